Context: an optimization exercise on an open-source flow, tuned for small area. The choices shown serve that exercise and are no tape-out recipe.
Where RTL was checked, it was by simulation tests only, not by an equivalence proof against the original.
Runs are listed by start time; runs that overlapped did not see each other's results, and the first one shown may already differ from the original design.
Not every run is shown, and edits may drop behaviour that the tests do not exercise.
Function not checked in runs 1 to 3 and 13: the RTL went through the layout flow alone.
Power and IR drop assume default switching activity.

--- flow/config.mk ---
export PLATFORM = sky130hd
export DESIGN_NAME = thumb_core
export DESIGN_NICKNAME = thumb_core
export VERILOG_FILES = /design/flow/design.v
export SDC_FILE = /design/flow/constraint.sdc
export NUM_CORES = 4
export LEC_CHECK = 0
export CAP_MARGIN = 20
export CORE_MARGIN = 2
export CORE_UTILIZATION = 40
export SLEW_MARGIN = 20
--- flow/constraint.sdc ---
create_clock -name core_clock -period 12.0 [get_ports {clk}]
set_input_delay 2.4000 -clock core_clock [delete_from_list [all_inputs] [get_ports {clk}]]
set_output_delay 2.4000 -clock core_clock [all_outputs]
set_load 0.01 [all_outputs]
--- flow/design.v ---
package thumb_isa_pkg;
	typedef logic [16-1:0] instr_t;                
	typedef logic [$clog2(8)-1:0] reg_idx_t;     
	typedef logic [32-1:0] imm_t;                  
	typedef enum logic [4:0] {
		CMD_MOV_I8,    
		CMD_ADD_REG,   
		CMD_SUB_REG,   
		CMD_ADD_I3,    
		CMD_SUB_I3,    
		CMD_ADD_I8,    
		CMD_SUB_I8,    
		CMD_LSL_I5,    
		CMD_LSR_I5,    
		CMD_ASR_I5,    
		CMD_AND,       
		CMD_EOR,       
		CMD_ORR,       
		CMD_MUL,       
		CMD_BIC,       
		CMD_MVN,       
		CMD_STR,       
		CMD_LDR,       
		CMD_STRB,      
		CMD_LDRB,      
		CMD_STRH,      
		CMD_LDRH,      
		CMD_UNDEF
	} cmd_e;
endpackage
package thumb_core_pkg;
	typedef logic [32-1:0] word_t;    
	typedef logic [32-1:0] addr_t;    
	typedef enum logic [3:0] {
		ALU_ADD,
		ALU_SUB,
		ALU_AND,
		ALU_EOR,
		ALU_ORR,
		ALU_BIC,
		ALU_MVN,
		ALU_MOV,
		ALU_LSL,
		ALU_LSR,
		ALU_ASR,
		ALU_MUL
	} alu_op_e;
	typedef enum logic [1:0] {
		SIZE_BYTE = 2'd0,
		SIZE_HALF = 2'd1,
		SIZE_WORD = 2'd2
	} mem_size_e;
	typedef enum logic {
		WB_ALU,
		WB_MEM
	} wb_sel_e;
	typedef enum logic [2:0] {
		ST_IDLE,
		ST_FETCH,
		ST_DECODE,
		ST_EXEC,
		ST_MEM,
		ST_WB
	} seq_state_e;
endpackage
`timescale 1ns/1ps
module thumb_core (
	input  logic        clk,
	input  logic        rst,
	output logic [31:0] prog_addr,
	input  logic [31:0] prog_data,
	output logic [31:0] mem_addr,
	output logic [31:0] mem_wdata,
	output logic [1:0]  mem_size,
	output logic        mem_we,
	input  logic [31:0] mem_rdata
);
	logic [4:0]  ph;
	logic        rot2;
	logic [31:1] pc;
	logic        stp;
	logic [1:0]  sz;
	logic        c;
	logic        mb;
	logic [31:0] mar;
	logic [31:0] p;
	logic [31:0] r0, r1, r2, r3, r4, r5, r6, r7;
	logic [15:0] ins;
	assign ins = pc[1] ? prog_data[31:16] : prog_data[15:0];
	logic [4:0] op5;
	logic d_shift, d_as3, d_mov8, d_i8, d_sub8, d_dp, d_mem, d_load, d_store;
	logic dp_and, dp_eor, dp_orr, dp_mul, dp_bic, dp_mvn, dp_ok;
	logic tworot, we1, sub, inv, a_zero, use_imm;
	logic lg_and, lg_eor, lg_or;
	logic [1:0] msize;  
	logic [2:0] ra, rb, rd;
	assign op5     = ins[15:11];
	assign d_shift = (op5[4:2] == 3'b000) && (op5[1:0] != 2'b11);
	assign d_as3   = (op5 == 5'b00011);
	assign d_mov8  = (op5 == 5'b00100);
	assign d_sub8  = (op5 == 5'b00111);
	assign d_i8    = d_mov8 || (op5 == 5'b00110) || d_sub8;
	assign d_dp    = (ins[15:10] == 6'b010000);
	assign dp_and  = d_dp && (ins[9:6] == 4'b0000);
	assign dp_eor  = d_dp && (ins[9:6] == 4'b0001);
	assign dp_orr  = d_dp && (ins[9:6] == 4'b1100);
	assign dp_mul  = d_dp && (ins[9:6] == 4'b1101);
	assign dp_bic  = d_dp && (ins[9:6] == 4'b1110);
	assign dp_mvn  = d_dp && (ins[9:6] == 4'b1111);
	assign dp_ok   = dp_and || dp_eor || dp_orr || dp_bic || dp_mvn;
	assign d_mem   = (op5[4:2] == 3'b011) || (op5[4:1] == 4'b1000);
	assign d_load  = d_mem && ins[11];
	assign d_store = d_mem && !ins[11];
	assign msize   = ins[15] ? 2'd1 : (ins[12] ? 2'd0 : 2'd2);
	assign tworot  = d_shift || dp_mul || d_load;
	assign we1     = d_as3 || d_i8 || dp_ok;
	assign sub     = (d_as3 && ins[9]) || d_sub8;
	assign inv     = sub || dp_bic || dp_mvn;
	assign a_zero  = d_mov8 || dp_mvn;
	assign use_imm = (d_as3 && ins[10]) || d_i8 || d_mem;
	assign lg_and  = dp_and || dp_bic;
	assign lg_eor  = dp_eor;
	assign lg_or   = dp_orr || dp_mvn;
	assign ra = d_i8 ? ins[10:8] : (d_dp ? ins[2:0] : ins[5:3]);
	assign rb = d_as3 ? ins[8:6] : (d_mem ? ins[2:0] : ins[5:3]);
	assign rd = d_i8 ? ins[10:8] : ins[2:0];
	logic [7:0] bit0, bit1;
	assign bit0 = {r7[0], r6[0], r5[0], r4[0], r3[0], r2[0], r1[0], r0[0]};
	assign bit1 = {r7[1], r6[1], r5[1], r4[1], r3[1], r2[1], r1[1], r0[1]};
	logic a_bit, b_bit, b_next;
	assign a_bit  = bit0[ra];
	assign b_bit  = bit0[rb];
	assign b_next = bit1[rb];
	logic       imm_bit;
	logic [4:0] k5;
	always_comb begin
		k5 = ph - ((d_mem && msize != 2'd0) ? {3'b000, ~msize[0], msize[0]} : 5'd0);
		if (d_i8) begin
			imm_bit = (ph[4:3] == 2'b00) && ins[ph[2:0]];
		end else begin
			imm_bit = (k5 < (d_as3 ? 5'd3 : 5'd5)) && ins[5'd6 + k5];
		end
	end
	logic aa, bb, cin, s_sum, s_cout, alu_out;
	assign aa     = a_bit && !a_zero;
	assign bb     = (use_imm ? imm_bit : ((d_shift || dp_mul) ? 1'b0 : b_bit)) ^ inv;
	assign cin    = (ph == 5'd0) ? sub : c;
	assign s_sum  = aa ^ bb ^ cin;
	assign s_cout = (aa & bb) | (aa & cin) | (bb & cin);
	always_comb begin
		if (lg_and)      alu_out = aa & bb;
		else if (lg_eor) alu_out = aa ^ bb;
		else if (lg_or)  alu_out = aa | bb;
		else             alu_out = s_sum;
	end
	logic [31:0] padd, psum;
	logic [32:0] pc_ch;
	assign padd = mb ? mar : 32'd0;
	always_comb begin
		pc_ch[0] = 1'b0;
		for (int i = 0; i < 32; i++) begin
			psum[i]    = p[i] ^ padd[i] ^ pc_ch[i];
			pc_ch[i+1] = (p[i] & padd[i]) | (p[i] & pc_ch[i]) | (padd[i] & pc_ch[i]);
		end
	end
	logic [4:0] sh;
	logic [5:0] sidx;
	logic       sh_bit, ld_bit, mul_bit, w2_bit;
	logic [4:0] lidx;
	assign sh = ins[10:6];
	always_comb begin
		if (op5[1:0] == 2'b00) begin  
			sidx   = {1'b0, ph} - {1'b0, sh};
			sh_bit = !sidx[5] && mar[sidx[4:0]];
		end else begin                
			sidx   = {1'b0, ph} + {1'b0, sh};
			sh_bit = sidx[5] ? (op5[1] && mar[31]) : mar[sidx[4:0]];
		end
	end
	always_comb begin
		case (msize)
			2'd0:    lidx = {ph[4:3] + mar[1:0], ph[2:0]};
			2'd1:    lidx = {ph[4] ^ mar[1], ph[3:0]};
			default: lidx = ph;
		endcase
	end
	assign ld_bit  = mem_rdata[lidx] && ((msize == 2'd0) ? (ph[4:3] == 2'b00) :
	                                     (msize == 2'd1) ? !ph[4] : 1'b1);
	assign mul_bit = psum[0];
	assign w2_bit  = d_load ? ld_bit : (dp_mul ? mul_bit : sh_bit);
	logic       we, wbit;
	assign we   = rot2 || we1;
	assign wbit = rot2 ? w2_bit : alu_out;
	logic [7:0] wsel;
	always_comb begin
		for (int i = 0; i < 8; i++) wsel[i] = we && (rd == 3'(i));
	end
	always_ff @(posedge clk) begin
		r0 <= {wsel[0] ? wbit : r0[0], r0[31:1]};
		r1 <= {wsel[1] ? wbit : r1[0], r1[31:1]};
		r2 <= {wsel[2] ? wbit : r2[0], r2[31:1]};
		r3 <= {wsel[3] ? wbit : r3[0], r3[31:1]};
		r4 <= {wsel[4] ? wbit : r4[0], r4[31:1]};
		r5 <= {wsel[5] ? wbit : r5[0], r5[31:1]};
		r6 <= {wsel[6] ? wbit : r6[0], r6[31:1]};
		r7 <= {wsel[7] ? wbit : r7[0], r7[31:1]};
	end
	logic last, rot2_next;
	assign last      = (ph == 5'd31) && (rot2 || !tworot);
	assign rot2_next = (ph == 5'd31) ? (!rot2 && tworot) : rot2;
	logic [31:1] pc_inc;
	logic [31:1] inc_c;
	always_comb begin
		inc_c[1] = last;
		for (int i = 1; i < 31; i++) inc_c[i+1] = inc_c[i] & pc[i];
		for (int i = 1; i < 32; i++) pc_inc[i] = pc[i] ^ inc_c[i];
	end
	always_ff @(posedge clk) begin
		if (rst) begin
			ph   <= 5'd0;
			rot2 <= 1'b0;
			pc   <= '0;
			stp  <= 1'b0;
		end else begin
			ph   <= ph + 5'd1;
			rot2 <= rot2_next;
			pc   <= pc_inc;
			stp  <= (ph == 5'd31) && !rot2 && d_store;
		end
	end
	always_ff @(posedge clk) begin
		sz  <= msize;
		c   <= s_cout;
		mb  <= rot2_next && dp_mul && b_next;
		mar <= rot2 ? mar : {alu_out, mar[31:1]};
		p   <= {(!rot2 && d_store) ? b_bit : 1'b0, psum[31:1]};
	end
	assign prog_addr = {pc, 1'b0};
	assign mem_addr  = mar;
	assign mem_wdata = p;
	assign mem_size  = sz;
	assign mem_we    = stp;
endmodule
--- flow/run.sh ---
#!/bin/bash
# synth_recipe.tcl (not shown) runs the flow's synth.tcl, then flattens the netlist and writes it again
# the make line also repeats each setting of config.mk as NAME=value (left out here)
make -C /OpenROAD-flow-scripts/flow DESIGN_CONFIG=/design/flow/config.mk WORK_HOME=/design/flow/orfs CLKGATE_MAP_FILE= SYNTH_SCRIPT=/design/flow/synth_recipe.tcl finish
==> results of run 1 <==
## worst paths after layout
kind | startpoint | endpoint | slack (ns) | cells after the start
worst max-delay path | mar[0] | p[30] | 0.32 | 36
worst min-delay path | r7[15] | r7[14] | 0.32 | 0
worst max register to register | mar[0] | p[30] | 0.32 | 36
worst min register to register | r7[15] | r7[14] | 0.32 | 0
## critical path, delay by kind of cell (launching register included)
kind | cells | cell delay (ns)
AND/OR/NAND/NOR | 1 | 0.17
adder cells (fa/ha/maj) | 31 | 10.60
flip-flops | 1 | 0.38
buffers and inverters | 2 | 0.13
XOR/XNOR | 2 | 0.29
## per-stage QoR
stage	util, %	total power, mW	cells	hold WS, ns	area [µm²]
3_5_place_dp	47.54	1.680	1463	0.3121	14660
6_report	51.98	2.892	1528	0.3199	16020
3_3_place_gp	47.54	1.679	1463	0.3099	14660
4_1_cts	51.94	2.930	1528	0.3194	16010
5_1_grt	51.98	3.003	1528	0.3269	16020
2_1_floorplan	-	1.516	923	0.3096	12620
## registers in the layout (all words and copies together) (netlist names)
signal / count
r0: 32
pc: 31
r3: 32
r6: 32
mar: 32
r7: 32
r4: 32
p: 32
stp: 1
r5: 32
ph: 5
c: 1
mb: 1
r1: 32
sz: 2
rot2: 1
r2: 32
## report_power, final
part           internal (mW)  switching, mW
Sequential              1.28         0.0574
Combinational          0.173          0.147
Clock                  0.774          0.463
## metal layers
layer  up-vias  routed length [µm]
met2       264               11170
met1      3665               12970
met4         0                 518
met5         -                   0
li1       3607                   -
met3        40                1859
## timing repair
item	in CTS	in global routing
gates resized for setup	10	4
endpoints found under the setup margin	2	2
pin swaps	3	4
## logic make-up (layout without fill, tap and decap cells)
| group | count (synthesis) | in the layout | synth area share, % |
|---|---|---|---|
| simple gates | 196 | 196 | 9.115 |
| mux | 78 | 78 | 8.995 |
| flops | 362 | 362 | 60.11 |
| other cells | 1 | 1 | 0.02979 |
| buf+inv | 59 | 268 | 2.226 |
| xor+xnor | 18 | 18 | 1.312 |
| fa+ha+maj | 86 | 86 | 10.58 |
| compound gates | 123 | 123 | 7.634 |
## layout make-up
| class | instances | area (µm²) | share of cell area, % |
|---|---|---|---|
| Multi-Input combinational cell | 502 | 4803 | 29.98 |
| Timing Repair Buffer | 174 | 1714 | 10.70 |
| Clock inverter | 17 | 317.8 | 1.983 |
| Inverter | 29 | 108.9 | 0.6793 |
| Clock buffer | 48 | 1016 | 6.340 |
| Tap cell | 396 | 495.5 | 3.092 |
| Sequential cell | 362 | 7569 | 47.23 |
## layout by cell type, fill, tap and decap left out, drive strengths merged, types with 12 or more instances in the layout
master         Yosys  routed
dfxtp            330     330
a21oi             18      18
o21ai             39      39
clkbuf            16      48
fa                34      34
and2              33      33
xnor2             12      12
nand3             20      20
mux2i             43      43
mux4              26      26
inv               29      31
nor2b             40      40
clkdlybuf4s50      0     163
edfxtp            32      32
nor2              27      27
nand2             21      21
ha                52      52
==> flow_summary_export.csv, run 1 <==
group,metric,value,unit
outcome,status,"no timing/DRC/antenna violations",
routing,detail-route-antenna-nets,0,
synthesis,post_synth_instance_area,12590,µm²
die,io-pin-count,165,
sta,report.final.setup_viol,0,
die,core.rowCount,64,
sta,max_clock_freq,85.60,MHz
critical_path,timing.critical_path.arrival,12.09,ns
global_routing,antenna_found_initial,0,
layout,nFillCells,2636,
synthesis,yosysUniqueCellTypes,83,
layout,areaGrowthSynthToFinish,27.29,%
sta,final_critical_path_setup_slack,0.3184,ns
global_routing,first_global_vias,7559,
global_routing,largest_net_degree_at_the_start_of_global_routing,40,
routing,vias_per_cell,4.958,
sta,slew_headroom,37.14,%
critical_path,delay_of_the_slowest_critical_path_stage,0.40,ns
critical_path,worstSetupEndpointType,"register",
critical_path,critical_path.max_fanout,2,
power,vdd_drop_max,0.0001020,V
global_routing,globalRouteOverflowTotal,0,
synthesis,synth_sequential_area_ratio,60.11,%
routing,drcViolationCount,0,
synthesis,synth-main-ff-cell,"sky130_fd_sc_hd__dfxtp_1",
sta,fin_worst_skew,0.01430,ns
place,place_congestion,0.8651,
synthesis,synth_warnings,1,
die,die_h,181.4,µm
die,total_die_area,32910,µm²
die,die_width,181.4,µm
sta,final.setup.tns,0,ns
worst_hold_path,hold_class,"reg2reg",
critical_path,critical_path_required,12.41,ns
global_routing,met2_usage,23.49,%
cts,cts_tree,"done",
die,coreArea,30830,µm²
place,place_hpwl,18.87,mm
sta,maxSlewViolCount,0,
synthesis,syn_inst,923,
sta,tightest_slew,0.9397,ns
sta,finalHoldViolCount,0,
power,p_leak,6.421,nW
sta,min_period_over_period,97.35,%
cts,cts-htree-levels,2,
sta,min_period,11.68,ns
layout,drive_gt1_share,14.84,%
global_routing,grt_use_met1,23.65,%
power,power.density,180.5,nW/µm²
synthesis,post_synth_most_frequent_cells,"sky130_fd_sc_hd__dfxtp_1, sky130_fd_sc_hd__ha_1, sky130_fd_sc_hd__mux2i_1, sky130_fd_sc_hd__nor2b_1, sky130_fd_sc_hd__fa_1",
layout,antenna-diode-count,0,
place,placement.io_buffers,163,
die,initial_standard_cell_utilization_of_the_core,40.83,%
routing,routedWlPerCell,17.35,µm
synthesis,synth_top_area_share,52.48,%
place,post-place-ws,-0.3767,ns
routing,firstDrtPassIters,6,
layout,fin_nets,1257,
cts,root_buffer,"sky130_fd_sc_hd__clkbuf_16",
global_routing,first_pass_grt_wire_length,41.97,mm
sta,setup_repair_after_global_routing_missed_its_margin,"no",
critical_path,crit_type,"reg2reg",
cts,clock_path_buffers,3,
global_routing,grt.met3_usage,4.272,%
cts,setup_repair_bufs_after_cts,0,
global_routing,grt_busiest_layer,"met1",
routing,routed_wirelength,26.51,mm
cts,clock_sink_count,362,
critical_path,critPathSlowestCell,"sky130_fd_sc_hd__fa_2",
critical_path,crit_top_cell,"sky130_fd_sc_hd__fa_2",
synthesis,avgSynthCellArea,13.64,µm²
routing,detailedRoute.firstIterationViolations,493,
cts,clk_pin_slew,0.06,ns
routing,routed-via-count,7576,
job,drv_cap,0,
synthesis,synth_seq_cells,362,
synthesis,ys_top_cells_by_area,"sky130_fd_sc_hd__dfxtp_1, sky130_fd_sc_hd__edfxtp_1, sky130_fd_sc_hd__fa_1, sky130_fd_sc_hd__ha_1, sky130_fd_sc_hd__mux4_2",
synthesis,most_numerous_cell_in_the_yosys_netlist,"sky130_fd_sc_hd__dfxtp_1",
cts,clk_latency,0.52,ns
critical_path,timing.critical_path.from_type,"register",
global_routing,gr-usage-all-layers,16.12,%
synthesis,synth_async_sr_flop_share,0,%
cts,tritoncts.num_buffers,36,
cts,postCtsHoldBufs,0,
synthesis,synth_enable_flop_cells,32,
synthesis,synth_largest_area_cell,"sky130_fd_sc_hd__dfxtp_1",
==> run 2, diff against run 1 <==
--- a/flow/design.v
+++ b/flow/design.v
@@ -163,29 +163,25 @@
 			pc_ch[i+1] = (p[i] & padd[i]) | (p[i] & pc_ch[i]) | (padd[i] & pc_ch[i]);
 		end
 	end
-	logic [4:0] sh;
-	logic [5:0] sidx;
-	logic       sh_bit, ld_bit, mul_bit, w2_bit;
-	logic [4:0] lidx;
-	assign sh = ins[10:6];
-	always_comb begin
-		if (op5[1:0] == 2'b00) begin  
-			sidx   = {1'b0, ph} - {1'b0, sh};
-			sh_bit = !sidx[5] && mar[sidx[4:0]];
-		end else begin                
-			sidx   = {1'b0, ph} + {1'b0, sh};
-			sh_bit = sidx[5] ? (op5[1] && mar[31]) : mar[sidx[4:0]];
-		end
-	end
-	always_comb begin
-		case (msize)
-			2'd0:    lidx = {ph[4:3] + mar[1:0], ph[2:0]};
-			2'd1:    lidx = {ph[4] ^ mar[1], ph[3:0]};
-			default: lidx = ph;
-		endcase
-	end
-	assign ld_bit  = mem_rdata[lidx] && ((msize == 2'd0) ? (ph[4:3] == 2'b00) :
-	                                     (msize == 2'd1) ? !ph[4] : 1'b1);
+	logic       lsl;
+	logic [4:0] off, tidx;
+	logic       tcout, sh_bit, ld_bit, mul_bit, w2_bit;
+	assign lsl = (op5[1:0] == 2'b00);
+	always_comb begin
+		if (d_load) begin
+			case (msize)
+				2'd0:    off = {mar[1:0], 3'b000};
+				2'd1:    off = {mar[1], 4'b0000};
+				default: off = 5'd0;
+			endcase
+		end else begin
+			off = lsl ? ~ins[10:6] : ins[10:6];
+		end
+	end
+	assign {tcout, tidx} = {1'b0, ph} + {1'b0, off} + {5'd0, lsl && !d_load};
+	assign sh_bit = (tcout == lsl) ? mar[tidx] : (op5[1] && mar[31]);
+	assign ld_bit = mem_rdata[tidx] && ((msize == 2'd0) ? (ph[4:3] == 2'b00) :
+	                                    (msize == 2'd1) ? !ph[4] : 1'b1);
 	assign mul_bit = psum[0];
 	assign w2_bit  = d_load ? ld_bit : (dp_mul ? mul_bit : sh_bit);
 	logic       we, wbit;
==> flow/flow/run.sh (new file) <==
#!/bin/bash
# Standard ORFS layout; only the port buffers use the smallest buffer cell.
set -euo pipefail
export BUFFER_PORTS_ARGS="-buffer_cell sky130_fd_sc_hd__buf_1"
bash standard.sh > standard_flow.log 2>&1
==> flow/standard.sh (new file) <==
#!/bin/bash
# synth_recipe.tcl (not shown) runs the flow's synth.tcl, then flattens the netlist and writes it again
# the make line also repeats each setting of config.mk as NAME=value (left out here)
make -C /OpenROAD-flow-scripts/flow DESIGN_CONFIG=/design/flow/config.mk WORK_HOME=/design/flow/orfs CLKGATE_MAP_FILE= SYNTH_SCRIPT=/design/flow/synth_recipe.tcl "${@:-finish}"
--- a/flow/config.mk
+++ b/flow/config.mk
@@ -8,4 +8,7 @@
 export CAP_MARGIN = 20
 export CORE_MARGIN = 2
 export CORE_UTILIZATION = 40
+export CTS_BUF_LIST = sky130_fd_sc_hd__clkbuf_8
+export CTS_CLUSTER_DIAMETER = 60
+export CTS_CLUSTER_SIZE = 16
 export SLEW_MARGIN = 20
removed: flow/run.sh
==> run 2 against run 1 <==
Against the previous run: still clean; global-route usage down 1.6 points; combinational power decreased by 7.8%; clock power shrank about 50%; sequential cell count did not move; sequential power up 4%; worst setup slack lost 0.014 ns; register-to-register slack about the same; core utilization shrank 6.2 points; highest routed layer unchanged.
==> flow_summary_export.csv, run 2 <==
group,metric,value,unit
synthesis,yosysUniqueCellTypes,70,
die,core.rowCount,63,
sta,max_clock_freq,85.50,MHz
layout,areaGrowthSynthToFinish,13.38,%
synthesis,synth_top_area_share,55.61,%
synthesis,post_synth_instance_area,11880,µm²
sta,tightest_slew,0.8739,ns
cts,clock_path_buffers,3,
layout,finish.cell_count_without_fillers,1419,
global_routing,globalRouteOverflowTotal,0,
synthesis,synth_async_sr_flop_share,0,%
critical_path,crit_top_cell,"sky130_fd_sc_hd__fa_2",
cts,cts_tree,"done",
cts,clk_pin_slew,0.10,ns
place,place_congestion,0.8893,
global_routing,first_pass_grt_wire_length,35.83,mm
critical_path,timing.critical_path.arrival,12.15,ns
synthesis,synth_warnings,1,
routing,routedWlPerCell,15.85,µm
die,total_die_area,31090,µm²
worst_hold_path,worst_min_delay_path_startpoint,"r1[30]",
place,placement.io_buffers,163,
die,die_width,176.3,µm
critical_path,critPathLaunch,"mar[0]",
die,coreArea,29400,µm²
cts,clk_latency,0.57,ns
sta,setup_repair_after_global_routing_missed_its_margin,"no",
cts,postCtsHoldBufs,0,
synthesis,synth-main-ff-cell,"sky130_fd_sc_hd__dfxtp_1",
layout,fin_nets,1162,
outcome,status,"no timing/DRC/antenna violations",
global_routing,gr-usage-all-layers,14.50,%
sta,fin_worst_skew,0.03453,ns
place,post-place-ws,-0.2643,ns
critical_path,timing.critical_path.from_type,"register",
place,post_dp_cell_area,12910,µm²
power,vdd_drop_max,0.00006863,V
global_routing,first_global_vias,6584,
sta,slew_headroom,41.67,%
synthesis,synth_sequential_area_ratio,63.70,%
cts,cts-htree-levels,1,
sta,min_period,11.70,ns
place,place_hpwl,16.19,mm
critical_path,delay_of_the_slowest_critical_path_stage,0.39,ns
synthesis,synth_largest_area_cell,"sky130_fd_sc_hd__dfxtp_1",
power,power.density,170.6,nW/µm²
layout,antenna-diode-count,0,
synthesis,avgSynthCellArea,14.18,µm²
routing,firstDrtPassIters,5,
global_routing,largest_net_degree_at_the_start_of_global_routing,47,
synthesis,synth_seq_cells,362,
critical_path,critical_path.max_fanout,2,
routing,detail-route-antenna-nets,0,
layout,layout_commonest_cell,"sky130_fd_sc_hd__dfxtp_1",
die,die_h,176.3,µm
synthesis,syn_inst,838,
critical_path,critical_path.reg2reg.startpoint,"mar[0]",
layout,layout.cell_area.non_filler,13470,µm²
critical_path,crit_type,"reg2reg",
layout,most_frequent_cells_in_the_layout,"sky130_fd_sc_hd__dfxtp_1, sky130_fd_sc_hd__buf_1, sky130_fd_sc_hd__ha_1",
power,p_leak,5.425,nW
die,initial_standard_cell_utilization_of_the_core,40.40,%
cts,tritoncts.num_buffers,29,
worst_hold_path,hold_class,"reg2reg",
synthesis,post_synth_most_frequent_cells,"sky130_fd_sc_hd__dfxtp_1, sky130_fd_sc_hd__ha_1, sky130_fd_sc_hd__mux2i_1, sky130_fd_sc_hd__nor2b_1, sky130_fd_sc_hd__fa_1",
sta,final.hold.worst_slack,0.3193,ns
sta,final_critical_path_setup_slack,0.3041,ns
synthesis,ys_top_cells_by_area,"sky130_fd_sc_hd__dfxtp_1, sky130_fd_sc_hd__edfxtp_1, sky130_fd_sc_hd__fa_1, sky130_fd_sc_hd__mux4_2, sky130_fd_sc_hd__ha_1",
sta,maxSlewViolCount,0,
global_routing,antenna_found_initial,0,
critical_path,critical_path_required,12.45,ns
sta,report.final.setup_viol,0,
sta,min_period_over_period,97.47,%
cts,clock_sink_count,362,
synthesis,most_numerous_cell_in_the_yosys_netlist,"sky130_fd_sc_hd__dfxtp_1",
routing,routed-via-count,6767,
routing,detailedRoute.firstIterationViolations,365,
critical_path,worstSetupEndpointType,"register",
routing,drcViolationCount,0,
synthesis,synth_enable_flop_cells,32,
cts,root_buffer,"sky130_fd_sc_hd__clkbuf_8",
job,drv_cap,0,
routing,vias_per_cell,4.769,
layout,finalCoreUtilization,45.81,%
routing,routed_wirelength,22.50,mm
critical_path,critPathSlowestCell,"sky130_fd_sc_hd__edfxtp_1",
layout,drive_gt1_share,11.86,%
place,placed_cells,1376,
sta,finalHoldViolCount,0,
die,io-pin-count,165,
-- run 2: cell count changes after synthesis, moves of 5 or more --
cell | previous run | this run
sky130_fd_sc_hd__o21a_1 | 7 | 1
sky130_fd_sc_hd__or3_1 | 8 | 1
sky130_fd_sc_hd__inv_1 | 27 | 18
sky130_fd_sc_hd__o21ai_1 | 11 | 4
sky130_fd_sc_hd__nor3b_1 | 6 | 1
sky130_fd_sc_hd__nand3_1 | 19 | 12
sky130_fd_sc_hd__a21oi_1 | 17 | 25
sky130_fd_sc_hd__o2111ai_1 | 7 | 2
sky130_fd_sc_hd__ha_1 | 52 | 45
sky130_fd_sc_hd__o21ai_0 | 27 | 10
sky130_fd_sc_hd__nand2_1 | 21 | 29
sky130_fd_sc_hd__nor3_1 | 5 | 13
-- run 2: worst paths after layout --
kind | to | slack [ns] | cells past startpoint
hold / removal | r1[29] | 0.32 | 0
setup reg to reg | p[30] | 0.30 | 36
setup / recovery | p[30] | 0.30 | 36
hold reg to reg | r1[29] | 0.32 | 0
-- run 2: what timing repair did --
item                                    CTS  global route
pin swaps                                 0             0
setup buffers                             0             0
hold endpoints to repair                  0             0
endpoints found under the setup margin    2             1
resized for setup                         7             5
-- run 2: worst max-delay path: cells and delay by family, from the launching register on --
family        cells  cell delay (ns)
fa+ha+maj        31            10.61
buf+inv           2             0.13
simple gates      1             0.15
flops             1             0.39
xor+xnor          2             0.30
-- run 2: metal layers --
layer	track usage, %	routed length, µm
met5	0	0
met4	4.373	468
met3	2.864	1479
met2	21.18	9696
met1	21.73	10850
-- run 2: logic make-up (layout without fill, tap and decap cells) --
group | Yosys count | after routing | synth area share [%]
compound gates | 79 | 79 | 4.698
xor+xnor | 17 | 17 | 1.253
flops | 362 | 362 | 63.70
simple gates | 179 | 179 | 8.321
buf+inv | 43 | 234 | 1.896
other cells | 1 | 1 | 0.03157
fa+ha+maj | 79 | 79 | 10.47
mux | 78 | 78 | 9.627
-- run 2: layout make-up --
class | count | area (µm²)
clock buffer | 32 | 440.4
clock inverter | 11 | 82.58
fill | 2669 | 15930
inverter | 21 | 78.83
multi-input combinational | 433 | 4141
sequential | 362 | 7571
tap | 390 | 488.0
timing repair buffer | 170 | 665.6
-- run 2: where the power goes --
part | switching [mW] | internal, mW | leakage (nW) | total (mW)
combinational | 0.159 | 0.135 | 2.13 | 0.295
sequential | 0.0695 | 1.31 | 3.01 | 1.38
clock | 0.373 | 0.250 | 0.288 | 0.623
total | 0.602 | 1.70 | 5.43 | 2.30
-- run 2: per-stage QoR --
stage                     power (mW)  setup TNS, ns
after floorplan                1.572              0
after global placement         1.703       -0.07311
after detailed placement       1.706        -0.2884
after CTS                      2.332              0
after global routing           2.414              0
final                          2.297              0
==> run 3, diff against run 2 <==
--- a/flow/config.mk
+++ b/flow/config.mk
@@ -8,7 +8,7 @@
 export CAP_MARGIN = 20
 export CORE_MARGIN = 2
 export CORE_UTILIZATION = 40
-export CTS_BUF_LIST = sky130_fd_sc_hd__clkbuf_8
-export CTS_CLUSTER_DIAMETER = 60
-export CTS_CLUSTER_SIZE = 16
+export CTS_BUF_LIST = sky130_fd_sc_hd__clkbuf_16
+export CTS_CLUSTER_DIAMETER = 80
+export CTS_CLUSTER_SIZE = 36
 export SLEW_MARGIN = 20
==> run 3 against run 2 <==
Against the previous run: core utilization is essentially flat; clock skew grew 0.0014 ns; register-to-register slack lost 0.04 ns; synthesized cell count is the same; critical path type unchanged.
==> flow_summary_export.csv, run 3 <==
group,metric,value,unit
outcome,status,"no timing/DRC/antenna violations",
critical_path,delay_of_the_slowest_critical_path_stage,0.40,ns
layout,layout.cell_area.non_filler,13470,µm²
synthesis,synth-main-ff-cell,"sky130_fd_sc_hd__dfxtp_1",
routing,routedWlPerCell,15.97,µm
layout,layout_commonest_cell,"sky130_fd_sc_hd__dfxtp_1",
synthesis,ys_top_cells_by_area,"sky130_fd_sc_hd__dfxtp_1, sky130_fd_sc_hd__edfxtp_1, sky130_fd_sc_hd__fa_1, sky130_fd_sc_hd__mux4_2, sky130_fd_sc_hd__ha_1",
routing,drcViolationCount,0,
worst_hold_path,worst_min_delay_path_startpoint,"r1[19]",
cts,clock_sink_count,362,
critical_path,crit_top_cell,"sky130_fd_sc_hd__fa_2",
synthesis,synth_sequential_area_ratio,63.70,%
critical_path,timing.critical_path.arrival,12.17,ns
layout,finish.cell_count_without_fillers,1400,
sta,final_critical_path_setup_slack,0.2639,ns
routing,detail-route-antenna-nets,0,
place,place_congestion,0.8893,
cts,clk_latency,0.53,ns
routing,routed_wirelength,22.36,mm
sta,setup_repair_after_global_routing_missed_its_margin,"no",
sta,slew_headroom,43.21,%
critical_path,timing.critical_path.from_type,"register",
layout,drive_gt1_share,10.30,%
die,die_h,176.3,µm
synthesis,avgSynthCellArea,14.18,µm²
die,die_width,176.3,µm
synthesis,synth_async_sr_flop_share,0,%
synthesis,most_numerous_cell_in_the_yosys_netlist,"sky130_fd_sc_hd__dfxtp_1",
synthesis,syn_inst,838,
global_routing,first_pass_grt_wire_length,35.38,mm
global_routing,globalRouteOverflowTotal,0,
sta,min_period_over_period,97.80,%
cts,tritoncts.num_buffers,16,
place,placed_cells,1376,
routing,vias_per_cell,4.779,
critical_path,crit_type,"reg2reg",
sta,min_period,11.74,ns
layout,finalCoreUtilization,45.82,%
layout,fin_nets,1149,
routing,routed-via-count,6690,
power,power.density,173.2,nW/µm²
synthesis,synth_largest_area_cell,"sky130_fd_sc_hd__dfxtp_1",
critical_path,worstSetupEndpointType,"register",
die,coreArea,29400,µm²
global_routing,largest_net_degree_at_the_start_of_global_routing,47,
power,p_leak,5.404,nW
synthesis,synth_top_area_share,55.61,%
critical_path,critical_path.reg2reg.startpoint,"mar[0]",
critical_path,critPathLaunch,"mar[0]",
critical_path,critical_path.max_fanout,2,
global_routing,antenna_found_initial,0,
die,initial_standard_cell_utilization_of_the_core,40.40,%
sta,maxSlewViolCount,0,
cts,cts-htree-levels,1,
die,io-pin-count,165,
critical_path,critPathSlowestCell,"sky130_fd_sc_hd__fa_1",
place,post-place-ws,-0.2643,ns
synthesis,post_synth_instance_area,11880,µm²
cts,clk_pin_slew,0.12,ns
cts,cts_tree,"done",
job,drv_cap,0,
layout,most_frequent_cells_in_the_layout,"sky130_fd_sc_hd__dfxtp_1, sky130_fd_sc_hd__buf_1, sky130_fd_sc_hd__ha_1",
place,post_dp_cell_area,12910,µm²
worst_hold_path,hold_class,"reg2reg",
routing,detailedRoute.firstIterationViolations,349,
synthesis,yosysUniqueCellTypes,70,
sta,report.final.setup_viol,0,
layout,antenna-diode-count,0,
cts,clock_path_buffers,3,
critical_path,critical_path_required,12.43,ns
routing,firstDrtPassIters,5,
sta,max_clock_freq,85.21,MHz
sta,tightest_slew,0.8509,ns
synthesis,synth_enable_flop_cells,32,
layout,areaGrowthSynthToFinish,13.41,%
synthesis,synth_warnings,1,
die,core.rowCount,63,
sta,finalHoldViolCount,0,
power,vdd_drop_max,0.00008053,V
sta,fin_worst_skew,0.03595,ns
die,total_die_area,31090,µm²
cts,root_buffer,"sky130_fd_sc_hd__clkbuf_16",
power,power.total,2.333,mW
global_routing,gr-usage-all-layers,14.39,%
place,place_hpwl,16.19,mm
synthesis,post_synth_most_frequent_cells,"sky130_fd_sc_hd__dfxtp_1, sky130_fd_sc_hd__ha_1, sky130_fd_sc_hd__mux2i_1, sky130_fd_sc_hd__nor2b_1, sky130_fd_sc_hd__fa_1",
place,placement.io_buffers,163,
synthesis,synth_seq_cells,362,
global_routing,first_global_vias,6450,
run 3: worst max-delay path, delay by kind of cell (launching register included):
| kind | cells | cell delay [ns] |
|---|---|---|
| fa+ha+maj | 31 | 10.73 |
| flops | 1 | 0.39 |
| xor+xnor | 2 | 0.29 |
| simple gates | 1 | 0.15 |
| buf+inv | 2 | 0.13 |
run 3: kinds of logic (layout without fill, tap and decap cells):
logic type,Yosys count,in the layout,synth area share (%)
fa+ha+maj,79,79,10.47
simple gates,179,179,8.321
mux,78,78,9.627
other cells,1,1,0.03157
buf+inv,43,215,1.896
flops,362,362,63.70
compound gates,79,79,4.698
xor+xnor,17,17,1.253
run 3: worst paths after layout:
| kind | endpoint | slack, ns | depth (start not counted) |
|---|---|---|---|
| worst min-delay path | r1[18] | 0.30 | 0 |
| worst min register to register | r1[18] | 0.30 | 0 |
| worst max register to register | p[30] | 0.26 | 36 |
| worst max-delay path | p[30] | 0.26 | 36 |
run 3: layer usage:
layer  global-route usage, %  vias up  wire length [µm]
met3                   2.649       38              1306
li1                        -     3229                 -
met1                   21.53     3237             10760
met2                   20.96      186              9677
met4                   4.821        0               621
met5                       0        -                 0
run 3: report_power, final:
part	leakage (nW)	internal [mW]	switching (mW)
clock	0.261	0.268	0.390
sequential	3.01	1.31	0.0691
combinational	2.13	0.135	0.160
total	5.40	1.71	0.619
run 3: timing repair:
action | CTS | global route
setup endpoints to repair | 1 | 1
setup buffers | 0 | 0
hold endpoints to repair | 0 | 0
gates resized for setup | 5 | 5
hold buffers | 0 | 0
run 3: area by class of cell:
cell class	count	area [µm²]
fillers	2667	15930
clock buffers	16	400.4
repair buffers	170	665.6
well taps	390	488.0
multi-input cells	433	4136
flip-flops and latches	362	7571
clock inverters	8	131.4
inverters	21	78.83
run 3: through the flow:
stage / hold slack (ns) / TNS (ns)
final: 0.2968 / 0
after CTS: 0.2968 / 0
after detailed placement: 0.3121 / -0.2884
after global placement: 0.3103 / -0.07311
after floorplan: 0.3096 / 0
after global routing: 0.2979 / 0
==> run 4, diff against run 3 <==
--- a/flow/design.v
+++ b/flow/design.v
@@ -131,28 +131,31 @@
 	assign a_bit  = bit0[ra];
 	assign b_bit  = bit0[rb];
 	assign b_next = bit1[rb];
-	logic       imm_bit;
-	logic [4:0] k5;
-	always_comb begin
-		k5 = ph - ((d_mem && msize != 2'd0) ? {3'b000, ~msize[0], msize[0]} : 5'd0);
-		if (d_i8) begin
-			imm_bit = (ph[4:3] == 2'b00) && ins[ph[2:0]];
-		end else begin
-			imm_bit = (k5 < (d_as3 ? 5'd3 : 5'd5)) && ins[5'd6 + k5];
-		end
-	end
-	logic aa, bb, cin, s_sum, s_cout, alu_out;
+	logic       imm_bit, low8, kok;
+	logic [2:0] sc, kk;
+	logic       imm5_bit;
+	assign low8 = (ph[4:3] == 2'b00);
+	assign sc   = d_mem ? {1'b0, ~msize[0] & ~ins[12], msize[0]} : 3'd0;
+	assign kk   = ph[2:0] - sc;
+	assign kok  = (ph[2:0] >= sc) && (kk < (d_as3 ? 3'd3 : 3'd5));
+	always_comb begin
+		case (kk)
+			3'd0:    imm5_bit = ins[6];
+			3'd1:    imm5_bit = ins[7];
+			3'd2:    imm5_bit = ins[8];
+			3'd3:    imm5_bit = ins[9];
+			default: imm5_bit = ins[10];
+		endcase
+	end
+	assign imm_bit = low8 && (d_i8 ? ins[ph[2:0]] : (kok && imm5_bit));
+	logic aa, bb, cin, s_sum, s_cout, alu_out, arith;
+	assign arith  = !(lg_and || lg_eor || lg_or);
 	assign aa     = a_bit && !a_zero;
 	assign bb     = (use_imm ? imm_bit : ((d_shift || dp_mul) ? 1'b0 : b_bit)) ^ inv;
 	assign cin    = (ph == 5'd0) ? sub : c;
 	assign s_sum  = aa ^ bb ^ cin;
 	assign s_cout = (aa & bb) | (aa & cin) | (bb & cin);
-	always_comb begin
-		if (lg_and)      alu_out = aa & bb;
-		else if (lg_eor) alu_out = aa ^ bb;
-		else if (lg_or)  alu_out = aa | bb;
-		else             alu_out = s_sum;
-	end
+	assign alu_out = lg_and ? s_cout : (lg_or ? (s_sum | s_cout) : s_sum);
 	logic [31:0] padd, psum;
 	logic [32:0] pc_ch;
 	assign padd = mb ? mar : 32'd0;
@@ -163,27 +166,23 @@
 			pc_ch[i+1] = (p[i] & padd[i]) | (p[i] & pc_ch[i]) | (padd[i] & pc_ch[i]);
 		end
 	end
-	logic       lsl;
-	logic [4:0] off, tidx;
-	logic       tcout, sh_bit, ld_bit, mul_bit, w2_bit;
-	assign lsl = (op5[1:0] == 2'b00);
-	always_comb begin
-		if (d_load) begin
-			case (msize)
-				2'd0:    off = {mar[1:0], 3'b000};
-				2'd1:    off = {mar[1], 4'b0000};
-				default: off = 5'd0;
-			endcase
-		end else begin
-			off = lsl ? ~ins[10:6] : ins[10:6];
-		end
-	end
-	assign {tcout, tidx} = {1'b0, ph} + {1'b0, off} + {5'd0, lsl && !d_load};
-	assign sh_bit = (tcout == lsl) ? mar[tidx] : (op5[1] && mar[31]);
-	assign ld_bit = mem_rdata[tidx] && ((msize == 2'd0) ? (ph[4:3] == 2'b00) :
+	logic       lsl, shr;
+	logic [4:0] lidx;
+	logic       sh_bit, ld_bit, mul_bit, w2_bit;
+	assign lsl = d_shift && (op5[1:0] == 2'b00);
+	assign shr = d_shift && (op5[1:0] != 2'b00);
+	always_comb begin
+		case (msize)
+			2'd0:    lidx = {ph[4:3] + mar[1:0], ph[2:0]};
+			2'd1:    lidx = {ph[4] ^ mar[1], ph[3:0]};
+			default: lidx = ph;
+		endcase
+	end
+	assign sh_bit = p[ins[10:6]];
+	assign ld_bit = mem_rdata[lidx] && ((msize == 2'd0) ? low8 :
 	                                    (msize == 2'd1) ? !ph[4] : 1'b1);
 	assign mul_bit = psum[0];
-	assign w2_bit  = d_load ? ld_bit : (dp_mul ? mul_bit : sh_bit);
+	assign w2_bit  = d_load ? ld_bit : (shr ? sh_bit : mul_bit);
 	logic       we, wbit;
 	assign we   = rot2 || we1;
 	assign wbit = rot2 ? w2_bit : alu_out;
@@ -202,6 +201,8 @@
 		r7 <= {wsel[7] ? wbit : r7[0], r7[31:1]};
 	end
 	logic last, rot2_next;
+	logic [4:0] ph_inc;
+	assign ph_inc = ph + 5'd1;
 	assign last      = (ph == 5'd31) && (rot2 || !tworot);
 	assign rot2_next = (ph == 5'd31) ? (!rot2 && tworot) : rot2;
 	logic [31:1] pc_inc;
@@ -218,7 +219,7 @@
 			pc   <= '0;
 			stp  <= 1'b0;
 		end else begin
-			ph   <= ph + 5'd1;
+			ph   <= ph_inc;
 			rot2 <= rot2_next;
 			pc   <= pc_inc;
 			stp  <= (ph == 5'd31) && !rot2 && d_store;
@@ -226,10 +227,10 @@
 	end
 	always_ff @(posedge clk) begin
 		sz  <= msize;
-		c   <= s_cout;
-		mb  <= rot2_next && dp_mul && b_next;
+		c   <= s_cout && arith;
+		mb  <= rot2_next && (dp_mul ? b_next : (lsl && (ph_inc == ins[10:6])));
 		mar <= rot2 ? mar : {alu_out, mar[31:1]};
-		p   <= {(!rot2 && d_store) ? b_bit : 1'b0, psum[31:1]};
+		p   <= {rot2 ? (op5[1] && shr && p[31]) : ((d_store || shr) && b_bit), psum[31:1]};
 	end
 	assign prog_addr = {pc, 1'b0};
 	assign mem_addr  = mar;
--- a/flow/config.mk
+++ b/flow/config.mk
@@ -8,7 +8,7 @@
 export CAP_MARGIN = 20
 export CORE_MARGIN = 2
 export CORE_UTILIZATION = 40
-export CTS_BUF_LIST = sky130_fd_sc_hd__clkbuf_16
-export CTS_CLUSTER_DIAMETER = 80
-export CTS_CLUSTER_SIZE = 36
+export CTS_BUF_LIST = sky130_fd_sc_hd__clkbuf_8
+export CTS_CLUSTER_DIAMETER = 60
+export CTS_CLUSTER_SIZE = 16
 export SLEW_MARGIN = 20
==> run 4 against run 3 <==
Against the previous run: die area decreased by 0.57%; still clean; sequential cell count unchanged; hold slack improved by 0.020 ns; register-to-register slack improved by 0.099 ns.
==> flow_summary_export.csv, run 4 <==
group,metric,value,unit
place,place_congestion,0.8349,
die,total_die_area,30920,µm²
critical_path,delay_of_the_slowest_critical_path_stage,0.39,ns
routing,routed-via-count,6854,
synthesis,synth_seq_cells,362,
place,post-place-ws,-0.2893,ns
layout,finalCoreUtilization,46.41,%
cts,clock_path_buffers,3,
place,post_dp_cell_area,12850,µm²
critical_path,critical_path.max_fanout,2,
layout,layout.cell_area.non_filler,13390,µm²
routing,vias_per_cell,4.780,
layout,finish.cell_count_without_fillers,1434,
layout,fin_nets,1178,
synthesis,synth_enable_flop_cells,32,
routing,detail-route-antenna-nets,0,
place,placed_cells,1394,
routing,routed_wirelength,22.38,mm
routing,routedWlPerCell,15.61,µm
layout,layout_commonest_cell,"sky130_fd_sc_hd__dfxtp_1",
worst_hold_path,hold_class,"reg2reg",
power,sw_frac_of_total,25.35,%
place,place_hpwl,16.01,mm
layout,register_area,7569,µm²
synthesis,post_synth_instance_area,11810,µm²
critical_path,critical_path.reg2reg.startpoint,"mar[0]",
routing,detailedRoute.firstIterationViolations,398,
global_routing,largest_net_degree_at_the_start_of_global_routing,50,
sta,final_critical_path_setup_slack,0.3630,ns
global_routing,antenna_found_initial,0,
routing,firstDrtPassIters,4,
synthesis,synth_largest_area_cell,"sky130_fd_sc_hd__dfxtp_1",
critical_path,worstSetupEndpointType,"register",
cts,cts_tree,"done",
layout,antenna-diode-count,0,
cts,postCtsHoldBufs,0,
die,die_h,175.8,µm
synthesis,synth_sequential_area_ratio,64.07,%
sta,min_period,11.64,ns
sta,min_period_over_period,96.98,%
job,drv_cap,0,
synthesis,ys_top_cells_by_area,"sky130_fd_sc_hd__dfxtp_1, sky130_fd_sc_hd__edfxtp_1, sky130_fd_sc_hd__fa_1, sky130_fd_sc_hd__ha_1, sky130_fd_sc_hd__mux2i_1",
sta,maxSlewViolCount,0,
power,intPower,1.635,mW
critical_path,crit_type,"reg2reg",
routing,drcViolationCount,0,
sta,tightest_slew,0.9394,ns
sta,fin_worst_skew,0.02757,ns
global_routing,globalRouteOverflowTotal,0,
power,p_seq_share,62.3,%
worst_hold_path,worst_min_delay_path_startpoint,"r0[16]",
sta,report.final.setup_viol,0,
layout,most_frequent_cells_in_the_layout,"sky130_fd_sc_hd__dfxtp_1, sky130_fd_sc_hd__buf_1, sky130_fd_sc_hd__mux2i_1, sky130_fd_sc_hd__ha_1, sky130_fd_sc_hd__nor2b_1",
cts,clk_pin_slew,0.10,ns
cts,clk_latency,0.59,ns
die,coreArea,28860,µm²
power,netSwitchingPower,555.0,µW
critical_path,timing.critical_path.arrival,12.11,ns
global_routing,gr-usage-all-layers,14.20,%
global_routing,first_global_vias,6651,
cts,cts-htree-levels,1,
layout,drive_gt1_share,11.33,%
sta,max_clock_freq,85.93,MHz
synthesis,syn_inst,864,
sta,setup_repair_after_global_routing_missed_its_margin,"no",
synthesis,most_numerous_cell_in_the_yosys_netlist,"sky130_fd_sc_hd__dfxtp_1",
synthesis,synth_warnings,1,
cts,root_buffer,"sky130_fd_sc_hd__clkbuf_8",
critical_path,critPathLaunch,"mar[0]",
synthesis,yosysUniqueCellTypes,78,
synthesis,synth_top_area_share,55.94,%
die,die_width,175.8,µm
sta,final.setup.tns,0,ns
power,power_frac_clock,28.5,%
sta,slew_headroom,36.80,%
critical_path,critical_path_required,12.47,ns
die,initial_standard_cell_utilization_of_the_core,40.93,%
critical_path,critPathSlowestCell,"sky130_fd_sc_hd__edfxtp_1",
critical_path,timing.critical_path.from_type,"register",
layout,multi_input_comb_area,4081,µm²
cts,tritoncts.num_buffers,29,
die,core.rowCount,62,
place,placement.io_buffers,163,
outcome,status,"no timing/DRC/antenna violations",
global_routing,first_pass_grt_wire_length,35.29,mm
power,power.share.combinational,9.2,%
critical_path,crit_top_cell,"sky130_fd_sc_hd__fa_2",
synthesis,avgSynthCellArea,13.67,µm²
power,power.total,2.190,mW
synthesis,post_synth_most_frequent_cells,"sky130_fd_sc_hd__dfxtp_1, sky130_fd_sc_hd__ha_1, sky130_fd_sc_hd__mux2i_1, sky130_fd_sc_hd__nor2b_1, sky130_fd_sc_hd__o21ai_0",
layout,areaGrowthSynthToFinish,13.39,%
layout,nFillCells,2661,
power,power.density,163.5,nW/µm²
power,vdd_drop_max,0.00009298,V
sta,final.hold.worst_slack,0.3164,ns
sta,finalHoldViolCount,0,
synthesis,synth_async_sr_flop_share,0,%
cts,clock_sink_count,362,
synthesis,synth-main-ff-cell,"sky130_fd_sc_hd__dfxtp_1",
power,p_leak,5.264,nW
die,io-pin-count,165,
==> run 4: final cells by class <==
cell class / count / share of cell area (%)
clock buffer: 31 / 3.186
multi-input combinational: 457 / 30.48
tap: 384 / 3.588
timing repair buffer: 172 / 5.083
inverter: 19 / 0.5326
sequential: 362 / 56.52
clock inverter: 9 / 0.6166
==> run 4: repair_timing <==
| action | CTS | global route |
|---|---|---|
| setup endpoints to repair | 2 | 2 |
| gates resized for setup | 7 | 7 |
| pin swaps | 0 | 1 |
| setup buffers | 0 | 0 |
==> run 4: power groups by stage <==
stage | combinational [mW] | clock, mW | sequential [mW]
finish | 0.201 | 0.625 | 1.36
global placement | 0.203 | 0 | 1.39
CTS | 0.203 | 0.651 | 1.37
global route | 0.222 | 0.694 | 1.38
detailed placement | 0.202 | 0 | 1.39
floorplan | 0.0898 | 0 | 1.41
==> run 4: kinds of logic (layout without fill, tap and decap cells) <==
logic type	count (synthesis)	after routing	share of synthesized area, %
AOI/OAI and AO/OA	119	119	7.416
xor gates and xnor gates	12	12	0.8899
buffers and inverters	45	231	1.875
DFF	362	362	64.07
muxes	64	64	6.950
other	1	1	0.03175
and+or+nand+nor	190	190	9.206
adders and majority gates	71	71	9.556
==> run 4: path summary, 6_finish.rpt <==
check,endpoint,slack (ns),cells past startpoint
setup / recovery,p[30],0.36,36
hold / removal,r0[15],0.32,0
setup reg to reg,p[30],0.36,36
hold reg to reg,r0[15],0.32,0
==> run 4: critical path, delay by kind of cell (launching register included) <==
| family | cells | cell delay [ns] |
|---|---|---|
| adder cells (fa/ha/maj) | 31 | 10.55 |
| flip-flops | 1 | 0.39 |
| XOR/XNOR | 2 | 0.29 |
| AND/OR/NAND/NOR | 1 | 0.15 |
| buffers and inverters | 2 | 0.12 |
==> run 4: metal layers <==
layer / vias up / routed length [µm] / global-route usage, %
met5: - / 0 / 0
met4: 0 / 422 / 3.512
met3: 31 / 1200 / 2.641
met2: 170 / 10030 / 22.28
met1: 3293 / 10730 / 20.34
li1: 3360 / - / -
==> run 5, diff against run 4 <==
--- a/flow/design.v
+++ b/flow/design.v
@@ -78,11 +78,12 @@
 	logic [4:0]  ph;
 	logic        rot2;
 	logic [31:1] pc;
-	logic        stp;
-	logic [1:0]  sz;
 	logic        c;
 	logic        mb;
-	logic [31:0] mar;
+	logic [31:1] mar;
+	logic        a31;
+	logic [31:0] maddr;
+	logic        st_cyc;
 	logic [31:0] p;
 	logic [31:0] r0, r1, r2, r3, r4, r5, r6, r7;
 	logic [15:0] ins;
@@ -158,7 +159,7 @@
 	assign alu_out = lg_and ? s_cout : (lg_or ? (s_sum | s_cout) : s_sum);
 	logic [31:0] padd, psum;
 	logic [32:0] pc_ch;
-	assign padd = mb ? mar : 32'd0;
+	assign padd = mb ? maddr : 32'd0;
 	always_comb begin
 		pc_ch[0] = 1'b0;
 		for (int i = 0; i < 32; i++) begin
@@ -173,8 +174,8 @@
 	assign shr = d_shift && (op5[1:0] != 2'b00);
 	always_comb begin
 		case (msize)
-			2'd0:    lidx = {ph[4:3] + mar[1:0], ph[2:0]};
-			2'd1:    lidx = {ph[4] ^ mar[1], ph[3:0]};
+			2'd0:    lidx = {ph[4:3] + maddr[1:0], ph[2:0]};
+			2'd1:    lidx = {ph[4] ^ maddr[1], ph[3:0]};
 			default: lidx = ph;
 		endcase
 	end
@@ -217,24 +218,24 @@
 			ph   <= 5'd0;
 			rot2 <= 1'b0;
 			pc   <= '0;
-			stp  <= 1'b0;
 		end else begin
 			ph   <= ph_inc;
 			rot2 <= rot2_next;
 			pc   <= pc_inc;
-			stp  <= (ph == 5'd31) && !rot2 && d_store;
 		end
 	end
 	always_ff @(posedge clk) begin
-		sz  <= msize;
 		c   <= s_cout && arith;
 		mb  <= rot2_next && (dp_mul ? b_next : (lsl && (ph_inc == ins[10:6])));
-		mar <= rot2 ? mar : {alu_out, mar[31:1]};
+		if (!rot2 && ph != 5'd31) mar <= {alu_out, mar[31:2]};
+		if (st_cyc) a31 <= alu_out;
 		p   <= {rot2 ? (op5[1] && shr && p[31]) : ((d_store || shr) && b_bit), psum[31:1]};
 	end
 	assign prog_addr = {pc, 1'b0};
-	assign mem_addr  = mar;
-	assign mem_wdata = p;
-	assign mem_size  = sz;
-	assign mem_we    = stp;
+	assign st_cyc    = !rot2 && (ph == 5'd31);
+	assign maddr     = {a31, mar};
+	assign mem_addr  = {st_cyc ? alu_out : a31, mar};
+	assign mem_wdata = {b_bit, p[31:1]};
+	assign mem_size  = msize;
+	assign mem_we    = st_cyc && d_store;
 endmodule
==> run 5 against run 4 <==
Against the previous run: routed wire length is 3.9% higher; clock power barely moved; sequential share of layout area grew 0.22 points; core utilization down 1.5 points; via count is 2.3% lower; sequential cell count decreased by 3; area after synthesis increased by 0.53%; critical path depth stayed put; die area increased by 0.52%; maximum frequency is 0.70% lower; hold slack better by 0.0072 ns; global-route usage is 0.82 points higher; critical endpoint unchanged; highest routed layer unchanged.
==> flow_summary_export.csv, run 5 <==
group,metric,value,unit
outcome,status,"no timing/DRC/antenna violations",
place,placement.io_buffers,163,
die,core.rowCount,63,
critical_path,critical_path.reg2reg.startpoint,"mar[1]",
synthesis,synth_warnings,1,
critical_path,cp-endpoint,"p[30]",
layout,antenna-diode-count,0,
die,initial_standard_cell_utilization_of_the_core,40.38,%
cts,cts-htree-levels,1,
synthesis,post_synth_most_frequent_cells,"sky130_fd_sc_hd__dfxtp_1, sky130_fd_sc_hd__nand2_1, sky130_fd_sc_hd__ha_1, sky130_fd_sc_hd__nor2b_1, sky130_fd_sc_hd__buf_4",
global_routing,first_pass_grt_wire_length,36.71,mm
routing,drcViolationCount,0,
synthesis,synth-main-ff-cell,"sky130_fd_sc_hd__dfxtp_1",
die,coreArea,29400,µm²
sta,tightest_slew,0.9417,ns
routing,detailedRoute.firstIterationViolations,354,
sta,final.hold.worst_slack,0.3236,ns
cts,clk_latency,0.58,ns
place,place_hpwl,16.98,mm
job,drv_cap,0,
critical_path,timing.reg2reg.setup_slack,0.28,ns
cts,clk_pin_slew,0.10,ns
cts,setup_repair_bufs_after_cts,0,
critical_path,crit_type,"reg2reg",
synthesis,synth_seq_cells,359,
critical_path,timing.critical_path.from_type,"register",
worst_hold_path,hold_class,"reg2reg",
layout,most_frequent_cells_in_the_layout,"sky130_fd_sc_hd__dfxtp_1, sky130_fd_sc_hd__buf_1, sky130_fd_sc_hd__nand2_1",
sta,maxSlewViolCount,0,
routing,firstDrtPassIters,5,
global_routing,largest_net_degree_at_the_start_of_global_routing,38,
critical_path,critical_path_buf_inv_count,2,
sta,slew_headroom,35.42,%
synthesis,ys_top_cells_by_area,"sky130_fd_sc_hd__dfxtp_1, sky130_fd_sc_hd__edfxtp_1, sky130_fd_sc_hd__fa_1, sky130_fd_sc_hd__ha_1, sky130_fd_sc_hd__mux4_2",
cts,root_buffer,"sky130_fd_sc_hd__clkbuf_8",
place,place_congestion,0.8541,
cts,clock_path_buffers,3,
global_routing,antenna_found_initial,0,
critical_path,critPathSlowestCell,"sky130_fd_sc_hd__fa_1",
critical_path,reg2regPathDepth,36,
synthesis,synth_async_sr_flop_share,0,%
sta,fin_worst_skew,0.01366,ns
global_routing,gr-usage-all-layers,15.02,%
sta,setup_repair_after_global_routing_missed_its_margin,"no",
critical_path,crit_top_cell,"sky130_fd_sc_hd__fa_2",
layout,register_area,7498,µm²
sta,min_period_over_period,97.66,%
synthesis,synth_top_area_share,55.31,%
critical_path,reg2reg_to,"p[30]",
routing,detail-route-antenna-nets,0,
critical_path,critical_path.max_fanout,2,
place,placed_cells,1367,
critical_path,delay_of_the_slowest_critical_path_stage,0.39,ns
synthesis,post_synth_instance_area,11870,µm²
critical_path,critPathTopFamily,"adder cells",
layout,multi_input_comb_area,3936,µm²
cts,clock_sink_count,359,
sta,report.final.setup_viol,0,
synthesis,syn_inst,858,
die,total_die_area,31080,µm²
layout,fin_nets,1144,
cts,tritoncts.num_buffers,28,
sta,final.setup.tns,0,ns
power,vdd_drop_max,0.00006549,V
die,die_width,176.3,µm
sta,min_period,11.72,ns
routing,routed_wirelength,23.26,mm
synthesis,yosysUniqueCellTypes,81,
critical_path,path_depth,36,
die,io-pin-count,165,
global_routing,first_global_vias,6602,
layout,areaGrowthSynthToFinish,11.31,%
cts,postCtsHoldBufs,0,
layout,drive_gt1_share,12.56,%
cts,cts_tree,"done",
synthesis,avgSynthCellArea,13.84,µm²
sta,max_clock_freq,85.33,MHz
layout,finish.cell_count_without_fillers,1409,
die,die_h,176.3,µm
critical_path,critPathLaunch,"mar[1]",
routing,routed-via-count,6697,
synthesis,synth_enable_flop_cells,31,
critical_path,worstSetupEndpointType,"register",
critical_path,timing.critical_path.arrival,12.20,ns
routing,routedWlPerCell,16.51,µm
critical_path,critical_path_required,12.48,ns
layout,layout_commonest_cell,"sky130_fd_sc_hd__dfxtp_1",
power,p_leak,5.394,nW
routing,vias_per_cell,4.753,
sta,finalHoldViolCount,0,
global_routing,globalRouteOverflowTotal,0,
synthesis,synth_sequential_area_ratio,63.15,%
synthesis,synth_largest_area_cell,"sky130_fd_sc_hd__dfxtp_1",
synthesis,most_numerous_cell_in_the_yosys_netlist,"sky130_fd_sc_hd__dfxtp_1",
layout,nFillCells,2749,
power,power.density,165.0,nW/µm²
-- run 5: changes by cell type after synthesis, moves of 8 or more --
cell                       before  now
sky130_fd_sc_hd__a211oi_1       9    1
sky130_fd_sc_hd__mux2i_1       39   28
sky130_fd_sc_hd__inv_1         18   27
sky130_fd_sc_hd__o21ai_0       33   16
sky130_fd_sc_hd__buf_4          2   34
sky130_fd_sc_hd__nand2_1       24   40
-- run 5: logic make-up (layout without fill, tap and decap cells) --
family | after synthesis | in the layout | synth area share (%)
AND/OR/NAND/NOR | 193 | 193 | 9.253
XOR/XNOR | 12 | 12 | 0.8852
flip-flops | 359 | 359 | 63.15
adder cells (fa/ha/maj) | 71 | 71 | 9.506
other | 1 | 1 | 0.03159
AO/OA/AOI/OAI | 80 | 80 | 5.512
buffers and inverters | 82 | 243 | 4.184
multiplexers | 60 | 60 | 7.482
-- run 5: cell type report --
| cell class | instances | area share, % |
|---|---|---|
| well taps | 390 | 3.692 |
| repair buffers | 171 | 5.094 |
| clock buffers | 30 | 3.124 |
| inverters | 30 | 0.8521 |
| clock inverters | 12 | 0.7101 |
| multi-input cells | 417 | 29.79 |
| flip-flops and latches | 359 | 56.74 |
-- run 5: timing repair --
action                                  in CTS  in global routing
gates cloned                                 0                  0
resized for setup                            7                  5
endpoints found under the setup margin       2                  1
-- run 5: layer usage --
| layer | share of wire [%] | up-vias | wire [µm] | GRT usage (%) |
|---|---|---|---|---|
| met5 | 0 | - | 0 | 0 |
| met4 | 2.2 | 0 | 514 | 3.753 |
| met3 | 5.5 | 35 | 1290 | 2.239 |
| met2 | 44 | 192 | 10180 | 22.91 |
| met1 | 48 | 3285 | 11280 | 22.43 |
| li1 | - | 3185 | - | - |
-- run 5: where the power goes --
part	switching, mW	internal (mW)
logic	0.122	0.0765
registers	0.0560	1.30
clock network	0.370	0.255
total	0.548	1.63
-- run 5: stage by stage --
stage / worst slack, ns / cell area [µm²] / total power [mW] / utilization (%)
finish: 0.2811 / 13220 / 2.180 / 44.95
global route: 0.02599 / 13220 / 2.284 / 44.95
floorplan: 0.02338 / 11900 / 1.488 / -
detailed placement: -0.3142 / 12680 / 1.583 / 43.12
CTS: 0.02927 / 13200 / 2.206 / 44.90
global placement: -0.05318 / 12680 / 1.580 / 43.12
-- run 5: worst min path at each step --
stage | depth (start not counted) | startpoint | slack, ns | endpoint
CTS | 0 | r5[6] | 0.33 | r5[5]
floorplan | 0 | r0[11] | 0.31 | r0[10]
detailed placement | 0 | r2[12] | 0.31 | r2[11]
finish | 0 | r3[3] | 0.32 | r3[2]
global route | 0 | r3[3] | 0.33 | r3[2]
global placement | 0 | r4[19] | 0.31 | r4[18]
==> run 6, diff against run 5 <==
==> flow/design.v (replaced) <==
package thumb_isa_pkg;
	typedef logic [16-1:0] instr_t;                
	typedef logic [$clog2(8)-1:0] reg_idx_t;     
	typedef logic [32-1:0] imm_t;                  
	typedef enum logic [4:0] {
		CMD_MOV_I8,    
		CMD_ADD_REG,   
		CMD_SUB_REG,   
		CMD_ADD_I3,    
		CMD_SUB_I3,    
		CMD_ADD_I8,    
		CMD_SUB_I8,    
		CMD_LSL_I5,    
		CMD_LSR_I5,    
		CMD_ASR_I5,    
		CMD_AND,       
		CMD_EOR,       
		CMD_ORR,       
		CMD_MUL,       
		CMD_BIC,       
		CMD_MVN,       
		CMD_STR,       
		CMD_LDR,       
		CMD_STRB,      
		CMD_LDRB,      
		CMD_STRH,      
		CMD_LDRH,      
		CMD_UNDEF
	} cmd_e;
endpackage
package thumb_core_pkg;
	typedef logic [32-1:0] word_t;    
	typedef logic [32-1:0] addr_t;    
	typedef enum logic [3:0] {
		ALU_ADD,
		ALU_SUB,
		ALU_AND,
		ALU_EOR,
		ALU_ORR,
		ALU_BIC,
		ALU_MVN,
		ALU_MOV,
		ALU_LSL,
		ALU_LSR,
		ALU_ASR,
		ALU_MUL
	} alu_op_e;
	typedef enum logic [1:0] {
		SIZE_BYTE = 2'd0,
		SIZE_HALF = 2'd1,
		SIZE_WORD = 2'd2
	} mem_size_e;
	typedef enum logic {
		WB_ALU,
		WB_MEM
	} wb_sel_e;
	typedef enum logic [2:0] {
		ST_IDLE,
		ST_FETCH,
		ST_DECODE,
		ST_EXEC,
		ST_MEM,
		ST_WB
	} seq_state_e;
endpackage
`timescale 1ns/1ps
module thumb_core (
	input  logic        clk,
	input  logic        rst,
	output logic [31:0] prog_addr,
	input  logic [31:0] prog_data,
	output logic [31:0] mem_addr,
	output logic [31:0] mem_wdata,
	output logic [1:0]  mem_size,
	output logic        mem_we,
	input  logic [31:0] mem_rdata
);
	logic [4:0]  ph;
	logic        rot2;
	logic [31:1] pc;
	logic        c;
	logic        mb;
	logic [31:1] mar;
	logic        a31;
	logic [31:0] p;
	logic [31:0] r0, r1, r2, r3, r4, r5, r6, r7;
	logic [15:0] ins;
	tc_half u_half (.w(prog_data), .hi(pc[1]), .ins(ins));
	logic [2:0] ra, rb, rd;
	logic [1:0] msize;
	logic d_shift, d_load, d_store, d_mem, d_as3, d_i8, dp_mul, lsl, shr, asr;
	logic tworot, we1, sub, inv, a_zero, use_imm, b_zero, lg_and, lg_or, arith;
	tc_dec u_dec (
		.ins(ins), .ra(ra), .rb(rb), .rd(rd), .msize(msize),
		.d_shift(d_shift), .d_load(d_load), .d_store(d_store), .d_mem(d_mem),
		.d_as3(d_as3), .d_i8(d_i8), .dp_mul(dp_mul), .lsl(lsl), .shr(shr), .asr(asr),
		.tworot(tworot), .we1(we1), .sub(sub), .inv(inv), .a_zero(a_zero),
		.use_imm(use_imm), .b_zero(b_zero), .lg_and(lg_and), .lg_or(lg_or), .arith(arith)
	);
	logic [7:0] bit0, bit1;
	assign bit0 = {r7[0], r6[0], r5[0], r4[0], r3[0], r2[0], r1[0], r0[0]};
	assign bit1 = {r7[1], r6[1], r5[1], r4[1], r3[1], r2[1], r1[1], r0[1]};
	logic a_bit, b_bit, b_next;
	tc_mux8 u_rda (.v(bit0), .i(ra), .o(a_bit));
	tc_mux8 u_rdb (.v(bit0), .i(rb), .o(b_bit));
	tc_mux8 u_rdn (.v(bit1), .i(rb), .o(b_next));
	logic imm_bit;
	tc_imm u_imm (
		.ins(ins), .ph(ph), .d_mem(d_mem), .d_as3(d_as3), .d_i8(d_i8),
		.imm_bit(imm_bit)
	);
	logic ph0, ph31;
	assign ph0  = (ph == 5'd0);
	assign ph31 = (ph == 5'd31);
	logic alu_out, s_cout;
	tc_alu u_alu (
		.a_bit(a_bit), .b_bit(b_bit), .imm_bit(imm_bit), .c(c), .ph0(ph0),
		.use_imm(use_imm), .b_zero(b_zero), .a_zero(a_zero), .sub(sub), .inv(inv),
		.lg_and(lg_and), .lg_or(lg_or), .alu_out(alu_out), .s_cout(s_cout)
	);
	logic [31:0] maddr, psum;
	assign maddr = {a31, mar};
	tc_padd u_padd (.p(p), .maddr(maddr), .mb(mb), .psum(psum));
	logic [4:0] lidx;
	logic       sh_bit, ld_raw, ld_bit, w2_bit;
	logic       ld_ok;
	tc_lidx u_lidx (.ph(ph), .a(maddr[1:0]), .msize(msize), .lidx(lidx), .ok(ld_ok));
	tc_mux32 u_shtap (.v(p), .i(ins[10:6]), .o(sh_bit));
	tc_mux32 u_ldtap (.v(mem_rdata), .i(lidx), .o(ld_raw));
	assign ld_bit = ld_raw && ld_ok;
	assign w2_bit = d_load ? ld_bit : (shr ? sh_bit : psum[0]);
	logic       wbit;
	logic [7:0] wsel;
	assign wbit = rot2 ? w2_bit : alu_out;
	tc_wdec u_wdec (.we(rot2 || we1), .rd(rd), .wsel(wsel));
	always_ff @(posedge clk) begin
		r0 <= {wsel[0] ? wbit : r0[0], r0[31:1]};
		r1 <= {wsel[1] ? wbit : r1[0], r1[31:1]};
		r2 <= {wsel[2] ? wbit : r2[0], r2[31:1]};
		r3 <= {wsel[3] ? wbit : r3[0], r3[31:1]};
		r4 <= {wsel[4] ? wbit : r4[0], r4[31:1]};
		r5 <= {wsel[5] ? wbit : r5[0], r5[31:1]};
		r6 <= {wsel[6] ? wbit : r6[0], r6[31:1]};
		r7 <= {wsel[7] ? wbit : r7[0], r7[31:1]};
	end
	logic last, rot2_next;
	logic [4:0] ph_inc;
	assign ph_inc    = ph + 5'd1;
	assign last      = ph31 && (rot2 || !tworot);
	assign rot2_next = ph31 ? (!rot2 && tworot) : rot2;
	logic [31:1] pc_inc;
	tc_pcinc u_pcinc (.pc(pc), .last(last), .pc_inc(pc_inc));
	always_ff @(posedge clk) begin
		if (rst) begin
			ph   <= 5'd0;
			rot2 <= 1'b0;
			pc   <= '0;
		end else begin
			ph   <= ph_inc;
			rot2 <= rot2_next;
			pc   <= pc_inc;
		end
	end
	logic st_cyc;
	assign st_cyc = !rot2 && ph31;
	always_ff @(posedge clk) begin
		c  <= s_cout && arith;
		mb <= rot2_next && (dp_mul ? b_next : (lsl && (ph_inc == ins[10:6])));
		if (!rot2 && !ph31) mar <= {alu_out, mar[31:2]};
		if (st_cyc) a31 <= alu_out;
		p  <= {rot2 ? (asr && p[31]) : ((d_store || shr) && b_bit), psum[31:1]};
	end
	assign prog_addr = {pc, 1'b0};
	assign mem_addr  = {st_cyc ? alu_out : a31, mar};
	assign mem_wdata = {b_bit, p[31:1]};
	assign mem_size  = msize;
	assign mem_we    = st_cyc && d_store;
endmodule
module tc_half (input logic [31:0] w, input logic hi, output logic [15:0] ins);
	assign ins = hi ? w[31:16] : w[15:0];
endmodule
module tc_dec (
	input  logic [15:0] ins,
	output logic [2:0]  ra, rb, rd,
	output logic [1:0]  msize,    
	output logic        d_shift, d_load, d_store, d_mem, d_as3, d_i8, dp_mul,
	output logic        lsl, shr, asr,
	output logic        tworot,   
	output logic        we1,      
	output logic        sub, inv, a_zero, use_imm, b_zero, lg_and, lg_or, arith
);
	logic [4:0] op5;
	logic d_mov8, d_sub8, d_dp, dp_and, dp_eor, dp_orr, dp_bic, dp_mvn, dp_ok;
	assign op5     = ins[15:11];
	assign d_shift = (op5[4:2] == 3'b000) && (op5[1:0] != 2'b11);
	assign lsl     = d_shift && (op5[1:0] == 2'b00);
	assign shr     = d_shift && (op5[1:0] != 2'b00);
	assign asr     = d_shift && op5[1];
	assign d_as3   = (op5 == 5'b00011);
	assign d_mov8  = (op5 == 5'b00100);
	assign d_sub8  = (op5 == 5'b00111);
	assign d_i8    = d_mov8 || (op5 == 5'b00110) || d_sub8;
	assign d_dp    = (ins[15:10] == 6'b010000);
	assign dp_and  = d_dp && (ins[9:6] == 4'b0000);
	assign dp_eor  = d_dp && (ins[9:6] == 4'b0001);
	assign dp_orr  = d_dp && (ins[9:6] == 4'b1100);
	assign dp_mul  = d_dp && (ins[9:6] == 4'b1101);
	assign dp_bic  = d_dp && (ins[9:6] == 4'b1110);
	assign dp_mvn  = d_dp && (ins[9:6] == 4'b1111);
	assign dp_ok   = dp_and || dp_eor || dp_orr || dp_bic || dp_mvn;
	assign d_mem   = (op5[4:2] == 3'b011) || (op5[4:1] == 4'b1000);
	assign d_load  = d_mem && ins[11];
	assign d_store = d_mem && !ins[11];
	assign msize   = ins[15] ? 2'd1 : (ins[12] ? 2'd0 : 2'd2);
	assign tworot  = d_shift || dp_mul || d_load;
	assign we1     = d_as3 || d_i8 || dp_ok;
	assign sub     = (d_as3 && ins[9]) || d_sub8;
	assign inv     = sub || dp_bic || dp_mvn;
	assign a_zero  = d_mov8 || dp_mvn;
	assign use_imm = (d_as3 && ins[10]) || d_i8 || d_mem;
	assign b_zero  = d_shift || dp_mul;
	assign lg_and  = dp_and || dp_bic;
	assign lg_or   = dp_orr || dp_mvn;
	assign arith   = !(lg_and || dp_eor || lg_or);
	assign ra = d_i8 ? ins[10:8] : (d_dp ? ins[2:0] : ins[5:3]);
	assign rb = d_as3 ? ins[8:6] : (d_mem ? ins[2:0] : ins[5:3]);
	assign rd = d_i8 ? ins[10:8] : ins[2:0];
endmodule
module tc_imm (
	input  logic [15:0] ins,
	input  logic [4:0]  ph,
	input  logic        d_mem, d_as3, d_i8,
	output logic        imm_bit
);
	logic       kok, imm5_bit;
	logic [2:0] sc, kk;
	assign sc  = d_mem ? {1'b0, !ins[15] && !ins[12], ins[15]} : 3'd0;
	assign kk  = ph[2:0] - sc;
	assign kok = (ph[2:0] >= sc) && (kk < (d_as3 ? 3'd3 : 3'd5));
	always_comb begin
		case (kk)
			3'd0:    imm5_bit = ins[6];
			3'd1:    imm5_bit = ins[7];
			3'd2:    imm5_bit = ins[8];
			3'd3:    imm5_bit = ins[9];
			default: imm5_bit = ins[10];
		endcase
	end
	assign imm_bit = (ph[4:3] == 2'b00) && (d_i8 ? ins[ph[2:0]] : (kok && imm5_bit));
endmodule
module tc_alu (
	input  logic a_bit, b_bit, imm_bit, c, ph0,
	input  logic use_imm, b_zero, a_zero, sub, inv, lg_and, lg_or,
	output logic alu_out, s_cout
);
	logic aa, bb, cin, s_sum;
	assign aa      = a_bit && !a_zero;
	assign bb      = (use_imm ? imm_bit : (!b_zero && b_bit)) ^ inv;
	assign cin     = ph0 ? sub : c;
	assign s_sum   = aa ^ bb ^ cin;
	assign s_cout  = (aa & bb) | (aa & cin) | (bb & cin);
	assign alu_out = lg_and ? s_cout : (lg_or ? (s_sum | s_cout) : s_sum);
endmodule
module tc_padd (input logic [31:0] p, input logic [31:0] maddr, input logic mb, output logic [31:0] psum);
	logic [31:0] padd;
	logic [32:0] pc_ch;
	assign padd = mb ? maddr : 32'd0;
	always_comb begin
		pc_ch[0] = 1'b0;
		for (int i = 0; i < 32; i++) begin
			psum[i]    = p[i] ^ padd[i] ^ pc_ch[i];
			pc_ch[i+1] = (p[i] & padd[i]) | (p[i] & pc_ch[i]) | (padd[i] & pc_ch[i]);
		end
	end
endmodule
module tc_pcinc (input logic [31:1] pc, input logic last, output logic [31:1] pc_inc);
	logic [31:1] inc_c;
	always_comb begin
		inc_c[1] = last;
		for (int i = 1; i < 31; i++) inc_c[i+1] = inc_c[i] & pc[i];
		for (int i = 1; i < 32; i++) pc_inc[i] = pc[i] ^ inc_c[i];
	end
endmodule
module tc_lidx (
	input  logic [4:0] ph,
	input  logic [1:0] a,
	input  logic [1:0] msize,
	output logic [4:0] lidx,
	output logic       ok
);
	always_comb begin
		case (msize)
			2'd0:    lidx = {ph[4:3] + a, ph[2:0]};
			2'd1:    lidx = {ph[4] ^ a[1], ph[3:0]};
			default: lidx = ph;
		endcase
	end
	assign ok = (msize == 2'd0) ? (ph[4:3] == 2'b00) : (msize == 2'd1) ? !ph[4] : 1'b1;
endmodule
module tc_wdec (input logic we, input logic [2:0] rd, output logic [7:0] wsel);
	always_comb begin
		for (int i = 0; i < 8; i++) wsel[i] = we && (rd == 3'(i));
	end
endmodule
module tc_mux2 (input logic a, input logic b, input logic s, output logic o);
	assign o = s ? b : a;
endmodule
module tc_mux4 (input logic [3:0] v, input logic [1:0] i, output logic o);
	assign o = v[i];
endmodule
module tc_mux8 (input logic [7:0] v, input logic [2:0] i, output logic o);
	logic [1:0] m;
	tc_mux4 u0 (.v(v[3:0]), .i(i[1:0]), .o(m[0]));
	tc_mux4 u1 (.v(v[7:4]), .i(i[1:0]), .o(m[1]));
	tc_mux2 u2 (.a(m[0]), .b(m[1]), .s(i[2]), .o(o));
endmodule
module tc_mux32 (input logic [31:0] v, input logic [4:0] i, output logic o);
	logic [7:0] m;
	for (genvar k = 0; k < 8; k++) begin : g_l1
		tc_mux4 u (.v(v[4*k+3:4*k]), .i(i[1:0]), .o(m[k]));
	end
	tc_mux8 u_l2 (.v(m), .i(i[4:2]), .o(o));
endmodule
==> flow/flow/run.sh (replaced) <==
#!/bin/bash
# Standard ORFS layout; the port buffers use the smallest buffer cell, and
# after global routing, gates off the critical paths are downsized
# (ORFS's power recovery).
set -euo pipefail
export BUFFER_PORTS_ARGS="-buffer_cell sky130_fd_sc_hd__buf_1"
export RECOVER_POWER=100
bash standard.sh > standard_flow.log 2>&1
--- a/flow/config.mk
+++ b/flow/config.mk
@@ -12,3 +12,4 @@
 export CTS_CLUSTER_DIAMETER = 60
 export CTS_CLUSTER_SIZE = 16
 export SLEW_MARGIN = 20
+export SYNTH_HIERARCHICAL = 1
==> run 6 against run 5 <==
Against the previous run: the layout now fails its checks (max-capacitance violations, max-slew violations); cell count fell by 6.2%; total power fell by 10%; first-iteration DRC count fell by 11%; maximum frequency rose by 0.31%; count of clock-buffer cells in the layout fell by 2; sequential power fell by 7%; sequential share of layout area rose by 1.5 points; critical endpoint unchanged.
==> flow_summary_export.csv, run 6 <==
group,metric,value,unit
power,netSwitchingPower,443.5,µW
die,io-pin-count,165,
synthesis,avgSynthCellArea,14.87,µm²
routing,routed_wirelength,19.74,mm
cts,clk_latency,0.59,ns
outcome,so_faults,"max-capacitance violations, max-slew violations",
sta,report.final.setup_viol,0,
critical_path,critPathSlowestCell,"sky130_fd_sc_hd__fa_1",
global_routing,largest_net_degree_at_the_start_of_global_routing,38,
power,sw_frac_of_total,22.62,%
cts,tritoncts.num_buffers,28,
routing,firstDrtPassIters,4,
sta,finalHoldViolCount,0,
critical_path,critical_path.max_fanout,2,
critical_path,timing.critical_path.from_type,"register",
layout,finish.cell_count_without_fillers,1322,
routing,routed-via-count,6017,
power,intPower,1.517,mW
critical_path,crit_top_cell,"sky130_fd_sc_hd__fa_2",
cts,clock_path_buffers,3,
power,power.total,1.960,mW
routing,detailedRoute.firstIterationViolations,315,
global_routing,antenna_found_initial,0,
die,die_h,174.4,µm
cts,clk_pin_slew,0.10,ns
cts,root_buffer,"sky130_fd_sc_hd__clkbuf_8",
die,die_width,174.4,µm
layout,areaGrowthSynthToFinish,10.79,%
sta,tightest_slew,1.744,ns
global_routing,first_pass_grt_wire_length,31.22,mm
layout,most_frequent_cells_in_the_layout,"sky130_fd_sc_hd__dfxtp_1, sky130_fd_sc_hd__buf_1, sky130_fd_sc_hd__nor2b_1, sky130_fd_sc_hd__ha_1",
routing,vias_per_cell,4.551,
critical_path,delay_of_the_slowest_critical_path_stage,0.39,ns
worst_hold_path,hold_class,"reg2reg",
sta,maxSlewViolCount,70,
power,p_seq_share,64.9,%
cts,clock_sink_count,359,
sta,min_period_over_period,97.35,%
layout,layout_commonest_cell,"sky130_fd_sc_hd__dfxtp_1",
global_routing,gr-usage-all-layers,12.78,%
global_routing,globalRouteOverflowTotal,0,
critical_path,crit_type,"reg2reg",
cts,cts_tree,"done",
synthesis,synth_warnings,12,
critical_path,worstSetupEndpointType,"register",
place,placement.io_buffers,163,
sta,min_period,11.68,ns
power,power_frac_clock,29.9,%
synthesis,syn_inst,781,
outcome,status,"finished with violations",
place,placed_cells,1283,
cts,postCtsHoldBufs,0,
die,total_die_area,30410,µm²
power,vdd_drop_max,0.00007923,V
die,coreArea,28630,µm²
routing,routedWlPerCell,14.93,µm
sta,setup_repair_after_global_routing_missed_its_margin,"no",
sta,slew_headroom,-16.26,%
sta,max_clock_freq,85.60,MHz
sta,final.hold.worst_slack,0.3111,ns
die,initial_standard_cell_utilization_of_the_core,40.56,%
cts,cts-htree-levels,1,
place,post_dp_cell_area,12410,µm²
place,place_hpwl,13.94,mm
job,drv_cap,2,
layout,drive_gt1_share,14.50,%
layout,layout.cell_area.non_filler,12860,µm²
routing,drcViolationCount,0,
routing,detail-route-antenna-nets,0,
place,place_congestion,0.7797,
power,power.density,152.4,nW/µm²
die,core.rowCount,62,
critical_path,timing.critical_path.arrival,12.16,ns
power,p_leak,5.200,nW
sta,fin_worst_skew,0.04698,ns
global_routing,first_global_vias,5863,
critical_path,critical_path_required,12.47,ns
layout,fin_nets,1067,
synthesis,post_synth_instance_area,11610,µm²
power,power.share.combinational,5.2,%
layout,antenna-diode-count,0,
-- run 6: timing repair --
| item | CTS | global route |
|---|---|---|
| setup endpoints to repair | 2 | 2 |
| setup buffers | 0 | 1 |
| endpoints found under the hold margin | 0 | 0 |
| gates resized for setup | 5 | 6 |
-- run 6: per-layer routing --
layer  GRT usage [%]  part of all wire (%)  vias up
met3           2.668                   7.1       30
li1                -                     -     2932
met2           19.18                    43      165
met1           18.66                    48     2890
met4           3.676                   1.8        0
met5               0                     0        -
-- run 6: layout make-up --
cell class	count	area, µm²
Multi-Input combinational cell	356	3710
Fill cell	2632	15760
Clock inverter	10	76.32
Inverter	14	53.80
Clock buffer	28	385.4
Tap cell	384	480.5
Sequential cell	359	7497
Timing Repair Buffer	171	660.6
-- run 6: path summary, 6_finish.rpt --
check	startpoint	end	slack [ns]	cells past startpoint
worst max-delay path	mar[1]	p[30]	0.32	36
worst min-delay path	r6[9]	r6[8]	0.31	0
worst max register to register	mar[1]	p[30]	0.32	36
worst min register to register	r6[9]	r6[8]	0.31	0
-- run 6: stage by stage --
| stage | setup TNS (ns) | worst slack, ns | utilization, % |
|---|---|---|---|
| after floorplan | 0 | 0.02377 | - |
| after global placement | -0.02801 | -0.02801 | 43.35 |
| after detailed placement | -0.2539 | -0.2483 | 43.35 |
| after CTS | 0 | 0.007728 | 45.01 |
| after global routing | 0 | 0.04527 | 44.94 |
| final | 0 | 0.3178 | 44.94 |
-- run 6: critical path: cells and delay by family, from the launching register on --
kind | cells | cell delay (ns)
xor+xnor | 2 | 0.32
fa+ha+maj | 31 | 10.60
buf+inv | 2 | 0.12
flops | 1 | 0.38
simple gates | 1 | 0.17
-- run 6: power by group through the flow --
stage / clock [mW] / combinational (mW) / sequential [mW]
6_report: 0.587 / 0.102 / 1.27
2_1_floorplan: 0 / 0.0600 / 1.30
5_1_grt: 0.661 / 0.112 / 1.28
4_1_cts: 0.618 / 0.104 / 1.27
3_3_place_gp: 0 / 0.103 / 1.30
3_5_place_dp: 0 / 0.103 / 1.30
==> run 7, diff against run 6 <==
==> flow/flow/run.sh (replaced) <==
#!/bin/bash
# Standard ORFS layout; only the port buffers use the smallest buffer cell.
set -euo pipefail
export BUFFER_PORTS_ARGS="-buffer_cell sky130_fd_sc_hd__buf_1"
bash standard.sh > standard_flow.log 2>&1
==> run 7 against run 6 <==
Against the previous run: the run now finishes clean; critical path depth did not move; non-clock buffer count did not move; cell count did not move; clock power barely moved; maximum frequency barely moved; critical endpoint unchanged; largest power group unchanged; highest routed layer unchanged.
==> flow_summary_export.csv, run 7 <==
group,metric,value,unit
sta,report.final.setup_viol,0,
layout,fin_nets,1067,
critical_path,timing.reg2reg.setup_slack,0.32,ns
sta,final_critical_path_setup_slack,0.3187,ns
place,place_congestion,0.7797,
layout,most_frequent_cells_in_the_layout,"sky130_fd_sc_hd__dfxtp_1, sky130_fd_sc_hd__buf_1, sky130_fd_sc_hd__nor2b_1, sky130_fd_sc_hd__ha_1, sky130_fd_sc_hd__and2_1",
die,initial_standard_cell_utilization_of_the_core,40.56,%
sta,min_period,11.68,ns
layout,layout_commonest_cell,"sky130_fd_sc_hd__dfxtp_1",
critical_path,critical_path.reg2reg.startpoint,"mar[1]",
sta,fin_worst_skew,0.04731,ns
sta,slew_headroom,43.01,%
synthesis,post_synth_instance_area,11610,µm²
routing,routedWlPerCell,14.93,µm
critical_path,worstSetupEndpointType,"register",
die,coreArea,28630,µm²
layout,areaGrowthSynthToFinish,11.15,%
sta,max_clock_freq,85.61,MHz
global_routing,first_global_vias,5863,
critical_path,reg2regPathDepth,36,
critical_path,cp-endpoint,"p[30]",
sta,setup_repair_after_global_routing_missed_its_margin,"no",
synthesis,avgSynthCellArea,14.87,µm²
global_routing,first_pass_grt_wire_length,31.22,mm
sta,final.hold.worst_slack,0.3059,ns
critical_path,timing.critical_path.from_type,"register",
sta,finalHoldViolCount,0,
routing,detailedRoute.firstIterationViolations,375,
cts,root_buffer,"sky130_fd_sc_hd__clkbuf_8",
sta,tightest_slew,0.8537,ns
critical_path,timing.critical_path.arrival,12.16,ns
outcome,status,"no timing/DRC/antenna violations",
critical_path,critical_path.max_fanout,2,
cts,clk_latency,0.59,ns
place,placement.io_buffers,163,
cts,clock_path_buffers,3,
sta,min_period_over_period,97.34,%
die,core.rowCount,62,
power,p_leak,5.228,nW
cts,tritoncts.num_buffers,28,
critical_path,reg2reg_to,"p[30]",
power,vdd_drop_max,0.00007910,V
critical_path,critPathSlowestCell,"sky130_fd_sc_hd__fa_1",
routing,vias_per_cell,4.572,
die,io-pin-count,165,
layout,drive_gt1_share,15.46,%
power,power.total,1.963,mW
place,post-place-ws,-0.2483,ns
power,power.density,152.1,nW/µm²
layout,antenna-diode-count,0,
critical_path,crit_top_cell,"sky130_fd_sc_hd__fa_2",
global_routing,globalRouteOverflowTotal,0,
global_routing,gr-usage-all-layers,12.78,%
critical_path,crit_type,"reg2reg",
global_routing,antenna_found_initial,0,
worst_hold_path,hold_class,"reg2reg",
sta,maxSlewViolCount,0,
routing,drcViolationCount,0,
cts,cts-htree-levels,1,
die,die_width,174.4,µm
critical_path,delay_of_the_slowest_critical_path_stage,0.39,ns
layout,nFillCells,2627,
cts,clock_sink_count,359,
global_routing,largest_net_degree_at_the_start_of_global_routing,38,
synthesis,syn_inst,781,
job,drv_cap,0,
routing,routed_wirelength,19.73,mm
die,total_die_area,30410,µm²
cts,cts_tree,"done",
die,die_h,174.4,µm
routing,detail-route-antenna-nets,0,
synthesis,synth_warnings,12,
critical_path,critical_path_required,12.48,ns
cts,clk_pin_slew,0.10,ns
critical_path,critPathLaunch,"mar[1]",
routing,routed-via-count,6044,
routing,firstDrtPassIters,4,
place,place_hpwl,13.94,mm
==> run 7: cell types whose count changed in the layout (fill, tap and decap cells not counted), moves of 2 or more <==
cell                       before  now
sky130_fd_sc_hd__buf_4          4    8
sky130_fd_sc_hd__clkbuf_1       3    0
sky130_fd_sc_hd__mux2_1         3    0
sky130_fd_sc_hd__and2_0         2    0
sky130_fd_sc_hd__and2_1        31   33
sky130_fd_sc_hd__mux2_2        10   12
==> run 7: cell type report <==
type / count / area [µm²] / area share (%)
clock buffer: 28 / 385.4 / 2.986
multi-input combinational: 356 / 3741 / 28.99
timing repair buffer: 171 / 671.9 / 5.206
tap: 384 / 480.5 / 3.723
clock inverter: 10 / 76.32 / 0.5914
inverter: 14 / 53.80 / 0.4169
sequential: 359 / 7497 / 58.09
==> run 7: per-layer routing <==
metal  global-route usage [%]  routed length, µm  vias up
li1                         -                  -     2935
met1                    18.66               9706     2911
met2                    19.18               8465      165
met3                    2.668               1181       33
met4                    3.676                381        0
met5                        0                  0        -
==> run 7: worst min path at each step <==
stage / startpoint / slack [ns] / endpoint / cells after the start
2_1_floorplan: r0[11] / 0.31 / r0[10] / 0
4_1_cts: r6[9] / 0.32 / r6[8] / 0
5_1_grt: r3[3] / 0.33 / r3[2] / 0
6_report: r6[9] / 0.31 / r6[8] / 0
3_5_place_dp: r7[26] / 0.31 / r7[25] / 0
3_3_place_gp: r7[15] / 0.31 / r7[14] / 0
==> run 7: power by group <==
part | leakage [nW] | internal [mW] | switching [mW]
sequential | 3.02 | 1.25 | 0.0235
clock | 0.255 | 0.223 | 0.365
combinational | 1.96 | 0.0475 | 0.0566
total | 5.23 | 1.52 | 0.445
==> run 7: critical path, delay by kind of cell (launching register included) <==
kind	cells	cell delay (ns)
buf+inv	2	0.12
xor+xnor	2	0.32
fa+ha+maj	31	10.60
simple gates	1	0.17
flops	1	0.38
==> run 7: what timing repair did <==
item | 4_1_cts | 5_1_grt
endpoints found under the setup margin | 2 | 2
hold buffers | 0 | 0
endpoints found under the hold margin | 0 | 0
setup buffers | 0 | 1
resized for setup | 5 | 6
gates cloned | 0 | 0
==> run 7: stage by stage <==
stage	instance area, µm²	cells	util (%)	setup TNS (ns)
after global routing	12910	1322	45.09	0
after detailed placement	12410	1283	43.35	-0.2539
after global placement	12410	1283	43.35	-0.02801
after CTS	12880	1321	45.01	0
final	12910	1322	45.09	0
after floorplan	11640	781	-	0
==> run 8, diff against run 7 <==
--- a/flow/config.mk
+++ b/flow/config.mk
@@ -7,9 +7,10 @@
 export LEC_CHECK = 0
 export CAP_MARGIN = 20
 export CORE_MARGIN = 2
-export CORE_UTILIZATION = 40
+export CORE_UTILIZATION = 65
 export CTS_BUF_LIST = sky130_fd_sc_hd__clkbuf_8
 export CTS_CLUSTER_DIAMETER = 60
 export CTS_CLUSTER_SIZE = 16
+export PLACE_DENSITY = 0.75
 export SLEW_MARGIN = 20
 export SYNTH_HIERARCHICAL = 1
==> run 8 against run 7 <==
Against the previous run: routed wire length rose by 2.6%; total power decreased by 2.1%; first-iteration DRC count down 47%; sequential cell count did not move; register-to-register slack gained 0.02 ns; via count up 1.1%; maximum frequency increased by 0.17%; die area decreased by 38%; sequential share of layout area is 1.1 points higher; non-clock buffer count decreased by 1.
==> flow_summary_export.csv, run 8 <==
group,metric,value,unit
cts,root_buffer,"sky130_fd_sc_hd__clkbuf_8",
synthesis,synth_warnings,12,
power,power.density,151.7,nW/µm²
routing,drcViolationCount,0,
routing,routedWlPerCell,17.48,µm
layout,areaGrowthSynthToFinish,9.084,%
cts,clk_latency,0.56,ns
global_routing,gr-usage-all-layers,21.44,%
layout,layout_commonest_cell,"sky130_fd_sc_hd__dfxtp_1",
place,placement.io_buffers,163,
routing,routed_wirelength,20.26,mm
place,post-place-ws,-0.3418,ns
die,coreArea,17360,µm²
routing,detail-route-antenna-nets,0,
power,p_leak,5.188,nW
sta,min_period_over_period,97.18,%
place,place_congestion,0.8977,
sta,slew_headroom,41.78,%
layout,nFillCells,1118,
routing,detailedRoute.firstIterationViolations,197,
sta,setup_repair_after_global_routing_missed_its_margin,"no",
routing,met3WireLength,1.045,mm
critical_path,reg2reg_to,"p[30]",
sta,finalHoldViolCount,0,
routing,routed-via-count,6110,
global_routing,first_global_vias,6181,
layout,register_area,7497,µm²
die,die_h,137.7,µm
critical_path,crit_type,"reg2reg",
place,placed_cells,1123,
routing,wl_met2,10.22,mm
layout,multi_input_comb_area,3761,µm²
critical_path,crit_top_cell,"sky130_fd_sc_hd__fa_2",
sta,max_clock_freq,85.76,MHz
global_routing,antenna_found_initial,0,
outcome,status,"no timing/DRC/antenna violations",
die,die_width,137.7,µm
global_routing,largest_net_degree_at_the_start_of_global_routing,38,
sta,fin_worst_skew,0.02624,ns
die,core.rowCount,48,
critical_path,timing.reg2reg.setup_slack,0.34,ns
routing,routed.top_layer,"met4",
layout,fin_nets,1064,
layout,most_frequent_cells_in_the_layout,"sky130_fd_sc_hd__dfxtp_1, sky130_fd_sc_hd__buf_1, sky130_fd_sc_hd__nor2b_1, sky130_fd_sc_hd__ha_1, sky130_fd_sc_hd__and2_1",
sta,final.hold.worst_slack,0.3208,ns
routing,firstDrtPassIters,4,
cts,clock_sink_count,359,
die,total_die_area,18950,µm²
cts,tritoncts.num_buffers,26,
layout,finish.cell_count_without_fillers,1159,
cts,clk_pin_slew,0.11,ns
cts,postCtsHoldBufs,0,
critical_path,critical_path_required,12.46,ns
critical_path,critical_path.reg2reg.startpoint,"mar[1]",
sta,final_critical_path_setup_slack,0.3389,ns
die,initial_standard_cell_utilization_of_the_core,66.90,%
sta,report.final.setup_viol,0,
synthesis,post_synth_instance_area,11610,µm²
power,vdd_drop_max,0.0001331,V
global_routing,first_pass_grt_wire_length,31.44,mm
sta,maxSlewViolCount,0,
global_routing,globalRouteOverflowTotal,0,
power,power.total,1.921,mW
critical_path,worstSetupEndpointType,"register",
critical_path,timing.critical_path.from_type,"register",
critical_path,critical_path.max_fanout,2,
routing,wl_met1,8.512,mm
critical_path,delay_of_the_slowest_critical_path_stage,0.40,ns
cts,cts-htree-levels,1,
die,io-pin-count,165,
job,drv_cap,0,
critical_path,critPathSlowestCell,"sky130_fd_sc_hd__edfxtp_1",
sta,final.setup.tns,0,ns
synthesis,avgSynthCellArea,14.87,µm²
worst_hold_path,worst_min_delay_path_startpoint,"r4[3]",
sta,min_period,11.66,ns
cts,clock_path_buffers,3,
layout,drive_gt1_share,15.52,%
layout,antenna-diode-count,0,
cts,cts_tree,"done",
worst_hold_path,holdPathStages,0,
sta,tightest_slew,0.8721,ns
critical_path,reg2regPathDepth,36,
critical_path,timing.critical_path.arrival,12.12,ns
worst_hold_path,hold_endpoint,"r4[2]",
synthesis,syn_inst,781,
routing,vias_per_cell,5.272,
place,place_hpwl,14.29,mm
worst_hold_path,hold_class,"reg2reg",
-- run 8: worst max-delay path by stage --
| stage | startpoint | end | slack (ns) | cells past startpoint |
|---|---|---|---|---|
| floorplan | mar[1] | p[30] | 0.02 | 36 |
| global placement | mar[1] | p[30] | -0.07 | 36 |
| detailed placement | mar[1] | p[30] | -0.34 | 36 |
| CTS | mar[1] | p[30] | 0.003 | 36 |
| global route | mar[1] | p[30] | 0.02 | 36 |
| finish | mar[1] | p[30] | 0.34 | 36 |
-- run 8: metrics by stage --
step	cell area [µm²]	utilization, %
after floorplan	11640	-
after detailed placement	12200	70.31
after global placement	12200	70.31
after global routing	12670	72.97
final	12670	72.97
after CTS	12640	72.82
-- run 8: layout make-up --
type | count | area share [%]
inverter | 14 | 0.4248
clock inverter | 8 | 0.2865
tap | 225 | 2.223
multi-input combinational | 356 | 29.69
clock buffer | 27 | 2.934
timing repair buffer | 170 | 5.245
sequential | 359 | 59.19
-- run 8: timing repair --
action | CTS | global route
setup buffers | 1 | 0
pin swaps | 0 | 2
setup endpoints to repair | 2 | 2
resized for setup | 8 | 9
hold endpoints to repair | 0 | 0
-- run 8: layer usage --
layer  track usage [%]  vias up
met3             3.569       43
met4             6.758        0
met5                 0        -
met1             27.29     2996
met2             37.56      152
li1                  -     2919
-- run 8: worst max-delay path, delay by kind of cell, from the launching register on --
family	cells	cell delay (ns)
buffers and inverters	2	0.13
flip-flops	1	0.40
XOR/XNOR	2	0.31
AND/OR/NAND/NOR	1	0.19
adder cells (fa/ha/maj)	31	10.50
-- run 8: power breakdown --
group / switching [mW] / internal [mW] / leakage, nW
logic: 0.0574 / 0.0476 / 1.94
clock network: 0.338 / 0.206 / 0.234
registers: 0.0242 / 1.25 / 3.02
==> run 9, diff against run 8 <==
--- a/flow/config.mk
+++ b/flow/config.mk
@@ -8,9 +8,9 @@
 export CAP_MARGIN = 20
 export CORE_MARGIN = 2
 export CORE_UTILIZATION = 65
-export CTS_BUF_LIST = sky130_fd_sc_hd__clkbuf_8
-export CTS_CLUSTER_DIAMETER = 60
-export CTS_CLUSTER_SIZE = 16
+export CTS_BUF_LIST = sky130_fd_sc_hd__clkbuf_16
+export CTS_CLUSTER_DIAMETER = 50
+export CTS_CLUSTER_SIZE = 30
 export PLACE_DENSITY = 0.75
 export SLEW_MARGIN = 20
 export SYNTH_HIERARCHICAL = 1
==> run 9 against run 8 <==
Against the previous run: maximum frequency fell by 0.76%; critical endpoint unchanged; highest routed layer unchanged; still clean; critical path type unchanged; critical path depth unchanged; die area did not move.
==> flow_summary_export.csv, run 9 <==
group,metric,value,unit
critical_path,delay_of_the_slowest_critical_path_stage,0.40,ns
sta,tightest_slew,0.8680,ns
layout,antenna-diode-count,0,
sta,maxSlewViolCount,0,
cts,root_buffer,"sky130_fd_sc_hd__clkbuf_16",
global_routing,first_global_vias,6454,
die,die_h,137.7,µm
die,core.rowCount,48,
place,placement.io_buffers,163,
job,drv_cap,0,
cts,clock_path_buffers,3,
sta,max_clock_freq,85.10,MHz
routing,vias_per_cell,5.350,
routing,detailedRoute.firstIterationViolations,257,
layout,layout_commonest_cell,"sky130_fd_sc_hd__dfxtp_1",
critical_path,critPathSlowestCell,"sky130_fd_sc_hd__edfxtp_1",
sta,finalHoldViolCount,0,
critical_path,critical_path.reg2reg.startpoint,"mar[1]",
cts,clk_latency,0.55,ns
layout,most_frequent_cells_in_the_layout,"sky130_fd_sc_hd__dfxtp_1, sky130_fd_sc_hd__buf_1, sky130_fd_sc_hd__nor2b_1, sky130_fd_sc_hd__ha_1, sky130_fd_sc_hd__and2_1",
cts,postCtsHoldBufs,0,
routing,met3WireLength,1.053,mm
global_routing,globalRouteOverflowTotal,0,
place,post-place-ws,-0.3418,ns
global_routing,largest_net_degree_at_the_start_of_global_routing,38,
global_routing,gr-usage-all-layers,24.20,%
synthesis,avgSynthCellArea,14.87,µm²
cts,clock_sink_count,359,
cts,cts_tree,"done",
worst_hold_path,hold_class,"reg2reg",
critical_path,crit_type,"reg2reg",
routing,routed-via-count,6276,
critical_path,timing.critical_path.from_type,"register",
layout,nFillCells,983,
layout,drive_gt1_share,17.72,%
routing,wl_met1,9.258,mm
global_routing,antenna_found_initial,0,
layout,areaGrowthSynthToFinish,14.60,%
routing,detail-route-antenna-nets,0,
sta,final_critical_path_setup_slack,0.2497,ns
cts,clk_pin_slew,0.10,ns
synthesis,synth_warnings,12,
die,io-pin-count,165,
power,power.share.combinational,4.4,%
synthesis,syn_inst,781,
die,initial_standard_cell_utilization_of_the_core,66.90,%
routing,routedWlPerCell,19.18,µm
power,power.density,179.1,nW/µm²
routing,firstDrtPassIters,4,
die,total_die_area,18950,µm²
critical_path,crit_top_cell,"sky130_fd_sc_hd__fa_2",
worst_hold_path,worst_min_delay_path_startpoint,"r6[9]",
sta,min_period,11.75,ns
power,p_leak,5.448,nW
power,power_frac_clock,42.1,%
layout,fin_nets,1065,
sta,slew_headroom,42.05,%
cts,tritoncts.num_buffers,27,
die,die_width,137.7,µm
sta,setup_repair_after_global_routing_missed_its_margin,"no",
power,vdd_drop_max,0.0001633,V
critical_path,timing.critical_path.arrival,12.22,ns
routing,routed_wirelength,22.50,mm
outcome,status,"no timing/DRC/antenna violations",
critical_path,critPathLaunch,"mar[1]",
sta,fin_worst_skew,0.02122,ns
die,coreArea,17360,µm²
power,sw_frac_of_total,25.03,%
routing,routed.top_layer,"met4",
sta,min_period_over_period,97.92,%
cts,cts-htree-levels,1,
power,p_seq_share,53.5,%
power,intPower,1.786,mW
layout,finalCoreUtilization,76.67,%
critical_path,critical_path_required,12.47,ns
routing,wl_met2,11.79,mm
power,netSwitchingPower,596.5,µW
place,place_congestion,0.8977,
synthesis,post_synth_instance_area,11610,µm²
routing,drcViolationCount,0,
global_routing,first_pass_grt_wire_length,34.82,mm
sta,final.setup.tns,0,ns
critical_path,critical_path.max_fanout,2,
critical_path,worstSetupEndpointType,"register",
sta,report.final.setup_viol,0,
place,place_hpwl,14.29,mm
sta,final.hold.worst_slack,0.3107,ns
-- run 9: area by class of cell --
cell class                 instances  area, µm²  share of cell area (%)
clock buffer                      27      675.6                   5.078
clock inverter                    22      365.4                   2.746
inverter                          14      53.80                  0.4043
multi-input combinational        356       3769                   28.32
sequential                       359       7497                   56.34
tap                              225      281.5                   2.116
timing repair buffer             170      664.4                   4.993
-- run 9: metrics by stage --
step / std cells / total power [mW] / cell area [µm²]
finish: 1173 / 2.383 / 13310
CTS: 1173 / 2.402 / 13290
global route: 1173 / 2.455 / 13310
detailed placement: 1123 / 1.404 / 12200
global placement: 1123 / 1.400 / 12200
floorplan: 781 / 1.359 / 11640
-- run 9: timing repair --
| item | 4_1_cts | 5_1_grt |
|---|---|---|
| setup endpoints to repair | 2 | 1 |
| pin swaps | 4 | 5 |
| gates cloned | 0 | 0 |
| setup buffers | 1 | 0 |
| gates resized for setup | 15 | 6 |
-- run 9: critical path, delay by kind of cell, from the launching register on --
| family | cells | cell delay [ns] |
|---|---|---|
| buffers and inverters | 2 | 0.11 |
| flip-flops | 1 | 0.40 |
| XOR/XNOR | 2 | 0.39 |
| adder cells (fa/ha/maj) | 31 | 10.53 |
| AND/OR/NAND/NOR | 1 | 0.19 |
-- run 9: worst paths after layout --
check	end	slack [ns]	depth (start not counted)
min reg2reg	r6[8]	0.31	0
min	r6[8]	0.31	0
max reg2reg	p[30]	0.25	36
max	p[30]	0.25	36
-- run 9: power groups by stage --
stage,Combinational (mW),Clock [mW],Sequential (mW)
final,0.106,1.00,1.27
after global routing,0.115,1.06,1.28
after detailed placement,0.104,0,1.30
after CTS,0.106,1.02,1.27
after floorplan,0.0600,0,1.30
after global placement,0.102,0,1.30
-- run 9: routing by layer --
metal  up-vias  global-route usage [%]
li1       2950                       -
met2       180                   43.73
met5         -                       0
met1      3106                   30.51
met4         0                   6.472
met3        40                   3.458
==> run 10, diff against run 9 <==
--- a/flow/design.v
+++ b/flow/design.v
@@ -85,16 +85,16 @@
 	logic [31:0] p;
 	logic [31:0] r0, r1, r2, r3, r4, r5, r6, r7;
 	logic [15:0] ins;
-	tc_half u_half (.w(prog_data), .hi(pc[1]), .ins(ins));
+	assign ins = pc[1] ? prog_data[31:16] : prog_data[15:0];
 	logic [2:0] ra, rb, rd;
 	logic [1:0] msize;
 	logic d_shift, d_load, d_store, d_mem, d_as3, d_i8, dp_mul, lsl, shr, asr;
-	logic tworot, we1, sub, inv, a_zero, use_imm, b_zero, lg_and, lg_or, arith;
+	logic tworot, we1, sub, inva, a_zero, use_imm, b_zero, lg_and, lg_or, arith;
 	tc_dec u_dec (
 		.ins(ins), .ra(ra), .rb(rb), .rd(rd), .msize(msize),
 		.d_shift(d_shift), .d_load(d_load), .d_store(d_store), .d_mem(d_mem),
 		.d_as3(d_as3), .d_i8(d_i8), .dp_mul(dp_mul), .lsl(lsl), .shr(shr), .asr(asr),
-		.tworot(tworot), .we1(we1), .sub(sub), .inv(inv), .a_zero(a_zero),
+		.tworot(tworot), .we1(we1), .sub(sub), .inva(inva), .a_zero(a_zero),
 		.use_imm(use_imm), .b_zero(b_zero), .lg_and(lg_and), .lg_or(lg_or), .arith(arith)
 	);
 	logic [7:0] bit0, bit1;
@@ -112,12 +112,13 @@
 	logic ph0, ph31;
 	assign ph0  = (ph == 5'd0);
 	assign ph31 = (ph == 5'd31);
-	logic alu_out, s_cout;
-	tc_alu u_alu (
-		.a_bit(a_bit), .b_bit(b_bit), .imm_bit(imm_bit), .c(c), .ph0(ph0),
-		.use_imm(use_imm), .b_zero(b_zero), .a_zero(a_zero), .sub(sub), .inv(inv),
-		.lg_and(lg_and), .lg_or(lg_or), .alu_out(alu_out), .s_cout(s_cout)
-	);
+	logic aa, bb, cin, s_sum, s_cout, alu_out;
+	assign aa      = (a_bit ^ inva) && !a_zero;
+	assign bb      = (use_imm ? imm_bit : (!b_zero && b_bit)) ^ sub;
+	assign cin     = ph0 ? sub : c;
+	assign s_sum   = aa ^ bb ^ cin;
+	assign s_cout  = (aa & bb) | (aa & cin) | (bb & cin);
+	assign alu_out = lg_and ? s_cout : (lg_or ? (s_sum | s_cout) : s_sum);
 	logic [31:0] maddr, psum;
 	assign maddr = {a31, mar};
 	tc_padd u_padd (.p(p), .maddr(maddr), .mb(mb), .psum(psum));
@@ -168,17 +169,14 @@
 		mb <= rot2_next && (dp_mul ? b_next : (lsl && (ph_inc == ins[10:6])));
 		if (!rot2 && !ph31) mar <= {alu_out, mar[31:2]};
 		if (st_cyc) a31 <= alu_out;
-		p  <= {rot2 ? (asr && p[31]) : ((d_store || shr) && b_bit), psum[31:1]};
+		p  <= {rot2 ? (asr && p[31]) : ((d_store && b_bit) || (shr && a_bit)), psum[31:1]};
 	end
-	assign prog_addr = {pc, 1'b0};
+	assign prog_addr = {pc[31:2], 2'b00};  
 	assign mem_addr  = {st_cyc ? alu_out : a31, mar};
 	assign mem_wdata = {b_bit, p[31:1]};
 	assign mem_size  = msize;
 	assign mem_we    = st_cyc && d_store;
 endmodule
-module tc_half (input logic [31:0] w, input logic hi, output logic [15:0] ins);
-	assign ins = hi ? w[31:16] : w[15:0];
-endmodule
 module tc_dec (
 	input  logic [15:0] ins,
 	output logic [2:0]  ra, rb, rd,
@@ -187,7 +185,7 @@
 	output logic        lsl, shr, asr,
 	output logic        tworot,   
 	output logic        we1,      
-	output logic        sub, inv, a_zero, use_imm, b_zero, lg_and, lg_or, arith
+	output logic        sub, inva, a_zero, use_imm, b_zero, lg_and, lg_or, arith
 );
 	logic [4:0] op5;
 	logic d_mov8, d_sub8, d_dp, dp_and, dp_eor, dp_orr, dp_bic, dp_mvn, dp_ok;
@@ -215,15 +213,15 @@
 	assign tworot  = d_shift || dp_mul || d_load;
 	assign we1     = d_as3 || d_i8 || dp_ok;
 	assign sub     = (d_as3 && ins[9]) || d_sub8;
-	assign inv     = sub || dp_bic || dp_mvn;
-	assign a_zero  = d_mov8 || dp_mvn;
+	assign inva    = dp_bic || dp_mvn;
+	assign a_zero  = d_mov8;
 	assign use_imm = (d_as3 && ins[10]) || d_i8 || d_mem;
-	assign b_zero  = d_shift || dp_mul;
+	assign b_zero  = d_shift || dp_mul || dp_mvn;
 	assign lg_and  = dp_and || dp_bic;
 	assign lg_or   = dp_orr || dp_mvn;
 	assign arith   = !(lg_and || dp_eor || lg_or);
-	assign ra = d_i8 ? ins[10:8] : (d_dp ? ins[2:0] : ins[5:3]);
-	assign rb = d_as3 ? ins[8:6] : (d_mem ? ins[2:0] : ins[5:3]);
+	assign ra = d_i8 ? ins[10:8] : ins[5:3];
+	assign rb = d_as3 ? ins[8:6] : ins[2:0];
 	assign rd = d_i8 ? ins[10:8] : ins[2:0];
 endmodule
 module tc_imm (
@@ -248,19 +246,6 @@
 	end
 	assign imm_bit = (ph[4:3] == 2'b00) && (d_i8 ? ins[ph[2:0]] : (kok && imm5_bit));
 endmodule
-module tc_alu (
-	input  logic a_bit, b_bit, imm_bit, c, ph0,
-	input  logic use_imm, b_zero, a_zero, sub, inv, lg_and, lg_or,
-	output logic alu_out, s_cout
-);
-	logic aa, bb, cin, s_sum;
-	assign aa      = a_bit && !a_zero;
-	assign bb      = (use_imm ? imm_bit : (!b_zero && b_bit)) ^ inv;
-	assign cin     = ph0 ? sub : c;
-	assign s_sum   = aa ^ bb ^ cin;
-	assign s_cout  = (aa & bb) | (aa & cin) | (bb & cin);
-	assign alu_out = lg_and ? s_cout : (lg_or ? (s_sum | s_cout) : s_sum);
-endmodule
 module tc_padd (input logic [31:0] p, input logic [31:0] maddr, input logic mb, output logic [31:0] psum);
 	logic [31:0] padd;
 	logic [32:0] pc_ch;
--- a/flow/config.mk
+++ b/flow/config.mk
@@ -8,9 +8,9 @@
 export CAP_MARGIN = 20
 export CORE_MARGIN = 2
 export CORE_UTILIZATION = 65
-export CTS_BUF_LIST = sky130_fd_sc_hd__clkbuf_16
-export CTS_CLUSTER_DIAMETER = 50
-export CTS_CLUSTER_SIZE = 30
+export CTS_BUF_LIST = sky130_fd_sc_hd__clkbuf_8
+export CTS_CLUSTER_DIAMETER = 60
+export CTS_CLUSTER_SIZE = 16
 export PLACE_DENSITY = 0.75
 export SLEW_MARGIN = 20
 export SYNTH_HIERARCHICAL = 1
==> run 10 against run 9 <==
Against the previous run: sequential share of layout area rose by 3.7 points; critical path depth did not move; hold slack improved by 0.010 ns; clock power fell by 43%; critical path type unchanged; sequential power barely moved; die area barely moved; via count fell by 5.2%; still clean; total power fell by 19%; global-route usage fell by 3.6 points.
==> flow_summary_export.csv, run 10 <==
group,metric,value,unit
layout,most_frequent_cells_in_the_layout,"sky130_fd_sc_hd__dfxtp_1, sky130_fd_sc_hd__buf_1, sky130_fd_sc_hd__nor2b_1",
layout,antenna-diode-count,0,
routing,detail-route-antenna-nets,0,
critical_path,critical_path.max_fanout,2,
place,place_congestion,0.8333,
critical_path,timing.reg2reg.setup_slack,0.30,ns
sta,slew_headroom,39.35,%
layout,finalCoreUtilization,71.72,%
layout,finish.cell_count_without_fillers,1139,
critical_path,timing.critical_path.arrival,12.13,ns
synthesis,synth_seq_cells,359,
cts,clk_latency,0.56,ns
critical_path,reg2regPathDepth,36,
cts,root_buffer,"sky130_fd_sc_hd__clkbuf_8",
cts,clock_sink_count,359,
synthesis,synth_async_sr_flop_share,0,%
cts,clk_pin_slew,0.11,ns
sta,max_clock_freq,85.47,MHz
worst_hold_path,worst_min_delay_path_startpoint,"r0[3]",
synthesis,ys_top_cells_by_area,"sky130_fd_sc_hd__dfxtp_1, sky130_fd_sc_hd__edfxtp_1, sky130_fd_sc_hd__fa_1, sky130_fd_sc_hd__mux4_2, sky130_fd_sc_hd__buf_4",
routing,firstDrtPassIters,4,
critical_path,critPathTopFamily,"adder cells",
die,initial_standard_cell_utilization_of_the_core,66.73,%
die,coreArea,17420,µm²
routing,routed-via-count,5950,
sta,setup_repair_after_global_routing_missed_its_margin,"no",
critical_path,timing.critical_path.from_type,"register",
layout,layout_commonest_cell,"sky130_fd_sc_hd__dfxtp_1",
critical_path,delay_of_the_slowest_critical_path_stage,0.41,ns
routing,vias_per_cell,5.224,
synthesis,post_synth_most_frequent_cells,"sky130_fd_sc_hd__dfxtp_1, sky130_fd_sc_hd__buf_4, sky130_fd_sc_hd__nor2b_1, sky130_fd_sc_hd__ha_1, sky130_fd_sc_hd__and2_1",
cts,cts_tree,"done",
worst_hold_path,hold_class,"reg2reg",
die,die_width,137.7,µm
cts,tritoncts.num_buffers,26,
power,vdd_drop_max,0.0001348,V
layout,areaGrowthSynthToFinish,7.482,%
routing,routedWlPerCell,16.93,µm
synthesis,synth_warnings,12,
layout,nFillCells,1175,
worst_hold_path,hold_endpoint,"r0[2]",
routing,drcViolationCount,0,
power,power.density,155.3,nW/µm²
global_routing,largest_net_degree_at_the_start_of_global_routing,38,
job,drv_cap,0,
global_routing,first_pass_grt_wire_length,30.30,mm
layout,layout.cell_area.non_filler,12490,µm²
critical_path,crit_type,"reg2reg",
die,core.rowCount,48,
layout,fin_nets,1045,
sta,min_period,11.70,ns
critical_path,critPathSlowestCell,"sky130_fd_sc_hd__edfxtp_1",
synthesis,synth_sequential_area_ratio,64.51,%
place,place_hpwl,13.67,mm
critical_path,worstSetupEndpointType,"register",
critical_path,crit_top_cell,"sky130_fd_sc_hd__fa_2",
critical_path,critical_path_required,12.43,ns
sta,report.final.setup_viol,0,
sta,final.setup.tns,0,ns
synthesis,synth_largest_area_cell,"sky130_fd_sc_hd__dfxtp_1",
global_routing,gr-usage-all-layers,20.62,%
cts,clock_path_buffers,3,
critical_path,reg2reg_to,"p[30]",
synthesis,synth_top_area_share,56.50,%
layout,drive_gt1_share,15.32,%
synthesis,post_synth_instance_area,11620,µm²
die,io-pin-count,165,
synthesis,synth_enable_flop_cells,31,
synthesis,syn_inst,791,
synthesis,yosysUniqueCellTypes,55,
sta,fin_worst_skew,0.02141,ns
routing,detailedRoute.firstIterationViolations,328,
die,total_die_area,18970,µm²
sta,maxSlewViolCount,0,
sta,min_period_over_period,97.50,%
critical_path,path_depth,36,
outcome,status,"no timing/DRC/antenna violations",
place,post_dp_cell_area,12010,µm²
synthesis,most_numerous_cell_in_the_yosys_netlist,"sky130_fd_sc_hd__dfxtp_1",
synthesis,synth-main-ff-cell,"sky130_fd_sc_hd__dfxtp_1",
critical_path,critical_path.reg2reg.startpoint,"mar[1]",
critical_path,critical_path_buf_inv_count,2,
global_routing,antenna_found_initial,0,
sta,finalHoldViolCount,0,
routing,routed_wirelength,19.28,mm
power,p_leak,5.095,nW
worst_hold_path,holdPathStages,0,
global_routing,globalRouteOverflowTotal,0,
place,placed_cells,1103,
die,die_h,137.7,µm
cts,cts-htree-levels,1,
sta,tightest_slew,0.9086,ns
place,placement.io_buffers,162,
global_routing,first_global_vias,6141,
synthesis,avgSynthCellArea,14.69,µm²
==> run 10: cell families after synthesis <==
logic type	Yosys count	synth area share, %
muxes	66	9.441
buffers and inverters	96	5.447
AOI/OAI and AO/OA	34	1.927
xor gates and xnor gates	15	1.130
and+or+nand+nor	149	7.805
DFF	359	64.51
other	1	0.03227
adders and majority gates	71	9.710
==> run 10: metal layers <==
metal | global-route usage [%] | wire length, µm | part of all wire, % | vias up
met3 | 3.458 | 1270 | 6.6 | 40
met5 | 0 | 0 | 0 | -
met1 | 26.26 | 8140 | 42 | 2898
met4 | 7.596 | 481 | 2.5 | 0
met2 | 35.66 | 9390 | 49 | 198
li1 | - | - | - | 2814
==> run 10: area by class of cell <==
cell class | count | area (µm²) | area share (%)
tap | 225 | 281.5 | 2.254
inverter | 15 | 56.30 | 0.4507
multi-input combinational | 337 | 3566 | 28.55
clock buffer | 27 | 371.6 | 2.975
timing repair buffer | 169 | 660.6 | 5.288
clock inverter | 7 | 58.81 | 0.4708
sequential | 359 | 7497 | 60.02
==> run 10: how the worst max path moves through the flow <==
stage | from | to
2_1_floorplan | mar[1] | p[30]
3_3_place_gp | mar[1] | p[30]
3_5_place_dp | mar[1] | p[30]
4_1_cts | mar[1] | p[30]
5_1_grt | mar[1] | p[30]
6_report | mar[1] | p[30]
==> run 10: what timing repair did <==
item                                    in CTS  in global routing
pin swaps                                    0                  1
setup buffers                                1                  1
gates resized for setup                     10                  6
endpoints found under the setup margin       2                  1
hold buffers                                 0                  0
==> run 10: stage by stage <==
| stage | setup WS, ns | hold slack (ns) | power, mW |
|---|---|---|---|
| 2_1_floorplan | 0.02383 | 0.3096 | 1.356 |
| 3_3_place_gp | -0.008837 | 0.3102 | 1.395 |
| 3_5_place_dp | -0.4058 | 0.3121 | 1.400 |
| 4_1_cts | 0.02856 | 0.3210 | 1.960 |
| 5_1_grt | 0.01182 | 0.3251 | 2.018 |
| 6_report | 0.2998 | 0.3212 | 1.940 |
==> run 10: modules after synthesis (local to each module, per instance), excerpt <==
module	times used	cells inside
thumb_core	1	550
tc_padd	1	72
tc_dec	1	59
tc_pcinc	1	31
tc_imm	1	27
tc_lidx	1	13
tc_wdec	1	8
tc_mux4	26	1
tc_mux2	5	1
==> run 10: worst register-to-register path: cells and delay by family, from the launching register on <==
kind	cells	cell delay, ns
adders and majority gates	31	10.48
DFF	1	0.41
buffers and inverters	2	0.15
xor gates and xnor gates	2	0.32
and+or+nand+nor	1	0.19
==> run 10: power breakdown <==
part	internal (mW)	switching (mW)	total, mW	leakage [nW]
combinational	0.0460	0.0549	0.101	1.84
clock	0.228	0.338	0.566	0.238
sequential	1.25	0.0241	1.27	3.02
==> run 11, diff against run 10 <==
--- a/flow/config.mk
+++ b/flow/config.mk
@@ -10,7 +10,7 @@
 export CORE_UTILIZATION = 65
 export CTS_BUF_LIST = sky130_fd_sc_hd__clkbuf_8
 export CTS_CLUSTER_DIAMETER = 60
-export CTS_CLUSTER_SIZE = 16
+export CTS_CLUSTER_SIZE = 19
 export PLACE_DENSITY = 0.75
 export SLEW_MARGIN = 20
 export SYNTH_HIERARCHICAL = 1
==> run 11 against run 10 <==
Against the previous run: die area unchanged; maximum frequency about the same; cell count down 0.26%; sequential power barely moved; non-clock buffer count stayed put; register-to-register slack hardly changed; clock power decreased by 6.0%; clock skew rose by 0.011 ns.
==> flow_summary_export.csv, run 11 <==
group,metric,value,unit
outcome,status,"no timing/DRC/antenna violations",
critical_path,critPathSlowestCell,"sky130_fd_sc_hd__edfxtp_1",
synthesis,most_numerous_cell_in_the_yosys_netlist,"sky130_fd_sc_hd__dfxtp_1",
critical_path,critical_path.max_fanout,2,
cts,postCtsHoldBufs,0,
place,placement.io_buffers,162,
critical_path,critical_path_required,12.43,ns
synthesis,avgSynthCellArea,14.69,µm²
synthesis,synth_largest_area_cell,"sky130_fd_sc_hd__dfxtp_1",
global_routing,globalRouteOverflowTotal,0,
power,power.density,153.3,nW/µm²
power,sw_frac_of_total,21.97,%
layout,layout.cell_area.non_filler,12440,µm²
sta,finalHoldViolCount,0,
worst_hold_path,holdPathStages,0,
cts,cts-htree-levels,1,
synthesis,synth_async_sr_flop_share,0,%
sta,min_period_over_period,97.47,%
die,die_width,137.7,µm
critical_path,timing.reg2reg.setup_slack,0.30,ns
critical_path,timing.critical_path.arrival,12.13,ns
synthesis,synth_warnings,12,
routing,wl_met2,9.402,mm
routing,firstDrtPassIters,6,
worst_hold_path,hold_class,"reg2reg",
global_routing,first_global_vias,6121,
cts,tritoncts.num_buffers,23,
synthesis,post_synth_most_frequent_cells,"sky130_fd_sc_hd__dfxtp_1, sky130_fd_sc_hd__buf_4, sky130_fd_sc_hd__nor2b_1, sky130_fd_sc_hd__ha_1, sky130_fd_sc_hd__and2_1",
sta,setup_repair_after_global_routing_missed_its_margin,"no",
cts,clk_latency,0.56,ns
routing,met3WireLength,1.349,mm
synthesis,synth_enable_flop_cells,31,
critical_path,crit_type,"reg2reg",
critical_path,worstSetupEndpointType,"register",
cts,clock_sink_count,359,
global_routing,gr-usage-all-layers,20.40,%
routing,routed.top_layer,"met4",
power,p_seq_share,66.8,%
routing,drcViolationCount,0,
synthesis,synth-main-ff-cell,"sky130_fd_sc_hd__dfxtp_1",
layout,nFillCells,1185,
layout,layout_commonest_cell,"sky130_fd_sc_hd__dfxtp_1",
sta,report.final.setup_viol,0,
job,drv_cap,0,
layout,fin_nets,1042,
global_routing,antenna_found_initial,0,
die,coreArea,17420,µm²
synthesis,syn_inst,791,
sta,max_clock_freq,85.50,MHz
routing,routed-via-count,5957,
cts,clock_path_buffers,3,
cts,root_buffer,"sky130_fd_sc_hd__clkbuf_8",
die,die_h,137.7,µm
synthesis,ys_top_cells_by_area,"sky130_fd_sc_hd__dfxtp_1, sky130_fd_sc_hd__edfxtp_1, sky130_fd_sc_hd__fa_1, sky130_fd_sc_hd__mux4_2, sky130_fd_sc_hd__buf_4",
synthesis,yosysUniqueCellTypes,55,
die,total_die_area,18970,µm²
critical_path,critical_path.reg2reg.startpoint,"mar[1]",
die,initial_standard_cell_utilization_of_the_core,66.73,%
sta,tightest_slew,0.9278,ns
sta,maxSlewViolCount,0,
layout,most_frequent_cells_in_the_layout,"sky130_fd_sc_hd__dfxtp_1, sky130_fd_sc_hd__buf_1, sky130_fd_sc_hd__nor2b_1",
critical_path,reg2regPathDepth,36,
routing,vias_per_cell,5.244,
power,netSwitchingPower,419.0,µW
routing,detailedRoute.firstIterationViolations,342,
worst_hold_path,hold_endpoint,"r4[16]",
synthesis,post_synth_instance_area,11620,µm²
cts,cts_tree,"done",
synthesis,synth_seq_cells,359,
power,power.share.combinational,5.3,%
place,place_hpwl,13.67,mm
critical_path,crit_top_cell,"sky130_fd_sc_hd__fa_2",
routing,detail-route-antenna-nets,0,
worst_hold_path,worst_min_delay_path_startpoint,"r4[17]",
layout,areaGrowthSynthToFinish,7.062,%
synthesis,synth_top_area_share,56.50,%
routing,wl_met1,8.098,mm
layout,drive_gt1_share,15.26,%
routing,routed_wirelength,19.28,mm
routing,routedWlPerCell,16.97,µm
die,io-pin-count,165,
global_routing,first_pass_grt_wire_length,30.06,mm
die,core.rowCount,48,
sta,fin_worst_skew,0.03212,ns
power,vdd_drop_max,0.0001460,V
critical_path,reg2reg_to,"p[30]",
sta,slew_headroom,38.06,%
power,intPower,1.488,mW
power,power_frac_clock,27.9,%
place,post_dp_cell_area,12010,µm²
power,power.total,1.907,mW
global_routing,largest_net_degree_at_the_start_of_global_routing,38,
critical_path,timing.critical_path.from_type,"register",
power,p_leak,5.060,nW
critical_path,delay_of_the_slowest_critical_path_stage,0.42,ns
layout,antenna-diode-count,0,
sta,min_period,11.70,ns
synthesis,synth_sequential_area_ratio,64.51,%
place,place_congestion,0.8333,
cts,clk_pin_slew,0.12,ns
run 11: cell count changes in the layout (fill, tap and decap cells not counted):
cell / delta
sky130_fd_sc_hd__clkbuf_8: -2
sky130_fd_sc_hd__bufinv_16: -1
sky130_fd_sc_hd__clkinv_4: +1
sky130_fd_sc_hd__clkinvlp_4: +1
sky130_fd_sc_hd__inv_1: -2
run 11: how the worst max path moves through the flow:
| stage | start | endpoint | slack, ns | cells past startpoint |
|---|---|---|---|---|
| 6_report | mar[1] | p[30] | 0.30 | 36 |
| 5_1_grt | mar[1] | p[30] | 0.01 | 36 |
| 4_1_cts | mar[1] | p[30] | 0.02 | 36 |
| 3_5_place_dp | mar[1] | p[30] | -0.41 | 36 |
| 3_3_place_gp | mar[1] | p[30] | -0.009 | 36 |
| 2_1_floorplan | mar[1] | p[30] | 0.02 | 36 |
run 11: power by group through the flow:
stage / sequential (mW) / clock, mW / combinational, mW
2_1_floorplan: 1.30 / 0 / 0.0550
3_3_place_gp: 1.30 / 0 / 0.0962
3_5_place_dp: 1.30 / 0 / 0.0988
4_1_cts: 1.27 / 0.552 / 0.100
5_1_grt: 1.28 / 0.592 / 0.109
6_report: 1.27 / 0.532 / 0.101
run 11: timing repair:
action | in CTS | in global routing
gates cloned | 0 | 0
setup buffers | 1 | 1
resized for setup | 10 | 6
pin swaps | 1 | 0
setup endpoints to repair | 2 | 2
endpoints found under the hold margin | 0 | 0
run 11: metal layers:
layer,GRT usage [%],vias up
met5,0,-
met4,6.859,0
met3,3.826,36
met2,35.10,200
met1,26.13,2910
li1,-,2811
run 11: worst max-delay path, delay by kind of cell, from the launching register on:
| kind | cells | cell delay, ns |
|---|---|---|
| xor gates and xnor gates | 2 | 0.32 |
| DFF | 1 | 0.42 |
| and+or+nand+nor | 1 | 0.19 |
| buffers and inverters | 2 | 0.15 |
| adders and majority gates | 31 | 10.48 |
run 11: logic make-up after synthesis:
| logic type | after synthesis | synth area share, % |
|---|---|---|
| AOI/OAI and AO/OA | 34 | 1.927 |
| xor gates and xnor gates | 15 | 1.130 |
| adders and majority gates | 71 | 9.710 |
| buffers and inverters | 96 | 5.447 |
| DFF | 359 | 64.51 |
| muxes | 66 | 9.441 |
| other | 1 | 0.03227 |
| and+or+nand+nor | 149 | 7.805 |
run 11: per-module statistics from Yosys, one instance, submodules excluded, excerpt:
module	cells inside	flops+latches	times used
tc_dec	59	0	1
tc_imm	27	0	1
tc_lidx	13	0	1
tc_mux2	1	0	5
tc_mux4	1	0	26
tc_padd	72	0	1
tc_pcinc	31	0	1
tc_wdec	8	0	1
thumb_core	550	359	1
run 11: cell type report:
type	instances	area [µm²]	share of cell area [%]
inverter	15	56.30	0.4525
clock inverter	6	37.54	0.3017
multi-input combinational	337	3566	28.66
sequential	359	7497	60.25
tap	225	281.5	2.262
clock buffer	25	344.1	2.765
timing repair buffer	169	660.6	5.309
run 11: through the flow:
stage	setup slack, ns	hold slack (ns)	TNS (ns)	utilization [%]	cells
floorplan	0.02383	0.3096	0	-	792
global placement	-0.008837	0.3102	-0.008837	68.94	1103
detailed placement	-0.4058	0.3121	-0.5235	68.94	1103
CTS	0.02450	0.3157	0	71.31	1135
global route	0.009942	0.3200	0	71.44	1136
finish	0.3035	0.3141	0	71.44	1136
==> run 12, diff against run 11 <==
--- a/flow/config.mk
+++ b/flow/config.mk
@@ -8,9 +8,9 @@
 export CAP_MARGIN = 20
 export CORE_MARGIN = 2
 export CORE_UTILIZATION = 65
-export CTS_BUF_LIST = sky130_fd_sc_hd__clkbuf_8
+export CTS_BUF_LIST = sky130_fd_sc_hd__clkbuf_4 sky130_fd_sc_hd__clkbuf_8
 export CTS_CLUSTER_DIAMETER = 60
-export CTS_CLUSTER_SIZE = 19
+export CTS_CLUSTER_SIZE = 16
 export PLACE_DENSITY = 0.75
 export SLEW_MARGIN = 20
 export SYNTH_HIERARCHICAL = 1
==> run 12 against run 11 <==
Against the previous run: cell count up 0.26%; count of clock-buffer cells in the layout up 6; global-route usage increased by 0.18 points; first-iteration DRC count fell by 7.6%; clock power grew 8.6%; area after synthesis unchanged; core utilization rose by 0.37 points; still clean; clock skew shrank 0.011 ns; worst setup slack lost 0.014 ns; total power up 2.4%; critical endpoint unchanged; highest routed layer unchanged; synthesized cell count unchanged.
==> flow_summary_export.csv, run 12 <==
group,metric,value,unit
layout,antenna-diode-count,0,
critical_path,crit_top_cell,"sky130_fd_sc_hd__fa_2",
sta,final.hold.worst_slack,0.3214,ns
worst_hold_path,worst_min_delay_path_startpoint,"r0[3]",
routing,routedWlPerCell,16.91,µm
critical_path,critical_path_required,12.43,ns
sta,final.setup.tns,0,ns
critical_path,timing.critical_path.from_type,"register",
sta,finalHoldViolCount,0,
routing,firstDrtPassIters,4,
sta,maxSlewViolCount,0,
synthesis,synth-main-ff-cell,"sky130_fd_sc_hd__dfxtp_1",
cts,clock_path_buffers,3,
power,power.density,156.1,nW/µm²
synthesis,synth_enable_flop_cells,31,
layout,drive_gt1_share,15.75,%
routing,vias_per_cell,5.217,
critical_path,critical_path_buf_inv_count,2,
die,io-pin-count,165,
die,total_die_area,18970,µm²
cts,root_buffer,"sky130_fd_sc_hd__clkbuf_8",
cts,cts-htree-levels,1,
die,coreArea,17420,µm²
sta,report.final.setup_viol,0,
global_routing,antenna_found_initial,0,
routing,routed-via-count,5942,
place,place_hpwl,13.67,mm
place,placement.io_buffers,162,
die,die_width,137.7,µm
global_routing,globalRouteOverflowTotal,0,
critical_path,critical_path.reg2reg.startpoint,"mar[1]",
die,initial_standard_cell_utilization_of_the_core,66.73,%
routing,routed_wirelength,19.27,mm
global_routing,gr-usage-all-layers,20.58,%
critical_path,critical_path.max_fanout,2,
sta,max_clock_freq,85.39,MHz
job,drv_cap,0,
power,netSwitchingPower,417.2,µW
critical_path,worstSetupEndpointType,"register",
worst_hold_path,hold_class,"reg2reg",
layout,nFillCells,1173,
critical_path,delay_of_the_slowest_critical_path_stage,0.41,ns
cts,cts_tree,"done",
cts,clk_pin_slew,0.11,ns
layout,layout_commonest_cell,"sky130_fd_sc_hd__dfxtp_1",
critical_path,critPathSlowestCell,"sky130_fd_sc_hd__edfxtp_1",
critical_path,timing.critical_path.arrival,12.14,ns
place,place_congestion,0.8333,
synthesis,avgSynthCellArea,14.69,µm²
critical_path,crit_type,"reg2reg",
sta,slew_headroom,39.23,%
power,sw_frac_of_total,21.37,%
global_routing,first_pass_grt_wire_length,30.27,mm
cts,tritoncts.num_buffers,26,
die,core.rowCount,48,
synthesis,post_synth_instance_area,11620,µm²
cts,clk_latency,0.56,ns
global_routing,largest_net_degree_at_the_start_of_global_routing,38,
routing,detailedRoute.firstIterationViolations,316,
synthesis,synth_sequential_area_ratio,64.51,%
critical_path,critPathTopFamily,"adder cells",
synthesis,synth_largest_area_cell,"sky130_fd_sc_hd__dfxtp_1",
layout,most_frequent_cells_in_the_layout,"sky130_fd_sc_hd__dfxtp_1, sky130_fd_sc_hd__buf_1, sky130_fd_sc_hd__nor2b_1",
cts,clock_sink_count,359,
routing,detail-route-antenna-nets,0,
sta,tightest_slew,0.9103,ns
power,p_seq_share,65.2,%
power,power_frac_clock,29.6,%
synthesis,ys_top_cells_by_area,"sky130_fd_sc_hd__dfxtp_1, sky130_fd_sc_hd__edfxtp_1, sky130_fd_sc_hd__fa_1, sky130_fd_sc_hd__mux4_2, sky130_fd_sc_hd__buf_4",
synthesis,post_synth_most_frequent_cells,"sky130_fd_sc_hd__dfxtp_1, sky130_fd_sc_hd__buf_4, sky130_fd_sc_hd__nor2b_1, sky130_fd_sc_hd__ha_1, sky130_fd_sc_hd__and2_1",
synthesis,synth_top_area_share,56.50,%
power,power.share.combinational,5.2,%
layout,areaGrowthSynthToFinish,7.611,%
synthesis,synth_warnings,12,
cts,postCtsHoldBufs,0,
synthesis,yosysUniqueCellTypes,55,
global_routing,first_global_vias,6154,
sta,setup_repair_after_global_routing_missed_its_margin,"no",
synthesis,syn_inst,791,
routing,drcViolationCount,0,
sta,min_period,11.71,ns
synthesis,synth_seq_cells,359,
power,vdd_drop_max,0.0001348,V
layout,fin_nets,1045,
synthesis,synth_async_sr_flop_share,0,%
power,p_leak,5.092,nW
power,intPower,1.535,mW
critical_path,critPathLaunch,"mar[1]",
outcome,status,"no timing/DRC/antenna violations",
die,die_h,137.7,µm
sta,min_period_over_period,97.59,%
sta,fin_worst_skew,0.02144,ns
synthesis,most_numerous_cell_in_the_yosys_netlist,"sky130_fd_sc_hd__dfxtp_1",
==> run 12: repair_timing <==
action,CTS,global route
endpoints found under the hold margin,0,0
endpoints found under the setup margin,2,1
gates resized for setup,10,6
setup buffers,1,1
pin swaps,0,1
==> run 12: layer usage <==
| layer | global-route usage, % | routed length [µm] | vias up | part of all wire (%) |
|---|---|---|---|---|
| met5 | 0 | 0 | - | 0 |
| met3 | 3.458 | 1276 | 38 | 6.6 |
| met4 | 7.596 | 470 | 0 | 2.4 |
| met2 | 35.71 | 9412 | 205 | 49 |
| met1 | 26.08 | 8107 | 2889 | 42 |
| li1 | - | - | 2810 | - |
==> run 12: worst paths after layout <==
| check | endpoint | slack, ns | cells after the start |
|---|---|---|---|
| max | p[30] | 0.29 | 36 |
| min | r0[2] | 0.32 | 0 |
| max reg2reg | p[30] | 0.29 | 36 |
| min reg2reg | r0[2] | 0.32 | 0 |
==> run 12: cells by family (layout without fill, tap and decap cells) <==
group | after synthesis | count (layout) | share of synthesized area [%]
xor+xnor | 15 | 15 | 1.130
buf+inv | 96 | 218 | 5.447
simple gates | 149 | 149 | 7.805
other cells | 1 | 2 | 0.03227
flops | 359 | 359 | 64.51
compound gates | 34 | 34 | 1.927
fa+ha+maj | 71 | 71 | 9.710
mux | 66 | 66 | 9.441
==> run 12: per-stage QoR <==
step / instances / setup WS [ns] / cell area (µm²) / power, mW / utilization, %
finish: 1139 / 0.2896 / 12510 / 1.952 / 71.81
global route: 1139 / 0.01267 / 12510 / 2.030 / 71.81
CTS: 1138 / 0.02856 / 12480 / 1.973 / 71.68
detailed placement: 1103 / -0.4058 / 12010 / 1.400 / 68.94
global placement: 1103 / -0.008837 / 12010 / 1.395 / 68.94
floorplan: 792 / 0.02383 / 11650 / 1.356 / -
==> run 12: cell type report <==
class	count	area, µm²	share of cell area (%)
flip-flops and latches	359	7497	59.94
well taps	225	281.5	2.251
clock buffers	31	401.6	3.211
clock inverters	3	43.79	0.3501
multi-input cells	337	3566	28.51
repair buffers	169	660.6	5.282
inverters	15	56.30	0.4502
==> run 12: power groups by stage <==
stage | Sequential [mW] | Combinational (mW) | Clock, mW
final | 1.27 | 0.101 | 0.578
after global placement | 1.30 | 0.0962 | 0
after CTS | 1.27 | 0.100 | 0.599
after detailed placement | 1.30 | 0.0988 | 0
after floorplan | 1.30 | 0.0550 | 0
after global routing | 1.28 | 0.109 | 0.642
==> run 12: modules after synthesis (local to each module, per instance), excerpt <==
module / times used / flip-flops and latches / cells inside
tc_dec: 1 / 0 / 59
tc_imm: 1 / 0 / 27
tc_lidx: 1 / 0 / 13
tc_mux2: 5 / 0 / 1
tc_mux4: 26 / 0 / 1
tc_padd: 1 / 0 / 72
tc_pcinc: 1 / 0 / 31
tc_wdec: 1 / 0 / 8
thumb_core: 1 / 359 / 550
==> run 13, diff against run 12 <==
--- a/flow/design.v
+++ b/flow/design.v
@@ -151,7 +151,7 @@
 	assign rot2_next = ph31 ? (!rot2 && tworot) : rot2;
 	logic [31:1] pc_inc;
 	tc_pcinc u_pcinc (.pc(pc), .last(last), .pc_inc(pc_inc));
-	always_ff @(posedge clk) begin
+	always_ff @(posedge clk or posedge rst) begin
 		if (rst) begin
 			ph   <= 5'd0;
 			rot2 <= 1'b0;
--- a/flow/config.mk
+++ b/flow/config.mk
@@ -8,7 +8,7 @@
 export CAP_MARGIN = 20
 export CORE_MARGIN = 2
 export CORE_UTILIZATION = 65
-export CTS_BUF_LIST = sky130_fd_sc_hd__clkbuf_4 sky130_fd_sc_hd__clkbuf_8
+export CTS_BUF_LIST = sky130_fd_sc_hd__clkbuf_8
 export CTS_CLUSTER_DIAMETER = 60
 export CTS_CLUSTER_SIZE = 16
 export PLACE_DENSITY = 0.75
==> run 13 against run 12 <==
Against the previous run: still clean on timing, DRC and antenna; core utilization fell by 0.11 points; cell count shrank 3.0%; area after synthesis down 0.52%; via count fell by 1.4%; count of clock-buffer cells in the layout is 4 lower; non-clock buffer count is 1 higher; worst setup slack got worse by 0.18 ns; sequential cell count is the same; maximum frequency down 1.5%.
==> flow_summary_export.csv, run 13 <==
group,metric,value,unit
synthesis,synth_warnings,12,
global_routing,first_pass_grt_wire_length,31.28,mm
critical_path,worstSetupEndpointType,"register",
critical_path,timing.critical_path.from_type,"register",
synthesis,synth_async_sr_flop_share,10.31,%
synthesis,syn_inst,748,
cts,clock_path_buffers,3,
worst_hold_path,holdPathStages,0,
critical_path,delay_of_the_slowest_critical_path_stage,0.40,ns
sta,final_critical_path_setup_slack,0.1090,ns
critical_path,critical_path.reg2reg.startpoint,"mar[1]",
critical_path,critical_path.max_fanout,2,
cts,clock_sink_count,359,
layout,areaGrowthSynthToFinish,7.629,%
sta,slew_headroom,40.93,%
cts,root_buffer,"sky130_fd_sc_hd__clkbuf_8",
sta,fin_worst_skew,0.02141,ns
outcome,status,"no timing/DRC/antenna violations",
place,placement.io_buffers,162,
critical_path,crit_type,"reg2reg",
sta,maxSlewViolCount,0,
power,netSwitchingPower,420.1,µW
die,die_width,137.4,µm
cts,tritoncts.num_buffers,26,
critical_path,critical_path_required,12.46,ns
synthesis,synth_sequential_area_ratio,66.44,%
sta,setup_repair_after_global_routing_missed_its_margin,"yes",
global_routing,globalRouteOverflowTotal,0,
die,initial_standard_cell_utilization_of_the_core,66.62,%
place,placed_cells,1065,
job,drv_cap,0,
critical_path,crit_top_cell,"sky130_fd_sc_hd__fa_2",
critical_path,reg2regPathDepth,36,
synthesis,post_synth_most_frequent_cells,"sky130_fd_sc_hd__dfxtp_1, sky130_fd_sc_hd__buf_4, sky130_fd_sc_hd__ha_1, sky130_fd_sc_hd__dfrtp_1, sky130_fd_sc_hd__and2_1",
synthesis,most_numerous_cell_in_the_yosys_netlist,"sky130_fd_sc_hd__dfxtp_1",
layout,most_frequent_cells_in_the_layout,"sky130_fd_sc_hd__dfxtp_1, sky130_fd_sc_hd__buf_1, sky130_fd_sc_hd__ha_1",
sta,finalHoldViolCount,0,
place,place_congestion,0.8633,
layout,layout_commonest_cell,"sky130_fd_sc_hd__dfxtp_1",
layout,antenna-diode-count,0,
global_routing,gr-usage-all-layers,21.63,%
cts,clk_pin_slew,0.11,ns
layout,finish.cell_count_without_fillers,1105,
synthesis,synth-main-ff-cell,"sky130_fd_sc_hd__dfxtp_1",
sta,min_period,11.89,ns
place,post-place-ws,-0.4838,ns
power,p_seq_share,67.4,%
power,intPower,1.522,mW
synthesis,synth_top_area_share,50.38,%
synthesis,ys_top_cells_by_area,"sky130_fd_sc_hd__dfxtp_1, sky130_fd_sc_hd__edfxtp_1, sky130_fd_sc_hd__dfrtp_1, sky130_fd_sc_hd__fa_1, sky130_fd_sc_hd__mux4_2",
sta,max_clock_freq,84.10,MHz
routing,detail-route-antenna-nets,0,
die,io-pin-count,165,
routing,routed-via-count,5857,
cts,postCtsHoldBufs,0,
power,vdd_drop_max,0.0001201,V
die,total_die_area,18870,µm²
routing,routed_wirelength,19.89,mm
critical_path,critPathTopFamily,"adder cells",
place,place_hpwl,13.96,mm
layout,nFillCells,1191,
critical_path,reg2reg_to,"p[30]",
critical_path,timing.critical_path.arrival,12.36,ns
global_routing,first_global_vias,6082,
die,coreArea,17360,µm²
worst_hold_path,hold_class,"reg2reg",
die,core.rowCount,48,
synthesis,synth_largest_area_cell,"sky130_fd_sc_hd__dfxtp_1",
power,sw_frac_of_total,21.63,%
layout,fin_nets,1006,
routing,vias_per_cell,5.300,
synthesis,avgSynthCellArea,15.46,µm²
global_routing,antenna_found_initial,0,
power,power_frac_clock,28.4,%
sta,report.final.setup_viol,0,
synthesis,yosysUniqueCellTypes,60,
power,p_leak,5.283,nW
synthesis,synth_seq_cells,359,
synthesis,post_synth_instance_area,11560,µm²
critical_path,critical_path_buf_inv_count,2,
routing,routedWlPerCell,18.00,µm
routing,detailedRoute.firstIterationViolations,332,
cts,cts-htree-levels,1,
die,die_h,137.4,µm
worst_hold_path,hold_endpoint,"r4[20]",
routing,firstDrtPassIters,7,
sta,min_period_over_period,99.09,%
critical_path,timing.reg2reg.setup_slack,0.11,ns
synthesis,synth_enable_flop_cells,31,
cts,cts_tree,"done",
layout,drive_gt1_share,16.02,%
sta,tightest_slew,0.8860,ns
worst_hold_path,worst_min_delay_path_startpoint,"r4[21]",
routing,drcViolationCount,0,
power,power.share.combinational,4.2,%
critical_path,critPathSlowestCell,"sky130_fd_sc_hd__edfxtp_1",
cts,clk_latency,0.56,ns
global_routing,largest_net_degree_at_the_start_of_global_routing,38,
power,power.density,156.1,nW/µm²
==> run 13: cell count changes after synthesis, sizes merged, moves of 2 or more <==
cell	change
dfrtp	+37
dfxtp	-37
nor2b	-34
nor2	-3
clkbuf	-2
nand2	-2
xnor2	-2
==> run 13: worst register-to-register path, delay by kind of cell (launching register included) <==
kind | cells | cell delay (ns)
adders and majority gates | 31 | 10.78
xor gates and xnor gates | 2 | 0.30
DFF | 1 | 0.40
and+or+nand+nor | 1 | 0.18
buffers and inverters | 2 | 0.14
==> run 13: worst max path at each step <==
| stage | startpoint | to | slack, ns | depth (start not counted) |
|---|---|---|---|---|
| after global routing | mar[1] | p[30] | -0.20 | 36 |
| final | mar[1] | p[30] | 0.11 | 36 |
| after detailed placement | mar[1] | p[30] | -0.48 | 36 |
| after CTS | mar[1] | p[30] | 0.04 | 36 |
| after floorplan | mar[1] | p[30] | 0.02 | 36 |
| after global placement | mar[1] | p[30] | -0.18 | 36 |
==> run 13: cell type report <==
| type | instances | area [µm²] | share of cell area (%) |
|---|---|---|---|
| repair buffers | 170 | 668.1 | 5.369 |
| multi-input cells | 297 | 3333 | 26.78 |
| flip-flops and latches | 359 | 7682 | 61.73 |
| inverters | 15 | 56.30 | 0.4524 |
| clock inverters | 12 | 51.30 | 0.4122 |
| well taps | 225 | 281.5 | 2.262 |
| clock buffers | 27 | 371.6 | 2.986 |
==> run 13: metrics by stage <==
step | total power, mW | TNS [ns] | hold WS [ns] | cell area [µm²] | util [%]
4_1_cts | 1.964 | 0 | 0.3280 | 12420 | 71.58
5_1_grt | 2.019 | -0.2211 | 0.3337 | 12440 | 71.70
3_5_place_dp | 1.416 | -0.7283 | 0.3121 | 11970 | 68.99
2_1_floorplan | 1.376 | 0 | 0.3096 | 11590 | -
6_report | 1.942 | 0 | 0.3181 | 12440 | 71.70
3_3_place_gp | 1.413 | -0.1755 | 0.3104 | 11970 | 68.99
==> run 13: power by group through the flow <==
| stage | logic (mW) | clock network, mW | registers [mW] |
|---|---|---|---|
| 4_1_cts | 0.0813 | 0.572 | 1.31 |
| 5_1_grt | 0.0882 | 0.614 | 1.32 |
| 6_report | 0.0807 | 0.552 | 1.31 |
| 3_5_place_dp | 0.0809 | 0 | 1.34 |
| 2_1_floorplan | 0.0440 | 0 | 1.33 |
| 3_3_place_gp | 0.0789 | 0 | 1.33 |
==> run 13: cells by family after synthesis <==
group           share of synthesized area, %
compound gates                         1.937
xor+xnor                               1.061
fa+ha+maj                              9.761
buf+inv                                5.367
flops                                  66.44
mux                                    9.469
other cells                          0.03243
simple gates                           5.930
==> run 13: routing by layer <==
layer	track usage [%]	up-vias	wire length, µm
li1	-	2699	-
met1	29.03	2875	8461
met2	35.35	236	9443
met3	4.268	47	1400
met4	7.904	0	585
met5	0	-	0
==> run 13: timing repair <==
| item | in CTS | in global routing |
|---|---|---|
| endpoints found under the setup margin | 2 | 2 |
| setup buffers | 0 | 1 |
| gates resized for setup | 11 | 5 |
| pin swaps | 0 | 3 |
==> run 13: modules after synthesis, one instance, submodules excluded, excerpt <==
| module | flops+latches | copies in the design |
|---|---|---|
| tc_imm | 0 | 1 |
| tc_pcinc | 0 | 1 |
| thumb_core | 359 | 1 |
| tc_padd | 0 | 1 |
| tc_mux2 | 0 | 5 |
| tc_wdec | 0 | 1 |
| tc_lidx | 0 | 1 |
==> run 14, diff against run 13 <==
--- a/flow/design.v
+++ b/flow/design.v
@@ -248,14 +248,15 @@
 endmodule
 module tc_padd (input logic [31:0] p, input logic [31:0] maddr, input logic mb, output logic [31:0] psum);
 	logic [31:0] padd;
-	logic [32:0] pc_ch;
+	logic [31:0] pc_ch;
 	assign padd = mb ? maddr : 32'd0;
 	always_comb begin
 		pc_ch[0] = 1'b0;
-		for (int i = 0; i < 32; i++) begin
+		for (int i = 0; i < 31; i++) begin
 			psum[i]    = p[i] ^ padd[i] ^ pc_ch[i];
 			pc_ch[i+1] = (p[i] & padd[i]) | (p[i] & pc_ch[i]) | (padd[i] & pc_ch[i]);
 		end
+		psum[31] = p[31] ^ padd[31];
 	end
 endmodule
 module tc_pcinc (input logic [31:1] pc, input logic last, output logic [31:1] pc_inc);
--- a/flow/config.mk
+++ b/flow/config.mk
@@ -8,9 +8,9 @@
 export CAP_MARGIN = 20
 export CORE_MARGIN = 2
 export CORE_UTILIZATION = 65
-export CTS_BUF_LIST = sky130_fd_sc_hd__clkbuf_8
-export CTS_CLUSTER_DIAMETER = 60
-export CTS_CLUSTER_SIZE = 16
+export CTS_BUF_LIST = sky130_fd_sc_hd__clkbuf_4
+export CTS_CLUSTER_DIAMETER = 40
+export CTS_CLUSTER_SIZE = 10
 export PLACE_DENSITY = 0.75
 export SLEW_MARGIN = 20
 export SYNTH_HIERARCHICAL = 1
==> run 14 against run 13 <==
Against the previous run: still clean; sequential cell count did not move; sequential power barely moved; via count decreased by 0.55%; synthesized cell count is the same; non-clock buffer count decreased by 1; clock skew is 0.031 ns higher; final area is 0.75% higher; worst setup slack improved by 0.21 ns; global-route usage shrank 0.37 points; sequential share of layout area fell by 0.46 points; critical path depth decreased by 1; combinational power fell by 1%; critical path type unchanged.
==> flow_summary_export.csv, run 14 <==
group,metric,value,unit
layout,drive_gt1_share,18.14,%
critical_path,critPathSlowestCell,"sky130_fd_sc_hd__edfxtp_1",
die,io-pin-count,165,
layout,fin_nets,1022,
sta,min_period_over_period,97.37,%
critical_path,worstSetupEndpointType,"register",
cts,clock_sink_count,359,
power,p_seq_share,63.8,%
place,post-place-ws,-0.4622,ns
cts,clk_pin_slew,0.11,ns
routing,routedWlPerCell,16.92,µm
synthesis,syn_inst,748,
critical_path,critical_path_required,12.59,ns
sta,maxSlewViolCount,0,
sta,tightest_slew,0.8419,ns
synthesis,ys_top_cells_by_area,"sky130_fd_sc_hd__dfxtp_1, sky130_fd_sc_hd__edfxtp_1, sky130_fd_sc_hd__dfrtp_1, sky130_fd_sc_hd__fa_1, sky130_fd_sc_hd__mux4_2",
sta,setup_repair_after_global_routing_missed_its_margin,"no",
critical_path,critical_path.max_fanout,2,
place,place_congestion,0.8026,
die,total_die_area,18850,µm²
routing,detail-route-antenna-nets,0,
power,vdd_drop_max,0.0001378,V
synthesis,synth_top_area_share,50.44,%
sta,slew_headroom,43.87,%
die,core.rowCount,48,
cts,cts-htree-levels,2,
routing,firstDrtPassIters,6,
routing,routed_wirelength,19.12,mm
power,netSwitchingPower,438.6,µW
power,sw_frac_of_total,21.40,%
cts,tritoncts.num_buffers,44,
place,placed_cells,1063,
cts,postCtsHoldBufs,0,
critical_path,crit_top_cell,"sky130_fd_sc_hd__fa_2",
power,p_leak,5.358,nW
synthesis,synth_async_sr_flop_share,10.31,%
sta,finalHoldViolCount,0,
place,placement.io_buffers,162,
critical_path,delay_of_the_slowest_critical_path_stage,0.40,ns
critical_path,crit_type,"reg2reg",
layout,most_frequent_cells_in_the_layout,"sky130_fd_sc_hd__dfxtp_1, sky130_fd_sc_hd__buf_1, sky130_fd_sc_hd__clkbuf_4",
die,die_h,137.3,µm
cts,clk_latency,0.67,ns
synthesis,post_synth_most_frequent_cells,"sky130_fd_sc_hd__dfxtp_1, sky130_fd_sc_hd__buf_4, sky130_fd_sc_hd__ha_1, sky130_fd_sc_hd__dfrtp_1, sky130_fd_sc_hd__and2_1",
sta,report.final.setup_viol,0,
layout,layout_commonest_cell,"sky130_fd_sc_hd__dfxtp_1",
sta,final_critical_path_setup_slack,0.3158,ns
outcome,status,"no timing/DRC/antenna violations",
synthesis,most_numerous_cell_in_the_yosys_netlist,"sky130_fd_sc_hd__dfxtp_1",
critical_path,critPathTopFamily,"adder cells",
global_routing,antenna_found_initial,1,
cts,clock_path_buffers,3,
global_routing,first_global_vias,6134,
global_routing,largest_net_degree_at_the_start_of_global_routing,38,
layout,areaGrowthSynthToFinish,8.570,%
global_routing,globalRouteOverflowTotal,0,
die,coreArea,17360,µm²
synthesis,synth_largest_area_cell,"sky130_fd_sc_hd__dfxtp_1",
power,power.share.combinational,3.9,%
sta,final.setup.tns,0,ns
synthesis,synth_sequential_area_ratio,66.52,%
routing,drcViolationCount,0,
synthesis,yosysUniqueCellTypes,60,
power,power_frac_clock,32.3,%
global_routing,first_pass_grt_wire_length,30.61,mm
worst_hold_path,hold_class,"reg2reg",
synthesis,synth_warnings,12,
sta,min_period,11.68,ns
cts,root_buffer,"sky130_fd_sc_hd__clkbuf_4",
sta,max_clock_freq,85.59,MHz
die,die_width,137.3,µm
synthesis,synth-main-ff-cell,"sky130_fd_sc_hd__dfxtp_1",
power,power.total,2.050,mW
global_routing,gr-usage-all-layers,21.26,%
routing,routed-via-count,5825,
critical_path,critical_path_buf_inv_count,2,
critical_path,timing.critical_path.from_type,"register",
routing,detailedRoute.firstIterationViolations,220,
power,power.density,163.5,nW/µm²
synthesis,avgSynthCellArea,15.44,µm²
job,drv_cap,0,
die,initial_standard_cell_utilization_of_the_core,66.54,%
place,place_hpwl,13.67,mm
synthesis,synth_seq_cells,359,
cts,cts_tree,"done",
sta,fin_worst_skew,0.05276,ns
critical_path,timing.critical_path.arrival,12.27,ns
layout,finish.cell_count_without_fillers,1130,
synthesis,post_synth_instance_area,11550,µm²
power,intPower,1.611,mW
routing,vias_per_cell,5.155,
synthesis,synth_enable_flop_cells,31,
-- run 14: metrics by stage --
step	area [µm²]	util (%)	hold slack (ns)
2_1_floorplan	11550	-	0.3096
3_3_place_gp	11920	68.68	0.3121
4_1_cts	12510	72.08	0.3224
5_1_grt	12540	72.24	0.3191
6_report	12540	72.24	0.3232
3_5_place_dp	11920	68.68	0.3121
-- run 14: final timing paths --
check                      startpoint     end  slack [ns]  cells past startpoint
setup reg to reg               mar[1]   p[29]        0.32                     35
min in group asynchronous         rst  pc[13]        1.82                      3
max in group asynchronous         rst   pc[1]        9.84                      3
setup / recovery               mar[1]   p[29]        0.32                     35
hold reg to reg                r4[23]  r4[22]        0.32                      0
hold / removal                 r4[23]  r4[22]        0.32                      0
-- run 14: worst reg2reg max path, delay by kind of cell (launching register included) --
kind          cells  cell delay, ns
xor+xnor          2            0.39
fa+ha+maj        30           10.54
buf+inv           2            0.14
flops             1            0.40
simple gates      1            0.17
-- run 14: cell type report --
type / count / area [µm²]
multi-input combinational: 297 / 3294
clock buffer: 53 / 397.9
antenna: 1 / 2.502
sequential: 359 / 7682
inverter: 15 / 56.30
clock inverter: 11 / 162.7
timing repair buffer: 169 / 660.6
fill: 1186 / 4818
tap: 225 / 281.5
-- run 14: power groups by stage --
stage	clock (mW)	sequential, mW	combinational, mW
global placement	0	1.33	0.0782
finish	0.662	1.31	0.0797
CTS	0.683	1.31	0.0804
detailed placement	0	1.34	0.0798
global route	0.733	1.32	0.0866
floorplan	0	1.33	0.0440
-- run 14: logic make-up after synthesis --
family                     Yosys count  synth area share [%]
adders and majority gates           70                 9.599
other                                1               0.03247
xor gates and xnor gates            15                 1.138
and+or+nand+nor                    112                 5.916
DFF                                359                 66.52
muxes                               66                 9.480
AOI/OAI and AO/OA                   32                 1.939
buffers and inverters               93                 5.374
-- run 14: layer usage --
layer	wire, µm	global-route usage [%]	vias to the layer above
met3	1156	5.224	49
met1	8265	26.76	2818
met4	622	9.393	0
met5	0	0	-
met2	9076	35.13	195
li1	-	-	2763
-- run 14: Yosys stat by module, one instance, submodules excluded, excerpt --
module,copies in the design,cells,flops+latches,cell area (µm²)
thumb_core,1,507,359,8795
tc_padd,1,72,0,842.1
tc_dec,1,59,0,420.4
tc_pcinc,1,31,0,384.1
tc_imm,1,27,0,251.5
tc_lidx,1,13,0,98.84
tc_wdec,1,8,0,96.34
tc_mux4,26,1,0,22.52
tc_mux2,5,1,0,15.01
-- run 14: timing repair --
action                                  in CTS  in global routing
endpoints found under the hold margin        0                  0
pin swaps                                    1                  1
endpoints found under the setup margin       2                  2
setup buffers                                1                  1
resized for setup                            9                  7
==> run 15, diff against run 14 <==
--- a/flow/config.mk
+++ b/flow/config.mk
@@ -8,9 +8,9 @@
 export CAP_MARGIN = 20
 export CORE_MARGIN = 2
 export CORE_UTILIZATION = 65
-export CTS_BUF_LIST = sky130_fd_sc_hd__clkbuf_4
-export CTS_CLUSTER_DIAMETER = 40
-export CTS_CLUSTER_SIZE = 10
+export CTS_BUF_LIST = sky130_fd_sc_hd__clkbuf_8
+export CTS_CLUSTER_DIAMETER = 60
+export CTS_CLUSTER_SIZE = 18
 export PLACE_DENSITY = 0.75
 export SLEW_MARGIN = 20
 export SYNTH_HIERARCHICAL = 1
==> run 15 against run 14 <==
Against the previous run: final area is 1.4% lower; sequential cell count stayed put; via count is 1.9% lower; critical endpoint unchanged; largest power group unchanged.
==> flow_summary_export.csv, run 15 <==
group,metric,value,unit
power,power.density,155.7,nW/µm²
worst_hold_path,hold_endpoint,"r4[16]",
routing,vias_per_cell,5.202,
layout,antenna-diode-count,0,
cts,root_buffer,"sky130_fd_sc_hd__clkbuf_8",
synthesis,synth_async_sr_flop_share,10.31,%
synthesis,avgSynthCellArea,15.44,µm²
critical_path,crit_top_cell,"sky130_fd_sc_hd__fa_2",
layout,areaGrowthSynthToFinish,7.075,%
synthesis,synth_adder_area_share,9.599,%
sta,finalHoldViolCount,0,
critical_path,timing.critical_path.from_type,"register",
critical_path,critical_path_required,12.49,ns
cts,clk_pin_slew,0.12,ns
job,drv_cap,0,
worst_hold_path,worst_min_delay_path_startpoint,"r4[17]",
critical_path,crit_type,"reg2reg",
sta,fin_worst_skew,0.03427,ns
synthesis,largest_family_of_logic_cells_by_synthesized_area,"adder cells",
outcome,status,"no timing/DRC/antenna violations",
layout,most_frequent_cells_in_the_layout,"sky130_fd_sc_hd__dfxtp_1, sky130_fd_sc_hd__buf_1, sky130_fd_sc_hd__ha_1",
critical_path,reg2reg_to,"p[29]",
global_routing,largest_net_degree_at_the_start_of_global_routing,38,
critical_path,critical_path.reg2reg.startpoint,"mar[1]",
sta,tightest_slew,0.8354,ns
routing,detail-route-antenna-nets,0,
cts,tritoncts.num_buffers,24,
die,die_width,137.3,µm
critical_path,critPathSlowestCell,"sky130_fd_sc_hd__edfxtp_1",
critical_path,critical_path.max_fanout,2,
synthesis,synth_simple_gate_area_share,5.915,%
global_routing,first_global_vias,6013,
synthesis,syn_inst,748,
critical_path,worstSetupEndpointType,"register",
cts,cts-htree-levels,1,
critical_path,reg2regPathDepth,35,
routing,firstDrtPassIters,5,
worst_hold_path,hold_class,"reg2reg",
critical_path,timing.reg2reg.setup_slack,0.35,ns
sta,max_clock_freq,85.83,MHz
layout,fin_nets,1002,
synthesis,synth_top_area_share,50.44,%
synthesis,ys_top_cells_by_area,"sky130_fd_sc_hd__dfxtp_1, sky130_fd_sc_hd__edfxtp_1, sky130_fd_sc_hd__dfrtp_1, sky130_fd_sc_hd__fa_1, sky130_fd_sc_hd__mux4_2",
synthesis,post_synth_most_frequent_cells,"sky130_fd_sc_hd__dfxtp_1, sky130_fd_sc_hd__buf_4, sky130_fd_sc_hd__ha_1, sky130_fd_sc_hd__dfrtp_1, sky130_fd_sc_hd__and2_1",
synthesis,mux_contribution_to_synthesized_area,9.480,%
routing,drcViolationCount,0,
synthesis,synth-compound-area-share,1.939,%
cts,clock_sink_count,359,
synthesis,synth_sequential_area_ratio,66.52,%
synthesis,most_numerous_cell_in_the_yosys_netlist,"sky130_fd_sc_hd__dfxtp_1",
die,initial_standard_cell_utilization_of_the_core,66.54,%
layout,layout.cell_area.non_filler,12370,µm²
routing,routed_wirelength,19.18,mm
global_routing,antenna_found_initial,0,
synthesis,post_synth_instance_area,11550,µm²
synthesis,synth_xor_xnor_area_share,1.138,%
place,place_hpwl,13.67,mm
cts,clk_latency,0.57,ns
die,core.rowCount,48,
sta,report.final.setup_viol,0,
place,post_dp_cell_area,11920,µm²
layout,drive_gt1_share,14.76,%
place,placement.io_buffers,162,
die,io-pin-count,165,
global_routing,gr-usage-all-layers,21.03,%
sta,min_period,11.65,ns
synthesis,synth_warnings,12,
sta,maxSlewViolCount,0,
routing,routed-via-count,5717,
routing,detailedRoute.firstIterationViolations,244,
cts,cts_tree,"done",
layout,layout_commonest_cell,"sky130_fd_sc_hd__dfxtp_1",
cts,clock_path_buffers,3,
routing,routedWlPerCell,17.45,µm
die,total_die_area,18850,µm²
global_routing,globalRouteOverflowTotal,0,
critical_path,delay_of_the_slowest_critical_path_stage,0.41,ns
synthesis,yosysUniqueCellTypes,60,
sta,setup_repair_after_global_routing_missed_its_margin,"no",
critical_path,timing.critical_path.arrival,12.14,ns
power,vdd_drop_max,0.0001476,V
sta,slew_headroom,44.31,%
synthesis,synth_seq_cells,359,
synthesis,synth_largest_area_cell,"sky130_fd_sc_hd__dfxtp_1",
worst_hold_path,holdPathStages,0,
place,place_congestion,0.8026,
sta,final.hold.worst_slack,0.3064,ns
die,coreArea,17360,µm²
synthesis,synth-main-ff-cell,"sky130_fd_sc_hd__dfxtp_1",
global_routing,first_pass_grt_wire_length,30.54,mm
die,die_h,137.3,µm
sta,min_period_over_period,97.09,%
power,p_leak,5.259,nW
synthesis,synth_enable_flop_cells,31,
## run 15: area by class of cell
type	instances	area, µm²
Inverter	15	56.30
Clock inverter	10	57.56
Clock buffer	24	330.3
Tap cell	225	281.5
Multi-Input combinational cell	297	3297
Fill cell	1177	4991
Sequential cell	359	7682
Timing Repair Buffer	169	660.6
## run 15: power breakdown
group          internal, mW  switching, mW  leakage [nW]  total, mW
Sequential             1.28         0.0277          3.23       1.31
Combinational        0.0338         0.0459          1.80     0.0797
Clock                 0.190          0.347         0.226      0.537
## run 15: how the worst max path moves through the flow
stage,from,slack (ns),endpoint
final,mar[1],0.35,p[29]
after global routing,mar[1],0.01,p[29]
after CTS,mar[1],0.006,p[29]
after detailed placement,mar[1],-0.46,p[29]
after global placement,mar[1],-0.09,p[29]
after floorplan,mar[1],0.002,p[29]
## run 15: per-stage QoR
step	worst slack, ns	cells	setup TNS [ns]	utilization (%)	total power, mW
finish	0.3497	1099	0	71.24	1.925
global route	0.01444	1099	0	71.24	2.003
CTS	0.006009	1098	0	71.10	1.945
detailed placement	-0.4622	1063	-0.6228	68.68	1.415
global placement	-0.08881	1063	-0.08881	68.68	1.411
floorplan	0.001892	749	0	-	1.376
## run 15: cell families after synthesis
family | count (synthesis)
flops | 359
mux | 66
other cells | 1
buf+inv | 93
compound gates | 32
xor+xnor | 15
simple gates | 112
fa+ha+maj | 70
## run 15: layer usage
layer / global-route usage (%) / part of all wire [%]
met1: 27.08 / 43
met5: 0 / 0
met2: 35.82 / 49
met3: 3.863 / 5.6
met4: 7.675 / 2.4
## run 15: timing repair
| item | in CTS | in global routing |
|---|---|---|
| pin swaps | 1 | 1 |
| resized for setup | 10 | 7 |
| setup buffers | 1 | 1 |
| hold buffers | 0 | 0 |
| endpoints found under the setup margin | 2 | 2 |
## run 15: modules after synthesis (local to each module, per instance), a selection
| module | cells | copies in the design | flops+latches |
|---|---|---|---|
| tc_dec | 59 | 1 | 0 |
| tc_imm | 27 | 1 | 0 |
| tc_padd | 72 | 1 | 0 |
| tc_pcinc | 31 | 1 | 0 |
| tc_mux2 | 1 | 5 | 0 |
| tc_mux4 | 1 | 26 | 0 |
## run 15: critical path: cells and delay by family (launching register included)
family                   cells  cell delay [ns]
adder cells (fa/ha/maj)     30            10.49
flip-flops                   1             0.41
XOR/XNOR                     2             0.36
AND/OR/NAND/NOR              1             0.17
buffers and inverters        2             0.13
==> run 16, diff against run 15 <==
--- a/flow/config.mk
+++ b/flow/config.mk
@@ -11,6 +11,7 @@
 export CTS_BUF_LIST = sky130_fd_sc_hd__clkbuf_8
 export CTS_CLUSTER_DIAMETER = 60
 export CTS_CLUSTER_SIZE = 18
+export GPL_TIMING_DRIVEN = 0
 export PLACE_DENSITY = 0.75
 export SLEW_MARGIN = 20
 export SYNTH_HIERARCHICAL = 1
==> run 16 against run 15 <==
Against the previous run: final area is 4.5% higher; combinational power is 4.5% higher; core utilization is 3.2 points higher; total power is 0.29% lower; maximum frequency is 0.74% lower; hold slack better by 0.014 ns; clock skew is 0.0021 ns higher; synthesized cell count stayed put.
==> flow_summary_export.csv, run 16 <==
group,metric,value,unit
synthesis,synth_enable_flop_cells,31,
layout,areaGrowthSynthToFinish,11.85,%
worst_hold_path,holdPathStages,0,
sta,report.final.setup_viol,0,
synthesis,synth-main-ff-cell,"sky130_fd_sc_hd__dfxtp_1",
critical_path,reg2reg_to,"p[29]",
synthesis,ys_top_cells_by_area,"sky130_fd_sc_hd__dfxtp_1, sky130_fd_sc_hd__edfxtp_1, sky130_fd_sc_hd__dfrtp_1, sky130_fd_sc_hd__fa_1, sky130_fd_sc_hd__mux4_2",
synthesis,synth_sequential_area_ratio,66.52,%
worst_hold_path,hold_class,"reg2reg",
global_routing,globalRouteOverflowTotal,0,
layout,fin_nets,1074,
cts,postCtsHoldBufs,0,
synthesis,synth_top_area_share,50.44,%
cts,clk_latency,0.56,ns
critical_path,timing.critical_path.from_type,"register",
synthesis,avgSynthCellArea,15.44,µm²
routing,detailedRoute.firstIterationViolations,290,
sta,slew_headroom,50.52,%
power,power.density,148.6,nW/µm²
routing,routedWlPerCell,17.09,µm
sta,fin_worst_skew,0.03633,ns
layout,nFillCells,1119,
layout,drive_gt1_share,21.35,%
layout,multi_input_comb_area,3304,µm²
synthesis,synth_largest_area_cell,"sky130_fd_sc_hd__dfxtp_1",
power,power_frac_clock,27.5,%
cts,root_buffer,"sky130_fd_sc_hd__clkbuf_8",
place,place_hpwl,14.67,mm
power,netSwitchingPower,413.3,µW
global_routing,antenna_found_initial,1,
power,sw_frac_of_total,21.53,%
power,power.total,1.920,mW
layout,finalCoreUtilization,74.42,%
die,io-pin-count,165,
synthesis,yosysUniqueCellTypes,60,
routing,routed_wirelength,20.04,mm
cts,cts_tree,"done",
critical_path,crit_top_cell,"sky130_fd_sc_hd__fa_2",
cts,tritoncts.num_buffers,24,
routing,drcViolationCount,0,
routing,firstDrtPassIters,6,
die,die_h,137.3,µm
critical_path,critical_path_required,12.46,ns
place,placement.io_buffers,162,
synthesis,synth_async_sr_flop_share,10.31,%
global_routing,first_pass_grt_wire_length,31.40,mm
power,p_seq_share,68.2,%
sta,maxSlewViolCount,0,
sta,max_clock_freq,85.20,MHz
synthesis,synth_warnings,12,
job,drv_cap,0,
sta,tightest_slew,0.7411,ns
power,p_leak,5.645,nW
layout,layout.cell_area.non_filler,12920,µm²
synthesis,synth_seq_cells,359,
power,vdd_drop_max,0.0001454,V
place,place_congestion,0.8409,
critical_path,timing.reg2reg.setup_slack,0.26,ns
worst_hold_path,hold_endpoint,"r5[6]",
layout,register_area,7686,µm²
cts,ctsResizeCount,16,
power,intPower,1.507,mW
routing,routed-via-count,6019,
routing,detail-route-antenna-nets,0,
sta,min_period,11.74,ns
critical_path,worstSetupEndpointType,"register",
critical_path,critPathSlowestCell,"sky130_fd_sc_hd__fa_1",
power,power.share.combinational,4.3,%
routing,vias_per_cell,5.136,
cts,clk_pin_slew,0.11,ns
global_routing,gr-usage-all-layers,21.66,%
synthesis,post_synth_instance_area,11550,µm²
die,die_width,137.3,µm
cts,cts-htree-levels,1,
critical_path,critical_path.max_fanout,10,
critical_path,critical_path.reg2reg.startpoint,"mb",
synthesis,syn_inst,748,
sta,finalHoldViolCount,0,
outcome,status,"no timing/DRC/antenna violations",
die,core.rowCount,48,
global_routing,first_global_vias,6208,
critical_path,timing.critical_path.arrival,12.19,ns
layout,layout_commonest_cell,"sky130_fd_sc_hd__dfxtp_1",
place,post_dp_cell_area,12470,µm²
layout,most_frequent_cells_in_the_layout,"sky130_fd_sc_hd__dfxtp_1, sky130_fd_sc_hd__buf_1, sky130_fd_sc_hd__buf_4",
cts,setup_repair_bufs_after_cts,0,
critical_path,crit_type,"reg2reg",
critical_path,delay_of_the_slowest_critical_path_stage,0.40,ns
die,initial_standard_cell_utilization_of_the_core,66.54,%
die,total_die_area,18850,µm²
synthesis,post_synth_most_frequent_cells,"sky130_fd_sc_hd__dfxtp_1, sky130_fd_sc_hd__buf_4, sky130_fd_sc_hd__ha_1, sky130_fd_sc_hd__dfrtp_1, sky130_fd_sc_hd__and2_1",
cts,clock_sink_count,359,
sta,min_period_over_period,97.81,%
cts,clock_path_buffers,3,
global_routing,largest_net_degree_at_the_start_of_global_routing,38,
die,coreArea,17360,µm²
critical_path,reg2regPathDepth,36,
worst_hold_path,worst_min_delay_path_startpoint,"r5[7]",
synthesis,most_numerous_cell_in_the_yosys_netlist,"sky130_fd_sc_hd__dfxtp_1",
[run 16: routing by layer]
metal / global-route usage [%] / share of wire [%] / vias to the layer above
met1: 28.40 / 43 / 2948
met5: 0 / 0 / -
met2: 37.78 / 49 / 181
met4: 5.670 / 2.4 / 0
li1: - / - / 2849
met3: 3.495 / 5.5 / 41
[run 16: worst max-delay path: cells and delay by family (launching register included)]
family                   cells  cell delay, ns
adder cells (fa/ha/maj)     30           10.49
AND/OR/NAND/NOR              1            0.14
buffers and inverters        3            0.31
XOR/XNOR                     2            0.31
flip-flops                   1            0.38
[run 16: Yosys stat by module, one instance, submodules excluded, excerpt]
module	flip-flops and latches	cells	area [µm²]	times used
tc_mux4	0	1	22.52	26
tc_dec	0	59	420.4	1
tc_imm	0	27	251.5	1
tc_wdec	0	8	96.34	1
tc_pcinc	0	31	384.1	1
tc_mux2	0	1	15.01	5
tc_padd	0	72	842.1	1
tc_lidx	0	13	98.84	1
thumb_core	359	507	8795	1
[run 16: worst max path at each step]
stage / startpoint / slack, ns / depth (start not counted) / endpoint
after floorplan: mar[1] / 0.002 / 35 / p[29]
after global routing: mb / -0.0009 / 36 / p[29]
after CTS: mb / 0.04 / 36 / p[29]
final: mb / 0.26 / 36 / p[29]
after global placement: mb / -0.39 / 36 / p[29]
after detailed placement: mb / -0.63 / 36 / p[29]
[run 16: power by group through the flow]
stage	Clock [mW]	Sequential [mW]	Combinational (mW)
2_1_floorplan	0	1.33	0.0440
3_3_place_gp	0	1.33	0.0820
3_5_place_dp	0	1.34	0.0837
4_1_cts	0.545	1.31	0.0841
5_1_grt	0.581	1.32	0.0909
6_report	0.528	1.31	0.0833
[run 16: area by class of cell]
type                    count  share of cell area [%]
diodes                      1                 0.01937
plain buffers              78                   4.436
clock buffers              24                   2.557
clock inverters            10                  0.4262
inverters                  15                  0.4359
multi-input cells         297                   25.58
flip-flops and latches    359                   59.50
well taps                 225                   2.179
repair buffers            163                   4.862
[run 16: kinds of logic after synthesis]
family	after synthesis	synth area share (%)
flops	359	66.52
simple gates	112	5.916
buf+inv	93	5.374
fa+ha+maj	70	9.599
mux	66	9.480
compound gates	32	1.939
xor+xnor	15	1.138
other cells	1	0.03247
[run 16: per-stage QoR]
| stage | setup slack [ns] | setup TNS, ns | hold slack (ns) | instances |
|---|---|---|---|---|
| after global routing | -0.0009290 | -0.0009290 | 0.3184 | 1172 |
| after floorplan | 0.001892 | 0 | 0.3096 | 749 |
| after CTS | 0.04137 | 0 | 0.3204 | 1171 |
| final | 0.2628 | 0 | 0.3201 | 1172 |
| after global placement | -0.3914 | -0.5341 | 0.3110 | 1136 |
| after detailed placement | -0.6311 | -1.062 | 0.3121 | 1137 |
==> run 17, diff against run 16 <==
--- a/flow/config.mk
+++ b/flow/config.mk
@@ -7,11 +7,10 @@
 export LEC_CHECK = 0
 export CAP_MARGIN = 20
 export CORE_MARGIN = 2
-export CORE_UTILIZATION = 65
+export CORE_UTILIZATION = 80
 export CTS_BUF_LIST = sky130_fd_sc_hd__clkbuf_8
 export CTS_CLUSTER_DIAMETER = 60
 export CTS_CLUSTER_SIZE = 18
-export GPL_TIMING_DRIVEN = 0
-export PLACE_DENSITY = 0.75
+export PLACE_DENSITY = 0.88
 export SLEW_MARGIN = 20
 export SYNTH_HIERARCHICAL = 1
==> run 17 against run 16 <==
Against the previous run: the flow now stops in 3_5_place_dp; area after synthesis unchanged; synthesized cell count is the same.
==> flow_summary_export.csv, run 17 <==
group,metric,value,unit
die,die_width,124.2,µm
synthesis,yosysUniqueCellTypes,60,
die,core.rowCount,43,
die,initial_standard_cell_utilization_of_the_core,82.56,%
synthesis,synth_warnings,12,
synthesis,synth_sequential_area_ratio,66.52,%
synthesis,most_numerous_cell_in_the_yosys_netlist,"sky130_fd_sc_hd__dfxtp_1",
synthesis,ys_top_cells_by_area,"sky130_fd_sc_hd__dfxtp_1, sky130_fd_sc_hd__edfxtp_1, sky130_fd_sc_hd__dfrtp_1, sky130_fd_sc_hd__fa_1, sky130_fd_sc_hd__mux4_2",
synthesis,synth_async_sr_flop_share,10.31,%
outcome,flow.stopped_at,"3_5_place_dp",
place,placement.io_buffers,162,
outcome,first-error,"Error: detail_place.tcl, 38 bad optional access",
synthesis,avgSynthCellArea,15.44,µm²
synthesis,synth_largest_area_cell,"sky130_fd_sc_hd__dfxtp_1",
synthesis,post_synth_instance_area,11550,µm²
synthesis,syn_inst,748,
die,die_h,124.2,µm
synthesis,post_synth_most_frequent_cells,"sky130_fd_sc_hd__dfxtp_1, sky130_fd_sc_hd__buf_4, sky130_fd_sc_hd__ha_1, sky130_fd_sc_hd__dfrtp_1, sky130_fd_sc_hd__and2_1",
die,io-pin-count,165,
synthesis,synth_seq_cells,359,
place,place_congestion,0.8374,
synthesis,synth_top_area_share,50.44,%
synthesis,synth_enable_flop_cells,31,
synthesis,synth-main-ff-cell,"sky130_fd_sc_hd__dfxtp_1",
outcome,status,"did not finish",
==> run 17: cell counts after synthesis <==
No cell type changed its count.
==> run 17: power by group through the flow <==
stage / sequential (mW) / clock, mW / combinational, mW
after floorplan: 1.33 / 0 / 0.0440
after global placement: 1.33 / 0 / 0.0769
==> run 17: cell families after synthesis <==
kind of cell    share of synthesized area, %
simple gates                           5.916
mux                                    9.480
compound gates                         1.939
fa+ha+maj                              9.599
buf+inv                                5.374
flops                                  66.52
xor+xnor                               1.138
other cells                          0.03247
==> run 17: stage by stage <==
stage | power, mW | area (µm²) | TNS (ns) | worst slack (ns) | std cells
after floorplan | 1.376 | 11550 | 0 | 0.001892 | 749
after global placement | 1.409 | 11860 | -0.05623 | -0.05623 | 1018
==> run 17: per-module statistics from Yosys (local to each module, per instance), a selection <==
module      cells inside  flops+latches  cell area [µm²]  copies in the design
thumb_core           507            359             8795                     1
tc_padd               72              0            842.1                     1
tc_dec                59              0            420.4                     1
tc_pcinc              31              0            384.1                     1
tc_imm                27              0            251.5                     1
tc_lidx               13              0            98.84                     1
tc_wdec                8              0            96.34                     1
tc_mux4                1              0            22.52                    26
tc_mux2                1              0            15.01                     5
==> run 17: worst min-delay path by stage <==
stage	startpoint	end	slack, ns	cells after the start
3_3_place_gp	r6[17]	r6[16]	0.31	0
2_1_floorplan	r0[11]	r0[10]	0.31	0
==> run 18, diff against run 17 <==
--- a/flow/design.v
+++ b/flow/design.v
@@ -90,8 +90,9 @@
 	logic [1:0] msize;
 	logic d_shift, d_load, d_store, d_mem, d_as3, d_i8, dp_mul, lsl, shr, asr;
 	logic tworot, we1, sub, inva, a_zero, use_imm, b_zero, lg_and, lg_or, arith;
+	logic imm_bit;
 	tc_dec u_dec (
-		.ins(ins), .ra(ra), .rb(rb), .rd(rd), .msize(msize),
+		.ins(ins), .ph(ph), .imm_bit(imm_bit), .ra(ra), .rb(rb), .rd(rd), .msize(msize),
 		.d_shift(d_shift), .d_load(d_load), .d_store(d_store), .d_mem(d_mem),
 		.d_as3(d_as3), .d_i8(d_i8), .dp_mul(dp_mul), .lsl(lsl), .shr(shr), .asr(asr),
 		.tworot(tworot), .we1(we1), .sub(sub), .inva(inva), .a_zero(a_zero),
@@ -104,11 +105,6 @@
 	tc_mux8 u_rda (.v(bit0), .i(ra), .o(a_bit));
 	tc_mux8 u_rdb (.v(bit0), .i(rb), .o(b_bit));
 	tc_mux8 u_rdn (.v(bit1), .i(rb), .o(b_next));
-	logic imm_bit;
-	tc_imm u_imm (
-		.ins(ins), .ph(ph), .d_mem(d_mem), .d_as3(d_as3), .d_i8(d_i8),
-		.imm_bit(imm_bit)
-	);
 	logic ph0, ph31;
 	assign ph0  = (ph == 5'd0);
 	assign ph31 = (ph == 5'd31);
@@ -179,6 +175,8 @@
 endmodule
 module tc_dec (
 	input  logic [15:0] ins,
+	input  logic [4:0]  ph,
+	output logic        imm_bit,
 	output logic [2:0]  ra, rb, rd,
 	output logic [1:0]  msize,    
 	output logic        d_shift, d_load, d_store, d_mem, d_as3, d_i8, dp_mul,
@@ -220,16 +218,6 @@
 	assign lg_and  = dp_and || dp_bic;
 	assign lg_or   = dp_orr || dp_mvn;
 	assign arith   = !(lg_and || dp_eor || lg_or);
-	assign ra = d_i8 ? ins[10:8] : ins[5:3];
-	assign rb = d_as3 ? ins[8:6] : ins[2:0];
-	assign rd = d_i8 ? ins[10:8] : ins[2:0];
-endmodule
-module tc_imm (
-	input  logic [15:0] ins,
-	input  logic [4:0]  ph,
-	input  logic        d_mem, d_as3, d_i8,
-	output logic        imm_bit
-);
 	logic       kok, imm5_bit;
 	logic [2:0] sc, kk;
 	assign sc  = d_mem ? {1'b0, !ins[15] && !ins[12], ins[15]} : 3'd0;
@@ -245,6 +233,9 @@
 		endcase
 	end
 	assign imm_bit = (ph[4:3] == 2'b00) && (d_i8 ? ins[ph[2:0]] : (kok && imm5_bit));
+	assign ra = d_i8 ? ins[10:8] : ins[5:3];
+	assign rb = d_as3 ? ins[8:6] : ins[2:0];
+	assign rd = d_i8 ? ins[10:8] : ins[2:0];
 endmodule
 module tc_padd (input logic [31:0] p, input logic [31:0] maddr, input logic mb, output logic [31:0] psum);
 	logic [31:0] padd;
--- a/flow/config.mk
+++ b/flow/config.mk
@@ -7,10 +7,10 @@
 export LEC_CHECK = 0
 export CAP_MARGIN = 20
 export CORE_MARGIN = 2
-export CORE_UTILIZATION = 80
+export CORE_UTILIZATION = 65
 export CTS_BUF_LIST = sky130_fd_sc_hd__clkbuf_8
 export CTS_CLUSTER_DIAMETER = 60
 export CTS_CLUSTER_SIZE = 18
-export PLACE_DENSITY = 0.88
+export PLACE_DENSITY = 0.75
 export SLEW_MARGIN = 20
 export SYNTH_HIERARCHICAL = 1
==> run 18 against run 17 <==
Against the previous run: synthesized cell count decreased by 1.1%; the run now finishes clean; area after synthesis decreased by 0.44%.
==> flow_summary_export.csv, run 18 <==
group,metric,value,unit
place,placed_cells,1059,
sta,report.final.setup_viol,0,
global_routing,grt_busiest_layer,"met2",
power,vdd_drop_max,0.0001555,V
critical_path,critical_path.reg2reg.startpoint,"mar[1]",
sta,slew_headroom,42.58,%
sta,finalHoldViolCount,0,
routing,routedWlPerCell,17.90,µm
cts,root_buffer,"sky130_fd_sc_hd__clkbuf_8",
layout,nFillCells,1193,
cts,tritoncts.num_buffers,23,
routing,detailedRoute.firstIterationViolations,312,
global_routing,met2_usage,34.47,%
sta,maxSlewViolCount,0,
global_routing,grt_use_met1,28.43,%
global_routing,gr-usage-all-layers,20.87,%
place,place_congestion,0.8567,
sta,setup_repair_after_global_routing_missed_its_margin,"no",
routing,drcViolationCount,0,
cts,clk_latency,0.58,ns
layout,finish.cell_count_without_fillers,1093,
outcome,status,"no timing/DRC/antenna violations",
routing,firstDrtPassIters,5,
layout,layout_commonest_cell,"sky130_fd_sc_hd__dfxtp_1",
sta,final.setup.tns,0,ns
cts,clock_sink_count,359,
sta,final.hold.worst_slack,0.3229,ns
layout,areaGrowthSynthToFinish,6.998,%
die,io-pin-count,165,
critical_path,timing.critical_path.arrival,12.13,ns
power,power.density,154.8,nW/µm²
critical_path,crit_type,"reg2reg",
cts,clk_pin_slew,0.11,ns
critical_path,critical_path.max_fanout,2,
global_routing,antenna_found_initial,0,
synthesis,avgSynthCellArea,15.54,µm²
routing,routed-via-count,5659,
die,coreArea,17300,µm²
die,initial_standard_cell_utilization_of_the_core,66.47,%
global_routing,largest_net_degree_at_the_start_of_global_routing,38,
global_routing,first_global_vias,5733,
sta,fin_worst_skew,0.01493,ns
layout,antenna-diode-count,0,
synthesis,synth_warnings,12,
global_routing,first_pass_grt_wire_length,29.95,mm
die,core.rowCount,48,
worst_hold_path,worst_min_delay_path_startpoint,"r5[14]",
global_routing,grt.met3_usage,3.667,%
layout,drive_gt1_share,14.75,%
routing,routed_wirelength,19.56,mm
worst_hold_path,holdPathStages,0,
critical_path,crit_top_cell,"sky130_fd_sc_hd__fa_2",
critical_path,timing.critical_path.from_type,"register",
place,placement.io_buffers,162,
critical_path,delay_of_the_slowest_critical_path_stage,0.40,ns
job,drv_cap,0,
critical_path,worstSetupEndpointType,"register",
critical_path,critical_path_required,12.47,ns
cts,cts_tree,"done",
synthesis,post_synth_instance_area,11500,µm²
worst_hold_path,hold_class,"reg2reg",
sta,min_period_over_period,97.14,%
routing,vias_per_cell,5.177,
die,total_die_area,18770,µm²
place,place_hpwl,14.04,mm
sta,min_period,11.66,ns
critical_path,reg2regPathDepth,35,
layout,most_frequent_cells_in_the_layout,"sky130_fd_sc_hd__dfxtp_1, sky130_fd_sc_hd__buf_1, sky130_fd_sc_hd__ha_1",
cts,postCtsHoldBufs,0,
cts,cts-htree-levels,1,
global_routing,globalRouteOverflowTotal,0,
die,die_width,137.0,µm
synthesis,syn_inst,740,
die,die_h,137.0,µm
critical_path,critPathSlowestCell,"sky130_fd_sc_hd__edfxtp_1",
sta,max_clock_freq,85.79,MHz
cts,clock_path_buffers,3,
power,p_leak,5.274,nW
critical_path,critPathLaunch,"mar[1]",
layout,fin_nets,997,
sta,tightest_slew,0.8612,ns
routing,detail-route-antenna-nets,0,
-- run 18: power breakdown --
part / leakage (nW) / internal (mW) / switching (mW)
logic: 1.83 / 0.0332 / 0.0452
registers: 3.23 / 1.28 / 0.0278
clock network: 0.214 / 0.179 / 0.339
-- run 18: stage by stage --
stage	instance area [µm²]	util (%)	worst slack, ns	power, mW
global route	12300	71.12	0.02143	1.973
detailed placement	11880	68.71	-0.4417	1.414
finish	12300	71.12	0.3433	1.905
global placement	11880	68.71	-0.2461	1.410
floorplan	11500	-	0.001892	1.374
CTS	12280	70.98	0.03156	1.923
-- run 18: critical path: cells and delay by family (launching register included) --
kind / cells / cell delay, ns
buffers and inverters: 2 / 0.12
flip-flops: 1 / 0.40
AND/OR/NAND/NOR: 1 / 0.17
adder cells (fa/ha/maj): 30 / 10.52
XOR/XNOR: 2 / 0.31
-- run 18: cell type report --
cell class	count	area, µm²	share of cell area (%)
well taps	225	281.5	2.288
clock inverters	9	41.29	0.3356
multi-input cells	293	3252	26.43
repair buffers	172	683.2	5.553
clock buffers	23	316.6	2.573
inverters	12	45.04	0.3662
flip-flops and latches	359	7682	62.45
-- run 18: routing by layer --
layer	routed length (µm)	part of all wire (%)
met2	9498	49
met5	0	0
met1	8508	43
met4	583	3.0
met3	970	5.0
-- run 18: final timing paths --
kind	to	slack, ns
worst max-delay path	p[29]	0.34
worst min-delay path	r5[13]	0.32
worst max register to register	p[29]	0.34
worst min register to register	r5[13]	0.32
max in group asynchronous	pc[21]	9.78
min in group asynchronous	pc[8]	1.89
-- run 18: repair_timing --
| item | CTS | global route |
|---|---|---|
| gates resized for setup | 11 | 7 |
| endpoints found under the setup margin | 2 | 2 |
| pin swaps | 1 | 1 |
| setup buffers | 1 | 1 |
==> run 19, diff against run 18 <==
--- a/flow/config.mk
+++ b/flow/config.mk
@@ -7,10 +7,10 @@
 export LEC_CHECK = 0
 export CAP_MARGIN = 20
 export CORE_MARGIN = 2
-export CORE_UTILIZATION = 65
+export CORE_UTILIZATION = 72
 export CTS_BUF_LIST = sky130_fd_sc_hd__clkbuf_8
 export CTS_CLUSTER_DIAMETER = 60
 export CTS_CLUSTER_SIZE = 18
-export PLACE_DENSITY = 0.75
+export PLACE_DENSITY = 0.82
 export SLEW_MARGIN = 20
 export SYNTH_HIERARCHICAL = 1
==> run 19 against run 18 <==
Against the previous run: area after synthesis is the same; cell count shrank 0.73%; first-iteration DRC count shrank 25%; clock skew down 0.0021 ns; critical path depth did not move; die area down 9.4%; core utilization increased by 6.9 points; sequential share of layout area about the same.
==> flow_summary_export.csv, run 19 <==
group,metric,value,unit
synthesis,post_synth_instance_area,11500,µm²
layout,most_frequent_cells_in_the_layout,"sky130_fd_sc_hd__dfxtp_1, sky130_fd_sc_hd__buf_1, sky130_fd_sc_hd__ha_1",
critical_path,critPathSlowestCell,"sky130_fd_sc_hd__edfxtp_1",
layout,drive_gt1_share,14.96,%
synthesis,synth_warnings,12,
critical_path,timing.critical_path.arrival,12.17,ns
sta,fin_worst_skew,0.01280,ns
power,intPower,1.504,mW
outcome,status,"no timing/DRC/antenna violations",
place,place_congestion,0.8548,
die,die_width,130.4,µm
die,initial_standard_cell_utilization_of_the_core,72.91,%
power,power_frac_clock,27.7,%
sta,max_clock_freq,85.38,MHz
sta,min_period_over_period,97.60,%
global_routing,largest_net_degree_at_the_start_of_global_routing,38,
place,place_hpwl,14.70,mm
layout,antenna-diode-count,0,
layout,fin_nets,996,
cts,postCtsHoldBufs,0,
sta,min_period,11.71,ns
power,power.density,156.4,nW/µm²
routing,vias_per_cell,5.218,
global_routing,globalRouteOverflowTotal,0,
power,p_leak,5.277,nW
sta,final.setup.tns,0,ns
cts,clk_latency,0.56,ns
cts,cts_tree,"done",
critical_path,critical_path_required,12.46,ns
routing,drcViolationCount,0,
routing,detailedRoute.firstIterationViolations,233,
global_routing,first_global_vias,5886,
die,coreArea,15770,µm²
cts,clock_sink_count,359,
power,power.share.combinational,4.1,%
cts,clock_path_buffers,3,
power,sw_frac_of_total,21.89,%
synthesis,syn_inst,740,
critical_path,crit_top_cell,"sky130_fd_sc_hd__fa_2",
routing,firstDrtPassIters,4,
sta,slew_headroom,46.21,%
job,drv_cap,0,
layout,areaGrowthSynthToFinish,7.063,%
critical_path,timing.critical_path.from_type,"register",
die,io-pin-count,165,
power,vdd_drop_max,0.0001402,V
power,p_seq_share,68.1,%
worst_hold_path,hold_class,"reg2reg",
global_routing,first_pass_grt_wire_length,31.18,mm
sta,tightest_slew,0.8068,ns
die,total_die_area,17000,µm²
layout,layout_commonest_cell,"sky130_fd_sc_hd__dfxtp_1",
cts,root_buffer,"sky130_fd_sc_hd__clkbuf_8",
routing,detail-route-antenna-nets,0,
critical_path,crit_type,"reg2reg",
sta,setup_repair_after_global_routing_missed_its_margin,"no",
critical_path,worstSetupEndpointType,"register",
die,core.rowCount,46,
place,placement.io_buffers,162,
cts,cts-htree-levels,1,
routing,routed_wirelength,20.22,mm
critical_path,delay_of_the_slowest_critical_path_stage,0.40,ns
critical_path,critical_path.max_fanout,2,
cts,tritoncts.num_buffers,24,
cts,clk_pin_slew,0.11,ns
power,netSwitchingPower,421.5,µW
sta,finalHoldViolCount,0,
die,die_h,130.4,µm
routing,routedWlPerCell,18.64,µm
global_routing,gr-usage-all-layers,24.23,%
sta,report.final.setup_viol,0,
global_routing,antenna_found_initial,0,
routing,routed-via-count,5661,
synthesis,avgSynthCellArea,15.54,µm²
sta,final.hold.worst_slack,0.3205,ns
sta,maxSlewViolCount,0,
## run 19: routing by layer
layer  global-route usage, %  part of all wire [%]  routed length (µm)  up-vias
li1                        -                     -                   -     2672
met1                   32.43                    42                8534     2781
met2                   40.75                    50               10160      159
met3                   4.100                   4.7                 956       49
met4                   8.573                   2.8                 567        0
met5                       0                     0                   0        -
## run 19: critical path, delay by kind of cell, from the launching register on
kind / cells / cell delay, ns
AND/OR/NAND/NOR: 1 / 0.18
XOR/XNOR: 2 / 0.30
buffers and inverters: 2 / 0.13
flip-flops: 1 / 0.40
adder cells (fa/ha/maj): 30 / 10.58
## run 19: path summary, 6_finish.rpt
kind	start	end	slack, ns	cells after the start
worst max-delay path	mar[1]	p[29]	0.29	35
worst min-delay path	r1[2]	r1[1]	0.32	0
worst max register to register	mar[1]	p[29]	0.29	35
worst min register to register	r1[2]	r1[1]	0.32	0
max in group asynchronous	rst	ph[1]	9.75	3
min in group asynchronous	rst	pc[19]	1.90	3
## run 19: power by group through the flow
| stage | Sequential [mW] | Combinational [mW] | Clock, mW |
|---|---|---|---|
| floorplan | 1.33 | 0.0424 | 0 |
| global placement | 1.33 | 0.0764 | 0 |
| detailed placement | 1.34 | 0.0793 | 0 |
| CTS | 1.31 | 0.0798 | 0.545 |
| global route | 1.32 | 0.0867 | 0.587 |
| finish | 1.31 | 0.0796 | 0.534 |
## run 19: cell type report
type,count,area [µm²]
Timing Repair Buffer,170,668.1
Clock inverter,11,63.81
Inverter,12,45.04
Tap cell,216,270.3
Fill cell,895,3461
Sequential cell,359,7682
Clock buffer,24,330.3
Multi-Input combinational cell,293,3249
## run 19: metrics by stage
step / area (µm²) / util (%) / setup WS (ns) / cells / total power [mW]
after floorplan: 11500 / - / 0.001892 / 741 / 1.374
after global placement: 11870 / 75.24 / -0.2429 / 1049 / 1.410
after detailed placement: 11870 / 75.24 / -0.3952 / 1049 / 1.417
after CTS: 12280 / 77.90 / 0.01141 / 1084 / 1.937
after global routing: 12310 / 78.05 / 0.02757 / 1085 / 1.992
final: 12310 / 78.05 / 0.2878 / 1085 / 1.925
## run 19: what timing repair did
item,4_1_cts,5_1_grt
resized for setup,10,7
endpoints found under the setup margin,2,2
setup buffers,0,1
==> run 20, diff against run 19 <==
--- a/flow/design.v
+++ b/flow/design.v
@@ -265,14 +265,11 @@
 	output logic [4:0] lidx,
 	output logic       ok
 );
-	always_comb begin
-		case (msize)
-			2'd0:    lidx = {ph[4:3] + a, ph[2:0]};
-			2'd1:    lidx = {ph[4] ^ a[1], ph[3:0]};
-			default: lidx = ph;
-		endcase
-	end
-	assign ok = (msize == 2'd0) ? (ph[4:3] == 2'b00) : (msize == 2'd1) ? !ph[4] : 1'b1;
+	logic byte_, half;
+	assign byte_ = (msize == 2'd0);
+	assign half  = (msize == 2'd1);
+	assign lidx  = {ph[4:3] + {a[1] && (byte_ || half), a[0] && byte_}, ph[2:0]};
+	assign ok    = !(ph[4] && (byte_ || half)) && !(ph[3] && byte_);
 endmodule
 module tc_wdec (input logic we, input logic [2:0] rd, output logic [7:0] wsel);
 	always_comb begin
--- a/flow/config.mk
+++ b/flow/config.mk
@@ -7,10 +7,10 @@
 export LEC_CHECK = 0
 export CAP_MARGIN = 20
 export CORE_MARGIN = 2
-export CORE_UTILIZATION = 72
+export CORE_UTILIZATION = 65
 export CTS_BUF_LIST = sky130_fd_sc_hd__clkbuf_8
 export CTS_CLUSTER_DIAMETER = 60
 export CTS_CLUSTER_SIZE = 18
-export PLACE_DENSITY = 0.82
+export PLACE_DENSITY = 0.75
 export SLEW_MARGIN = 20
 export SYNTH_HIERARCHICAL = 1
==> run 20 against run 19 <==
Against the previous run: still clean on timing, DRC and antenna; non-clock buffer count shrank 2; synthesized cell count shrank 0.41%; clock skew grew 0.012 ns; global-route usage shrank 4.4 points; first-iteration DRC count shrank 14%; total power is essentially flat; critical path depth is the same; final area is essentially flat.
==> flow_summary_export.csv, run 20 <==
group,metric,value,unit
outcome,status,"no timing/DRC/antenna violations",
worst_hold_path,worst_min_delay_path_startpoint,"r2[17]",
worst_hold_path,hold_endpoint,"r2[16]",
synthesis,syn_inst,737,
power,power.total,1.927,mW
critical_path,worstSetupEndpointType,"register",
sta,final_critical_path_setup_slack,0.3677,ns
sta,maxSlewViolCount,0,
global_routing,globalRouteOverflowTotal,0,
layout,finish.cell_count_without_fillers,1089,
layout,most_frequent_cells_in_the_layout,"sky130_fd_sc_hd__dfxtp_1, sky130_fd_sc_hd__buf_1, sky130_fd_sc_hd__ha_1",
sta,fin_worst_skew,0.02432,ns
routing,detailedRoute.firstIterationViolations,201,
power,p_leak,5.270,nW
synthesis,avgSynthCellArea,15.58,µm²
die,coreArea,17300,µm²
global_routing,antenna_found_initial,0,
critical_path,critical_path.max_fanout,2,
place,placed_cells,1053,
layout,layout_commonest_cell,"sky130_fd_sc_hd__dfxtp_1",
critical_path,critical_path_required,12.46,ns
critical_path,critical_path.reg2reg.startpoint,"mar[1]",
layout,fin_nets,991,
cts,clk_latency,0.57,ns
synthesis,synth_warnings,11,
critical_path,timing.critical_path.from_type,"register",
sta,min_period_over_period,96.94,%
sta,final.setup.tns,0,ns
place,place_congestion,0.8403,
sta,finalHoldViolCount,0,
sta,final.hold.worst_slack,0.3189,ns
critical_path,crit_type,"reg2reg",
layout,areaGrowthSynthToFinish,7.114,%
worst_hold_path,holdPathStages,0,
global_routing,first_pass_grt_wire_length,28.94,mm
job,drv_cap,0,
layout,drive_gt1_share,14.47,%
critical_path,delay_of_the_slowest_critical_path_stage,0.39,ns
die,initial_standard_cell_utilization_of_the_core,66.40,%
global_routing,grt_busiest_layer,"met2",
routing,vias_per_cell,5.186,
cts,cts_tree,"done",
place,post-place-ws,-0.4602,ns
worst_hold_path,hold_class,"reg2reg",
place,place_hpwl,13.28,mm
critical_path,timing.reg2reg.setup_slack,0.37,ns
critical_path,reg2reg_to,"p[29]",
sta,tightest_slew,0.8692,ns
critical_path,timing.critical_path.arrival,12.09,ns
sta,max_clock_freq,85.97,MHz
cts,tritoncts.num_buffers,24,
cts,cts-htree-levels,1,
synthesis,post_synth_instance_area,11480,µm²
critical_path,crit_top_cell,"sky130_fd_sc_hd__fa_2",
sta,setup_repair_after_global_routing_missed_its_margin,"no",
sta,slew_headroom,42.06,%
die,total_die_area,18750,µm²
global_routing,met2_usage,34.16,%
global_routing,gr-usage-all-layers,19.81,%
die,io-pin-count,165,
routing,routed-via-count,5648,
global_routing,grt_use_met1,25.75,%
cts,postCtsHoldBufs,0,
die,die_h,136.9,µm
routing,routedWlPerCell,17.06,µm
cts,clock_path_buffers,3,
global_routing,largest_net_degree_at_the_start_of_global_routing,38,
global_routing,grt.met3_usage,3.074,%
place,placement.io_buffers,162,
global_routing,first_global_vias,5796,
die,core.rowCount,48,
sta,report.final.setup_viol,0,
routing,firstDrtPassIters,6,
power,vdd_drop_max,0.0001356,V
cts,clock_sink_count,359,
routing,routed_wirelength,18.58,mm
layout,antenna-diode-count,0,
cts,clk_pin_slew,0.11,ns
critical_path,critPathSlowestCell,"sky130_fd_sc_hd__edfxtp_1",
die,die_width,136.9,µm
critical_path,reg2regPathDepth,35,
routing,detail-route-antenna-nets,0,
sta,min_period,11.63,ns
cts,root_buffer,"sky130_fd_sc_hd__clkbuf_8",
routing,drcViolationCount,0,
power,power.density,156.6,nW/µm²
[run 20: metal layers]
layer	up-vias	wire length, µm
met5	-	0
met1	2784	7829
met4	0	477
li1	2658	-
met3	40	1072
met2	166	9200
[run 20: worst max-delay path: cells and delay by family (launching register included)]
family | cells | cell delay, ns
adder cells (fa/ha/maj) | 30 | 10.52
flip-flops | 1 | 0.39
XOR/XNOR | 2 | 0.31
AND/OR/NAND/NOR | 1 | 0.17
buffers and inverters | 2 | 0.14
[run 20: how the worst max path moves through the flow]
stage                start    end  slack (ns)  cells past startpoint
finish              mar[1]  p[29]        0.37                     35
global route        mar[1]  p[29]       0.007                     35
CTS                 mar[1]  p[29]       0.007                     35
detailed placement  mar[1]  p[29]       -0.46                     35
global placement    mar[1]  p[29]       -0.07                     35
floorplan           mar[1]  p[29]        0.01                     35
[run 20: area by class of cell]
type	instances	area [µm²]
flip-flops and latches	359	7682
fillers	1199	4995
multi-input cells	290	3232
repair buffers	168	653.1
clock buffers	25	344.1
well taps	225	281.5
clock inverters	10	63.81
inverters	12	45.04
[run 20: per-stage QoR]
stage               instance area (µm²)  util [%]
floorplan                         11490         -
global route                      12300     71.12
finish                            12300     71.12
detailed placement                11850     68.49
CTS                               12280     71.02
global placement                  11850     68.49
[run 20: what timing repair did]
action | CTS | global route
hold endpoints to repair | 0 | 0
setup buffers | 1 | 0
setup endpoints to repair | 2 | 2
pin swaps | 0 | 0
cloned | 0 | 0
resized for setup | 9 | 7
[run 20: report_power, final]
| part | switching (mW) | internal, mW | leakage [nW] |
|---|---|---|---|
| registers | 0.0270 | 1.28 | 3.23 |
| clock network | 0.345 | 0.197 | 0.235 |
| logic | 0.0442 | 0.0333 | 1.80 |
==> run 21, diff against run 20 <==
--- a/flow/config.mk
+++ b/flow/config.mk
@@ -9,7 +9,7 @@
 export CORE_MARGIN = 2
 export CORE_UTILIZATION = 65
 export CTS_BUF_LIST = sky130_fd_sc_hd__clkbuf_8
-export CTS_CLUSTER_DIAMETER = 60
+export CTS_CLUSTER_DIAMETER = 100
 export CTS_CLUSTER_SIZE = 18
 export PLACE_DENSITY = 0.75
 export SLEW_MARGIN = 20
==> run 21 against run 20 <==
Against the previous run: final area is 0.33% lower; count of clock-buffer cells in the layout is 2 lower; first-iteration DRC count is 20% higher; die area stayed put; routed wire length is 0.84% higher; critical path depth stayed put; worst setup slack worse by 0.0077 ns; clock skew is 0.0011 ns higher; maximum frequency hardly changed; largest cell class unchanged; largest power group unchanged.
==> flow_summary_export.csv, run 21 <==
group,metric,value,unit
outcome,status,"no timing/DRC/antenna violations",
critical_path,critical_path.reg2reg.startpoint,"mar[1]",
routing,firstDrtPassIters,6,
sta,fin_worst_skew,0.02539,ns
cts,tritoncts.num_buffers,23,
routing,routed_wirelength,18.74,mm
worst_hold_path,hold_endpoint,"r4[5]",
critical_path,critical_path_required,12.46,ns
critical_path,reg2reg_to,"p[29]",
cts,clock_sink_count,359,
layout,areaGrowthSynthToFinish,6.766,%
die,die_h,136.9,µm
die,initial_standard_cell_utilization_of_the_core,66.40,%
sta,maxSlewViolCount,0,
sta,final.setup.tns,0,ns
power,p_leak,5.256,nW
place,place_hpwl,13.28,mm
die,die_width,136.9,µm
die,io-pin-count,165,
cts,postCtsHoldBufs,0,
routing,routed-via-count,5632,
sta,finalHoldViolCount,0,
sta,report.final.setup_viol,0,
die,core.rowCount,48,
critical_path,timing.critical_path.from_type,"register",
worst_hold_path,hold_class,"reg2reg",
sta,tightest_slew,0.8716,ns
cts,root_buffer,"sky130_fd_sc_hd__clkbuf_8",
cts,cts_tree,"done",
synthesis,syn_inst,737,
layout,layout.cell_area.non_filler,12260,µm²
die,coreArea,17300,µm²
global_routing,first_pass_grt_wire_length,29.12,mm
routing,drcViolationCount,0,
power,vdd_drop_max,0.0001293,V
routing,vias_per_cell,5.176,
layout,layout_commonest_cell,"sky130_fd_sc_hd__dfxtp_1",
critical_path,crit_top_cell,"sky130_fd_sc_hd__fa_2",
routing,routedWlPerCell,17.22,µm
critical_path,critPathLaunch,"mar[1]",
routing,detail-route-antenna-nets,0,
sta,setup_repair_after_global_routing_missed_its_margin,"no",
critical_path,crit_type,"reg2reg",
synthesis,post_synth_instance_area,11480,µm²
place,place_congestion,0.8403,
critical_path,reg2regPathDepth,35,
global_routing,globalRouteOverflowTotal,0,
global_routing,first_global_vias,5816,
layout,fin_nets,990,
critical_path,critPathTopFamily,"adder cells",
sta,min_period,11.64,ns
cts,clk_pin_slew,0.12,ns
sta,min_period_over_period,97.00,%
cts,cts-htree-levels,1,
die,total_die_area,18750,µm²
critical_path,timing.reg2reg.setup_slack,0.36,ns
sta,max_clock_freq,85.91,MHz
layout,drive_gt1_share,14.14,%
layout,most_frequent_cells_in_the_layout,"sky130_fd_sc_hd__dfxtp_1, sky130_fd_sc_hd__buf_1, sky130_fd_sc_hd__ha_1",
critical_path,delay_of_the_slowest_critical_path_stage,0.40,ns
place,post_dp_cell_area,11850,µm²
cts,clk_latency,0.57,ns
sta,slew_headroom,41.89,%
power,power.density,155.0,nW/µm²
critical_path,critPathSlowestCell,"sky130_fd_sc_hd__edfxtp_1",
critical_path,worstSetupEndpointType,"register",
global_routing,largest_net_degree_at_the_start_of_global_routing,38,
global_routing,antenna_found_initial,0,
critical_path,critical_path.max_fanout,2,
worst_hold_path,holdPathStages,0,
worst_hold_path,worst_min_delay_path_startpoint,"r4[6]",
routing,detailedRoute.firstIterationViolations,241,
synthesis,avgSynthCellArea,15.58,µm²
job,drv_cap,0,
global_routing,gr-usage-all-layers,19.96,%
synthesis,synth_warnings,11,
critical_path,timing.critical_path.arrival,12.10,ns
critical_path,critical_path_buf_inv_count,2,
place,placement.io_buffers,162,
layout,antenna-diode-count,0,
cts,clock_path_buffers,3,
==> run 21: worst register-to-register path, delay by kind of cell (launching register included) <==
kind          cells  cell delay [ns]
buf+inv           2             0.14
flops             1             0.40
simple gates      1             0.17
fa+ha+maj        30            10.50
xor+xnor          2             0.31
==> run 21: how the worst max path moves through the flow <==
stage                  to  slack, ns  depth (start not counted)
finish              p[29]       0.36                         35
CTS                 p[29]       0.01                         35
detailed placement  p[29]      -0.46                         35
global placement    p[29]      -0.07                         35
floorplan           p[29]       0.01                         35
global route        p[29]      0.007                         35
==> run 21: repair_timing <==
action,CTS,global route
pin swaps,0,0
resized for setup,10,7
setup buffers,1,0
endpoints found under the setup margin,2,2
==> run 21: metrics by stage <==
| stage | std cells | util [%] | power, mW | hold WS, ns | setup WS, ns |
|---|---|---|---|---|---|
| final | 1088 | 70.89 | 1.901 | 0.3284 | 0.3599 |
| after floorplan | 738 | - | 1.374 | 0.3096 | 0.01365 |
| after global routing | 1088 | 70.89 | 1.970 | 0.3283 | 0.006628 |
| after detailed placement | 1053 | 68.49 | 1.412 | 0.3121 | -0.4602 |
| after global placement | 1053 | 68.49 | 1.408 | 0.3098 | -0.06690 |
| after CTS | 1088 | 70.79 | 1.919 | 0.3301 | 0.01254 |
==> run 21: layout make-up <==
cell class / count / area, µm²
Sequential cell: 359 / 7682
Fill cell: 1206 / 5035
Clock buffer: 23 / 316.6
Tap cell: 225 / 281.5
Multi-Input combinational cell: 290 / 3234
Timing Repair Buffer: 168 / 653.1
Clock inverter: 11 / 48.80
Inverter: 12 / 45.04
==> run 21: routing by layer <==
layer	vias to the layer above	GRT usage (%)	wire length (µm)
met3	44	2.741	996
met1	2764	25.99	7920
met5	-	0	0
met4	0	6.701	548
met2	168	34.63	9272
li1	2656	-	-
==> run 21: power by group <==
group          switching [mW]  internal [mW]
clock                   0.336          0.180
combinational          0.0444         0.0333
sequential             0.0270           1.28
==> run 22, diff against run 21 <==
--- a/flow/config.mk
+++ b/flow/config.mk
@@ -11,6 +11,6 @@
 export CTS_BUF_LIST = sky130_fd_sc_hd__clkbuf_8
 export CTS_CLUSTER_DIAMETER = 100
 export CTS_CLUSTER_SIZE = 18
-export PLACE_DENSITY = 0.75
+export PLACE_DENSITY = 0.65
 export SLEW_MARGIN = 20
 export SYNTH_HIERARCHICAL = 1
==> run 22 against run 21 <==
Against the previous run: routed wire length rose by 2.1%; first-iteration DRC count rose by 19%; global-route usage increased by 0.35 points; sequential power about the same; largest power group unchanged; area after synthesis did not move; still clean on timing, DRC and antenna; synthesized cell count is the same; die area unchanged; final area barely moved.
==> flow_summary_export.csv, run 22 <==
group,metric,value,unit
cts,postCtsHoldBufs,0,
power,p_leak,5.259,nW
global_routing,globalRouteOverflowTotal,0,
worst_hold_path,worst_min_delay_path_startpoint,"r0[18]",
sta,min_period,11.76,ns
layout,most_frequent_cells_in_the_layout,"sky130_fd_sc_hd__dfxtp_1, sky130_fd_sc_hd__buf_1, sky130_fd_sc_hd__ha_1",
job,drv_cap,0,
power,power.density,155.1,nW/µm²
cts,clk_pin_slew,0.12,ns
routing,routed.top_layer,"met4",
synthesis,post_synth_instance_area,11480,µm²
place,placement.io_buffers,162,
critical_path,worstSetupEndpointType,"register",
routing,wl_met2,9.334,mm
critical_path,crit_top_cell,"sky130_fd_sc_hd__fa_2",
global_routing,first_pass_grt_wire_length,29.68,mm
worst_hold_path,holdPathStages,0,
sta,min_period_over_period,98.01,%
layout,fin_nets,991,
worst_hold_path,hold_class,"reg2reg",
place,post_dp_cell_area,11850,µm²
sta,tightest_slew,0.8847,ns
place,placed_cells,1054,
layout,antenna-diode-count,0,
routing,drcViolationCount,0,
synthesis,synth_warnings,11,
sta,final_critical_path_setup_slack,0.2385,ns
layout,drive_gt1_share,14.12,%
global_routing,first_global_vias,5739,
critical_path,critical_path.reg2reg.startpoint,"mar[1]",
sta,report.final.setup_viol,0,
power,vdd_drop_max,0.0001422,V
place,post-place-ws,-0.3818,ns
die,core.rowCount,48,
cts,clock_path_buffers,3,
synthesis,syn_inst,737,
place,place_hpwl,13.33,mm
synthesis,avgSynthCellArea,15.58,µm²
critical_path,timing.reg2reg.setup_slack,0.24,ns
routing,met3WireLength,1.164,mm
critical_path,critPathSlowestCell,"sky130_fd_sc_hd__fa_1",
routing,vias_per_cell,5.173,
cts,root_buffer,"sky130_fd_sc_hd__clkbuf_8",
global_routing,antenna_found_initial,0,
sta,fin_worst_skew,0.03225,ns
critical_path,delay_of_the_slowest_critical_path_stage,0.41,ns
cts,clock_sink_count,359,
die,coreArea,17300,µm²
die,initial_standard_cell_utilization_of_the_core,66.40,%
critical_path,reg2reg_to,"p[29]",
critical_path,timing.critical_path.arrival,12.21,ns
routing,routed-via-count,5633,
die,die_width,136.9,µm
critical_path,timing.critical_path.from_type,"register",
layout,layout_commonest_cell,"sky130_fd_sc_hd__dfxtp_1",
routing,wl_met1,8.246,mm
routing,routedWlPerCell,17.56,µm
routing,routed_wirelength,19.13,mm
critical_path,crit_type,"reg2reg",
layout,areaGrowthSynthToFinish,6.776,%
die,die_h,136.9,µm
routing,detailedRoute.firstIterationViolations,287,
routing,firstDrtPassIters,4,
worst_hold_path,hold_endpoint,"r0[17]",
sta,maxSlewViolCount,0,
cts,clk_latency,0.56,ns
die,io-pin-count,165,
place,place_congestion,0.8697,
layout,finish.cell_count_without_fillers,1089,
outcome,status,"no timing/DRC/antenna violations",
routing,detail-route-antenna-nets,0,
sta,max_clock_freq,85.02,MHz
sta,finalHoldViolCount,0,
cts,cts-htree-levels,1,
global_routing,largest_net_degree_at_the_start_of_global_routing,38,
critical_path,critical_path_required,12.44,ns
sta,slew_headroom,41.02,%
critical_path,critical_path.max_fanout,2,
cts,tritoncts.num_buffers,23,
layout,layout.cell_area.non_filler,12260,µm²
critical_path,reg2regPathDepth,35,
die,total_die_area,18750,µm²
cts,cts_tree,"done",
global_routing,gr-usage-all-layers,20.31,%
-- run 22: final cells by class --
type,count,area (µm²)
Sequential cell,359,7682
Fill cell,1198,5034
Multi-Input combinational cell,290,3232
Timing Repair Buffer,169,660.6
Clock buffer,23,316.6
Tap cell,225,281.5
Clock inverter,11,45.04
Inverter,12,45.04
-- run 22: critical path: cells and delay by family (launching register included) --
family	cells	cell delay, ns
simple gates	1	0.17
fa+ha+maj	30	10.63
flops	1	0.40
buf+inv	2	0.12
xor+xnor	2	0.31
-- run 22: power by group --
part | switching [mW] | internal [mW] | total, mW
combinational | 0.0437 | 0.0333 | 0.0770
clock | 0.339 | 0.178 | 0.517
sequential | 0.0275 | 1.28 | 1.31
-- run 22: worst max path at each step --
stage	start	end	slack (ns)
6_report	mar[1]	p[29]	0.24
5_1_grt	mar[1]	p[29]	-0.02
4_1_cts	mar[1]	p[29]	0.0004
3_5_place_dp	mar[1]	p[29]	-0.38
3_3_place_gp	mar[1]	p[29]	-0.10
2_1_floorplan	mar[1]	p[29]	0.01
-- run 22: routing by layer --
metal  global-route usage, %  vias up
li1                        -     2662
met1                   27.74     2748
met2                   33.69      191
met3                   3.259       32
met4                   6.357        0
met5                       0        -
-- run 22: stage by stage --
stage	hold WS (ns)	util, %	setup TNS [ns]	total power [mW]
after floorplan	0.3096	-	0	1.374
after global placement	0.3109	68.53	-0.1032	1.409
after detailed placement	0.3121	68.53	-0.5065	1.413
after CTS	0.3209	70.80	0	1.919
after global routing	0.3266	70.90	-0.02030	1.973
final	0.3187	70.90	0	1.903
-- run 22: what timing repair did --
item,4_1_cts,5_1_grt
endpoints found under the setup margin,2,2
resized for setup,9,7
setup buffers,1,0
==> run 23, diff against run 22 <==
--- a/flow/config.mk
+++ b/flow/config.mk
@@ -7,10 +7,10 @@
 export LEC_CHECK = 0
 export CAP_MARGIN = 20
 export CORE_MARGIN = 2
-export CORE_UTILIZATION = 65
+export CORE_UTILIZATION = 60
 export CTS_BUF_LIST = sky130_fd_sc_hd__clkbuf_8
 export CTS_CLUSTER_DIAMETER = 100
 export CTS_CLUSTER_SIZE = 18
-export PLACE_DENSITY = 0.65
+export PLACE_DENSITY = 0.7
 export SLEW_MARGIN = 20
 export SYNTH_HIERARCHICAL = 1
==> run 23 against run 22 <==
Against the previous run: still clean on timing, DRC and antenna; clock power decreased by 2%; non-clock buffer count decreased by 1; final area about the same; area after synthesis unchanged; hold slack got worse by 0.0066 ns; via count decreased by 0.16%.
==> flow_summary_export.csv, run 23 <==
group,metric,value,unit
place,place_congestion,0.8718,
global_routing,antenna_found_initial,0,
layout,nFillCells,1395,
layout,drive_gt1_share,14.02,%
power,power.total,1.891,mW
place,post-place-ws,-0.3301,ns
sta,final.setup.tns,0,ns
sta,maxSlewViolCount,0,
global_routing,globalRouteOverflowTotal,0,
routing,routed-via-count,5624,
sta,finalHoldViolCount,0,
job,drv_cap,0,
global_routing,gr-usage-all-layers,18.03,%
sta,setup_repair_after_global_routing_missed_its_margin,"no",
cts,tritoncts.num_buffers,23,
cts,clock_path_buffers,3,
routing,routedWlPerCell,16.49,µm
outcome,status,"no timing/DRC/antenna violations",
synthesis,post_synth_instance_area,11480,µm²
critical_path,timing.critical_path.arrival,12.06,ns
die,core.rowCount,50,
critical_path,crit_top_cell,"sky130_fd_sc_hd__fa_2",
die,die_h,142.4,µm
sta,final.hold.worst_slack,0.3120,ns
global_routing,largest_net_degree_at_the_start_of_global_routing,38,
cts,cts-htree-levels,1,
sta,tightest_slew,0.8753,ns
worst_hold_path,hold_class,"reg2reg",
layout,register_area,7682,µm²
layout,multi_input_comb_area,3237,µm²
die,coreArea,18770,µm²
sta,slew_headroom,41.64,%
cts,postCtsHoldBufs,0,
synthesis,avgSynthCellArea,15.58,µm²
routing,detail-route-antenna-nets,0,
die,io-pin-count,165,
synthesis,synth_warnings,11,
sta,max_clock_freq,85.95,MHz
cts,clk_latency,0.54,ns
global_routing,first_global_vias,5685,
routing,detailedRoute.firstIterationViolations,281,
sta,final_critical_path_setup_slack,0.3655,ns
power,power.density,154.1,nW/µm²
layout,most_frequent_cells_in_the_layout,"sky130_fd_sc_hd__dfxtp_1, sky130_fd_sc_hd__buf_1, sky130_fd_sc_hd__ha_1",
die,total_die_area,20260,µm²
sta,report.final.setup_viol,0,
global_routing,first_pass_grt_wire_length,28.90,mm
die,die_width,142.4,µm
critical_path,timing.critical_path.from_type,"register",
routing,drcViolationCount,0,
critical_path,crit_type,"reg2reg",
layout,layout_commonest_cell,"sky130_fd_sc_hd__dfxtp_1",
cts,cts_tree,"done",
layout,fin_nets,990,
critical_path,critical_path.max_fanout,2,
cts,clock_sink_count,359,
synthesis,syn_inst,737,
critical_path,worstSetupEndpointType,"register",
power,p_leak,5.255,nW
critical_path,critPathSlowestCell,"sky130_fd_sc_hd__edfxtp_1",
sta,min_period_over_period,96.95,%
place,place_hpwl,12.91,mm
cts,clk_pin_slew,0.12,ns
power,vdd_drop_max,0.0001488,V
routing,firstDrtPassIters,4,
place,placed_cells,1062,
layout,areaGrowthSynthToFinish,6.853,%
sta,min_period,11.63,ns
critical_path,critical_path_required,12.42,ns
die,initial_standard_cell_utilization_of_the_core,61.19,%
cts,root_buffer,"sky130_fd_sc_hd__clkbuf_8",
routing,routed_wirelength,18.09,mm
layout,finish.cell_count_without_fillers,1097,
place,placement.io_buffers,162,
critical_path,delay_of_the_slowest_critical_path_stage,0.40,ns
routing,vias_per_cell,5.127,
layout,antenna-diode-count,0,
sta,fin_worst_skew,0.02199,ns
## run 23: cell types whose count changed in the layout (fill, tap and decap cells not counted), sizes merged
cell and delta:
buf -1
## run 23: per-layer routing
layer / wire [µm] / up-vias / GRT usage, %
met5: 0 / - / 0
met4: 328 / 0 / 5.472
met3: 964 / 26 / 2.759
met2: 8972 / 162 / 31.12
met1: 7825 / 2773 / 23.80
li1: - / 2663 / -
## run 23: worst paths after layout
check / startpoint / to / slack [ns] / depth (start not counted)
max: mar[1] / p[29] / 0.37 / 35
min: r3[4] / r3[3] / 0.31 / 0
max reg2reg: mar[1] / p[29] / 0.37 / 35
min reg2reg: r3[4] / r3[3] / 0.31 / 0
max in group asynchronous: rst / ph[1] / 9.76 / 3
min in group asynchronous: rst / pc[14] / 1.92 / 3
## run 23: area by class of cell
| type | count | area share (%) |
|---|---|---|
| clock buffer | 23 | 2.580 |
| clock inverter | 11 | 0.3670 |
| inverter | 12 | 0.3670 |
| multi-input combinational | 290 | 26.38 |
| sequential | 359 | 62.60 |
| tap | 234 | 2.386 |
| timing repair buffer | 168 | 5.322 |
## run 23: critical path, delay by kind of cell, from the launching register on
family	cells	cell delay, ns
and+or+nand+nor	1	0.17
adders and majority gates	30	10.54
DFF	1	0.40
xor gates and xnor gates	2	0.28
buffers and inverters	2	0.12
## run 23: power by group
part           total, mW  internal, mW  switching [mW]
clock network      0.507         0.178           0.328
registers           1.31          1.28          0.0270
logic             0.0767        0.0333          0.0434
## run 23: stage by stage
step | area, µm² | utilization [%]
floorplan | 11490 | -
global placement | 11860 | 63.18
detailed placement | 11860 | 63.18
CTS | 12240 | 65.21
global route | 12270 | 65.39
finish | 12270 | 65.39
## run 23: timing repair
item / 4_1_cts / 5_1_grt
setup buffers: 0 / 1
setup endpoints to repair: 2 / 2
resized for setup: 8 / 8
pin swaps: 0 / 1
==> run 24, diff against run 23 <==
==> flow/config.mk (replaced) <==
export PLATFORM = sky130hd
export DESIGN_NAME = thumb_core
export DESIGN_NICKNAME = thumb_core
export VERILOG_FILES = /design/flow/design.v
export SDC_FILE = /design/flow/constraint.sdc
export NUM_CORES = 4
export LEC_CHECK = 0
export CAP_MARGIN = 20
export CORE_MARGIN = 2
export CORE_UTILIZATION = 65
export CTS_BUF_LIST = sky130_fd_sc_hd__clkbuf_16
export CTS_CLUSTER_DIAMETER = 100
export CTS_CLUSTER_SIZE = 30
export PLACE_DENSITY = 0.75
export SLEW_MARGIN = 20
export SYNTH_HIERARCHICAL = 1
==> run 24 against run 23 <==
Against the previous run: sequential share of layout area shrank 0.18 points; global-route usage increased by 1.8 points; cell count down 1.8%; sequential cell count unchanged; worst setup slack improved by 0.0089 ns.
==> flow_summary_export.csv, run 24 <==
group,metric,value,unit
global_routing,gr-usage-all-layers,19.82,%
die,coreArea,17300,µm²
die,core.rowCount,48,
layout,areaGrowthSynthToFinish,7.158,%
layout,layout.cell_area.non_filler,12310,µm²
sta,finalHoldViolCount,0,
die,die_h,136.9,µm
place,post-place-ws,-0.4602,ns
cts,clk_latency,0.50,ns
critical_path,timing.critical_path.arrival,12.01,ns
global_routing,first_global_vias,5690,
routing,routed-via-count,5582,
layout,drive_gt1_share,13.38,%
die,total_die_area,18750,µm²
global_routing,largest_net_degree_at_the_start_of_global_routing,38,
critical_path,delay_of_the_slowest_critical_path_stage,0.40,ns
layout,antenna-diode-count,0,
routing,detail-route-antenna-nets,0,
sta,final_critical_path_setup_slack,0.3744,ns
cts,cts-htree-levels,1,
routing,vias_per_cell,5.183,
sta,min_period,11.63,ns
sta,tightest_slew,0.8684,ns
power,p_leak,5.258,nW
die,io-pin-count,165,
routing,drcViolationCount,0,
critical_path,worstSetupEndpointType,"register",
power,power.density,158.1,nW/µm²
sta,min_period_over_period,96.88,%
global_routing,globalRouteOverflowTotal,0,
sta,setup_repair_after_global_routing_missed_its_margin,"no",
synthesis,syn_inst,737,
sta,max_clock_freq,86.02,MHz
outcome,status,"no timing/DRC/antenna violations",
cts,postCtsHoldBufs,0,
critical_path,reg2reg_to,"p[29]",
global_routing,antenna_found_initial,0,
cts,tritoncts.num_buffers,15,
cts,clock_sink_count,359,
synthesis,post_synth_instance_area,11480,µm²
critical_path,timing.reg2reg.setup_slack,0.37,ns
power,power.total,1.946,mW
place,placement.io_buffers,162,
sta,maxSlewViolCount,0,
sta,final.hold.worst_slack,0.3235,ns
power,vdd_drop_max,0.0001725,V
cts,cts_tree,"done",
place,place_congestion,0.8403,
critical_path,crit_type,"reg2reg",
critical_path,crit_top_cell,"sky130_fd_sc_hd__fa_2",
cts,root_buffer,"sky130_fd_sc_hd__clkbuf_16",
die,die_width,136.9,µm
layout,most_frequent_cells_in_the_layout,"sky130_fd_sc_hd__dfxtp_1, sky130_fd_sc_hd__buf_1, sky130_fd_sc_hd__ha_1",
die,initial_standard_cell_utilization_of_the_core,66.40,%
place,place_hpwl,13.28,mm
routing,routedWlPerCell,17.26,µm
sta,fin_worst_skew,0.01909,ns
routing,firstDrtPassIters,6,
critical_path,critPathSlowestCell,"sky130_fd_sc_hd__edfxtp_1",
critical_path,critical_path.reg2reg.startpoint,"mar[1]",
critical_path,reg2regPathDepth,35,
global_routing,first_pass_grt_wire_length,28.81,mm
layout,finalCoreUtilization,71.15,%
worst_hold_path,hold_class,"reg2reg",
critical_path,cp-endpoint,"p[29]",
critical_path,critical_path.max_fanout,2,
sta,report.final.setup_viol,0,
critical_path,timing.critical_path.from_type,"register",
critical_path,critical_path_required,12.39,ns
routing,detailedRoute.firstIterationViolations,231,
routing,routed_wirelength,18.59,mm
place,post_dp_cell_area,11850,µm²
cts,clk_pin_slew,0.11,ns
job,drv_cap,0,
synthesis,synth_warnings,11,
layout,nFillCells,1179,
layout,layout_commonest_cell,"sky130_fd_sc_hd__dfxtp_1",
layout,register_area,7682,µm²
cts,clock_path_buffers,3,
critical_path,critPathLaunch,"mar[1]",
layout,fin_nets,982,
layout,multi_input_comb_area,3234,µm²
sta,slew_headroom,42.11,%
synthesis,avgSynthCellArea,15.58,µm²
==> run 24: critical path: cells and delay by family (launching register included) <==
family,cells,cell delay [ns]
DFF,1,0.40
xor gates and xnor gates,2,0.31
buffers and inverters,2,0.14
and+or+nand+nor,1,0.17
adders and majority gates,30,10.49
==> run 24: metrics by stage <==
step	setup TNS [ns]	instances
2_1_floorplan	0	738
3_3_place_gp	-0.06690	1053
3_5_place_dp	-0.6522	1053
4_1_cts	0	1077
5_1_grt	0	1077
6_report	0	1077
==> run 24: metal layers <==
metal / vias to the layer above / share of wire (%) / GRT usage [%] / wire length, µm
li1: 2634 / - / - / -
met1: 2755 / 42 / 25.97 / 7813
met2: 167 / 50 / 34.77 / 9370
met3: 26 / 5.8 / 2.704 / 1073
met4: 0 / 1.8 / 5.498 / 334
met5: - / 0 / 0 / 0
==> run 24: cell type report <==
type	instances	area share [%]
Sequential cell	359	62.42
Multi-Input combinational cell	290	26.28
Timing Repair Buffer	168	5.307
Clock buffer	15	3.050
Tap cell	225	2.288
Inverter	12	0.3660
Clock inverter	8	0.2847
==> run 24: timing repair <==
| item | in CTS | in global routing |
|---|---|---|
| resized for setup | 10 | 7 |
| pin swaps | 0 | 0 |
| gates cloned | 0 | 0 |
| setup buffers | 1 | 0 |
| endpoints found under the setup margin | 2 | 2 |
==> run 24: power by group <==
group	switching (mW)	internal [mW]
Combinational	0.0442	0.0333
Clock	0.329	0.232
Sequential	0.0272	1.28
Total	0.400	1.55
==> run 24: worst min path at each step <==
| stage | from | endpoint | slack, ns | cells past startpoint |
|---|---|---|---|---|
| global route | r0[29] | r0[28] | 0.34 | 0 |
| finish | r7[4] | r7[3] | 0.32 | 0 |
| CTS | r7[4] | r7[3] | 0.33 | 0 |
| detailed placement | r7[26] | r7[25] | 0.31 | 0 |
| floorplan | r0[11] | r0[10] | 0.31 | 0 |
| global placement | r1[2] | r1[1] | 0.31 | 0 |

## port drivers added, routing unchanged
No port has a modelled driver above. Below, the same layouts with a new extraction and two added sets of constraints. Step 1 (the two cells are an assumption about what drives the block):
set clk [get_ports {clk}]
set_driving_cell -lib_cell sky130_fd_sc_hd__clkbuf_16 $clk
set_driving_cell -lib_cell sky130_fd_sc_hd__buf_2 [delete_from_list [all_inputs] $clk]
Step 2 adds t to the input delays and takes it off the output delays; t is the mean of the earliest and latest rising clock arrival at the registers after step 1. Input paths then give back, and output paths get back, about the clock's delay inside the block. Three values: no drivers, after step 1, after step 2; two values: the first two.
run	t (ns)	setup WS [ns]	latest minus earliest clock arrival (ns)	pins driven straight from the clock port
run 1	0.565	0.318 / 0.318 / 0.318	0.015 / 0.015	1
run 2	0.599	0.304 / 0.304 / 0.304	0.035 / 0.034	1
run 3	0.563	0.264 / 0.264 / 0.264	0.036 / 0.036	1
run 4	0.617	0.363 / 0.363 / 0.363	0.030 / 0.030	1
run 5	0.617	0.281 / 0.281 / 0.281	0.018 / 0.018	1
run 6	0.605	0.318 / 0.318 / 0.318	0.049 / 0.049	1
run 7	0.605	0.319 / 0.319 / 0.319	0.049 / 0.049	1
run 8	0.581	0.339 / 0.339 / 0.339	0.029 / 0.029	1
run 9	0.580	0.250 / 0.250 / 0.250	0.021 / 0.022	1
run 10	0.587	0.300 / 0.300 / 0.300	0.023 / 0.024	1
run 11	0.578	0.304 / 0.304 / 0.304	0.038 / 0.038	1
run 12	0.587	0.290 / 0.290 / 0.290	0.023 / 0.023	1
run 13	0.588	0.109 / 0.109 / 0.109	0.028 / 0.028	1
run 14	0.682	0.316 / 0.316 / 0.316	0.053 / 0.053	1
run 15	0.595	0.350 / 0.350 / 0.350	0.036 / 0.036	1
run 16	0.583	0.263 / 0.263 / 0.263	0.037 / 0.037	1
run 18	0.606	0.343 / 0.343 / 0.343	0.016 / 0.016	1
run 19	0.593	0.288 / 0.288 / 0.288	0.013 / 0.013	1
run 20	0.596	0.368 / 0.368 / 0.368	0.028 / 0.028	1
run 21	0.596	0.360 / 0.360 / 0.360	0.026 / 0.026	1
run 22	0.583	0.238 / 0.238 / 0.238	0.039 / 0.040	1
run 23	0.568	0.365 / 0.365 / 0.365	0.022 / 0.022	1
run 24	0.528	0.374 / 0.374 / 0.374	0.022 / 0.023	1
